Background: an optimization exercise with open tools, aiming at a short achievable clock period and few clock cycles. Do not read the settings as production practice. Function was checked by simulation only, so behaviour that the tests miss may differ from the original. The runs stand in the order in which they began. Some may have run side by side, so a run need not build on the results above it, and the first need not be the original design. Not every run is shown, and edits may drop behaviour that the tests do not exercise. Power is estimated from default activity; no workload was simulated.

==> flow/design.v <==
	typedef struct packed {
		logic [6:0] funct7;
		logic [4:0] rs2;
		logic [4:0] rs1;
		logic [2:0] funct3;
		logic [4:0] rd;
		logic [6:0] opcode;
	} r_fmt_t;
	typedef struct packed {
		logic [11:0] imm;
		logic [4:0]  rs1;
		logic [2:0]  funct3;
		logic [4:0]  rd;
		logic [6:0]  opcode;
	} i_fmt_t;
	typedef struct packed {
		logic [6:0] imm_hi;
		logic [4:0] rs2;
		logic [4:0] rs1;
		logic [2:0] funct3;
		logic [4:0] imm_lo;
		logic [6:0] opcode;
	} s_fmt_t;
	typedef struct packed {
		logic       imm_12;
		logic [5:0] imm_10_5;
		logic [4:0] rs2;
		logic [4:0] rs1;
		logic [2:0] funct3;
		logic [3:0] imm_4_1;
		logic       imm_11;
		logic [6:0] opcode;
	} b_fmt_t;
	typedef struct packed {
		logic [19:0] imm;
		logic [4:0]  rd;
		logic [6:0]  opcode;
	} u_fmt_t;
	typedef struct packed {
		logic       imm_20;
		logic [9:0] imm_10_1;
		logic       imm_11;
		logic [7:0] imm_19_12;
		logic [4:0] rd;
		logic [6:0] opcode;
	} j_fmt_t;
	typedef union packed {
		r_fmt_t r;
		i_fmt_t i;
		s_fmt_t s;
		b_fmt_t b;
		u_fmt_t u;
		j_fmt_t j;
	} instr_u;
	typedef enum logic [3:0] {
		cls_lui, cls_auipc, cls_jal, cls_jalr, cls_branch,
		cls_load, cls_store, cls_op_imm, cls_op_reg, cls_illegal
	} op_class_e;
	typedef enum logic [3:0] {
		alu_add, alu_sub, alu_sll, alu_srl, alu_sra,
		alu_and, alu_or, alu_xor, alu_slt, alu_sltu
	} alu_op_e;
	typedef enum logic [1:0] {
		mem_byte, mem_half, mem_word
	} mem_size_e;
	typedef struct packed {
		op_class_e        op_class;
		logic [4:0]       rd;
		logic [4:0]       rs1;
		logic [4:0]       rs2;
		logic [2:0]       funct3;
		logic [32-1:0] imm;
		alu_op_e          alu_op;
	} dec_t;
	typedef struct packed {
		logic               write;
		mem_size_e          size;
		logic [18-1:0] addr;
		logic [32-1:0]   wdata;
	} mem_req_t;
module alu (
	input  logic [32-1:0] a,
	input  logic [32-1:0] b,
	input  alu_op_e          op,
	input  logic [2:0]       funct3,
	output logic [32-1:0] result,
	output logic             branch_taken
);
	logic [4:0] shamt;
	logic       eq;
	logic       lt;
	logic       ltu;
	assign shamt = b[4:0];
	assign eq = (a == b);
	assign lt = ($signed(a) < $signed(b));
	assign ltu = (a < b);
	always_comb begin
		case (op)
			alu_add:  result = a + b;
			alu_sub:  result = a - b;
			alu_sll:  result = a << shamt;
			alu_srl:  result = a >> shamt;
			alu_sra:  result = $unsigned($signed(a) >>> shamt);
			alu_and:  result = a & b;
			alu_or:   result = a | b;
			alu_xor:  result = a ^ b;
			alu_slt:  result = 32'(lt);
			alu_sltu: result = 32'(ltu);
			default:  result = a + b;
		endcase
	end
	always_comb begin
		case (funct3)
			3'b000:  branch_taken = eq;
			3'b001:  branch_taken = !eq;
			3'b100:  branch_taken = lt;
			3'b101:  branch_taken = !lt;
			3'b110:  branch_taken = ltu;
			3'b111:  branch_taken = !ltu;
			default: branch_taken = 1'b0;
		endcase
	end
endmodule
module reg_file (
	input  logic             clk_in,
	input  logic             rdy_in,
	input  logic [4:0]       rs1_addr,
	input  logic [4:0]       rs2_addr,
	input  logic             we,
	input  logic [4:0]       wr_addr,
	input  logic [32-1:0] wr_data,
	output logic [32-1:0] rs1_data,
	output logic [32-1:0] rs2_data
);
	logic [32-1:0] regs [32];
	always_ff @(posedge clk_in) begin
		if (rdy_in && we && (wr_addr != 5'd0))
			regs[wr_addr] <= wr_data;
	end
	assign rs1_data = (rs1_addr == 5'd0) ? '0 : regs[rs1_addr];
	assign rs2_data = (rs2_addr == 5'd0) ? '0 : regs[rs2_addr];
endmodule
module instr_decode (
	input  instr_u instr,
	output dec_t   dec
);
	logic [32-1:0] imm_i;
	function automatic logic [3:0] map_alu(input logic [2:0] f3, input logic alt);
		case (f3)
			3'b000:  map_alu = alt ? alu_sub : alu_add;
			3'b001:  map_alu = alu_sll;
			3'b010:  map_alu = alu_slt;
			3'b011:  map_alu = alu_sltu;
			3'b100:  map_alu = alu_xor;
			3'b101:  map_alu = alt ? alu_sra : alu_srl;
			3'b110:  map_alu = alu_or;
			default: map_alu = alu_and;
		endcase
	endfunction
	assign imm_i = {{(32-12){instr.i.imm[11]}}, instr.i.imm};
	always_comb begin
		dec.op_class = cls_illegal;
		dec.rd = instr.r.rd;
		dec.rs1 = instr.r.rs1;
		dec.rs2 = instr.r.rs2;
		dec.funct3 = instr.r.funct3;
		dec.imm = '0;
		dec.alu_op = alu_add;
		case (instr.r.opcode)
			7'b0110111: begin
				dec.op_class = cls_lui;
				dec.imm = {instr.u.imm, 12'b0};
			end
			7'b0010111: begin
				dec.op_class = cls_auipc;
				dec.imm = {instr.u.imm, 12'b0};
			end
			7'b1101111: begin
				dec.op_class = cls_jal;
				dec.imm = {{(32-20){instr.j.imm_20}}, instr.j.imm_19_12,
					instr.j.imm_11, instr.j.imm_10_1, 1'b0};
			end
			7'b1100111: begin
				dec.op_class = cls_jalr;
				dec.imm = imm_i;
			end
			7'b1100011: begin
				dec.op_class = cls_branch;
				dec.imm = {{(32-12){instr.b.imm_12}}, instr.b.imm_11,
					instr.b.imm_10_5, instr.b.imm_4_1, 1'b0};
				dec.alu_op = instr.b.funct3[1] ? alu_sltu : alu_slt;
			end
			7'b0000011: begin
				dec.op_class = cls_load;
				dec.imm = imm_i;
			end
			7'b0100011: begin
				dec.op_class = cls_store;
				dec.imm = {{(32-12){instr.s.imm_hi[6]}}, instr.s.imm_hi, instr.s.imm_lo};
			end
			7'b0010011: begin
				dec.op_class = cls_op_imm;
				dec.imm = imm_i;
				dec.alu_op = alu_op_e'(map_alu(instr.i.funct3,
					(instr.i.funct3 == 3'b101) && instr.r.funct7[5]));
			end
			7'b0110011: begin
				dec.op_class = cls_op_reg;
				dec.alu_op = alu_op_e'(map_alu(instr.r.funct3, instr.r.funct7[5]));
			end
			default: dec.op_class = cls_illegal;
		endcase
	end
endmodule
module mem_port (
	input  logic               clk_in,
	input  logic               rst_in,
	input  logic               rdy_in,
	input  mem_req_t           req,
	input  logic               req_valid,
	input  logic [7:0]         mem_din,
	output logic [7:0]         mem_dout,
	output logic [18-1:0] mem_a,
	output logic               mem_wr,
	output logic [32-1:0]   rdata,
	output logic               done
);
	logic                     busy;
	logic                     is_write;
	logic [2:0]               nbytes;
	logic [2:0]               issued;
	logic [2:0]               sampled;
	logic [18-1:0]       base;
	logic [32-1:0]         wdata;
	logic [2-1:0] in_flight;
	logic [2:0]               req_bytes;
	logic                     issue_more;
	logic                     issue_rd;
	logic                     sample_now;
	always_comb begin
		case (req.size)
			mem_byte: req_bytes = 3'd1;
			mem_half: req_bytes = 3'd2;
			default:  req_bytes = 3'd4;
		endcase
	end
	assign issue_more = busy && (issued != nbytes);
	assign issue_rd = (req_valid && !req.write) || (issue_more && !is_write);
	assign sample_now = in_flight[2-1];
	always_ff @(posedge clk_in) begin
		if (rst_in) begin
			busy <= 1'b0;
			done <= 1'b0;
			mem_wr <= 1'b0;
			mem_a <= '0;
			in_flight <= '0;
		end else if (rdy_in) begin
			done <= 1'b0;
			in_flight <= {in_flight[2-2:0], issue_rd};
			if (req_valid) begin
				busy <= 1'b1;
				is_write <= req.write;
				nbytes <= req_bytes;
				base <= req.addr;
				wdata <= req.wdata;
				issued <= 3'd1;
				sampled <= 3'd0;
				rdata <= '0;
				mem_a <= req.addr;
				mem_wr <= req.write;
				mem_dout <= req.wdata[7:0];
			end else if (issue_more) begin
				issued <= issued + 3'd1;
				mem_a <= base + 18'(issued);
				mem_wr <= is_write;
				mem_dout <= wdata[8*issued[1:0] +: 8];
			end else if (busy && is_write) begin
				mem_wr <= 1'b0;
				busy <= 1'b0;
				done <= 1'b1;
			end
			if (sample_now) begin
				rdata[8*sampled[1:0] +: 8] <= mem_din;
				sampled <= sampled + 3'd1;
				if (sampled == nbytes - 3'd1) begin
					busy <= 1'b0;
					done <= 1'b1;
				end
			end
		end
	end
endmodule
module core_control (
	input  logic             clk_in,
	input  logic             rst_in,
	input  logic             rdy_in,
	input  dec_t             dec,
	input  logic [32-1:0] rs1_data,
	input  logic [32-1:0] rs2_data,
	input  logic [32-1:0] alu_result,
	input  logic             branch_taken,
	input  logic [32-1:0] rdata,
	input  logic             done,
	output instr_u           instr,
	output logic             rd_we,
	output logic [4:0]       rd_addr,
	output logic [32-1:0] rd_data,
	output logic [32-1:0] alu_a,
	output logic [32-1:0] alu_b,
	output alu_op_e          alu_op,
	output mem_req_t         req,
	output logic             req_valid
);
	typedef enum logic [2:0] {
		st_fetch, st_decode, st_execute, st_memory, st_writeback
	} state_e;
	state_e           state;
	logic             booted;
	logic [32-1:0] pc;
	logic [32-1:0] npc;
	logic [32-1:0] rs1_q;
	logic [32-1:0] rs2_q;
	logic [32-1:0] pc_plus4;
	logic [32-1:0] target;
	logic [32-1:0] load_val;
	assign pc_plus4 = pc + 32'(4);
	assign alu_a = (dec.op_class == cls_lui) ? '0 :
		(dec.op_class == cls_auipc) ? pc : rs1_q;
	assign alu_b = (dec.op_class == cls_op_reg || dec.op_class == cls_branch) ? rs2_q : dec.imm;
	assign alu_op = dec.alu_op;
	always_comb begin
		case (dec.op_class)
			cls_jal:    target = pc + dec.imm;
			cls_jalr:   target = {alu_result[32-1:1], 1'b0};
			cls_branch: target = branch_taken ? pc + dec.imm : pc_plus4;
			default:    target = pc_plus4;
		endcase
	end
	always_comb begin
		case (dec.funct3)
			3'b000:  load_val = {{(32-8){rdata[7]}}, rdata[7:0]};
			3'b001:  load_val = {{(32-16){rdata[15]}}, rdata[15:0]};
			default: load_val = rdata;
		endcase
	end
	assign rd_we = (state == st_writeback);
	assign rd_addr = dec.rd;
	task automatic start_fetch(input logic [32-1:0] addr);
		pc <= addr;
		req.write <= 1'b0;
		req.size <= mem_word;
		req.addr <= addr[18-1:0];
		req_valid <= 1'b1;
		state <= st_fetch;
	endtask
	always_ff @(posedge clk_in) begin
		if (rst_in) begin
			state <= st_fetch;
			booted <= 1'b0;
			pc <= 32'h0000_0000;
			req_valid <= 1'b0;
		end else if (rdy_in) begin
			req_valid <= 1'b0;
			case (state)
				st_fetch: begin
					if (!booted) begin
						booted <= 1'b1;
						start_fetch(pc);
					end else if (done) begin
						instr <= rdata;
						state <= st_decode;
					end
				end
				st_decode: begin
					rs1_q <= rs1_data;
					rs2_q <= rs2_data;
					state <= st_execute;
				end
				st_execute: begin
					npc <= target;
					rd_data <= (dec.op_class == cls_jal || dec.op_class == cls_jalr) ? pc_plus4 : alu_result;
					case (dec.op_class)
						cls_load, cls_store: begin
							req.write <= (dec.op_class == cls_store);
							req.size <= (dec.funct3[1:0] == 2'b00) ? mem_byte :
								(dec.funct3[1:0] == 2'b01) ? mem_half : mem_word;
							req.addr <= alu_result[18-1:0];
							req.wdata <= rs2_q;
							req_valid <= 1'b1;
							state <= st_memory;
						end
						cls_branch, cls_illegal: start_fetch(target);
						default: state <= st_writeback;
					endcase
				end
				st_memory: begin
					if (done) begin
						rd_data <= load_val;
						if (dec.op_class == cls_store)
							start_fetch(npc);
						else
							state <= st_writeback;
					end
				end
				st_writeback: start_fetch(npc);
			endcase
		end
	end
endmodule
module cpu_top (
	input  logic               clk_in,
	input  logic               rst_in,
	input  logic               rdy_in,
	input  logic [7:0]         mem_din,
	output logic [7:0]         mem_dout,
	output logic [18-1:0] mem_a,
	output logic               mem_wr
);
	instr_u           instr;
	dec_t             dec;
	logic [32-1:0] rs1_data;
	logic [32-1:0] rs2_data;
	logic             rd_we;
	logic [4:0]       rd_addr;
	logic [32-1:0] rd_data;
	logic [32-1:0] alu_a;
	logic [32-1:0] alu_b;
	alu_op_e          alu_op;
	logic [32-1:0] alu_result;
	logic             branch_taken;
	mem_req_t         req;
	logic             req_valid;
	logic [32-1:0] rdata;
	logic             done;
	core_control core_control_i (.*);
	instr_decode instr_decode_i (
		.instr (instr),
		.dec   (dec)
	);
	reg_file reg_file_i (
		.clk_in   (clk_in),
		.rdy_in   (rdy_in),
		.rs1_addr (dec.rs1),
		.rs2_addr (dec.rs2),
		.we       (rd_we),
		.wr_addr  (rd_addr),
		.wr_data  (rd_data),
		.rs1_data (rs1_data),
		.rs2_data (rs2_data)
	);
	alu alu_i (
		.a            (alu_a),
		.b            (alu_b),
		.op           (alu_op),
		.funct3       (dec.funct3),
		.result       (alu_result),
		.branch_taken (branch_taken)
	);
	mem_port mem_port_i (.*);
endmodule
==> flow/run.sh <==
#!/bin/bash
# synth_recipe.tcl (not shown) runs the flow's synth.tcl, then flattens the netlist and writes it again
# the make line also repeats each setting of config.mk as NAME=value (left out here)
make -C /OpenROAD-flow-scripts/flow DESIGN_CONFIG=/design/flow/config.mk WORK_HOME=/design/flow/orfs CLKGATE_MAP_FILE= SYNTH_SCRIPT=/design/flow/synth_recipe.tcl finish
==> flow/config.mk <==
export PLATFORM = sky130hd
export DESIGN_NAME = cpu_top
export DESIGN_NICKNAME = cpu_top
export VERILOG_FILES = /design/flow/design.v
export SDC_FILE = /design/flow/constraint.sdc
export NUM_CORES = 4
export LEC_CHECK = 0
export CAP_MARGIN = 20
export CORE_MARGIN = 2
export CORE_UTILIZATION = 40
export SLEW_MARGIN = 20
==> flow/constraint.sdc <==
create_clock -name core_clock -period 8.5 [get_ports {clk_in}]
set_input_delay 1.7000 -clock core_clock [delete_from_list [all_inputs] [get_ports {clk_in}]]
set_output_delay 1.7000 -clock core_clock [all_outputs]
set_load 0.01 [all_outputs]
==> flow_summary_export.csv, run 1 <==
group,metric,value,unit
outcome,status,"no timing/DRC/antenna violations",
yosys,yosys_most_used_dff,"edfxtp_1",
drt,routedWlPerCell,34.9,um
clock_tree,clkTransAtPathRegs,0.06,ns
worst_setup_path,end_kind,"register",
final_layout,fin_cells,7813,
drt,routed_wl,273000,um
worst_setup_path,arrival,7.71,ns
floorplan,start_util,40.1,%
global_route,antenna_found_initial,28,
global_route,grt_pass1_wl,383000,um
floorplan,dieHeight,437,um
sta,clock.fmax,0.139,GHz
floorplan,die_width,437,um
place,dp_hpwl,177000,um
final_layout,drive_gt1_share,21.8,%
sta,setup_viol,0,
power,comb_power_share,1.9,%
sta,rsz0062_at_grt,"no",
yosys,synth_cells,5187,
final_layout,layout.nets,5342,
sta,maxSlewViolCount,0,
worst_setup_path,worstReg2RegEnd,"core_control_i.npc[24]$_DFFE_PP_",
clock_tree,cts_resized,0,
worst_setup_path,crit_path_top_delay_cell,"a311oi_1",
yosys,syn-cell-area,75100,um2
power,swShare,21.5,%
global_route,grt_pass1_vias,49700,
drt,drc,0,
worst_setup_path,r2r-start,"core_control_i.instr[4]$_DFFE_PP_",
worst_setup_path,startpoint,"core_control_i.instr[4]$_DFFE_PP_",
clock_tree,htreeDepth,4,
final_layout,mostFrequentLayoutCell,"edfxtp_1",
yosys,yosys.area_share.simple,6.81,%
floorplan,dieArea,191000,um2
clock_tree,post_cts_buffers,0,
global_route,grt_use_total,28.1,%
power,clock_power_share,45.0,%
floorplan,core_area,187000,um2
worst_setup_path,cp_cell_sequence,"nand2b_1 > nor2_4 > mux2i_1 > inv_1 > ha_1 > fa_1 > nor2b_1 > o21ai_0 > a21boi_0 > o31ai_1 > nand3_1 > a311oi_1 > nor2_1 > a2111oi_2 > o221ai_1 > and2_1 > a211oi_2 > inv_1",
drt,first_iter_violations,7691,
yosys,synth-edff-count,1337,
yosys,synth_comb_area_leader,"multiplexers",
global_route,grt-ovfl-total,0,
worst_setup_path,crit_path_end,"core_control_i.npc[24]$_DFFE_PP_",
power,p_int,11200,uW
sta,fin_crit_sh,84.4,%
final_layout,layout_common_cells,"edfxtp_1, mux4_2, nand2_1",
final_layout,area_growth,11.4,%
final_layout,seq_area,41400,um2
worst_setup_path,crit_top_cell,"inv_1",
yosys,synth_compound_area_share,9.45,%
worst_setup_path,crit_type,"reg -> reg",
power,leakage,0.0277,uW
yosys,seq_area_frac_synth,55.1,%
yosys,synth_fa_ha_area_share,2.41,%
clock_tree,cts_made_buffers,153,
place,dp.cells,7520,
clock_tree,clkLatencyLatePin,0.84,ns
yosys,synthMuxAreaShare,22.1,%
sta,worst-slew-pin-transition,1.23,ns
clock_tree,cts_root_buf,"clkbuf_16",
final_layout,multiInputGateArea,32100,um2
clock_tree,clock-sinks,1397,
sta,fin_skew,0.0668,ns
power,ir_drop,0.000174,V
power,switchingPower,3050,uW
worst_setup_path,required,9.03,ns
final_layout,final_core_utilization,44.7,%
clock_tree,ctsHoldBuffers,0,
clock_tree,cts_tree,"done",
sta,slew_headroom,18.0,%
yosys,syn_area_per_cell,14.5,um2
floorplan,io_pins,38,
clock_tree,clock_path_buffers,3,
worst_setup_path,start_kind,"register",
run,cap_violations,0,
worst_setup_path,r2r_setup_slack,1.32,ns
floorplan,rows,159,
drt,num_vias,51500,
global_route,grt_max_degree,111,
yosys,ys_types,107,
worst_setup_path,r2r_cells,18,
yosys,ys_warn_count,5,
drt,via_per_inst,6.59,
yosys,yosys.area_share.xor_xnor,1.31,%
place,io_buffers,37,
worst_setup_path,cp_max_fo,21,
power,power.density,170,nW/um2
yosys,synth_seq_cells,1397,
power,power_frac_seq,53.0,%
drt,first_pass_iters,8,
drt,ant_nets,0,
final_layout,n_fill_cell,16400,
yosys,synthArstFlopShare,0,%
hold_path,hold_path.class,"reg -> reg",
sta,final.setup.tns,0,ns
sta,min_period,7.18,ns
place,gp_congestion,1.01,
sta,hold_viol,0,
worst_setup_path,slowest_delay,0.96,ns
kinds of logic (layout without fill, tap and decap cells):
logic type                 Yosys count  count (layout)
xor gates and xnor gates           112             112
other                                1              40
adders and majority gates          142             142
buffers and inverters              534             626
muxes                              834             834
DFF                               1397            1397
AOI/OAI and AO/OA                 1054            1054
and+or+nand+nor                   1113            1113
routing by layer:
metal	vias to the layer above	track usage [%]	part of all wire, %
li1	20900	-	-
met2	3020	43.5	46
met3	557	5.31	9.3
met1	26900	38.5	39
met4	8	12.8	5.2
met5	-	0	0.022
through the flow:
stage	instance area (um2)	hold slack [ns]	total power, uW	setup slack, ns
6_report	83700	0.400	14200	1.32
5_1_grt	83600	0.404	14600	1.01
4_1_cts	83500	0.400	14300	1.48
3_5_place_dp	78700	0.405	7950	1.52
3_3_place_gp	78600	0.401	7950	0.799
2_1_floorplan	75200	0.400	7820	2.18
critical path, delay by kind of cell (launching register included):
family	cells	cell delay, ns
flops	1	0.62
compound gates	7	2.76
mux	1	0.70
buf+inv	2	0.23
fa+ha+maj	2	0.75
simple gates	6	1.84
worst min-delay path by stage:
stage                                           from                              to  slack, ns  cells after the start
finish               core_control_i.req[8]$_DFFE_PP_   mem_port_i.wdata[8]$_DFFE_PP_       0.40                      0
global route         core_control_i.req[8]$_DFFE_PP_   mem_port_i.wdata[8]$_DFFE_PP_       0.40                      0
CTS                  core_control_i.req[8]$_DFFE_PP_   mem_port_i.wdata[8]$_DFFE_PP_       0.40                      0
detailed placement  core_control_i.req[18]$_DFFE_PP_  mem_port_i.wdata[18]$_DFFE_PP_       0.40                      0
global placement    core_control_i.req[15]$_DFFE_PP_  mem_port_i.wdata[15]$_DFFE_PP_       0.40                      0
floorplan           core_control_i.req[10]$_DFFE_PP_  mem_port_i.wdata[10]$_DFFE_PP_       0.40                      0
flip-flops by register name (all words and copies together), names as in the netlist, 2 cells and up:
signal,cells
core_control_i.instr,32
core_control_i.npc,32
core_control_i.pc,32
core_control_i.rd_data,32
core_control_i.req,53
core_control_i.rs1_q,32
core_control_i.rs2_q,32
core_control_i.state,3
mem_port_i.base,18
mem_port_i.in_flight,2
mem_port_i.issued,3
mem_port_i.mem_a,18
mem_port_i.mem_dout,8
mem_port_i.nbytes,3
mem_port_i.rdata,32
mem_port_i.sampled,3
mem_port_i.wdata,32
reg_file_i.regs,1024
power by group through the flow:
stage / Clock, uW / Combinational, uW / Sequential, uW
floorplan: 0 / 154 / 7660
global placement: 0 / 265 / 7680
detailed placement: 0 / 268 / 7680
CTS: 6490 / 269 / 7540
global route: 6760 / 294 / 7540
finish: 6400 / 276 / 7540
cell type report:
cell class / count / share of cell area [%]
Antenna cell: 8 / 0.0239
Multi-Input combinational cell: 3287 / 38.3
Sequential cell: 1397 / 49.4
Clock buffer: 193 / 4.83
Tap cell: 2495 / 3.73
Timing Repair Buffer: 204 / 2.12
Clock inverter: 83 / 0.884
Inverter: 146 / 0.661
synthesized netlist by cell type, types with 85 or more instances:
cell type  instances  area [um2]
o21ai_0          203        1020
clkbuf_1         254         953
edfxtp_1        1337       40100
mux4_2           655       14800
a21oi_1          261        1310
nor2_1           376        1410
buf_1             85         319
mux2i_1          149        1490
inv_1            141         529
nand3_1           88         440
ha_1             138        1730
nand2_1          346        1300
Testbench counts, summed over its fixed seeds: cycles 313,116.
==> run 2: changes to the inputs <==
==> flow/design.v (replaced) <==
module alu (
	input  logic [32-1:0] a,
	input  logic [32-1:0] b,
	input  logic [9:0]       op,      
	input  logic [2:0]       funct3,
	output logic [32-1:0] sum,
	output logic [32-1:0] result,
	output logic             branch_taken
);
	logic [32:0]   diff;
	logic             eq;
	logic             lt;
	logic             ltu;
	logic [4:0]       shamt;
	logic [32-1:0] sll_r;
	logic [32-1:0] srl_r;
	assign sum = a + b;
	assign diff = {1'b0, a} - {1'b0, b};
	assign eq = (a == b);
	assign ltu = diff[32];
	assign lt = (a[32-1] ^ b[32-1]) ? a[32-1] : diff[32-1];
	assign shamt = b[4:0];
	assign sll_r = a << shamt;
	assign srl_r = $unsigned($signed({op[4] & a[32-1], a}) >>> shamt);
	always_comb begin
		result = '0;
		if (op[0]) result = result | sum;
		if (op[1]) result = result | diff[32-1:0];
		if (op[2]) result = result | sll_r;
		if (op[3] | op[4]) result = result | srl_r;
		if (op[5]) result = result | (a & b);
		if (op[6]) result = result | (a | b);
		if (op[7]) result = result | (a ^ b);
		if (op[8]) result = result | 32'(lt);
		if (op[9]) result = result | 32'(ltu);
	end
	always_comb begin
		case (funct3)
			3'b000:  branch_taken = eq;
			3'b001:  branch_taken = !eq;
			3'b100:  branch_taken = lt;
			3'b101:  branch_taken = !lt;
			3'b110:  branch_taken = ltu;
			3'b111:  branch_taken = !ltu;
			default: branch_taken = 1'b0;
		endcase
	end
endmodule
module reg_file (
	input  logic             clk_in,
	input  logic [4:0]       rs1_addr,
	input  logic [4:0]       rs2_addr,
	input  logic             we,
	input  logic [4:0]       wr_addr,
	input  logic [32-1:0] wr_data,
	output logic [32-1:0] rs1_data,
	output logic [32-1:0] rs2_data
);
	logic [32-1:0] regs [1:32-1];
	always_ff @(posedge clk_in) begin
		if (we && (wr_addr != 5'd0))
			regs[wr_addr] <= wr_data;
	end
	assign rs1_data = (rs1_addr == 5'd0) ? '0 : regs[rs1_addr];
	assign rs2_data = (rs2_addr == 5'd0) ? '0 : regs[rs2_addr];
endmodule
module cpu_top (
	input  logic               clk_in,
	input  logic               rst_in,
	input  logic               rdy_in,
	input  logic [7:0]         mem_din,
	output logic [7:0]         mem_dout,
	output logic [18-1:0] mem_a,
	output logic               mem_wr
);
	localparam logic [6:0] OP_LUI    = 7'b0110111;
	localparam logic [6:0] OP_AUIPC  = 7'b0010111;
	localparam logic [6:0] OP_JAL    = 7'b1101111;
	localparam logic [6:0] OP_JALR   = 7'b1100111;
	localparam logic [6:0] OP_BRANCH = 7'b1100011;
	localparam logic [6:0] OP_LOAD   = 7'b0000011;
	localparam logic [6:0] OP_STORE  = 7'b0100011;
	localparam logic [6:0] OP_IMM    = 7'b0010011;
	localparam logic [6:0] OP_REG    = 7'b0110011;
	typedef enum logic [2:0] {
		st_idle, st_decode, st_execute, st_memory, st_writeback
	} state_e;
	logic               cur_fetch;
	logic               cur_load;
	logic               prv_fetch;
	logic               prv_load;
	logic [18-1:0] fa;          
	logic [32-1:0]   fpc;         
	logic [63:0]        ib;          
	logic [3:0]         ibn;         
	state_e             state;
	logic [31:0]        ir;
	logic [32-1:0]   pc;
	logic [32-1:0]   pc4;
	logic [32-1:0]   op_a;
	logic [32-1:0]   op_b;
	logic [32-1:0]   sdata;
	logic [32-1:0]   tgt;
	logic [32-1:0]   res;
	logic [9:0]         alu_op;
	logic [2:0]         x_f3;
	logic [4:0]         x_rd;
	logic               x_wr;
	logic               x_ld;
	logic               x_st;
	logic               x_br;
	logic               x_jalr;
	logic               x_link;
	logic [1:0]         m_left;      
	logic [1:0]         m_idx;       
	logic [1:0]         m_last;      
	logic [32-1:0] sum;
	logic [32-1:0] alu_res;
	logic             taken;
	logic [32-1:0] wb_data;
	logic [6:0]         opc;
	logic [2:0]         f3;
	logic               d_lui, d_auipc, d_jal, d_jalr, d_br, d_ld, d_st, d_imm, d_reg;
	logic [32-1:0]   imm_i, imm_s, imm_b, imm_u, imm_j;
	logic [32-1:0]   rs1_data;
	logic [32-1:0]   rs2_data;
	logic [32-1:0]   d_tgt;
	logic [9:0]         d_alu;
	logic               alt;
	assign opc = ir[6:0];
	assign f3 = ir[14:12];
	assign d_lui = (opc == OP_LUI);
	assign d_auipc = (opc == OP_AUIPC);
	assign d_jal = (opc == OP_JAL);
	assign d_jalr = (opc == OP_JALR);
	assign d_br = (opc == OP_BRANCH);
	assign d_ld = (opc == OP_LOAD);
	assign d_st = (opc == OP_STORE);
	assign d_imm = (opc == OP_IMM);
	assign d_reg = (opc == OP_REG);
	assign imm_i = {{20{ir[31]}}, ir[31:20]};
	assign imm_s = {{20{ir[31]}}, ir[31:25], ir[11:7]};
	assign imm_b = {{19{ir[31]}}, ir[31], ir[7], ir[30:25], ir[11:8], 1'b0};
	assign imm_u = {ir[31:12], 12'b0};
	assign imm_j = {{11{ir[31]}}, ir[31], ir[19:12], ir[20], ir[30:21], 1'b0};
	assign d_tgt = pc + (d_jal ? imm_j : imm_b);
	assign alt = ir[30] && (d_reg || (f3 == 3'b101));
	always_comb begin
		d_alu = '0;
		if (d_imm || d_reg) begin
			case (f3)
				3'b000:  d_alu[alt ? 1 : 0] = 1'b1;
				3'b001:  d_alu[2] = 1'b1;
				3'b010:  d_alu[8] = 1'b1;
				3'b011:  d_alu[9] = 1'b1;
				3'b100:  d_alu[7] = 1'b1;
				3'b101:  d_alu[alt ? 4 : 3] = 1'b1;
				3'b110:  d_alu[6] = 1'b1;
				default: d_alu[5] = 1'b1;
			endcase
		end else begin
			d_alu[0] = 1'b1;
		end
	end
	reg_file reg_file_i (
		.clk_in   (clk_in),
		.rs1_addr (ir[19:15]),
		.rs2_addr (ir[24:20]),
		.we       (state == st_writeback && x_wr),
		.wr_addr  (x_rd),
		.wr_data  (wb_data),
		.rs1_data (rs1_data),
		.rs2_data (rs2_data)
	);
	alu alu_i (
		.a            (op_a),
		.b            (op_b),
		.op           (alu_op),
		.funct3       (x_f3),
		.sum          (sum),
		.result       (alu_res),
		.branch_taken (taken)
	);
	always_comb begin
		wb_data = res;
		if (x_ld) begin
			case (x_f3)
				3'b000:  wb_data = {{24{res[7]}}, res[7:0]};
				3'b001:  wb_data = {{16{res[15]}}, res[15:0]};
				default: wb_data = res;
			endcase
		end
	end
	logic               redirect;
	logic [32-1:0]   redirect_pc;
	logic               mem_start;
	logic               mem_more;
	logic               accept;
	logic [3:0]         ibn_in;
	logic               take;
	logic [3:0]         ibn_next;
	logic               room;
	logic [18-1:0] next_fa;
	logic [63:0]        ib_in;
	always_comb begin
		redirect = 1'b0;
		redirect_pc = tgt;
		if (state == st_decode && d_jal) begin
			redirect = 1'b1;
			redirect_pc = d_tgt;
		end else if (state == st_execute && x_br && taken) begin
			redirect = 1'b1;
			redirect_pc = tgt;
		end else if (state == st_execute && x_jalr) begin
			redirect = 1'b1;
			redirect_pc = {sum[32-1:1], 1'b0};
		end
	end
	assign mem_start = (state == st_execute) && (x_ld || x_st);
	assign mem_more = (state == st_memory) && (m_left != 2'd0);
	assign accept = (state == st_idle) || (state == st_writeback);
	always_comb begin
		ib_in = ib;
		if (prv_fetch)
			ib_in[8*ibn[2:0] +: 8] = mem_din;
	end
	assign ibn_in = ibn + {3'b0, prv_fetch};
	assign take = accept && (ibn_in >= 4'd4) && !redirect;
	assign ibn_next = take ? ibn_in - 4'd4 : ibn_in;
	assign room = (ibn_next + {3'b0, cur_fetch}) < 4'd8;
	assign next_fa = cur_fetch ? mem_a + 18'(1) : fa;
	always_ff @(posedge clk_in) begin
		if (rst_in) begin
			mem_a <= 32'h0000_0000;
			mem_wr <= 1'b0;
			cur_fetch <= 1'b1;
			cur_load <= 1'b0;
			prv_fetch <= 1'b0;
			prv_load <= 1'b0;
			fpc <= 32'h0000_0000;
			ibn <= 4'd0;
			state <= st_idle;
		end else if (rdy_in) begin
			prv_fetch <= cur_fetch && !redirect;
			prv_load <= cur_load;
			fa <= next_fa;
			ib <= take ? {32'b0, ib_in[63:32]} : ib_in;
			ibn <= ibn_next;
			if (take) begin
				ir <= ib_in[31:0];
				pc <= fpc;
				fpc <= fpc + 32'(4);
			end
			if (redirect) begin
				ibn <= 4'd0;
				fpc <= redirect_pc;
			end
			if (redirect) begin
				mem_a <= redirect_pc[18-1:0];
				mem_wr <= 1'b0;
				cur_fetch <= 1'b1;
				cur_load <= 1'b0;
			end else if (mem_start) begin
				mem_a <= sum[18-1:0];
				mem_wr <= x_st;
				mem_dout <= sdata[7:0];
				sdata <= sdata >> 8;
				cur_fetch <= 1'b0;
				cur_load <= x_ld;
			end else if (mem_more) begin
				mem_a <= mem_a + 18'(1);
				mem_dout <= sdata[7:0];
				sdata <= sdata >> 8;
				cur_fetch <= 1'b0;
			end else if (room) begin
				mem_a <= next_fa;
				mem_wr <= 1'b0;
				cur_fetch <= 1'b1;
				cur_load <= 1'b0;
			end else begin
				mem_wr <= 1'b0;
				cur_fetch <= 1'b0;
				cur_load <= 1'b0;
			end
			if (prv_load) begin
				res[8*m_idx +: 8] <= mem_din;
				m_idx <= m_idx + 2'd1;
			end
			case (state)
				st_idle, st_writeback: begin
					state <= take ? st_decode : st_idle;
				end
				st_decode: begin
					op_a <= d_lui ? '0 : d_auipc ? pc : rs1_data;
					op_b <= (d_reg || d_br) ? rs2_data :
						(d_lui || d_auipc) ? imm_u :
						d_st ? imm_s : imm_i;
					sdata <= rs2_data;
					tgt <= d_tgt;
					pc4 <= pc + 32'(4);
					alu_op <= d_alu;
					x_f3 <= f3;
					x_rd <= ir[11:7];
					x_wr <= d_lui || d_auipc || d_jal || d_jalr || d_ld || d_imm || d_reg;
					x_ld <= d_ld;
					x_st <= d_st;
					x_br <= d_br;
					x_jalr <= d_jalr;
					x_link <= d_jal || d_jalr;
					state <= st_execute;
				end
				st_execute: begin
					res <= x_link ? pc4 : x_ld ? '0 : alu_res;
					m_idx <= 2'd0;
					m_left <= (x_f3[1:0] == 2'b00) ? 2'd0 : (x_f3[1:0] == 2'b01) ? 2'd1 : 2'd3;
					m_last <= (x_f3[1:0] == 2'b00) ? 2'd0 : (x_f3[1:0] == 2'b01) ? 2'd1 : 2'd3;
					if (x_ld || x_st)
						state <= st_memory;
					else if (x_wr)
						state <= st_writeback;
					else
						state <= st_idle;
				end
				st_memory: begin
					if (m_left != 2'd0)
						m_left <= m_left - 2'd1;
					if (x_st) begin
						if (m_left == 2'd0)
							state <= st_idle;
					end else if (prv_load && m_idx == m_last) begin
						state <= st_writeback;
					end
				end
				default: state <= st_idle;
			endcase
		end
	end
endmodule
==> flow_summary_export.csv, run 2 <==
group,metric,value,unit
drt,ant_nets,0,
power,p_int,11600,uW
power,comb_power_share,2.9,%
final_layout,layout.nets,5500,
global_route,grt_use_total,27.4,%
worst_setup_path,path_buf_inv,1,
sta,hold_viol,0,
yosys,syn_area_per_cell,14.1,um2
worst_setup_path,crit_top_cell,"nor2_1",
global_route,grt_pass1_wl,377000,um
yosys,netlist_top_cells_area,"edfxtp_1, mux4_2, ha_1",
final_layout,largest_reg_flops,992,
power,power.density,176,nW/um2
yosys,seq_area_frac_synth,55.6,%
power,leakage,0.0279,uW
drt,num_vias,51900,
sta,fin_skew,0.0505,ns
drt,drc,0,
floorplan,dieArea,194000,um2
yosys,yosys_most_used_dff,"edfxtp_1",
clock_tree,cts_root_buf,"clkbuf_16",
run,cap_violations,0,
hold_path,hold_path.class,"reg -> reg",
global_route,grt-ovfl-total,0,
final_layout,final_core_utilization,44.6,%
clock_tree,cts_tree,"done",
final_layout,layout_common_cells,"edfxtp_1, mux4_2, nor2_1",
power,switchingPower,3300,uW
final_layout,drive_gt1_share,19.9,%
outcome,status,"no timing/DRC/antenna violations",
yosys,yosys.area.top_type,"edfxtp_1",
worst_setup_path,cp_max_fo,32,
place,io_buffers,37,
drt,routedWlPerCell,33.7,um
floorplan,dieHeight,441,um
sta,worst-slew-pin-transition,1.15,ns
worst_setup_path,slowest_delay,0.72,ns
clock_tree,cts_resized,0,
worst_setup_path,crit_family,"compound AO/OA/AOI/OAI gates",
worst_setup_path,crit_path_top_delay_cell,"o311ai_0",
sta,final.setup.tns,0,ns
worst_setup_path,cp_cell_sequence,"inv_1 > ha_1 > or3_1 > nor4_1 > o21ai_0 > o21ba_2 > o311ai_0 > a31o_2 > o41a_1 > a21oi_1 > nor2_1 > nor2_1 > fa_1 > a32oi_1 > xor2_1 > o221ai_4 > nor2_2 > nand2_1 > a211oi_2 > or2_2",
drt,via_per_inst,6.50,
power,ir_drop,0.000183,V
power,swShare,22.1,%
worst_setup_path,end_kind,"register",
floorplan,core_area,190000,um2
clock_tree,clkLatencyLatePin,0.84,ns
floorplan,start_util,40.2,%
yosys,synthArstFlopShare,0,%
clock_tree,ctsHoldBuffers,0,
yosys,syn-cell-area,76400,um2
global_route,grt_pass1_vias,49900,
sta,clock.fmax,0.137,GHz
worst_setup_path,path_depth,20,
hold_path,whs_path_depth,0,
clock_tree,clock-sinks,1439,
floorplan,io_pins,38,
clock_tree,htreeDepth,4,
sta,min_period,7.32,ns
yosys,ys_warn_count,3,
floorplan,rows,160,
final_layout,area_growth,11.0,%
clock_tree,clock_path_buffers,3,
worst_setup_path,required,8.95,ns
clock_tree,clkTransAtPathRegs,0.06,ns
worst_setup_path,crit_type,"reg -> reg",
yosys,yosysMostFrequentCell,"edfxtp_1",
sta,setup_viol,0,
yosys,synth_top_area_share,53.7,%
sta,rsz0062_at_grt,"no",
power,power_frac_seq,52.0,%
global_route,grt_max_degree,119,
yosys,synth_cells,5402,
drt,routed_wl,269000,um
drt,first_pass_iters,6,
floorplan,die_width,441,um
clock_tree,post_cts_buffers,0,
yosys,ys_types,93,
drt,first_iter_violations,7420,
place,dp_hpwl,172000,um
power,clock_power_share,45.2,%
worst_setup_path,arrival,7.77,ns
yosys,synth_common_cells,"edfxtp_1, mux4_2, nor2_1, nand2_1, a21oi_1",
yosys,synth_seq_cells,1439,
yosys,synth-edff-count,1367,
worst_setup_path,start_kind,"register",
sta,slew_headroom,22.4,%
place,gp_congestion,1.01,
global_route,antenna_found_initial,14,
worst_setup_path,r2r_cells,20,
final_layout,mostFrequentLayoutCell,"edfxtp_1",
clock_tree,cts_made_buffers,159,
final_layout,regMostFlops,"reg_file_i.regs",
power,total_power,14900,uW
sta,maxSlewViolCount,0,
sta,fin_crit_sh,86.1,%
-- run 2: cell count changes after synthesis, sizes merged, moves of 34 or more --
cell    previous run  this run
nand2            346       418
a221oi            24        65
o221ai            44        10
mux4             655       621
a21oi            262       298
nor2             378       462
-- run 2: final timing paths --
| check | from | slack, ns | end |
|---|---|---|---|
| hold / removal | sdata[6]$_DFFE_PP_ | 0.42 | mem_dout[6]$_DFFE_PP_ |
| setup / recovery | op_a[10]$_SDFFCE_PN0P_ | 1.18 | sdata[30]$_SDFFCE_PN0P_ |
| setup reg to reg | op_a[10]$_SDFFCE_PN0P_ | 1.18 | sdata[30]$_SDFFCE_PN0P_ |
| hold reg to reg | sdata[6]$_DFFE_PP_ | 0.42 | mem_dout[6]$_DFFE_PP_ |
-- run 2: stage by stage --
step	instances	setup slack [ns]	instance area (um2)	hold slack, ns
after floorplan	5402	1.12	76400	0.400
after global placement	7680	1.34	79700	0.408
after detailed placement	7680	1.28	79700	0.408
after CTS	7971	1.27	84700	0.418
after global routing	7977	0.856	84800	0.436
final	7984	1.18	84800	0.418
-- run 2: cell families after synthesis --
kind of cell / share of synthesized area [%]
AO/OA/AOI/OAI: 9.43
XOR/XNOR: 1.43
flip-flops: 55.6
buffers and inverters: 2.71
multiplexers: 21.0
adder cells (fa/ha/maj): 2.55
AND/OR/NAND/NOR: 7.27
-- run 2: power by group through the flow --
stage	clock [uW]	sequential [uW]	combinational (uW)
2_1_floorplan	0	7890	257
3_3_place_gp	0	7900	416
3_5_place_dp	0	7910	417
4_1_cts	6810	7760	420
5_1_grt	7080	7760	456
6_report	6740	7760	428
-- run 2: metal layers --
layer | up-vias | routed length, um | track usage (%)
li1 | 21500 | - | -
met3 | 570 | 25400 | 5.62
met1 | 26900 | 106000 | 37.1
met2 | 2923 | 123000 | 42.1
met5 | - | 61 | 0
met4 | 8 | 14900 | 13.6
-- run 2: layout make-up --
type	count	area, um2
inverter	142	534
timing repair buffer	164	1500
antenna	7	17.5
clock inverter	90	726
fill	16700	105000
sequential	1439	42500
tap	2511	3140
clock buffer	201	4240
multi-input combinational	3430	32100
Testbench counts for the RTL of run 2, summed over its fixed seeds: cycles 152,234.
==> run 3: changes to the inputs <==
--- a/flow/config.mk
+++ b/flow/config.mk
@@ -5,7 +5,9 @@
 export SDC_FILE = /design/flow/constraint.sdc
 export NUM_CORES = 4
 export LEC_CHECK = 0
+export ABC_CLOCK_PERIOD_IN_PS = 3000
 export CAP_MARGIN = 20
 export CORE_MARGIN = 2
 export CORE_UTILIZATION = 40
+export SETUP_SLACK_MARGIN = 5
 export SLEW_MARGIN = 20
==> flow_summary_export.csv, run 3 <==
group,metric,value,unit
final_layout,drive_gt1_share,26.6,%
worst_setup_path,r2r-start,"op_b[1]$_DFFE_PP_",
power,leakage,0.0294,uW
hold_path,hold_path.class,"reg -> reg",
yosys,syn_area_per_cell,14.1,um2
drt,via_per_inst,6.54,
worst_setup_path,cp_max_fo,11,
drt,drc,0,
drt,ant_nets,0,
outcome,status,"no timing/DRC/antenna violations",
clock_tree,clkLatencyLatePin,0.84,ns
clock_tree,ctsHoldBuffers,0,
sta,hold_viol,0,
global_route,grt_use_total,28.1,%
worst_setup_path,crit_type,"reg -> reg",
clock_tree,clock-sinks,1439,
clock_tree,cts_tree,"done",
sta,worst-slew-pin-transition,1.21,ns
floorplan,core_area,190000,um2
power,ir_drop,0.000189,V
drt,first_iter_violations,7746,
sta,setup_viol,0,
final_layout,seq_area,42600,um2
drt,routed_wl,278000,um
yosys,syn-cell-area,76400,um2
worst_setup_path,start_kind,"register",
sta,rsz0062_at_grt,"yes",
final_layout,multiInputGateArea,33700,um2
run,cap_violations,0,
hold_path,whs_path_depth,0,
final_layout,area_growth,16.0,%
sta,maxSlewViolCount,0,
global_route,grt-ovfl-total,0,
sta,clock.fmax,0.194,GHz
final_layout,largest_reg_flops,992,
yosys,yosys_most_used_dff,"edfxtp_1",
worst_setup_path,end_kind,"register",
yosys,yosys.area.top_type,"edfxtp_1",
sta,slew_headroom,18.2,%
yosys,yosysMostFrequentCell,"edfxtp_1",
clock_tree,clkTransAtPathRegs,0.06,ns
hold_path,hold_end,"mem_dout[6]$_DFFE_PP_",
hold_path,hp-start,"sdata[6]$_DFFE_PP_",
yosys,synth_cells,5402,
yosys,ys_warn_count,3,
yosys,seq_area_frac_synth,55.6,%
power,total_power,15100,uW
power,power.density,170,nW/um2
floorplan,rows,160,
worst_setup_path,required,9.18,ns
yosys,synth-edff-count,1367,
yosys,synth_top_area_share,53.7,%
floorplan,die_width,441,um
floorplan,start_util,40.2,%
yosys,ys_types,93,
place,gp_congestion,0.996,
floorplan,io_pins,38,
drt,first_pass_iters,8,
floorplan,dieHeight,441,um
sta,fin_skew,0.0580,ns
clock_tree,cts_root_buf,"clkbuf_16",
sta,final.setup.tns,0,ns
sta,fin_crit_sh,60.7,%
place,io_buffers,37,
worst_setup_path,arrival,5.83,ns
clock_tree,cts_made_buffers,160,
drt,num_vias,53300,
global_route,grt_pass1_vias,50600,
yosys,synth_seq_cells,1439,
worst_setup_path,worstReg2RegEnd,"fpc[22]$_SDFFE_PP0P_",
final_layout,regMostFlops,"reg_file_i.regs",
global_route,antenna_found_initial,12,
worst_setup_path,r2r_cells,23,
final_layout,layout.nets,5673,
worst_setup_path,r2r_setup_slack,3.34,ns
sta,min_period,5.16,ns
place,dp_hpwl,173000,um
final_layout,mostFrequentLayoutCell,"edfxtp_1",
final_layout,layout_common_cells,"edfxtp_1, mux4_2, nor2_1",
global_route,grt_max_degree,113,
drt,routedWlPerCell,34.1,um
yosys,synth_common_cells,"edfxtp_1, mux4_2, nor2_1, nand2_1, a21oi_1",
global_route,grt_pass1_wl,388000,um
yosys,netlist_top_cells_area,"edfxtp_1, mux4_2, ha_1",
yosys,synthArstFlopShare,0,%
floorplan,dieArea,194000,um2
clock_tree,htreeDepth,4,
clock_tree,clock_path_buffers,3,
final_layout,n_fill_cell,16400,
run 3: critical path, stage by stage, from the launching register on:
cell and delay, ns:
edfxtp_1 0.39, clkinvlp_4 0.21, ha_4 0.32, o21bai_1 0.07, a21o_1 0.25, a2111oi_4 0.49, o21ba_4 0.23, o311ai_4 0.14
a31o_2 0.25, o41a_1 0.35, a21oi_2 0.13, nor2_1 0.05, nor2_1 0.14, fa_2 0.26, a32oi_2 0.08, xor2_2 0.23
o221ai_4 0.18, or2_4 0.31, buf_12 0.16, o31ai_4 0.24, buf_4 0.17, buf_6 0.14, a31o_2 0.12, a21oi_1 0.06
run 3: how the worst max path moves through the flow:
stage	startpoint	end	slack, ns	depth (start not counted)
after global placement	op_a[10]$_SDFFCE_PN0P_	fpc[9]$_SDFFE_PP0P_	1.90	22
final	op_b[1]$_DFFE_PP_	fpc[22]$_SDFFE_PP0P_	3.34	23
after CTS	op_b[1]$_DFFE_PP_	fpc[22]$_SDFFE_PP0P_	3.38	22
after detailed placement	op_a[10]$_SDFFCE_PN0P_	fpc[4]$_SDFFE_PP0P_	1.81	22
after global routing	op_a[12]$_SDFFCE_PN0P_	fpc[26]$_SDFFE_PP0P_	3.20	21
after floorplan	rdy_in	sdata[0]$_DFFE_PP_	3.13	5
run 3: metal layers:
metal	vias to the layer above	track usage (%)	routed length (um)
met5	-	0	69
met4	10	12.6	14500
met3	522	5.51	26900
met2	3176	42.9	127000
met1	27700	38.9	110000
li1	21900	-	-
run 3: repair_timing:
action	CTS	global route
endpoints found under the setup margin	841	345
gates resized for setup	233	112
gates cloned	14	5
pin swaps	54	76
setup buffers	95	58
run 3: per-stage QoR:
stage	setup slack [ns]	instances	utilization, %	instance area [um2]	hold WS (ns)
2_1_floorplan	3.13	5402	-	77100	0.400
3_3_place_gp	1.90	7679	42.2	80100	0.412
3_5_place_dp	1.81	7680	42.2	80200	0.408
4_1_cts	3.38	8084	46.0	87300	0.423
5_1_grt	3.20	8154	46.6	88600	0.429
6_report	3.34	8158	46.6	88600	0.423
run 3: where the power goes:
part / total [uW] / internal, uW / switching [uW]
Clock: 6870 / 3850 / 3020
Sequential: 7750 / 7720 / 35.7
Combinational: 472 / 159 / 313
Total: 15100 / 11700 / 3370
run 3: layout make-up:
type,instances,share of cell area (%)
timing repair buffer,329,3.94
tap,2511,3.55
clock inverter,97,0.993
sequential,1439,48.0
clock buffer,198,4.79
antenna,5,0.0141
inverter,142,0.607
multi-input combinational,3437,38.1
run 3: cells by family (layout without fill, tap and decap cells):
group | after synthesis | in the layout | synth area share (%)
other | 0 | 5 | 0
XOR/XNOR | 125 | 125 | 1.43
AO/OA/AOI/OAI | 1080 | 1082 | 9.43
multiplexers | 822 | 822 | 21.0
adder cells (fa/ha/maj) | 153 | 153 | 2.55
AND/OR/NAND/NOR | 1250 | 1255 | 7.27
buffers and inverters | 533 | 766 | 2.71
flip-flops | 1439 | 1439 | 55.6
==> run 4: changes to the inputs <==
--- a/flow/design.v
+++ b/flow/design.v
@@ -89,10 +89,17 @@
 	logic               cur_load;
 	logic               prv_fetch;
 	logic               prv_load;
-	logic [18-1:0] fa;          
+	logic [18-1:0] prv_a;       
+	localparam int CW = 4;           
+	localparam int TW = 18 - 2 - CW;
 	logic [32-1:0]   fpc;         
-	logic [63:0]        ib;          
-	logic [3:0]         ibn;         
+	logic [18-1:2] ipc;         
+	logic [1:0]         icnt;        
+	logic [1:0]         ahead;       
+	logic [23:0]        asm_b;       
+	logic [(1<<CW)-1:0] c_valid;
+	logic [TW-1:0]      c_tag  [1<<CW];
+	logic [31:0]        c_data [1<<CW];
 	state_e             state;
 	logic [31:0]        ir;
 	logic [32-1:0]   pc;
@@ -196,12 +203,15 @@
 	logic               mem_start;
 	logic               mem_more;
 	logic               accept;
-	logic [3:0]         ibn_in;
+	logic               hit_f;
+	logic               hit_i;
+	logic               fill;
+	logic               arrive_f;
 	logic               take;
-	logic [3:0]         ibn_next;
-	logic               room;
-	logic [18-1:0] next_fa;
-	logic [63:0]        ib_in;
+	logic               skip;
+	logic               issue;
+	logic               ipc_step;
+	logic [31:0]        f_word;
 	always_comb begin
 		redirect = 1'b0;
 		redirect_pc = tgt;
@@ -219,16 +229,27 @@
 	assign mem_start = (state == st_execute) && (x_ld || x_st);
 	assign mem_more = (state == st_memory) && (m_left != 2'd0);
 	assign accept = (state == st_idle) || (state == st_writeback);
-	always_comb begin
-		ib_in = ib;
-		if (prv_fetch)
-			ib_in[8*ibn[2:0] +: 8] = mem_din;
+	assign hit_f = c_valid[fpc[CW+1:2]] && (c_tag[fpc[CW+1:2]] == fpc[18-1:CW+2]);
+	assign hit_i = c_valid[ipc[CW+1:2]] && (c_tag[ipc[CW+1:2]] == ipc[18-1:CW+2]);
+	assign fill = prv_fetch && (prv_a[1:0] == 2'd3);
+	assign arrive_f = fill && (prv_a[18-1:2] == fpc[18-1:2]);
+	assign f_word = hit_f ? c_data[fpc[CW+1:2]] : {mem_din, asm_b};
+	assign take = accept && (hit_f || arrive_f) && !redirect;
+	assign skip = hit_i && (ahead != 2'd2);
+	assign issue = !hit_i && (ahead != 2'd2) && !mem_start && !mem_more;
+	assign ipc_step = skip || (issue && icnt == 2'd3);
+	always_ff @(posedge clk_in) begin
+		if (rst_in)
+			c_valid <= '0;
+		else if (fill)
+			c_valid[prv_a[CW+1:2]] <= 1'b1;
+	end
+	always_ff @(posedge clk_in) begin
+		if (fill) begin
+			c_tag[prv_a[CW+1:2]] <= prv_a[18-1:CW+2];
+			c_data[prv_a[CW+1:2]] <= {mem_din, asm_b};
+		end
 	end
-	assign ibn_in = ibn + {3'b0, prv_fetch};
-	assign take = accept && (ibn_in >= 4'd4) && !redirect;
-	assign ibn_next = take ? ibn_in - 4'd4 : ibn_in;
-	assign room = (ibn_next + {3'b0, cur_fetch}) < 4'd8;
-	assign next_fa = cur_fetch ? mem_a + 18'(1) : fa;
 	always_ff @(posedge clk_in) begin
 		if (rst_in) begin
 			mem_a <= 32'h0000_0000;
@@ -238,49 +259,65 @@
 			prv_fetch <= 1'b0;
 			prv_load <= 1'b0;
 			fpc <= 32'h0000_0000;
-			ibn <= 4'd0;
+			ipc <= '0;
+			icnt <= 2'd1;
+			ahead <= 2'd0;
 			state <= st_idle;
 		end else if (rdy_in) begin
 			prv_fetch <= cur_fetch && !redirect;
 			prv_load <= cur_load;
-			fa <= next_fa;
-			ib <= take ? {32'b0, ib_in[63:32]} : ib_in;
-			ibn <= ibn_next;
+			prv_a <= mem_a;
+			if (prv_fetch)
+				case (prv_a[1:0])
+					2'd0: asm_b[7:0] <= mem_din;
+					2'd1: asm_b[15:8] <= mem_din;
+					2'd2: asm_b[23:16] <= mem_din;
+					default: ;
+				endcase
 			if (take) begin
-				ir <= ib_in[31:0];
+				ir <= f_word;
 				pc <= fpc;
 				fpc <= fpc + 32'(4);
 			end
 			if (redirect) begin
-				ibn <= 4'd0;
 				fpc <= redirect_pc;
-			end
-			if (redirect) begin
-				mem_a <= redirect_pc[18-1:0];
-				mem_wr <= 1'b0;
-				cur_fetch <= 1'b1;
-				cur_load <= 1'b0;
-			end else if (mem_start) begin
-				mem_a <= sum[18-1:0];
-				mem_wr <= x_st;
-				mem_dout <= sdata[7:0];
-				sdata <= sdata >> 8;
-				cur_fetch <= 1'b0;
-				cur_load <= x_ld;
-			end else if (mem_more) begin
-				mem_a <= mem_a + 18'(1);
-				mem_dout <= sdata[7:0];
-				sdata <= sdata >> 8;
-				cur_fetch <= 1'b0;
-			end else if (room) begin
-				mem_a <= next_fa;
+				ipc <= redirect_pc[18-1:2];
+				ahead <= 2'd0;
+				icnt <= 2'd1;
+				mem_a <= {redirect_pc[18-1:2], 2'b00};
 				mem_wr <= 1'b0;
 				cur_fetch <= 1'b1;
 				cur_load <= 1'b0;
 			end else begin
-				mem_wr <= 1'b0;
-				cur_fetch <= 1'b0;
-				cur_load <= 1'b0;
+				ahead <= ahead + {1'b0, ipc_step} - {1'b0, take};
+				if (ipc_step)
+					ipc <= ipc + 1'b1;
+				if (skip)
+					icnt <= 2'd0;
+				else if (issue)
+					icnt <= icnt + 2'd1;
+				if (mem_start) begin
+					mem_a <= sum[18-1:0];
+					mem_wr <= x_st;
+					mem_dout <= sdata[7:0];
+					sdata <= sdata >> 8;
+					cur_fetch <= 1'b0;
+					cur_load <= x_ld;
+				end else if (mem_more) begin
+					mem_a <= mem_a + 18'(1);
+					mem_dout <= sdata[7:0];
+					sdata <= sdata >> 8;
+					cur_fetch <= 1'b0;
+				end else if (issue) begin
+					mem_a <= {ipc, icnt};
+					mem_wr <= 1'b0;
+					cur_fetch <= 1'b1;
+					cur_load <= 1'b0;
+				end else begin
+					mem_wr <= 1'b0;
+					cur_fetch <= 1'b0;
+					cur_load <= 1'b0;
+				end
 			end
 			if (prv_load) begin
 				res[8*m_idx +: 8] <= mem_din;
==> flow_summary_export.csv, run 4 <==
group,metric,value,unit
outcome,status,"no timing/DRC/antenna violations",
floorplan,rows,187,
floorplan,io_pins,38,
sta,slew_headroom,11.5,%
final_layout,fin_cells,10400,
global_route,grt_pass1_wl,495000,um
global_route,grt_pass1_vias,65100,
yosys,yosys.area.top_type,"edfxtp_1",
global_route,grt-ovfl-total,0,
power,leakage,0.0397,uW
place,dp_hpwl,208000,um
sta,hold_viol,0,
sta,fin_skew,0.0463,ns
yosys,syn_area_per_cell,16.0,um2
run,cap_violations,0,
place,gp_congestion,0.962,
drt,first_iter_violations,9913,
final_layout,area_growth,17.1,%
worst_setup_path,start_kind,"register",
final_layout,n_fill_cell,21900,
yosys,ys_types,84,
power,power.density,180,nW/um2
clock_tree,ctsHoldBuffers,0,
place,dp.cells,9688,
final_layout,mostFrequentLayoutCell,"edfxtp_1",
place,post-place-ws,1.68,ns
floorplan,dieHeight,515,um
drt,drc,0,
floorplan,die_width,515,um
drt,ant_nets,0,
worst_setup_path,cp_max_fo,21,
yosys,synth_common_cells,"edfxtp_1, mux4_2, nand2_1, nor2_1, a21oi_1",
sta,maxSlewViolCount,0,
yosys,seq_area_frac_synth,60.5,%
clock_tree,cts_tree,"done",
worst_setup_path,r2r_cells,23,
final_layout,final_cell_area,122000,um2
drt,via_per_inst,6.45,
sta,worst-slew-pin-transition,1.31,ns
sta,final.setup.tns,0,ns
sta,setup_viol,0,
global_route,antenna_found_initial,14,
final_layout,layout.nets,6969,
place,io_buffers,37,
drt,num_vias,67100,
drt,routedWlPerCell,34.0,um
clock_tree,htreeDepth,4,
floorplan,dieArea,265000,um2
clock_tree,clock-sinks,2143,
floorplan,start_util,40.2,%
sta,min_period,5.17,ns
worst_setup_path,required,9.22,ns
sta,fin_crit_sh,60.9,%
final_layout,drive_gt1_share,30.8,%
yosys,synthArstFlopShare,0,%
power,ir_drop,0.000207,V
sta,rsz0062_at_grt,"yes",
yosys,synth_top_area_share,58.4,%
yosys,synth_seq_cells,2143,
yosys,yosys_most_used_dff,"edfxtp_1",
worst_setup_path,arrival,5.90,ns
final_layout,layout_common_cells,"edfxtp_1, mux4_2, nand2_1",
drt,routed_wl,354000,um
yosys,synth_cells,6541,
yosys,synth-edff-count,2031,
yosys,ys_warn_count,3,
sta,setup_ws,3.33,ns
global_route,grt_use_total,26.1,%
final_layout,regMostFlops,"reg_file_i.regs",
global_route,grt_max_degree,152,
hold_path,whs_path_depth,0,
hold_path,hold_path.class,"reg -> reg",
floorplan,core_area,260000,um2
place,place_area,110000,um2
clock_tree,cts_root_buf,"clkbuf_16",
clock_tree,clock_path_buffers,3,
clock_tree,clkTransAtPathRegs,0.07,ns
worst_setup_path,end_kind,"register",
drt,first_pass_iters,14,
clock_tree,cts_made_buffers,217,
yosys,netlist_top_cells_area,"edfxtp_1, mux4_2, mux2i_1",
yosys,yosysMostFrequentCell,"edfxtp_1",
clock_tree,clkLatencyLatePin,0.89,ns
yosys,syn-cell-area,104000,um2
sta,clock.fmax,0.193,GHz
worst_setup_path,crit_type,"reg -> reg",
final_layout,largest_reg_flops,992,
==> run 4: cell types whose count changed after synthesis, moves of 20 or more <==
cell / before / now
mux2i_1: 181 / 230
mux4_2: 621 / 894
nor2_1: 460 / 430
clkbuf_1: 256 / 288
buf_2: 30 / 50
edfxtp_1: 1367 / 2031
mux2_2: 19 / 48
dfxtp_1: 72 / 112
xor2_1: 40 / 73
==> run 4: stage by stage <==
stage	utilization (%)	hold WS, ns	power, uW
global route	47.1	0.431	22500
floorplan	-	0.400	12200
CTS	46.6	0.426	22000
detailed placement	42.2	0.414	12500
finish	47.1	0.424	22000
global placement	42.2	0.416	12500
==> run 4: kinds of logic (layout without fill, tap and decap cells) <==
logic type | after synthesis | after routing | share of synthesized area [%]
mux | 1172 | 1172 | 22.0
flops | 2143 | 2143 | 60.5
simple gates | 1269 | 1280 | 5.45
fa+ha+maj | 150 | 150 | 1.82
xor+xnor | 160 | 160 | 1.34
compound gates | 1058 | 1060 | 6.69
buf+inv | 589 | 1020 | 2.19
other cells | 0 | 5 | 0
==> run 4: critical path, cell delays in order (launching register included) <==
cell	delay [ns]
edfxtp_1	0.36
buf_8	0.12
inv_1	0.08
buf_4	0.22
ha_2	0.24
o31a_1	0.34
o41a_1	0.42
a311o_1	0.41
a21oi_2	0.21
o21ai_2	0.11
a21oi_2	0.17
a21oi_2	0.08
o41ai_2	0.29
fa_2	0.32
xor2_2	0.16
a21oi_2	0.08
buf_4	0.16
o21ai_4	0.07
and3_4	0.25
buf_4	0.15
a31oi_4	0.16
a221o_1	0.44
a21oi_1	0.13
a211oi_1	0.08
==> run 4: layout make-up <==
| class | count | area (um2) | share of cell area (%) |
|---|---|---|---|
| tap | 3402 | 4260 | 3.48 |
| clock inverter | 131 | 1250 | 1.02 |
| inverter | 141 | 591 | 0.482 |
| clock buffer | 265 | 5710 | 4.67 |
| multi-input combinational | 3822 | 41700 | 34.0 |
| timing repair buffer | 481 | 5560 | 4.54 |
| antenna | 5 | 12.5 | 0.0102 |
| timing repair inverter | 2 | 17.5 | 0.0143 |
| sequential | 2143 | 63300 | 51.7 |
==> run 4: what timing repair did <==
| item | in CTS | in global routing |
|---|---|---|
| setup endpoints to repair | 970 | 466 |
| pin swaps | 113 | 103 |
| setup buffers | 202 | 54 |
| gates resized for setup | 427 | 168 |
| gates cloned | 34 | 10 |
==> run 4: per-layer routing <==
| layer | vias to the layer above | global-route usage, % | routed length (um) |
|---|---|---|---|
| met5 | - | 0 | 41 |
| met4 | 6 | 10.4 | 16300 |
| met3 | 722 | 5.27 | 34900 |
| met2 | 3937 | 40.0 | 161000 |
| met1 | 35200 | 36.6 | 141000 |
| li1 | 27200 | - | - |
==> run 4: final timing paths <==
path | slack [ns] | to | start
max | 3.33 | mem_a[16]$_SDFFE_PP0P_ | op_b[4]$_DFFE_PP_
min | 0.42 | mem_dout[5]$_DFFE_PP_ | sdata[5]$_DFFE_PP_
max reg2reg | 3.33 | mem_a[16]$_SDFFE_PP0P_ | op_b[4]$_DFFE_PP_
min reg2reg | 0.42 | mem_dout[5]$_DFFE_PP_ | sdata[5]$_DFFE_PP_
==> run 4: where the power goes <==
part / switching, uW / total, uW / internal (uW)
combinational: 500 / 833 / 332
sequential: 81.6 / 11600 / 11500
clock: 4210 / 9570 / 5360
Testbench counts for the RTL of run 4, summed over its fixed seeds: cycles 134,612.
==> run 5: changes to the inputs <==
--- a/flow/design.v
+++ b/flow/design.v
@@ -1,3 +1,52 @@
+module ks_add #(
+	parameter int W = 32,
+	parameter int L = 5      
+) (
+	input  logic [W-1:0] a,
+	input  logic [W-1:0] b,
+	input  logic         cin,
+	output logic [W-1:0] s,
+	output logic         cout
+);
+	logic [W-1:0] g [L+1];
+	logic [W-1:0] p [L+1];
+	logic [W-1:0] c;
+	always_comb begin
+		g[0] = a & b;
+		p[0] = a ^ b;
+		g[0][0] = (a[0] & b[0]) | ((a[0] ^ b[0]) & cin);
+		for (int l = 0; l < L; l++) begin
+			for (int i = 0; i < W; i++) begin
+				if (i >= (1 << l)) begin
+					g[l+1][i] = g[l][i] | (p[l][i] & g[l][i-(1<<l)]);
+					p[l+1][i] = p[l][i] & p[l][i-(1<<l)];
+				end else begin
+					g[l+1][i] = g[l][i];
+					p[l+1][i] = p[l][i];
+				end
+			end
+		end
+		c = {g[L][W-2:0], cin};
+		s = (a ^ b) ^ c;
+		cout = g[L][W-1];
+	end
+endmodule
+module ks_inc #(
+	parameter int W = 32,
+	parameter int L = 5      
+) (
+	input  logic [W-1:0] a,
+	output logic [W-1:0] s
+);
+	logic [W-1:0] p [L+1];
+	always_comb begin
+		p[0] = a;
+		for (int l = 0; l < L; l++)
+			for (int i = 0; i < W; i++)
+				p[l+1][i] = (i >= (1 << l)) ? (p[l][i] & p[l][i-(1<<l)]) : p[l][i];
+		s = a ^ {p[L][W-2:0], 1'b1};
+	end
+endmodule
 module alu (
 	input  logic [32-1:0] a,
 	input  logic [32-1:0] b,
@@ -7,25 +56,26 @@
 	output logic [32-1:0] result,
 	output logic             branch_taken
 );
-	logic [32:0]   diff;
+	logic [32-1:0] diff;
+	logic             nborrow;
 	logic             eq;
 	logic             lt;
 	logic             ltu;
 	logic [4:0]       shamt;
 	logic [32-1:0] sll_r;
 	logic [32-1:0] srl_r;
-	assign sum = a + b;
-	assign diff = {1'b0, a} - {1'b0, b};
+	ks_add #(.W(32)) add_i (.a(a), .b(b), .cin(1'b0), .s(sum), .cout());
+	ks_add #(.W(32)) sub_i (.a(a), .b(~b), .cin(1'b1), .s(diff), .cout(nborrow));
 	assign eq = (a == b);
-	assign ltu = diff[32];
+	assign ltu = !nborrow;
 	assign lt = (a[32-1] ^ b[32-1]) ? a[32-1] : diff[32-1];
 	assign shamt = b[4:0];
 	assign sll_r = a << shamt;
-	assign srl_r = $unsigned($signed({op[4] & a[32-1], a}) >>> shamt);
+	assign srl_r = 32'($signed({op[4] & a[32-1], a}) >>> shamt);
 	always_comb begin
 		result = '0;
 		if (op[0]) result = result | sum;
-		if (op[1]) result = result | diff[32-1:0];
+		if (op[1]) result = result | diff;
 		if (op[2]) result = result | sll_r;
 		if (op[3] | op[4]) result = result | srl_r;
 		if (op[5]) result = result | (a & b);
@@ -134,6 +184,10 @@
 	logic [32-1:0]   d_tgt;
 	logic [9:0]         d_alu;
 	logic               alt;
+	logic [32-1:2]   fpc_inc;
+	logic [32-1:2]   pc_inc;
+	logic [18-1:2] ipc_inc;
+	logic [18-1:0] mem_a_inc;
 	assign opc = ir[6:0];
 	assign f3 = ir[14:12];
 	assign d_lui = (opc == OP_LUI);
@@ -150,7 +204,11 @@
 	assign imm_b = {{19{ir[31]}}, ir[31], ir[7], ir[30:25], ir[11:8], 1'b0};
 	assign imm_u = {ir[31:12], 12'b0};
 	assign imm_j = {{11{ir[31]}}, ir[31], ir[19:12], ir[20], ir[30:21], 1'b0};
-	assign d_tgt = pc + (d_jal ? imm_j : imm_b);
+	ks_add #(.W(32)) tgt_add_i (.a(pc), .b(d_jal ? imm_j : imm_b), .cin(1'b0), .s(d_tgt), .cout());
+	ks_inc #(.W(32-2)) fpc_inc_i (.a(fpc[32-1:2]), .s(fpc_inc));
+	ks_inc #(.W(32-2)) pc_inc_i (.a(pc[32-1:2]), .s(pc_inc));
+	ks_inc #(.W(18-2)) ipc_inc_i (.a(ipc), .s(ipc_inc));
+	ks_inc #(.W(18)) mem_a_inc_i (.a(mem_a), .s(mem_a_inc));
 	assign alt = ir[30] && (d_reg || (f3 == 3'b101));
 	always_comb begin
 		d_alu = '0;
@@ -234,7 +292,7 @@
 	assign fill = prv_fetch && (prv_a[1:0] == 2'd3);
 	assign arrive_f = fill && (prv_a[18-1:2] == fpc[18-1:2]);
 	assign f_word = hit_f ? c_data[fpc[CW+1:2]] : {mem_din, asm_b};
-	assign take = accept && (hit_f || arrive_f) && !redirect;
+	assign take = accept && (hit_f || arrive_f);
 	assign skip = hit_i && (ahead != 2'd2);
 	assign issue = !hit_i && (ahead != 2'd2) && !mem_start && !mem_more;
 	assign ipc_step = skip || (issue && icnt == 2'd3);
@@ -277,7 +335,7 @@
 			if (take) begin
 				ir <= f_word;
 				pc <= fpc;
-				fpc <= fpc + 32'(4);
+				fpc <= {fpc_inc, fpc[1:0]};
 			end
 			if (redirect) begin
 				fpc <= redirect_pc;
@@ -291,7 +349,7 @@
 			end else begin
 				ahead <= ahead + {1'b0, ipc_step} - {1'b0, take};
 				if (ipc_step)
-					ipc <= ipc + 1'b1;
+					ipc <= ipc_inc;
 				if (skip)
 					icnt <= 2'd0;
 				else if (issue)
@@ -304,7 +362,7 @@
 					cur_fetch <= 1'b0;
 					cur_load <= x_ld;
 				end else if (mem_more) begin
-					mem_a <= mem_a + 18'(1);
+					mem_a <= mem_a_inc;
 					mem_dout <= sdata[7:0];
 					sdata <= sdata >> 8;
 					cur_fetch <= 1'b0;
@@ -334,7 +392,7 @@
 						d_st ? imm_s : imm_i;
 					sdata <= rs2_data;
 					tgt <= d_tgt;
-					pc4 <= pc + 32'(4);
+					pc4 <= {pc_inc, pc[1:0]};
 					alu_op <= d_alu;
 					x_f3 <= f3;
 					x_rd <= ir[11:7];
==> flow/flow/run.sh (new file) <==
#!/bin/bash
# The standard layout, with timing repair aimed past the clock period's own slack
# (the constraints stay the design's; only how hard repair_timing works changes)
set -euo pipefail
MARGIN=5.5
bash standard.sh SETUP_SLACK_MARGIN=$MARGIN finish > standard_finish.log 2>&1
==> flow/standard.sh (new file) <==
#!/bin/bash
# synth_recipe.tcl (not shown) runs the flow's synth.tcl, then flattens the netlist and writes it again
# the make line also repeats each setting of config.mk as NAME=value (left out here)
make -C /OpenROAD-flow-scripts/flow DESIGN_CONFIG=/design/flow/config.mk WORK_HOME=/design/flow/orfs CLKGATE_MAP_FILE= SYNTH_SCRIPT=/design/flow/synth_recipe.tcl "${@:-finish}"
removed: flow/run.sh
==> flow_summary_export.csv, run 5 <==
group,metric,value,unit
clock_tree,cts_tree,"done",
power,p_int,17300,uW
global_route,grt-ovfl-total,0,
floorplan,io_pins,38,
worst_setup_path,r2r_cells,22,
yosys,synth_seq_cells,2143,
power,power_frac_seq,52.1,%
yosys,synth_common_cells,"edfxtp_1, mux4_2, nor2_1, nand2_1, a21oi_1",
global_route,grt_use_total,27.7,%
drt,first_iter_violations,10700,
sta,setup_viol,0,
sta,maxSlewViolCount,0,
drt,via_per_inst,6.49,
clock_tree,cts_root_buf,"clkbuf_16",
place,io_buffers,37,
clock_tree,clkTransAtPathRegs,0.06,ns
hold_path,hold_path.class,"reg -> reg",
hold_path,hold_end,"mem_dout[5]$_DFFE_PP_",
final_layout,largest_reg_flops,992,
floorplan,rows,188,
sta,fin_skew,0.0762,ns
yosys,yosys_most_used_dff,"edfxtp_1",
floorplan,die_width,517,um
yosys,synth-edff-count,2031,
drt,drc,0,
worst_setup_path,r2r_setup_slack,3.58,ns
sta,rsz0062_at_grt,"yes",
yosys,yosysMostFrequentCell,"edfxtp_1",
drt,num_vias,70600,
global_route,antenna_found_initial,27,
clock_tree,clock-sinks,2143,
worst_setup_path,crit_type,"reg -> reg",
hold_path,whs_path_depth,0,
final_layout,regMostFlops,"reg_file_i.regs",
worst_setup_path,required,9.35,ns
worst_setup_path,slowest_delay,0.42,ns
global_route,grt_pass1_vias,67700,
place,gp_congestion,0.969,
hold_path,hp-start,"sdata[5]$_DFFE_PP_",
sta,worst-slew-pin-transition,1.38,ns
power,comb_power_share,4.1,%
drt,first_pass_iters,8,
power,total_power,22200,uW
power,switchingPower,4920,uW
sta,min_period,4.92,ns
yosys,synth_top_area_share,57.9,%
sta,clock.fmax,0.203,GHz
worst_setup_path,arrival,5.77,ns
power,swShare,22.2,%
yosys,ys_types,103,
global_route,grt_max_degree,124,
yosys,synth_cells,6655,
floorplan,start_util,40.2,%
yosys,netlist_top_cells_area,"edfxtp_1, mux4_2, mux2i_1",
worst_setup_path,r2r-start,"op_b[3]$_DFFE_PP_",
place,dp_hpwl,214000,um
outcome,status,"no timing/DRC/antenna violations",
floorplan,dieHeight,517,um
drt,routedWlPerCell,35.0,um
yosys,syn_area_per_cell,15.8,um2
power,clock_power_share,43.8,%
clock_tree,clock_path_buffers,3,
yosys,seq_area_frac_synth,60.0,%
yosys,yosys.area.top_type,"edfxtp_1",
yosys,ys_warn_count,12,
clock_tree,cts_made_buffers,220,
final_layout,seq_area,63400,um2
final_layout,layout_common_cells,"edfxtp_1, mux4_2, buf_4",
final_layout,layout.nets,7327,
drt,routed_wl,381000,um
sta,final.setup.tns,0,ns
floorplan,dieArea,268000,um2
sta,slew_headroom,7.97,%
drt,ant_nets,0,
worst_setup_path,worstReg2RegEnd,"ahead[1]$_SDFFE_PP0P_",
worst_setup_path,cp_cell_sequence,"buf_12 > clkinvlp_4 > ha_4 > nand2b_4 > a21oi_2 > o211ai_1 > nand3_1 > o211ai_1 > and4_4 > o31ai_4 > o31ai_2 > o21bai_1 > a221oi_2 > fa_2 > nand2b_4 > o2111a_2 > nor4_4 > buf_6 > buf_8 > nand3_4 > or3b_4 > a21oi_2",
final_layout,drive_gt1_share,36.7,%
yosys,syn-cell-area,105000,um2
worst_setup_path,crit_path_top_delay_cell,"or3b_4",
power,power.density,172,nW/um2
final_layout,mostFrequentLayoutCell,"edfxtp_1",
clock_tree,htreeDepth,4,
worst_setup_path,cp_max_fo,5,
sta,fin_crit_sh,57.9,%
worst_setup_path,end_kind,"register",
power,leakage,0.0421,uW
floorplan,core_area,262000,um2
final_layout,area_growth,22.2,%
final_layout,n_fill_cell,21600,
yosys,synthArstFlopShare,0,%
worst_setup_path,crit_family,"compound AO/OA/AOI/OAI gates",
global_route,grt_pass1_wl,524000,um
clock_tree,ctsHoldBuffers,0,
power,ir_drop,0.000220,V
clock_tree,clkLatencyLatePin,0.92,ns
worst_setup_path,path_buf_inv,4,
sta,hold_viol,0,
worst_setup_path,start_kind,"register",
final_layout,multiInputGateArea,44300,um2
run,cap_violations,0,
run 5: cell types whose count changed after synthesis, moves of 17 or more:
cell | previous run | this run
nand2_1 | 434 | 379
xnor2_1 | 87 | 111
nand3_1 | 68 | 105
nor2_1 | 430 | 478
o21ai_0 | 230 | 189
xor2_1 | 73 | 41
o31ai_1 | 13 | 30
run 5: layout make-up:
| type | instances | area share [%] |
|---|---|---|
| clock inverter | 149 | 1.12 |
| clock buffer | 260 | 4.45 |
| multi-input combinational | 3917 | 34.4 |
| timing repair inverter | 1 | 0.00389 |
| inverter | 146 | 0.472 |
| antenna | 11 | 0.0214 |
| tap | 3515 | 3.41 |
| timing repair buffer | 737 | 6.93 |
| sequential | 2143 | 49.2 |
run 5: how the worst max path moves through the flow:
| stage | to | from | cells past startpoint | slack, ns |
|---|---|---|---|---|
| after CTS | register | op_b[3]$_DFFE_PP_ | 23 | 3.74 |
| after detailed placement | fpc[13]$_SDFFE_PP0N_ | op_a[3]$_SDFFCE_PN0P_ | 19 | 2.08 |
| after floorplan | sdata[0]$_DFFE_PP_ | rst_in | 5 | 3.19 |
| after global placement | register | op_b[3]$_DFFE_PP_ | 20 | 2.17 |
| final | ahead[1]$_SDFFE_PP0P_ | op_b[3]$_DFFE_PP_ | 22 | 3.58 |
| after global routing | fpc[13]$_SDFFE_PP0N_ | op_b[3]$_DFFE_PP_ | 22 | 3.45 |
run 5: through the flow:
stage	area, um2	cells	hold slack, ns	setup WS [ns]	utilization [%]
after detailed placement	111000	9921	0.407	2.08	42.2
after CTS	125000	10700	0.392	3.74	47.8
after floorplan	106000	6655	0.400	3.19	-
after global routing	129000	10900	0.416	3.45	49.1
final	129000	10900	0.399	3.58	49.1
after global placement	111000	9919	0.404	2.17	42.1
run 5: what timing repair did:
| item | 4_1_cts | 5_1_grt |
|---|---|---|
| setup buffers | 279 | 174 |
| cloned | 61 | 22 |
| resized for setup | 927 | 313 |
| pin swaps | 202 | 154 |
| setup endpoints to repair | 2337 | 1422 |
run 5: cell families (layout without fill, tap and decap cells):
logic type      count (synthesis)  count (layout)  synth area share (%)
buf+inv                       606            1293                  2.25
mux                          1178            1178                  21.8
simple gates                 1335            1343                  5.81
flops                        2143            2143                  60.0
other cells                     0              11                     0
xor+xnor                      152             152                  1.26
fa+ha+maj                     150             150                  1.81
compound gates               1091            1094                  7.02
run 5: metal layers:
layer	track usage, %	up-vias	part of all wire, %
li1	-	28300	-
met1	37.7	37100	38
met2	42.9	4355	46
met3	5.12	887	9.9
met4	13.8	6	5.9
met5	0	-	0.0092
run 5: power groups by stage:
stage | logic (uW) | registers, uW | clock network [uW]
2_1_floorplan | 464 | 11800 | 0
4_1_cts | 859 | 11600 | 9820
3_3_place_gp | 690 | 11800 | 0
6_report | 918 | 11600 | 9720
3_5_place_dp | 694 | 11800 | 0
5_1_grt | 955 | 11600 | 10200
Testbench counts for the RTL of run 5, summed over its fixed seeds: cycles 134,612.
==> run 6: changes to the inputs <==
--- a/flow/design.v
+++ b/flow/design.v
@@ -133,7 +133,7 @@
 	localparam logic [6:0] OP_IMM    = 7'b0010011;
 	localparam logic [6:0] OP_REG    = 7'b0110011;
 	typedef enum logic [2:0] {
-		st_idle, st_decode, st_execute, st_memory, st_writeback
+		st_idle, st_decode, st_execute, st_memory, st_resolve
 	} state_e;
 	logic               cur_fetch;
 	logic               cur_load;
@@ -168,7 +168,15 @@
 	logic               x_br;
 	logic               x_jalr;
 	logic               x_link;
+	logic               x_jal;
+	logic               br_q;        
 	logic [1:0]         m_left;      
+	logic [23:0]        me_data;     
+	logic               w_valid;     
+	logic               fwd1;
+	logic               fwd2;
+	logic [32-1:0]   rs1_v;
+	logic [32-1:0]   rs2_v;
 	logic [1:0]         m_idx;       
 	logic [1:0]         m_last;      
 	logic [32-1:0] sum;
@@ -231,7 +239,7 @@
 		.clk_in   (clk_in),
 		.rs1_addr (ir[19:15]),
 		.rs2_addr (ir[24:20]),
-		.we       (state == st_writeback && x_wr),
+		.we       (w_valid && x_wr),
 		.wr_addr  (x_rd),
 		.wr_data  (wb_data),
 		.rs1_data (rs1_data),
@@ -256,6 +264,10 @@
 			endcase
 		end
 	end
+	assign fwd1 = w_valid && x_wr && (x_rd != 5'd0) && (x_rd == ir[19:15]);
+	assign fwd2 = w_valid && x_wr && (x_rd != 5'd0) && (x_rd == ir[24:20]);
+	assign rs1_v = fwd1 ? wb_data : rs1_data;
+	assign rs2_v = fwd2 ? wb_data : rs2_data;
 	logic               redirect;
 	logic [32-1:0]   redirect_pc;
 	logic               mem_start;
@@ -270,23 +282,14 @@
 	logic               issue;
 	logic               ipc_step;
 	logic [31:0]        f_word;
-	always_comb begin
-		redirect = 1'b0;
-		redirect_pc = tgt;
-		if (state == st_decode && d_jal) begin
-			redirect = 1'b1;
-			redirect_pc = d_tgt;
-		end else if (state == st_execute && x_br && taken) begin
-			redirect = 1'b1;
-			redirect_pc = tgt;
-		end else if (state == st_execute && x_jalr) begin
-			redirect = 1'b1;
-			redirect_pc = {sum[32-1:1], 1'b0};
-		end
-	end
-	assign mem_start = (state == st_execute) && (x_ld || x_st);
-	assign mem_more = (state == st_memory) && (m_left != 2'd0);
-	assign accept = (state == st_idle) || (state == st_writeback);
+	assign redirect = ((state == st_execute) && x_jal) || ((state == st_resolve) && br_q);
+	assign redirect_pc = tgt;
+	assign mem_more = (m_left != 2'd0);
+	assign mem_start = (state == st_execute) && (x_ld || x_st) && !mem_more;
+	assign accept = (state == st_idle) ||
+		((state == st_execute) && ((x_wr && !x_ld && !x_link) || (x_st && !mem_more))) ||
+		((state == st_resolve) && !br_q) ||
+		((state == st_memory) && prv_load && (m_idx == m_last));
 	assign hit_f = c_valid[fpc[CW+1:2]] && (c_tag[fpc[CW+1:2]] == fpc[18-1:CW+2]);
 	assign hit_i = c_valid[ipc[CW+1:2]] && (c_tag[ipc[CW+1:2]] == ipc[18-1:CW+2]);
 	assign fill = prv_fetch && (prv_a[1:0] == 2'd3);
@@ -320,6 +323,8 @@
 			ipc <= '0;
 			icnt <= 2'd1;
 			ahead <= 2'd0;
+			m_left <= 2'd0;
+			w_valid <= 1'b0;
 			state <= st_idle;
 		end else if (rdy_in) begin
 			prv_fetch <= cur_fetch && !redirect;
@@ -341,11 +346,19 @@
 				fpc <= redirect_pc;
 				ipc <= redirect_pc[18-1:2];
 				ahead <= 2'd0;
-				icnt <= 2'd1;
-				mem_a <= {redirect_pc[18-1:2], 2'b00};
-				mem_wr <= 1'b0;
-				cur_fetch <= 1'b1;
-				cur_load <= 1'b0;
+				if (mem_more) begin
+					icnt <= 2'd0;
+					mem_a <= mem_a_inc;
+					mem_dout <= me_data[7:0];
+					me_data <= me_data >> 8;
+					cur_fetch <= 1'b0;
+				end else begin
+					icnt <= 2'd1;
+					mem_a <= {redirect_pc[18-1:2], 2'b00};
+					mem_wr <= 1'b0;
+					cur_fetch <= 1'b1;
+					cur_load <= 1'b0;
+				end
 			end else begin
 				ahead <= ahead + {1'b0, ipc_step} - {1'b0, take};
 				if (ipc_step)
@@ -358,13 +371,13 @@
 					mem_a <= sum[18-1:0];
 					mem_wr <= x_st;
 					mem_dout <= sdata[7:0];
-					sdata <= sdata >> 8;
+					me_data <= sdata[31:8];
 					cur_fetch <= 1'b0;
 					cur_load <= x_ld;
 				end else if (mem_more) begin
 					mem_a <= mem_a_inc;
-					mem_dout <= sdata[7:0];
-					sdata <= sdata >> 8;
+					mem_dout <= me_data[7:0];
+					me_data <= me_data >> 8;
 					cur_fetch <= 1'b0;
 				end else if (issue) begin
 					mem_a <= {ipc, icnt};
@@ -377,20 +390,23 @@
 					cur_load <= 1'b0;
 				end
 			end
+			if (mem_more)
+				m_left <= m_left - 2'd1;
+			w_valid <= 1'b0;
 			if (prv_load) begin
 				res[8*m_idx +: 8] <= mem_din;
 				m_idx <= m_idx + 2'd1;
 			end
 			case (state)
-				st_idle, st_writeback: begin
+				st_idle: begin
 					state <= take ? st_decode : st_idle;
 				end
 				st_decode: begin
-					op_a <= d_lui ? '0 : d_auipc ? pc : rs1_data;
-					op_b <= (d_reg || d_br) ? rs2_data :
+					op_a <= d_lui ? '0 : d_auipc ? pc : rs1_v;
+					op_b <= (d_reg || d_br) ? rs2_v :
 						(d_lui || d_auipc) ? imm_u :
 						d_st ? imm_s : imm_i;
-					sdata <= rs2_data;
+					sdata <= rs2_v;
 					tgt <= d_tgt;
 					pc4 <= {pc_inc, pc[1:0]};
 					alu_op <= d_alu;
@@ -402,30 +418,37 @@
 					x_br <= d_br;
 					x_jalr <= d_jalr;
 					x_link <= d_jal || d_jalr;
+					x_jal <= d_jal;
 					state <= st_execute;
 				end
 				st_execute: begin
-					res <= x_link ? pc4 : x_ld ? '0 : alu_res;
-					m_idx <= 2'd0;
-					m_left <= (x_f3[1:0] == 2'b00) ? 2'd0 : (x_f3[1:0] == 2'b01) ? 2'd1 : 2'd3;
-					m_last <= (x_f3[1:0] == 2'b00) ? 2'd0 : (x_f3[1:0] == 2'b01) ? 2'd1 : 2'd3;
-					if (x_ld || x_st)
-						state <= st_memory;
-					else if (x_wr)
-						state <= st_writeback;
-					else
-						state <= st_idle;
+					if (!((x_ld || x_st) && mem_more)) begin
+						res <= x_link ? pc4 : x_ld ? '0 : alu_res;
+						m_idx <= 2'd0;
+						if (x_ld || x_st)
+							m_left <= (x_f3[1:0] == 2'b00) ? 2'd0 : (x_f3[1:0] == 2'b01) ? 2'd1 : 2'd3;
+						m_last <= (x_f3[1:0] == 2'b00) ? 2'd0 : (x_f3[1:0] == 2'b01) ? 2'd1 : 2'd3;
+						w_valid <= x_wr && !x_ld;
+						br_q <= (x_br && taken) || x_jalr;
+						if (x_jalr)
+							tgt <= {sum[32-1:1], 1'b0};
+						if (x_ld)
+							state <= st_memory;
+						else if (x_br || x_jalr)
+							state <= st_resolve;
+						else
+							state <= take ? st_decode : st_idle;
+					end
 				end
 				st_memory: begin
-					if (m_left != 2'd0)
-						m_left <= m_left - 2'd1;
-					if (x_st) begin
-						if (m_left == 2'd0)
-							state <= st_idle;
-					end else if (prv_load && m_idx == m_last) begin
-						state <= st_writeback;
+					if (prv_load && m_idx == m_last) begin
+						w_valid <= 1'b1;
+						state <= take ? st_decode : st_idle;
 					end
 				end
+				st_resolve: begin
+					state <= take ? st_decode : st_idle;
+				end
 				default: state <= st_idle;
 			endcase
 		end
==> flow_summary_export.csv, run 6 <==
group,metric,value,unit
clock_tree,clkLatencyLatePin,0.93,ns
sta,fin_skew,0.138,ns
outcome,status,"no timing/DRC/antenna violations",
final_layout,mostFrequentLayoutCell,"edfxtp_1",
yosys,synth-edff-count,2056,
yosys,syn-cell-area,107000,um2
final_layout,layout.nets,7574,
sta,timing.hold.ws,0.478,ns
hold_path,whs_path_depth,0,
yosys,synth_cells,6846,
final_layout,layout_common_cells,"edfxtp_1, mux4_2, buf_4",
power,ir_drop,0.000206,V
hold_path,hold_end,"pc[1]$_DFFE_PP_",
drt,routed_wl,385000,um
sta,setup_ws,4.13,ns
global_route,antenna_found_initial,12,
clock_tree,clock_path_buffers,3,
worst_setup_path,cp_cell_sequence,"inv_2 > ha_4 > or3_4 > or4_4 > a21oi_4 > o31ai_4 > a21oi_2 > o21ai_2 > a21oi_2 > o21bai_1 > a21oi_1 > nor2_1 > fa_2 > o22ai_1 > a2111oi_2 > o21ai_1 > o21ai_1 > o31ai_1",
clock_tree,ctsHoldBuffers,0,
place,post-place-ws,2.89,ns
sta,final.setup.tns,0,ns
worst_setup_path,cp_max_fo,2,
clock_tree,cts_tree,"done",
worst_setup_path,path_buf_inv,1,
clock_tree,cts_made_buffers,224,
worst_setup_path,r2r_setup_slack,4.13,ns
final_layout,drive_gt1_share,37.9,%
floorplan,dieHeight,521,um
yosys,netlist_top_cells_area,"edfxtp_1, mux4_2, mux2i_1",
place,dp.cells,10100,
worst_setup_path,slowest_delay,0.52,ns
yosys,yosys.area.top_type,"edfxtp_1",
worst_setup_path,r2r_cells,18,
yosys,syn_area_per_cell,15.6,um2
drt,num_vias,73400,
global_route,grt_pass1_wl,533000,um
worst_setup_path,crit_type,"reg -> reg",
place,io_buffers,37,
final_layout,fin_cells,11200,
drt,first_iter_violations,10800,
sta,fin_crit_sh,51.4,%
yosys,synth_seq_cells,2171,
floorplan,rows,189,
clock_tree,cts_root_buf,"clkbuf_16",
global_route,grt_max_degree,89,
yosys,ys_warn_count,12,
global_route,grt-ovfl-total,0,
power,total_power,22700,uW
sta,hold_viol,0,
floorplan,die_width,521,um
drt,ant_nets,0,
global_route,grt_pass1_vias,70200,
hold_path,hold_path.class,"reg -> reg",
place,gp_congestion,0.988,
sta,clock.fmax,0.229,GHz
worst_setup_path,end_kind,"register",
drt,via_per_inst,6.58,
worst_setup_path,r2r-start,"op_a[9]$_SDFFCE_PN0P_",
final_layout,regMostFlops,"reg_file_i.regs",
worst_setup_path,arrival,4.91,ns
sta,worst-slew-pin-transition,1.20,ns
yosys,seq_area_frac_synth,60.0,%
yosys,synthArstFlopShare,0,%
worst_setup_path,crit_family,"compound AO/OA/AOI/OAI gates",
hold_path,hp-start,"fpc[1]$_SDFFE_PP0P_",
sta,min_period,4.37,ns
final_layout,area_growth,24.7,%
drt,first_pass_iters,8,
worst_setup_path,required,9.04,ns
yosys,synth_common_cells,"edfxtp_1, mux4_2, nor2_1, a21oi_1, clkbuf_1",
sta,maxSlewViolCount,0,
sta,rsz0062_at_grt,"yes",
floorplan,dieArea,271000,um2
power,power.density,171,nW/um2
yosys,ys_types,87,
floorplan,io_pins,38,
worst_setup_path,start_kind,"register",
global_route,grt_use_total,27.4,%
drt,routedWlPerCell,34.6,um
yosys,yosys_most_used_dff,"edfxtp_1",
yosys,yosysMostFrequentCell,"edfxtp_1",
clock_tree,htreeDepth,4,
worst_setup_path,worstReg2RegEnd,"res[31]$_DFFE_PP_",
power,leakage,0.0434,uW
clock_tree,clkTransAtPathRegs,0.06,ns
clock_tree,clock-sinks,2171,
final_layout,largest_reg_flops,992,
sta,slew_headroom,20.0,%
run,cap_violations,0,
worst_setup_path,crit_path_top_delay_cell,"fa_2",
floorplan,start_util,40.2,%
drt,drc,0,
place,dp_hpwl,210000,um
yosys,synth_top_area_share,57.8,%
sta,setup_viol,0,
floorplan,core_area,265000,um2
## run 6: worst max path at each step
stage | slack (ns) | start | endpoint | cells past startpoint
floorplan | 2.49 | rst_in | alu_op[0]$_SDFFCE_PN1P_ | 4
global placement | 3.00 | register | pc[5]$_DFFE_PP_ | 11
detailed placement | 2.89 | op_b[2]$_DFFE_PP_ | res[31]$_DFFE_PP_ | 19
CTS | 4.20 | op_a[9]$_SDFFCE_PN0P_ | res[31]$_DFFE_PP_ | 18
global route | 4.04 | op_a[9]$_SDFFCE_PN0P_ | res[31]$_DFFE_PP_ | 18
finish | 4.13 | op_a[9]$_SDFFCE_PN0P_ | res[31]$_DFFE_PP_ | 18
## run 6: what timing repair did
action,in CTS,in global routing
gates cloned,95,28
gates resized for setup,1161,388
endpoints found under the setup margin,1130,672
setup buffers,321,197
pin swaps,213,180
## run 6: stage by stage
stage	util [%]	area [um2]
floorplan	-	107000
global placement	42.1	112000
detailed placement	42.1	112000
CTS	48.6	129000
global route	50.2	133000
finish	50.2	133000
## run 6: logic make-up after synthesis
group	after synthesis	synth area share [%]
XOR/XNOR	153	1.26
adder cells (fa/ha/maj)	147	1.75
AO/OA/AOI/OAI	1274	7.74
multiplexers	1186	21.4
AND/OR/NAND/NOR	1248	5.46
buffers and inverters	667	2.43
flip-flops	2171	60.0
## run 6: area by class of cell
cell class                 instances  area, um2
timing repair inverter            31        223
clock inverter                   165       2210
sequential                      2171      64200
timing repair buffer             806      10100
tap                             3533       4420
clock buffer                     259       5800
inverter                         171        832
multi-input combinational       4011      45300
fill                           21600     132000
antenna                            4       10.0
## run 6: report_power, final
part           internal, uW  total, uW  switching, uW
registers             11600      11700           53.2
logic                   135        373            238
clock network          6180      10700           4480
## run 6: layer usage
layer	up-vias	global-route usage (%)	wire length (um)
met4	8	12.7	22400
met3	1066	6.21	43100
met1	38100	37.0	145000
li1	29100	-	-
met5	-	0	42
met2	5122	42.4	175000
Testbench counts for the RTL of run 6, summed over its fixed seeds: cycles 116,109.
==> run 7: changes to the inputs <==
==> flow/run.sh (new file) <==
#!/bin/bash
# synth_recipe.tcl (not shown) runs the flow's synth.tcl, then flattens the netlist and writes it again
# the make line also repeats each setting of config.mk as NAME=value (left out here)
make -C /OpenROAD-flow-scripts/flow DESIGN_CONFIG=/design/flow/config.mk WORK_HOME=/design/flow/orfs CLKGATE_MAP_FILE= SYNTH_SCRIPT=/design/flow/synth_recipe.tcl finish
--- a/flow/config.mk
+++ b/flow/config.mk
@@ -5,7 +5,7 @@
 export SDC_FILE = /design/flow/constraint.sdc
 export NUM_CORES = 4
 export LEC_CHECK = 0
-export ABC_CLOCK_PERIOD_IN_PS = 3000
+export ABC_CLOCK_PERIOD_IN_PS = 1000
 export CAP_MARGIN = 20
 export CORE_MARGIN = 2
 export CORE_UTILIZATION = 40
removed: flow/flow/run.sh
removed: flow/standard.sh
==> flow_summary_export.csv, run 7 <==
group,metric,value,unit
worst_setup_path,cp_max_fo,2,
worst_setup_path,required,9.08,ns
worst_setup_path,crit_path_top_delay_cell,"fa_2",
worst_setup_path,startpoint,"op_b[9]$_DFFE_PP_",
yosys,synthMuxAreaShare,21.4,%
drt,routedWlPerCell,34.3,um
global_route,grt_pass1_vias,67600,
floorplan,dieArea,271000,um2
yosys,yosys.area_share.xor_xnor,1.26,%
drt,routed_wl,372000,um
final_layout,drive_gt1_share,31.2,%
floorplan,dieHeight,521,um
yosys,synth_seq_cells,2171,
final_layout,layout.nets,7273,
floorplan,die_width,521,um
worst_setup_path,start_kind,"register",
run,cap_violations,0,
place,place_area,112000,um2
drt,num_vias,70800,
yosys,synth_top_area_share,57.8,%
outcome,status,"no timing/DRC/antenna violations",
worst_setup_path,r2r-start,"op_b[9]$_DFFE_PP_",
yosys,ys_warn_count,12,
hold_path,hp-start,"fpc[1]$_SDFFE_PP0P_",
yosys,syn_area_per_cell,15.6,um2
sta,setup_viol,0,
yosys,yosys.area_share.simple,5.46,%
place,io_buffers,37,
drt,via_per_inst,6.53,
clock_tree,cts_made_buffers,224,
global_route,grt-ovfl-total,0,
worst_setup_path,r2r_setup_slack,4.12,ns
sta,rsz0062_at_grt,"yes",
yosys,synth_compound_area_share,7.74,%
worst_setup_path,slowest_delay,0.52,ns
worst_setup_path,crit_type,"reg -> reg",
drt,drc,0,
sta,fin_crit_sh,51.6,%
sta,hold_viol,0,
yosys,syn-cell-area,107000,um2
final_layout,largest_reg_flops,992,
global_route,grt_pass1_wl,515000,um
yosys,seq_area_frac_synth,60.0,%
yosys,synthArstFlopShare,0,%
place,dp_hpwl,211000,um
worst_setup_path,crit_path_end,"res[31]$_DFFE_PP_",
sta,slew_headroom,20.1,%
place,gp_congestion,0.990,
yosys,synth_fa_ha_area_share,1.75,%
worst_setup_path,worstReg2RegEnd,"res[31]$_DFFE_PP_",
clock_tree,clock_path_buffers,3,
yosys,ys_types,87,
floorplan,core_area,265000,um2
worst_setup_path,end_kind,"register",
yosys,synth-edff-count,2056,
floorplan,start_util,40.2,%
final_layout,n_fill_cell,22400,
power,leakage,0.0407,uW
sta,fin_skew,0.124,ns
power,power.density,175,nW/um2
clock_tree,cts_root_buf,"clkbuf_16",
yosys,synth_cells,6846,
floorplan,io_pins,38,
final_layout,final_cell_area,126000,um2
final_layout,regMostFlops,"reg_file_i.regs",
clock_tree,cts_tree,"done",
sta,clock.fmax,0.228,GHz
worst_setup_path,cp_cell_sequence,"inv_2 > ha_4 > or3_4 > or4_4 > a21oi_4 > o31ai_4 > a21oi_2 > o21ai_2 > a21oi_2 > o21bai_1 > a21oi_1 > nor2_1 > fa_2 > o22ai_1 > a2111oi_2 > o21ai_1 > o21ai_1 > o31ai_1",
worst_setup_path,arrival,4.96,ns
drt,ant_nets,0,
sta,maxSlewViolCount,0,
clock_tree,clkTransAtPathRegs,0.06,ns
global_route,grt_use_total,26.5,%
floorplan,rows,189,
global_route,grt_max_degree,130,
yosys,netlist_top_cells_area,"edfxtp_1, mux4_2, mux2i_1",
yosys,yosysMostFrequentCell,"edfxtp_1",
power,ir_drop,0.000173,V
clock_tree,clkLatencyLatePin,0.93,ns
final_layout,layout_common_cells,"edfxtp_1, mux4_2, nor2_1",
yosys,yosys_most_used_dff,"edfxtp_1",
clock_tree,htreeDepth,4,
final_layout,area_growth,18.4,%
global_route,antenna_found_initial,18,
clock_tree,clock-sinks,2171,
yosys,synth_comb_area_leader,"multiplexers",
drt,first_pass_iters,7,
sta,min_period,4.38,ns
final_layout,mostFrequentLayoutCell,"edfxtp_1",
hold_path,hold_path.class,"reg -> reg",
yosys,synth_common_cells,"edfxtp_1, mux4_2, nor2_1, a21oi_1, clkbuf_1",
yosys,yosys.area.top_type,"edfxtp_1",
sta,final.setup.tns,0,ns
drt,first_iter_violations,11100,
sta,worst-slew-pin-transition,1.20,ns
worst_setup_path,r2r_cells,18,
run 7: cell counts after synthesis:
Identical to the previous run, type by type.
run 7: layout make-up:
| cell class | count | area, um2 | share of cell area, % |
|---|---|---|---|
| clock inverter | 138 | 1630 | 1.29 |
| timing repair buffer | 514 | 6040 | 4.78 |
| multi-input combinational | 4009 | 43200 | 34.2 |
| timing repair inverter | 24 | 150 | 0.119 |
| sequential | 2171 | 64200 | 50.8 |
| tap | 3533 | 4420 | 3.50 |
| antenna | 6 | 15.0 | 0.0119 |
| clock buffer | 276 | 5890 | 4.66 |
| inverter | 171 | 805 | 0.637 |
run 7: cell families (layout without fill, tap and decap cells):
| kind of cell | Yosys count | after routing |
|---|---|---|
| AO/OA/AOI/OAI | 1274 | 1275 |
| XOR/XNOR | 153 | 153 |
| adder cells (fa/ha/maj) | 147 | 147 |
| buffers and inverters | 667 | 1123 |
| flip-flops | 2171 | 2171 |
| multiplexers | 1186 | 1186 |
| other | 0 | 6 |
| AND/OR/NAND/NOR | 1248 | 1248 |
run 7: per-stage QoR:
stage / power, uW / hold WS, ns / utilization, % / std cells / worst slack, ns
6_report: 22100 / 0.440 / 47.6 / 10800 / 4.12
2_1_floorplan: 12000 / 0.406 / - / 6846 / 2.49
4_1_cts: 22200 / 0.439 / 46.5 / 10700 / 4.22
5_1_grt: 22700 / 0.463 / 47.6 / 10800 / 4.02
3_5_place_dp: 12200 / 0.430 / 42.1 / 10100 / 2.94
3_3_place_gp: 12200 / 0.413 / 42.0 / 10100 / 3.06
run 7: where the power goes:
group / internal, uW / switching, uW / total, uW
clock: 5740 / 4390 / 10100
sequential: 11600 / 56.0 / 11700
combinational: 104 / 213 / 317
run 7: worst max-delay path, delay by kind of cell, from the launching register on:
family | cells | cell delay [ns]
AOI/OAI and AO/OA | 12 | 1.82
and+or+nand+nor | 3 | 0.91
adders and majority gates | 2 | 0.72
DFF | 1 | 0.50
buffers and inverters | 1 | 0.13
run 7: repair_timing:
item                       4_1_cts  5_1_grt
hold buffers                     0        0
pin swaps                       83      109
setup buffers                  161      107
resized for setup              474      336
setup endpoints to repair      366      221
cloned                          43       28
run 7: metal layers:
metal,up-vias,GRT usage (%),routed length [um]
met5,-,0,84
met4,12,11.5,20300
met3,935,5.47,39000
met2,4514,40.9,169000
met1,36900,36.4,144000
li1,28400,-,-
run 7: worst min path at each step:
stage          depth (start not counted)  slack (ns)                to
6_report                               0        0.44   pc[1]$_DFFE_PP_
3_3_place_gp                           0        0.41   pc[1]$_DFFE_PP_
3_5_place_dp                           0        0.43   pc[1]$_DFFE_PP_
4_1_cts                                0        0.44   pc[1]$_DFFE_PP_
5_1_grt                                0        0.46   pc[1]$_DFFE_PP_
2_1_floorplan                          0        0.41  pc[10]$_DFFE_PP_
==> run 8: changes to the inputs <==
--- a/flow/config.mk
+++ b/flow/config.mk
@@ -5,7 +5,7 @@
 export SDC_FILE = /design/flow/constraint.sdc
 export NUM_CORES = 4
 export LEC_CHECK = 0
-export ABC_CLOCK_PERIOD_IN_PS = 1000
+export ABC_CLOCK_PERIOD_IN_PS = 2000
 export CAP_MARGIN = 20
 export CORE_MARGIN = 2
 export CORE_UTILIZATION = 40
==> flow_summary_export.csv, run 8 <==
group,metric,value,unit
outcome,status,"no timing/DRC/antenna violations",
yosys,synth_common_cells,"edfxtp_1, mux4_2, nor2_1, a21oi_1, clkbuf_1",
clock_tree,cts_root_buf,"clkbuf_16",
final_layout,drive_gt1_share,31.2,%
yosys,syn-cell-area,107000,um2
yosys,syn_area_per_cell,15.6,um2
yosys,yosys.area_share.xor_xnor,1.26,%
hold_path,whs_path_depth,0,
worst_setup_path,crit_type,"reg -> reg",
worst_setup_path,cp_cell_sequence,"inv_2 > ha_4 > or3_4 > or4_4 > a21oi_4 > o31ai_4 > a21oi_2 > o21ai_2 > a21oi_2 > o21bai_1 > a21oi_1 > nor2_1 > fa_2 > o22ai_1 > a2111oi_2 > o21ai_1 > o21ai_1 > o31ai_1",
drt,ant_nets,0,
yosys,yosysMostFrequentCell,"edfxtp_1",
hold_path,hold_path.class,"reg -> reg",
worst_setup_path,crit_path_top_delay_cell,"fa_2",
drt,num_vias,70800,
sta,hold_viol,0,
final_layout,layout.nets,7273,
yosys,synth_top_area_share,57.8,%
sta,final.setup.tns,0,ns
power,leakage,0.0407,uW
yosys,ys_warn_count,12,
clock_tree,clkLatencyLatePin,0.93,ns
yosys,synth_seq_cells,2171,
final_layout,area_growth,18.4,%
drt,drc,0,
power,total_power,22100,uW
global_route,grt_max_degree,130,
final_layout,final_core_utilization,47.6,%
worst_setup_path,cp_max_fo,2,
yosys,synth_comb_area_leader,"multiplexers",
drt,routedWlPerCell,34.3,um
clock_tree,ctsHoldBuffers,0,
global_route,grt_pass1_wl,515000,um
worst_setup_path,arrival,4.96,ns
clock_tree,cts_made_buffers,224,
sta,fin_crit_sh,51.6,%
final_layout,layout_common_cells,"edfxtp_1, mux4_2, nor2_1",
power,power.density,175,nW/um2
drt,first_pass_iters,7,
drt,via_per_inst,6.53,
final_layout,fin_cells,10800,
worst_setup_path,slowest_delay,0.52,ns
yosys,synth_cells,6846,
run,cap_violations,0,
worst_setup_path,required,9.08,ns
global_route,grt_pass1_vias,67600,
yosys,yosys.area_share.simple,5.46,%
global_route,grt_use_total,26.5,%
sta,maxSlewViolCount,0,
floorplan,die_width,521,um
drt,first_iter_violations,11100,
final_layout,largest_reg_flops,992,
yosys,synth-edff-count,2056,
yosys,synthMuxAreaShare,21.4,%
yosys,ys_types,87,
place,io_buffers,37,
floorplan,io_pins,38,
clock_tree,clock_path_buffers,3,
yosys,synth_fa_ha_area_share,1.75,%
floorplan,dieArea,271000,um2
yosys,yosys.area.top_type,"edfxtp_1",
place,gp_congestion,0.990,
sta,rsz0062_at_grt,"yes",
place,dp_hpwl,211000,um
yosys,synth_compound_area_share,7.74,%
place,dp.cells,10100,
floorplan,start_util,40.2,%
yosys,synthArstFlopShare,0,%
clock_tree,cts_tree,"done",
yosys,yosys_most_used_dff,"edfxtp_1",
sta,worst-slew-pin-transition,1.20,ns
clock_tree,htreeDepth,4,
worst_setup_path,start_kind,"register",
global_route,grt-ovfl-total,0,
sta,min_period,4.38,ns
sta,clock.fmax,0.228,GHz
floorplan,dieHeight,521,um
clock_tree,clock-sinks,2171,
yosys,netlist_top_cells_area,"edfxtp_1, mux4_2, mux2i_1",
drt,routed_wl,372000,um
global_route,antenna_found_initial,18,
power,ir_drop,0.000173,V
final_layout,regMostFlops,"reg_file_i.regs",
yosys,seq_area_frac_synth,60.0,%
floorplan,core_area,265000,um2
floorplan,rows,189,
clock_tree,clkTransAtPathRegs,0.06,ns
sta,slew_headroom,20.1,%
sta,fin_skew,0.124,ns
sta,setup_viol,0,
worst_setup_path,end_kind,"register",
worst_setup_path,r2r_cells,18,
final_layout,mostFrequentLayoutCell,"edfxtp_1",
==> run 8: final cells by class <==
class	count	area, um2
diodes	6	15.0
clock buffers	276	5890
clock inverters	138	1630
fillers	22400	139000
inverters	171	805
multi-input cells	4009	43200
flip-flops and latches	2171	64200
well taps	3533	4420
repair buffers	514	6040
repair inverters	24	150
==> run 8: critical path, delay by kind of cell (launching register included) <==
family,cells,cell delay [ns]
fa+ha+maj,2,0.72
compound gates,12,1.82
flops,1,0.50
buf+inv,1,0.13
simple gates,3,0.91
==> run 8: worst paths after layout <==
kind	from	to	slack [ns]
max reg2reg	op_b[9]$_DFFE_PP_	res[31]$_DFFE_PP_	4.12
max	op_b[9]$_DFFE_PP_	res[31]$_DFFE_PP_	4.12
min reg2reg	fpc[1]$_SDFFE_PP0P_	pc[1]$_DFFE_PP_	0.44
min	fpc[1]$_SDFFE_PP0P_	pc[1]$_DFFE_PP_	0.44
==> run 8: routing by layer <==
| layer | wire [um] | GRT usage, % | share of wire [%] | vias up |
|---|---|---|---|---|
| li1 | - | - | - | 28400 |
| met1 | 144000 | 36.4 | 39 | 36900 |
| met2 | 169000 | 40.9 | 45 | 4514 |
| met3 | 39000 | 5.47 | 10 | 935 |
| met4 | 20300 | 11.5 | 5.4 | 12 |
| met5 | 84 | 0 | 0.023 | - |
==> run 8: report_power, final <==
part	total [uW]	internal [uW]	leakage (uW)	switching [uW]
logic	317	104	0.0175	213
registers	11700	11600	0.0196	56.0
clock network	10100	5740	0.00365	4390
total	22100	17500	0.0407	4660
==> run 8: metrics by stage <==
step / setup WS (ns) / hold slack (ns) / area [um2]
floorplan: 2.49 / 0.406 / 107000
CTS: 4.22 / 0.439 / 123000
finish: 4.12 / 0.440 / 126000
global route: 4.02 / 0.463 / 126000
global placement: 3.06 / 0.413 / 112000
detailed placement: 2.94 / 0.430 / 112000
==> run 8: what timing repair did <==
item | in CTS | in global routing
pin swaps | 83 | 109
setup endpoints to repair | 366 | 221
resized for setup | 474 | 336
gates cloned | 43 | 28
setup buffers | 161 | 107
==> run 8: cell families (layout without fill, tap and decap cells) <==
logic type | count (synthesis) | in the layout
multiplexers | 1186 | 1186
adder cells (fa/ha/maj) | 147 | 147
AO/OA/AOI/OAI | 1274 | 1275
XOR/XNOR | 153 | 153
other | 0 | 6
AND/OR/NAND/NOR | 1248 | 1248
buffers and inverters | 667 | 1123
flip-flops | 2171 | 2171
==> run 9: changes to the inputs <==
--- a/flow/config.mk
+++ b/flow/config.mk
@@ -5,9 +5,9 @@
 export SDC_FILE = /design/flow/constraint.sdc
 export NUM_CORES = 4
 export LEC_CHECK = 0
-export ABC_CLOCK_PERIOD_IN_PS = 2000
 export CAP_MARGIN = 20
 export CORE_MARGIN = 2
 export CORE_UTILIZATION = 40
 export SETUP_SLACK_MARGIN = 5
 export SLEW_MARGIN = 20
+export SYNTH_HIERARCHICAL = 1
==> flow_summary_export.csv, run 9 <==
group,metric,value,unit
global_route,grt_pass1_vias,72400,
drt,routed_wl,383000,um
final_layout,mostFrequentLayoutCell,"edfxtp_1",
floorplan,start_util,40.2,%
floorplan,io_pins,38,
worst_setup_path,arrival,5.22,ns
final_layout,fin_cells,11500,
worst_setup_path,crit_type,"reg -> reg",
drt,ant_nets,0,
worst_setup_path,path_buf_inv,1,
worst_setup_path,cp_cell_sequence,"buf_12 > fa_2 > fa_2 > a21o_1 > a221oi_4 > o221a_4 > o21ai_4 > o22ai_4 > mux2i_1 > nand3_2 > a222oi_1 > o2111ai_1 > a311oi_2 > o21ai_1 > a221oi_2 > a21oi_1",
final_layout,layout.nets,7868,
clock_tree,clkTransAtPathRegs,0.06,ns
power,leakage,0.0432,uW
worst_setup_path,path_depth,16,
place,dp_hpwl,226000,um
sta,maxSlewViolCount,0,
sta,setup_viol,0,
floorplan,dieArea,279000,um2
clock_tree,cts_tree,"done",
sta,rsz0062_at_grt,"yes",
global_route,antenna_found_initial,19,
power,power.density,173,nW/um2
global_route,grt_pass1_wl,537000,um
final_layout,largest_reg_flops,992,
yosys,syn_area_per_cell,14.8,um2
sta,worst-slew-pin-transition,1.21,ns
worst_setup_path,cp_max_fo,5,
final_layout,final_cell_area,128000,um2
worst_setup_path,slowest_delay,0.52,ns
worst_setup_path,crit_path_top_delay_cell,"a222oi_1",
drt,first_iter_violations,11100,
floorplan,rows,192,
clock_tree,cts_root_buf,"clkbuf_16",
global_route,grt-ovfl-total,0,
floorplan,die_width,528,um
drt,first_pass_iters,9,
worst_setup_path,r2r_cells,16,
sta,fin_skew,0.0945,ns
sta,final.setup.tns,0,ns
hold_path,hold_path.class,"reg -> reg",
sta,slew_headroom,18.7,%
sta,fin_crit_sh,55.2,%
place,io_buffers,37,
clock_tree,clkLatencyLatePin,0.91,ns
final_layout,area_growth,16.8,%
floorplan,core_area,273000,um2
final_layout,regMostFlops,"reg_file_i.regs",
clock_tree,htreeDepth,4,
global_route,grt_use_total,26.7,%
drt,routedWlPerCell,33.4,um
final_layout,layout_common_cells,"edfxtp_1, mux4_2, nand2_1, mux2i_1, buf_4",
clock_tree,ctsHoldBuffers,0,
worst_setup_path,required,9.03,ns
worst_setup_path,end_kind,"register",
yosys,synth_cells,7443,
place,place_area,115000,um2
yosys,syn-cell-area,110000,um2
clock_tree,cts_made_buffers,219,
final_layout,n_fill_cell,23500,
sta,timing.hold.ws,0.442,ns
clock_tree,clock-sinks,2161,
worst_setup_path,crit_top_cell,"fa_2",
place,gp_congestion,1.01,
sta,min_period,4.69,ns
hold_path,whs_path_depth,0,
floorplan,dieHeight,528,um
drt,via_per_inst,6.50,
final_layout,final_core_utilization,46.9,%
global_route,grt_max_degree,154,
worst_setup_path,start_kind,"register",
place,dp.cells,10800,
sta,clock.fmax,0.213,GHz
clock_tree,clock_path_buffers,3,
drt,num_vias,74500,
outcome,status,"no timing/DRC/antenna violations",
power,ir_drop,0.000211,V
final_layout,drive_gt1_share,26.3,%
run,cap_violations,0,
drt,drc,0,
yosys,ys_warn_count,18,
sta,hold_viol,0,
worst_setup_path,crit_family,"compound AO/OA/AOI/OAI gates",
-- run 9: area by class of cell --
type / instances / area, um2 / share of cell area, %
flip-flops and latches: 2161 / 63900 / 49.8
diodes: 3 / 7.51 / 0.00585
repair buffers: 523 / 6120 / 4.77
multi-input cells: 4653 / 45600 / 35.5
clock buffers: 266 / 5670 / 4.42
clock inverters: 148 / 1950 / 1.52
inverters: 118 / 489 / 0.382
well taps: 3589 / 4490 / 3.50
repair inverters: 1 / 8.76 / 0.00683
-- run 9: metrics by stage --
stage               power (uW)  setup slack (ns)
finish                   22200              3.81
global route             22800              3.75
CTS                      22300              3.77
detailed placement       12200              3.12
global placement         12200              3.17
floorplan                12000              2.42
-- run 9: final timing paths --
kind	to	from	slack, ns
worst max-delay path	res[26]$_DFFE_PP_	op_b[0]$_DFFE_PP_	3.81
worst max register to register	res[26]$_DFFE_PP_	op_b[0]$_DFFE_PP_	3.81
worst min-delay path	pc[0]$_DFFE_PP_	fpc[0]$_SDFFE_PP0P_	0.44
worst min register to register	pc[0]$_DFFE_PP_	fpc[0]$_SDFFE_PP0P_	0.44
-- run 9: where the power goes --
part	leakage [uW]	switching, uW	internal (uW)
clock	0.00369	4310	5910
combinational	0.0200	236	130
sequential	0.0195	64.5	11600
-- run 9: metal layers --
metal / GRT usage, % / vias to the layer above / part of all wire (%)
met5: 0 / - / 0.016
li1: - / 30400 / -
met4: 11.1 / 10 / 4.7
met1: 36.8 / 38500 / 39
met2: 40.8 / 4698 / 45
met3: 5.84 / 874 / 11
-- run 9: repair_timing --
| item | 4_1_cts | 5_1_grt |
|---|---|---|
| setup endpoints to repair | 578 | 256 |
| gates resized for setup | 472 | 201 |
| pin swaps | 138 | 106 |
| cloned | 36 | 12 |
| endpoints found under the hold margin | 0 | 0 |
| setup buffers | 155 | 66 |
==> run 10: changes to the inputs <==
--- a/flow/design.v
+++ b/flow/design.v
@@ -53,7 +53,7 @@
 	input  logic [9:0]       op,      
 	input  logic [2:0]       funct3,
 	output logic [32-1:0] sum,
-	output logic [32-1:0] result,
+	output logic [32-1:0] result,        
 	output logic             branch_taken
 );
 	logic [32-1:0] diff;
@@ -74,7 +74,6 @@
 	assign srl_r = 32'($signed({op[4] & a[32-1], a}) >>> shamt);
 	always_comb begin
 		result = '0;
-		if (op[0]) result = result | sum;
 		if (op[1]) result = result | diff;
 		if (op[2]) result = result | sll_r;
 		if (op[3] | op[4]) result = result | srl_r;
@@ -159,6 +158,9 @@
 	logic [32-1:0]   sdata;
 	logic [32-1:0]   tgt;
 	logic [32-1:0]   res;
+	logic [32-1:0]   r_sum;       
+	logic               r_use_sum;
+	logic [32-1:0]   wb_raw;
 	logic [9:0]         alu_op;
 	logic [2:0]         x_f3;
 	logic [4:0]         x_rd;
@@ -255,7 +257,8 @@
 		.branch_taken (taken)
 	);
 	always_comb begin
-		wb_data = res;
+		wb_raw = r_use_sum ? r_sum : res;
+		wb_data = wb_raw;
 		if (x_ld) begin
 			case (x_f3)
 				3'b000:  wb_data = {{24{res[7]}}, res[7:0]};
@@ -424,6 +427,8 @@
 				st_execute: begin
 					if (!((x_ld || x_st) && mem_more)) begin
 						res <= x_link ? pc4 : x_ld ? '0 : alu_res;
+						r_sum <= sum;
+						r_use_sum <= alu_op[0] && !x_link && !x_ld;
 						m_idx <= 2'd0;
 						if (x_ld || x_st)
 							m_left <= (x_f3[1:0] == 2'b00) ? 2'd0 : (x_f3[1:0] == 2'b01) ? 2'd1 : 2'd3;
--- a/flow/config.mk
+++ b/flow/config.mk
@@ -10,4 +10,3 @@
 export CORE_UTILIZATION = 40
 export SETUP_SLACK_MARGIN = 5
 export SLEW_MARGIN = 20
-export SYNTH_HIERARCHICAL = 1
==> flow_summary_export.csv, run 10 <==
group,metric,value,unit
outcome,status,"no timing/DRC/antenna violations",
floorplan,start_util,40.1,%
final_layout,area_growth,17.3,%
hold_path,hp-start,"fpc[0]$_SDFFE_PP0P_",
sta,slew_headroom,14.6,%
clock_tree,clock-sinks,2204,
run,cap_violations,0,
floorplan,rows,190,
worst_setup_path,path_buf_inv,4,
power,total_power,23200,uW
floorplan,dieArea,272000,um2
global_route,grt_pass1_wl,508000,um
hold_path,hold_path.class,"reg -> reg",
worst_setup_path,required,9.12,ns
global_route,met1_usage,36.2,%
drt,first_pass_iters,9,
worst_setup_path,start_kind,"register",
yosys,synthMuxAreaShare,21.5,%
yosys,yosys.area.top_type,"edfxtp_1",
global_route,use_met3,5.01,%
yosys,yosysMostFrequentCell,"edfxtp_1",
yosys,syn_area_per_cell,15.9,um2
yosys,yosys.area_share.simple,4.91,%
global_route,grt_max_degree,154,
worst_setup_path,slowest_delay,0.44,ns
clock_tree,clock_path_buffers,3,
floorplan,die_width,522,um
yosys,synth_common_cells,"edfxtp_1, mux4_2, nor2_1, clkbuf_1, nand2_1",
yosys,ys_warn_count,12,
power,leakage,0.0408,uW
sta,maxSlewViolCount,0,
drt,via_per_inst,6.43,
final_layout,largest_reg_flops,992,
sta,fin_crit_sh,52.4,%
yosys,synth_cells,6748,
global_route,antenna_found_initial,32,
worst_setup_path,arrival,5.07,ns
global_route,grt_use_total,26.1,%
power,power.density,184,nW/um2
yosys,seq_area_frac_synth,60.6,%
sta,timing.hold.ws,0.446,ns
yosys,synth_comb_area_leader,"multiplexers",
sta,clock.fmax,0.225,GHz
sta,min_period,4.45,ns
worst_setup_path,crit_top_cell,"buf_6",
drt,first_iter_violations,9818,
final_layout,mostFrequentLayoutCell,"edfxtp_1",
yosys,yosys.area_share.xor_xnor,1.44,%
yosys,synth-edff-count,2089,
place,gp_congestion,0.979,
yosys,netlist_top_cells_area,"edfxtp_1, mux4_2, mux2i_1",
yosys,synthArstFlopShare,0,%
clock_tree,cts_made_buffers,231,
drt,ant_nets,0,
worst_setup_path,r2r-start,"ir[5]$_DFFE_PP_",
yosys,synth_compound_area_share,7.38,%
final_layout,final_core_utilization,47.1,%
drt,routedWlPerCell,33.9,um
clock_tree,cts_tree,"done",
yosys,ys_types,95,
sta,final.setup.tns,0,ns
clock_tree,cts_root_buf,"clkbuf_16",
sta,setup_ws,4.05,ns
drt,num_vias,69100,
power,ir_drop,0.000216,V
sta,worst-slew-pin-transition,1.27,ns
worst_setup_path,end_kind,"register",
final_layout,layout_common_cells,"edfxtp_1, mux4_2, nor2_1",
clock_tree,clkTransAtPathRegs,0.07,ns
worst_setup_path,crit_family,"compound AO/OA/AOI/OAI gates",
sta,setup_viol,0,
sta,rsz0062_at_grt,"yes",
worst_setup_path,cp_max_fo,3,
worst_setup_path,cp_cell_sequence,"buf_12 > nand3b_1 > nor2_2 > and2_4 > buf_4 > buf_6 > buf_6 > mux2_4 > ha_4 > o21a_4 > a2111oi_4 > o211ai_1 > o21ba_2 > and4_4 > o41ai_4 > o21ai_2 > o41ai_2 > xnor2_1 > mux2i_1",
place,post-place-ws,3.18,ns
final_layout,layout.nets,7148,
yosys,synth_top_area_share,58.5,%
clock_tree,clkLatencyLatePin,0.88,ns
yosys,synth_seq_cells,2204,
sta,hold_viol,0,
final_layout,drive_gt1_share,29.8,%
worst_setup_path,crit_path_top_delay_cell,"edfxtp_1",
global_route,grt_pass1_vias,66800,
yosys,syn-cell-area,107000,um2
drt,drc,0,
global_route,met2_usage,40.5,%
yosys,synth_fa_ha_area_share,1.74,%
worst_setup_path,crit_type,"reg -> reg",
final_layout,regMostFlops,"reg_file_i.regs",
clock_tree,htreeDepth,4,
floorplan,io_pins,38,
global_route,grt-ovfl-total,0,
sta,fin_skew,0.0766,ns
clock_tree,ctsHoldBuffers,0,
floorplan,dieHeight,522,um
drt,routed_wl,364000,um
worst_setup_path,startpoint,"ir[5]$_DFFE_PP_",
floorplan,core_area,267000,um2
global_route,grt-busiest-layer,"met2",
yosys,yosys_most_used_dff,"edfxtp_1",
place,io_buffers,37,
place,dp_hpwl,210000,um
## run 10: worst register-to-register path, stage by stage, from the launching register on
cell and delay [ns]:
edfxtp_1 0.44, buf_12 0.16, nand3b_1 0.13, nor2_2 0.06
and2_4 0.18, buf_4 0.13, buf_6 0.12, buf_6 0.12
mux2_4 0.31, ha_4 0.23, o21a_4 0.23, a2111oi_4 0.43
o211ai_1 0.21, o21ba_2 0.26, and4_4 0.21, o41ai_4 0.37
o21ai_2 0.12, o41ai_2 0.25, xnor2_1 0.16, mux2i_1 0.09
## run 10: logic make-up after synthesis
logic type / count (synthesis)
flops: 2204
mux: 1217
compound gates: 1213
simple gates: 1140
buf+inv: 651
xor+xnor: 176
fa+ha+maj: 147
## run 10: power breakdown
group	switching [uW]	internal (uW)	total [uW]
combinational	424	241	666
clock	4420	6170	10600
sequential	81.7	11900	11900
## run 10: metrics by stage
stage,instances,cell area [um2]
after floorplan,6748,108000
after global placement,10000,112000
after detailed placement,10000,112000
after CTS,10700,124000
after global routing,10700,126000
final,10700,126000
## run 10: area by class of cell
type | instances | area [um2]
multi-input cells | 3897 | 42000
clock inverters | 158 | 1840
fillers | 22600 | 142000
inverters | 164 | 639
well taps | 3552 | 4440
diodes | 2 | 5.00
clock buffers | 279 | 6050
flip-flops and latches | 2204 | 65100
repair buffers | 492 | 5690
## run 10: routing by layer
| layer | routed length (um) | part of all wire [%] |
|---|---|---|
| met1 | 144000 | 39 |
| met2 | 168000 | 46 |
| met3 | 35500 | 9.8 |
| met4 | 17100 | 4.7 |
| met5 | 84 | 0.023 |
## run 10: what timing repair did
item	CTS	global route
gates resized for setup	336	246
gates cloned	30	12
setup endpoints to repair	440	330
pin swaps	76	119
setup buffers	171	79
## run 10: final timing paths
kind | depth (start not counted) | slack, ns | to
worst max-delay path | 19 | 4.05 | tgt[31]$_DFFE_PP_
worst min-delay path | 0 | 0.45 | pc[0]$_DFFE_PP_
worst max register to register | 19 | 4.05 | tgt[31]$_DFFE_PP_
worst min register to register | 0 | 0.45 | pc[0]$_DFFE_PP_
Testbench counts for the RTL of run 10, summed over its fixed seeds: cycles 116,109.
==> run 11: changes to the inputs <==
--- a/flow/design.v
+++ b/flow/design.v
@@ -53,10 +53,10 @@
 	input  logic [9:0]       op,      
 	input  logic [2:0]       funct3,
 	output logic [32-1:0] sum,
+	output logic [32-1:0] diff,
 	output logic [32-1:0] result,        
 	output logic             branch_taken
 );
-	logic [32-1:0] diff;
 	logic             nborrow;
 	logic             eq;
 	logic             lt;
@@ -74,7 +74,6 @@
 	assign srl_r = 32'($signed({op[4] & a[32-1], a}) >>> shamt);
 	always_comb begin
 		result = '0;
-		if (op[1]) result = result | diff;
 		if (op[2]) result = result | sll_r;
 		if (op[3] | op[4]) result = result | srl_r;
 		if (op[5]) result = result | (a & b);
@@ -144,7 +143,7 @@
 	logic [32-1:0]   fpc;         
 	logic [18-1:2] ipc;         
 	logic [1:0]         icnt;        
-	logic [1:0]         ahead;       
+	logic [2:0]         ahead;       
 	logic [23:0]        asm_b;       
 	logic [(1<<CW)-1:0] c_valid;
 	logic [TW-1:0]      c_tag  [1<<CW];
@@ -160,6 +159,8 @@
 	logic [32-1:0]   res;
 	logic [32-1:0]   r_sum;       
 	logic               r_use_sum;
+	logic [32-1:0]   r_diff;      
+	logic               r_use_diff;
 	logic [32-1:0]   wb_raw;
 	logic [9:0]         alu_op;
 	logic [2:0]         x_f3;
@@ -183,6 +184,7 @@
 	logic [1:0]         m_last;      
 	logic [32-1:0] sum;
 	logic [32-1:0] alu_res;
+	logic [32-1:0] diff;
 	logic             taken;
 	logic [32-1:0] wb_data;
 	logic [6:0]         opc;
@@ -253,11 +255,12 @@
 		.op           (alu_op),
 		.funct3       (x_f3),
 		.sum          (sum),
+		.diff         (diff),
 		.result       (alu_res),
 		.branch_taken (taken)
 	);
 	always_comb begin
-		wb_raw = r_use_sum ? r_sum : res;
+		wb_raw = r_use_sum ? r_sum : r_use_diff ? r_diff : res;
 		wb_data = wb_raw;
 		if (x_ld) begin
 			case (x_f3)
@@ -286,21 +289,27 @@
 	logic               ipc_step;
 	logic [31:0]        f_word;
 	assign redirect = ((state == st_execute) && x_jal) || ((state == st_resolve) && br_q);
-	assign redirect_pc = tgt;
+	assign redirect_pc = x_jalr ? {r_sum[32-1:1], 1'b0} : tgt;
 	assign mem_more = (m_left != 2'd0);
 	assign mem_start = (state == st_execute) && (x_ld || x_st) && !mem_more;
 	assign accept = (state == st_idle) ||
 		((state == st_execute) && ((x_wr && !x_ld && !x_link) || (x_st && !mem_more))) ||
 		((state == st_resolve) && !br_q) ||
 		((state == st_memory) && prv_load && (m_idx == m_last));
-	assign hit_f = c_valid[fpc[CW+1:2]] && (c_tag[fpc[CW+1:2]] == fpc[18-1:CW+2]);
-	assign hit_i = c_valid[ipc[CW+1:2]] && (c_tag[ipc[CW+1:2]] == ipc[18-1:CW+2]);
+	always_comb begin
+		hit_f = 1'b0;
+		hit_i = 1'b0;
+		for (int k = 0; k < (1 << CW); k++) begin
+			hit_f = hit_f | (c_valid[k] && (fpc[CW+1:2] == CW'(k)) && (c_tag[k] == fpc[18-1:CW+2]));
+			hit_i = hit_i | (c_valid[k] && (ipc[CW+1:2] == CW'(k)) && (c_tag[k] == ipc[18-1:CW+2]));
+		end
+	end
 	assign fill = prv_fetch && (prv_a[1:0] == 2'd3);
 	assign arrive_f = fill && (prv_a[18-1:2] == fpc[18-1:2]);
-	assign f_word = hit_f ? c_data[fpc[CW+1:2]] : {mem_din, asm_b};
+	assign f_word = arrive_f ? {mem_din, asm_b} : c_data[fpc[CW+1:2]];
 	assign take = accept && (hit_f || arrive_f);
-	assign skip = hit_i && (ahead != 2'd2);
-	assign issue = !hit_i && (ahead != 2'd2) && !mem_start && !mem_more;
+	assign skip = hit_i && !ahead[2];
+	assign issue = !hit_i && !ahead[2] && !mem_start && !mem_more;
 	assign ipc_step = skip || (issue && icnt == 2'd3);
 	always_ff @(posedge clk_in) begin
 		if (rst_in)
@@ -325,7 +334,7 @@
 			fpc <= 32'h0000_0000;
 			ipc <= '0;
 			icnt <= 2'd1;
-			ahead <= 2'd0;
+			ahead <= 3'b001;
 			m_left <= 2'd0;
 			w_valid <= 1'b0;
 			state <= st_idle;
@@ -340,15 +349,17 @@
 					2'd2: asm_b[23:16] <= mem_din;
 					default: ;
 				endcase
-			if (take) begin
+			if (accept) begin
 				ir <= f_word;
 				pc <= fpc;
+			end
+			if (take) begin
 				fpc <= {fpc_inc, fpc[1:0]};
 			end
 			if (redirect) begin
 				fpc <= redirect_pc;
 				ipc <= redirect_pc[18-1:2];
-				ahead <= 2'd0;
+				ahead <= 3'b001;
 				if (mem_more) begin
 					icnt <= 2'd0;
 					mem_a <= mem_a_inc;
@@ -363,7 +374,10 @@
 					cur_load <= 1'b0;
 				end
 			end else begin
-				ahead <= ahead + {1'b0, ipc_step} - {1'b0, take};
+				if (ipc_step && !take)
+					ahead <= {ahead[1:0], 1'b0};
+				else if (take && !ipc_step)
+					ahead <= {1'b0, ahead[2:1]};
 				if (ipc_step)
 					ipc <= ipc_inc;
 				if (skip)
@@ -429,14 +443,14 @@
 						res <= x_link ? pc4 : x_ld ? '0 : alu_res;
 						r_sum <= sum;
 						r_use_sum <= alu_op[0] && !x_link && !x_ld;
+						r_diff <= diff;
+						r_use_diff <= alu_op[1];
 						m_idx <= 2'd0;
 						if (x_ld || x_st)
 							m_left <= (x_f3[1:0] == 2'b00) ? 2'd0 : (x_f3[1:0] == 2'b01) ? 2'd1 : 2'd3;
 						m_last <= (x_f3[1:0] == 2'b00) ? 2'd0 : (x_f3[1:0] == 2'b01) ? 2'd1 : 2'd3;
 						w_valid <= x_wr && !x_ld;
 						br_q <= (x_br && taken) || x_jalr;
-						if (x_jalr)
-							tgt <= {sum[32-1:1], 1'b0};
 						if (x_ld)
 							state <= st_memory;
 						else if (x_br || x_jalr)
==> flow_summary_export.csv, run 11 <==
group,metric,value,unit
outcome,status,"no timing/DRC/antenna violations",
clock_tree,clock_path_buffers,4,
worst_setup_path,start_kind,"register",
final_layout,drive_gt1_share,25.7,%
yosys,synth_seq_cells,2232,
yosys,synth_common_cells,"edfxtp_1, mux4_2, nor2_1, xnor2_1, nand2_1",
drt,via_per_inst,6.33,
drt,drc,0,
yosys,synth_top_area_share,58.3,%
yosys,yosys.area.top_type,"edfxtp_1",
power,power.density,190,nW/um2
power,ir_drop,0.000180,V
sta,fin_crit_sh,47.9,%
floorplan,start_util,40.3,%
clock_tree,clkTransAtPathRegs,0.07,ns
sta,clock.fmax,0.245,GHz
power,p_int,18700,uW
floorplan,rows,191,
drt,num_vias,70400,
clock_tree,clkLatencyLatePin,0.94,ns
power,switchingPower,5290,uW
drt,routed_wl,371000,um
sta,setup_viol,0,
sta,slew_headroom,16.9,%
hold_path,hold_path.class,"reg -> reg",
global_route,grt-ovfl-total,0,
final_layout,final_cell_area,126000,um2
final_layout,fin_cells,11100,
drt,routedWlPerCell,33.3,um
run,cap_violations,0,
yosys,ys_types,84,
floorplan,die_width,526,um
place,place_area,114000,um2
power,comb_power_share,5.3,%
clock_tree,cts_made_buffers,239,
yosys,syn-cell-area,109000,um2
yosys,synth_cells,7167,
floorplan,dieHeight,526,um
sta,rsz0062_at_grt,"yes",
place,dp_hpwl,218000,um
sta,final.setup.tns,0,ns
yosys,netlist_top_cells_area,"edfxtp_1, mux4_2, xnor2_1",
clock_tree,cts_tree,"done",
power,clock_power_share,44.2,%
place,dp.cells,10500,
sta,hold_viol,0,
global_route,grt_pass1_wl,519000,um
floorplan,core_area,271000,um2
final_layout,largest_reg_flops,992,
final_layout,layout.nets,7509,
sta,min_period,4.07,ns
drt,first_pass_iters,8,
drt,ant_nets,0,
power,power_frac_seq,50.5,%
yosys,synth-edff-count,2120,
yosys,yosysMostFrequentCell,"edfxtp_1",
clock_tree,cts_root_buf,"clkbuf_16",
power,leakage,0.0409,uW
global_route,antenna_found_initial,25,
global_route,grt_use_total,26.1,%
sta,maxSlewViolCount,0,
worst_setup_path,cp_max_fo,4,
yosys,seq_area_frac_synth,60.4,%
floorplan,io_pins,38,
global_route,grt_pass1_vias,68700,
worst_setup_path,required,9.13,ns
final_layout,layout_common_cells,"edfxtp_1, mux4_2, nor2_1",
final_layout,mostFrequentLayoutCell,"edfxtp_1",
final_layout,area_growth,15.6,%
yosys,syn_area_per_cell,15.2,um2
sta,worst-slew-pin-transition,1.24,ns
final_layout,regMostFlops,"reg_file_i.regs",
yosys,yosys_most_used_dff,"edfxtp_1",
worst_setup_path,arrival,4.71,ns
place,io_buffers,37,
power,total_power,23900,uW
worst_setup_path,end_kind,"register",
drt,first_iter_violations,9988,
global_route,grt_max_degree,144,
floorplan,dieArea,277000,um2
worst_setup_path,crit_type,"reg -> reg",
clock_tree,htreeDepth,4,
yosys,synthArstFlopShare,0,%
power,swShare,22.1,%
place,gp_congestion,0.923,
sta,fin_skew,0.0632,ns
clock_tree,clock-sinks,2232,
yosys,ys_warn_count,12,
-- run 11: worst paths after layout --
path / to / from / cells after the start / slack (ns)
max: res[0]$_DFFE_PP_ / op_b[4]$_DFFE_PP_ / 20 / 4.43
min: r_use_diff$_DFFE_PP_ / alu_op[1]$_SDFFCE_PN0P_ / 0 / 0.42
max reg2reg: res[0]$_DFFE_PP_ / op_b[4]$_DFFE_PP_ / 20 / 4.43
min reg2reg: r_use_diff$_DFFE_PP_ / alu_op[1]$_SDFFCE_PN0P_ / 0 / 0.42
-- run 11: cell families (layout without fill, tap and decap cells) --
logic type / after synthesis / in the layout / synth area share [%]
buf+inv: 694 / 1064 / 2.52
mux: 1021 / 1021 / 18.3
other cells: 0 / 11 / 0
fa+ha+maj: 151 / 151 / 1.76
simple gates: 1425 / 1425 / 6.16
compound gates: 1105 / 1107 / 6.62
flops: 2232 / 2232 / 60.4
xor+xnor: 539 / 539 / 4.32
-- run 11: area by class of cell --
cell class                      instances  area [um2]
Sequential cell                      2232       66000
Clock inverter                        151        1610
Inverter                              191         795
Antenna cell                           11        27.5
Timing Repair inverter                  1        8.76
Timing Repair Buffer                  439        4640
Clock buffer                          282        6210
Tap cell                             3570        4470
Fill cell                           23200      145000
Multi-Input combinational cell       4243       42400
-- run 11: metrics by stage --
stage | util [%] | hold WS (ns) | worst slack [ns]
after floorplan | - | 0.400 | 1.94
after global placement | 42.1 | 0.403 | 3.15
after detailed placement | 42.1 | 0.411 | 3.24
after CTS | 46.1 | 0.421 | 4.43
after global routing | 46.5 | 0.429 | 4.27
final | 46.5 | 0.423 | 4.43
-- run 11: worst max-delay path: stages, from the launching register on --
cell        delay, ns
edfxtp_1         0.39
buf_12           0.13
clkinvlp_4       0.15
ha_4             0.31
inv_4            0.07
nand3_2          0.08
o21ai_2          0.20
nor3_4           0.08
o211ai_1         0.17
buf_4            0.19
a311oi_4         0.12
o41ai_2          0.26
a21oi_1          0.13
nor2_1           0.15
nor2_2           0.07
fa_2             0.40
a222oi_1         0.33
and3_1           0.20
o2111ai_1        0.11
a21oi_1          0.18
nor3_1           0.07
-- run 11: repair_timing --
action | in CTS | in global routing
gates resized for setup | 308 | 159
hold buffers | 0 | 0
setup buffers | 130 | 61
pin swaps | 64 | 62
gates cloned | 19 | 6
endpoints found under the setup margin | 513 | 446
-- run 11: routing by layer --
metal	global-route usage, %	share of wire, %	vias to the layer above
met1	35.2	39	36700
li1	-	-	28900
met3	4.77	9.4	809
met2	41.3	47	3989
met5	0	0.034	-
met4	11.6	4.9	18
-- run 11: power by group through the flow --
stage | clock [uW] | combinational, uW | sequential, uW
after global placement | 0 | 1130 | 12300
after global routing | 11100 | 1320 | 12100
final | 10600 | 1270 | 12100
after CTS | 10700 | 1230 | 12100
after floorplan | 0 | 755 | 12300
after detailed placement | 0 | 1140 | 12300
Testbench counts for the RTL of run 11, summed over its fixed seeds: cycles 116,109.
==> run 12: changes to the inputs <==
--- a/flow/design.v
+++ b/flow/design.v
@@ -216,7 +216,7 @@
 	assign imm_b = {{19{ir[31]}}, ir[31], ir[7], ir[30:25], ir[11:8], 1'b0};
 	assign imm_u = {ir[31:12], 12'b0};
 	assign imm_j = {{11{ir[31]}}, ir[31], ir[19:12], ir[20], ir[30:21], 1'b0};
-	ks_add #(.W(32)) tgt_add_i (.a(pc), .b(d_jal ? imm_j : imm_b), .cin(1'b0), .s(d_tgt), .cout());
+	ks_add #(.W(32)) tgt_add_i (.a(pc), .b(ir[3] ? imm_j : imm_b), .cin(1'b0), .s(d_tgt), .cout());
 	ks_inc #(.W(32-2)) fpc_inc_i (.a(fpc[32-1:2]), .s(fpc_inc));
 	ks_inc #(.W(32-2)) pc_inc_i (.a(pc[32-1:2]), .s(pc_inc));
 	ks_inc #(.W(18-2)) ipc_inc_i (.a(ipc), .s(ipc_inc));
==> flow_summary_export.csv, run 12 <==
group,metric,value,unit
power,ir_drop,0.000189,V
sta,min_period,4.39,ns
final_layout,mostFrequentLayoutCell,"edfxtp_1",
sta,clock.fmax,0.228,GHz
sta,slew_headroom,26.6,%
yosys,synth_seq_cells,2232,
drt,routedWlPerCell,33.3,um
yosys,synth_common_cells,"edfxtp_1, mux4_2, nor2_1, nand2_1, xnor2_1",
global_route,antenna_found_initial,13,
yosys,synthArstFlopShare,0,%
final_layout,layout_common_cells,"edfxtp_1, mux4_2, nor2_1",
run,cap_violations,0,
clock_tree,htreeDepth,4,
outcome,status,"no timing/DRC/antenna violations",
clock_tree,cts_tree,"done",
hold_path,hold_path.class,"reg -> reg",
final_layout,layout.nets,7488,
final_layout,largest_reg_flops,992,
global_route,grt-ovfl-total,0,
place,dp_hpwl,213000,um
clock_tree,cts_made_buffers,235,
yosys,yosys_most_used_dff,"edfxtp_1",
global_route,grt_max_degree,92,
floorplan,rows,192,
clock_tree,clock_path_buffers,4,
floorplan,die_width,528,um
place,dp.cells,10500,
sta,rsz0062_at_grt,"yes",
final_layout,drive_gt1_share,24.8,%
drt,first_pass_iters,9,
worst_setup_path,crit_path_top_delay_cell,"or4_4",
yosys,synth-edff-count,2120,
sta,fin_crit_sh,51.7,%
worst_setup_path,start_kind,"register",
sta,setup_ws,4.11,ns
sta,maxSlewViolCount,0,
sta,final.setup.tns,0,ns
floorplan,io_pins,38,
power,leakage,0.0408,uW
worst_setup_path,cp_max_fo,2,
final_layout,regMostFlops,"reg_file_i.regs",
clock_tree,ctsHoldBuffers,0,
worst_setup_path,arrival,4.99,ns
global_route,grt_pass1_vias,68100,
drt,first_iter_violations,10000,
yosys,ys_warn_count,12,
clock_tree,clock-sinks,2232,
global_route,grt_use_total,25.7,%
worst_setup_path,cp_cell_sequence,"buf_12 > clkinvlp_4 > ha_4 > or4_4 > o211ai_1 > nand4_1 > a2111oi_4 > buf_4 > o311ai_4 > a21oi_2 > o21ai_2 > o31a_1 > fa_2 > a222oi_1 > o2111ai_1 > a21oi_1 > a221oi_1",
clock_tree,clkLatencyLatePin,0.92,ns
drt,ant_nets,0,
power,power.density,186,nW/um2
sta,fin_skew,0.0489,ns
worst_setup_path,slowest_delay,0.53,ns
place,post-place-ws,3.17,ns
sta,setup_viol,0,
drt,via_per_inst,6.38,
drt,num_vias,70800,
sta,worst-slew-pin-transition,1.10,ns
yosys,synth_cells,7186,
yosys,syn_area_per_cell,15.3,um2
place,io_buffers,37,
sta,hold_viol,0,
worst_setup_path,crit_type,"reg -> reg",
yosys,yosys.area.top_type,"edfxtp_1",
yosys,seq_area_frac_synth,60.0,%
floorplan,core_area,273000,um2
floorplan,dieHeight,528,um
yosys,netlist_top_cells_area,"edfxtp_1, mux4_2, xnor2_1",
yosys,ys_types,95,
global_route,grt_pass1_wl,514000,um
yosys,synth_top_area_share,58.0,%
floorplan,start_util,40.2,%
worst_setup_path,required,9.10,ns
floorplan,dieArea,279000,um2
sta,timing.hold.ws,0.428,ns
worst_setup_path,crit_family,"compound AO/OA/AOI/OAI gates",
final_layout,fin_cells,11100,
place,gp_congestion,0.963,
clock_tree,cts_root_buf,"clkbuf_16",
drt,routed_wl,369000,um
final_layout,area_growth,14.4,%
worst_setup_path,end_kind,"register",
yosys,syn-cell-area,110000,um2
drt,drc,0,
worst_setup_path,path_buf_inv,3,
clock_tree,clkTransAtPathRegs,0.07,ns
yosys,yosysMostFrequentCell,"edfxtp_1",
final_layout,final_core_utilization,46.0,%
-- run 12: where the power goes --
group	internal, uW	total [uW]	leakage [uW]	switching (uW)
registers	12000	12100	0.0200	90.2
clock network	5610	9960	0.00353	4350
logic	539	1290	0.0172	748
-- run 12: metrics by stage --
stage / area (um2) / power, uW
2_1_floorplan: 110000 / 13000
3_3_place_gp: 115000 / 13400
3_5_place_dp: 115000 / 13500
4_1_cts: 124000 / 23400
5_1_grt: 126000 / 23900
6_report: 126000 / 23300
-- run 12: cell type report --
| cell class | count | area, um2 |
|---|---|---|
| Fill cell | 23600 | 148000 |
| Sequential cell | 2232 | 66000 |
| Multi-Input combinational cell | 4276 | 42900 |
| Clock buffer | 281 | 6150 |
| Tap cell | 3589 | 4490 |
| Timing Repair Buffer | 385 | 4110 |
| Clock inverter | 137 | 1130 |
| Inverter | 174 | 785 |
| Timing Repair inverter | 22 | 126 |
| Antenna cell | 2 | 5.00 |
-- run 12: timing repair --
item,4_1_cts,5_1_grt
gates cloned,37,11
setup buffers,61,75
pin swaps,31,38
endpoints found under the setup margin,487,498
gates resized for setup,273,132
-- run 12: layer usage --
layer  up-vias  global-route usage, %  wire (um)
met5         -                      0         58
met1     36900                   35.2     144000
met4         8                   10.1      17200
li1      28900                      -          -
met3       832                   4.89      36600
met2      4140                   40.4     171000
-- run 12: path summary, 6_finish.rpt --
path / startpoint / endpoint / slack (ns) / cells past startpoint
worst min register to register: alu_op[1]$_SDFFCE_PN0P_ / r_use_diff$_DFFE_PP_ / 0.43 / 0
worst min-delay path: alu_op[1]$_SDFFCE_PN0P_ / r_use_diff$_DFFE_PP_ / 0.43 / 0
worst max-delay path: op_b[4]$_DFFE_PP_ / res[0]$_DFFE_PP_ / 4.11 / 17
worst max register to register: op_b[4]$_DFFE_PP_ / res[0]$_DFFE_PP_ / 4.11 / 17
-- run 12: logic make-up (layout without fill, tap and decap cells) --
| logic type | Yosys count | after routing | share of synthesized area [%] |
|---|---|---|---|
| DFF | 2232 | 2232 | 60.0 |
| and+or+nand+nor | 1407 | 1407 | 6.10 |
| AOI/OAI and AO/OA | 1128 | 1131 | 6.69 |
| muxes | 1052 | 1052 | 18.5 |
| buffers and inverters | 681 | 999 | 2.66 |
| xor gates and xnor gates | 535 | 535 | 4.27 |
| adders and majority gates | 151 | 151 | 1.75 |
| other | 0 | 2 | 0 |
Testbench counts for the RTL of run 12, summed over its fixed seeds: cycles 116,109.
==> run 13: changes to the inputs <==
--- a/flow/design.v
+++ b/flow/design.v
@@ -51,16 +51,14 @@
 	input  logic [32-1:0] a,
 	input  logic [32-1:0] b,
 	input  logic [9:0]       op,      
-	input  logic [2:0]       funct3,
 	output logic [32-1:0] sum,
 	output logic [32-1:0] diff,
 	output logic [32-1:0] result,        
-	output logic             branch_taken
+	output logic             eq,
+	output logic             lt,
+	output logic             ltu
 );
 	logic             nborrow;
-	logic             eq;
-	logic             lt;
-	logic             ltu;
 	logic [4:0]       shamt;
 	logic [32-1:0] sll_r;
 	logic [32-1:0] srl_r;
@@ -79,19 +77,6 @@
 		if (op[5]) result = result | (a & b);
 		if (op[6]) result = result | (a | b);
 		if (op[7]) result = result | (a ^ b);
-		if (op[8]) result = result | 32'(lt);
-		if (op[9]) result = result | 32'(ltu);
-	end
-	always_comb begin
-		case (funct3)
-			3'b000:  branch_taken = eq;
-			3'b001:  branch_taken = !eq;
-			3'b100:  branch_taken = lt;
-			3'b101:  branch_taken = !lt;
-			3'b110:  branch_taken = ltu;
-			3'b111:  branch_taken = !ltu;
-			default: branch_taken = 1'b0;
-		endcase
 	end
 endmodule
 module reg_file (
@@ -185,7 +170,15 @@
 	logic [32-1:0] sum;
 	logic [32-1:0] alu_res;
 	logic [32-1:0] diff;
-	logic             taken;
+	logic             eq;
+	logic             lt;
+	logic             ltu;
+	logic             r_eq;
+	logic             r_lt;
+	logic             r_ltu;
+	logic             r_slt;
+	logic             r_sltu;
+	logic             br_taken;
 	logic [32-1:0] wb_data;
 	logic [6:0]         opc;
 	logic [2:0]         f3;
@@ -253,14 +246,16 @@
 		.a            (op_a),
 		.b            (op_b),
 		.op           (alu_op),
-		.funct3       (x_f3),
 		.sum          (sum),
 		.diff         (diff),
 		.result       (alu_res),
-		.branch_taken (taken)
+		.eq           (eq),
+		.lt           (lt),
+		.ltu          (ltu)
 	);
 	always_comb begin
-		wb_raw = r_use_sum ? r_sum : r_use_diff ? r_diff : res;
+		wb_raw = r_use_sum ? r_sum : r_use_diff ? r_diff :
+			r_slt ? 32'(r_lt) : r_sltu ? 32'(r_ltu) : res;
 		wb_data = wb_raw;
 		if (x_ld) begin
 			case (x_f3)
@@ -288,6 +283,18 @@
 	logic               issue;
 	logic               ipc_step;
 	logic [31:0]        f_word;
+	always_comb begin
+		case (x_f3)
+			3'b000:  br_taken = r_eq;
+			3'b001:  br_taken = !r_eq;
+			3'b100:  br_taken = r_lt;
+			3'b101:  br_taken = !r_lt;
+			3'b110:  br_taken = r_ltu;
+			3'b111:  br_taken = !r_ltu;
+			default: br_taken = 1'b0;
+		endcase
+		br_q = x_jalr || (x_br && br_taken);
+	end
 	assign redirect = ((state == st_execute) && x_jal) || ((state == st_resolve) && br_q);
 	assign redirect_pc = x_jalr ? {r_sum[32-1:1], 1'b0} : tgt;
 	assign mem_more = (m_left != 2'd0);
@@ -450,7 +457,11 @@
 							m_left <= (x_f3[1:0] == 2'b00) ? 2'd0 : (x_f3[1:0] == 2'b01) ? 2'd1 : 2'd3;
 						m_last <= (x_f3[1:0] == 2'b00) ? 2'd0 : (x_f3[1:0] == 2'b01) ? 2'd1 : 2'd3;
 						w_valid <= x_wr && !x_ld;
-						br_q <= (x_br && taken) || x_jalr;
+						r_eq <= eq;
+						r_lt <= lt;
+						r_ltu <= ltu;
+						r_slt <= alu_op[8];
+						r_sltu <= alu_op[9];
 						if (x_ld)
 							state <= st_memory;
 						else if (x_br || x_jalr)
==> flow_summary_export.csv, run 13 <==
group,metric,value,unit
clock_tree,htreeDepth,4,
yosys,synth_fa_ha_area_share,1.76,%
place,io_buffers,37,
yosys,synth-edff-count,2124,
sta,hold_viol,0,
global_route,antenna_found_initial,16,
sta,rsz0062_at_grt,"yes",
final_layout,regMostFlops,"reg_file_i.regs",
worst_setup_path,r2r_cells,13,
worst_setup_path,required,9.15,ns
yosys,synth_comb_area_leader,"multiplexers",
worst_setup_path,startpoint,"op_b[7]$_DFFE_PP_",
worst_setup_path,r2r-start,"op_b[7]$_DFFE_PP_",
final_layout,layout_common_cells,"edfxtp_1, mux4_2, xnor2_1",
yosys,ys_warn_count,12,
drt,first_iter_violations,10400,
floorplan,rows,191,
worst_setup_path,crit_type,"reg -> reg",
final_layout,largest_reg_flops,992,
final_layout,mostFrequentLayoutCell,"edfxtp_1",
sta,maxSlewViolCount,0,
worst_setup_path,start_kind,"register",
yosys,synth_seq_cells,2236,
yosys,yosys.area_share.xor_xnor,4.30,%
yosys,synth_compound_area_share,6.56,%
sta,worst-slew-pin-transition,1.23,ns
clock_tree,cts_made_buffers,235,
hold_path,hold_path.class,"reg -> reg",
drt,ant_nets,0,
sta,clock.fmax,0.274,GHz
drt,routed_wl,363000,um
sta,min_period,3.65,ns
global_route,grt-ovfl-total,0,
yosys,syn_area_per_cell,15.5,um2
yosys,syn-cell-area,109000,um2
floorplan,die_width,527,um
drt,drc,0,
yosys,yosys.area.top_type,"edfxtp_1",
clock_tree,clock-sinks,2236,
power,leakage,0.0399,uW
yosys,synthArstFlopShare,0,%
clock_tree,cts_tree,"done",
place,gp_congestion,0.943,
drt,first_pass_iters,7,
sta,setup_ws,4.85,ns
sta,timing.hold.ws,0.419,ns
power,ir_drop,0.000185,V
place,dp_hpwl,214000,um
floorplan,io_pins,38,
final_layout,layout.nets,7313,
yosys,yosys.area_share.simple,5.89,%
floorplan,core_area,271000,um2
hold_path,hp-start,"alu_op[9]$_SDFFCE_PN0P_",
sta,slew_headroom,17.6,%
yosys,yosys_most_used_dff,"edfxtp_1",
global_route,grt_use_total,25.4,%
clock_tree,clkTransAtPathRegs,0.06,ns
sta,fin_crit_sh,42.9,%
worst_setup_path,cp_max_fo,6,
worst_setup_path,arrival,4.30,ns
sta,final.setup.tns,0,ns
floorplan,dieHeight,527,um
final_layout,final_core_utilization,45.9,%
yosys,netlist_top_cells_area,"edfxtp_1, mux4_2, xnor2_1",
yosys,synth_top_area_share,58.4,%
worst_setup_path,worstReg2RegEnd,"r_diff[31]$_DFFE_PP_",
clock_tree,cts_root_buf,"clkbuf_16",
clock_tree,clkLatencyLatePin,0.93,ns
final_layout,drive_gt1_share,24.6,%
clock_tree,clock_path_buffers,4,
worst_setup_path,crit_path_end,"r_diff[31]$_DFFE_PP_",
run,cap_violations,0,
yosys,yosysMostFrequentCell,"edfxtp_1",
worst_setup_path,r2r_setup_slack,4.85,ns
yosys,synthMuxAreaShare,18.5,%
worst_setup_path,end_kind,"register",
floorplan,start_util,40.3,%
outcome,status,"no timing/DRC/antenna violations",
global_route,grt_max_degree,95,
sta,fin_skew,0.0772,ns
place,post-place-ws,3.03,ns
sta,setup_viol,0,
yosys,synth_cells,7068,
drt,num_vias,69400,
yosys,synth_common_cells,"edfxtp_1, mux4_2, xnor2_1, nor2_1, nand2_1",
yosys,seq_area_frac_synth,60.4,%
yosys,ys_types,92,
clock_tree,ctsHoldBuffers,0,
global_route,grt_pass1_vias,67200,
drt,via_per_inst,6.36,
power,power.density,194,nW/um2
final_layout,area_growth,13.9,%
global_route,grt_pass1_wl,508000,um
floorplan,dieArea,277000,um2
drt,routedWlPerCell,33.2,um
## run 13: cell count changes after synthesis, sizes merged, moves of 33 or more
| cell | delta |
|---|---|
| nor2 | -64 |
| xnor2 | +55 |
| xor2 | -53 |
| a21oi | -42 |
| buf | -40 |
| inv | +33 |
| o21ai | -33 |
## run 13: routing by layer
metal,wire [um],vias to the layer above,global-route usage (%)
met4,13200,10,8.44
met3,34700,705,5.00
met2,170000,3915,40.2
met1,145000,36300,35.2
li1,-,28400,-
met5,69,-,0
## run 13: metrics by stage
step | total power (uW) | instances | area (um2)
after floorplan | 13300 | 7068 | 109000
after global placement | 13800 | 10400 | 114000
after detailed placement | 13800 | 10400 | 114000
after CTS | 24200 | 10900 | 124000
after global routing | 24700 | 10900 | 124000
final | 24200 | 10900 | 124000
## run 13: timing repair
| action | 4_1_cts | 5_1_grt |
|---|---|---|
| pin swaps | 27 | 29 |
| resized for setup | 295 | 124 |
| setup buffers | 61 | 35 |
| setup endpoints to repair | 1243 | 830 |
| gates cloned | 15 | 6 |
## run 13: where the power goes
part	switching [uW]	total, uW	internal, uW
combinational	894	1530	636
sequential	134	12200	12100
clock	4430	10500	6030
## run 13: how the worst min path moves through the flow
stage                                 endpoint  slack (ns)  depth (start not counted)
after CTS                     r_sltu$_DFFE_PP_        0.42                          0
final                         r_sltu$_DFFE_PP_        0.42                          0
after global routing      r_use_diff$_DFFE_PP_        0.44                          0
after global placement        r_sltu$_DFFE_PP_        0.40                          0
after floorplan                r_slt$_DFFE_PP_        0.40                          0
after detailed placement      r_sltu$_DFFE_PP_        0.40                          0
## run 13: layout make-up
class / count / area (um2)
fillers: 23200 / 147000
flip-flops and latches: 2236 / 66200
multi-input cells: 4135 / 42000
clock buffers: 286 / 6190
well taps: 3570 / 4470
repair buffers: 323 / 3280
clock inverters: 142 / 1470
inverters: 212 / 853
repair inverters: 8 / 57.6
diodes: 8 / 20.0
## run 13: cells by family (layout without fill, tap and decap cells)
| family | count (synthesis) | after routing |
|---|---|---|
| compound gates | 1076 | 1077 |
| xor+xnor | 537 | 537 |
| fa+ha+maj | 151 | 151 |
| buf+inv | 700 | 971 |
| flops | 2236 | 2236 |
| mux | 1036 | 1036 |
| other cells | 0 | 8 |
| simple gates | 1332 | 1334 |
## run 13: critical path: stages, from the launching register on
cell	delay, ns
edfxtp_1	0.51
inv_2	0.13
ha_4	0.22
or4_4	0.45
a21oi_4	0.15
o31ai_4	0.10
o2111ai_2	0.10
a21boi_2	0.12
a2111oi_4	0.49
a21oi_4	0.14
o31a_1	0.29
o21a_1	0.20
fa_1	0.47
inv_1	0.04
Testbench counts for the RTL of run 13, summed over its fixed seeds: cycles 116,109.
==> run 14: changes to the inputs <==
==> flow/flow/run.sh (new file) <==
#!/bin/bash
# The standard layout, with timing repair aimed past the clock period's own slack
# (the constraints stay the design's; only how hard repair_timing works changes)
set -euo pipefail
MARGIN=6.0
bash standard.sh SETUP_SLACK_MARGIN=$MARGIN finish > standard_finish.log 2>&1
==> flow/standard.sh (new file) <==
#!/bin/bash
# synth_recipe.tcl (not shown) runs the flow's synth.tcl, then flattens the netlist and writes it again
# the make line also repeats each setting of config.mk as NAME=value (left out here)
make -C /OpenROAD-flow-scripts/flow DESIGN_CONFIG=/design/flow/config.mk WORK_HOME=/design/flow/orfs CLKGATE_MAP_FILE= SYNTH_SCRIPT=/design/flow/synth_recipe.tcl "${@:-finish}"
removed: flow/run.sh
==> flow_summary_export.csv, run 14 <==
group,metric,value,unit
floorplan,core_area,271000,um2
final_layout,largest_reg_flops,992,
drt,num_vias,77000,
worst_setup_path,r2r_setup_slack,4.88,ns
floorplan,die_width,527,um
worst_setup_path,required,9.16,ns
clock_tree,clock-sinks,2236,
final_layout,area_growth,31.6,%
yosys,synthArstFlopShare,0,%
drt,ant_nets,0,
power,power.density,174,nW/um2
clock_tree,cts_made_buffers,235,
yosys,yosys.area_share.xor_xnor,4.30,%
yosys,synthMuxAreaShare,18.5,%
drt,via_per_inst,6.50,
floorplan,dieHeight,527,um
sta,setup_viol,0,
drt,drc,0,
sta,fin_crit_sh,42.6,%
drt,top_layer,"met5",
final_layout,drive_gt1_share,42.4,%
yosys,syn-cell-area,109000,um2
yosys,synth_cells,7068,
sta,maxSlewViolCount,0,
yosys,synth_common_cells,"edfxtp_1, mux4_2, xnor2_1, nor2_1, nand2_1",
drt,drt-met1-wl,154000,um
worst_setup_path,worstReg2RegEnd,"r_diff[31]$_DFFE_PP_",
yosys,synth_compound_area_share,6.56,%
drt,met3_length,46300,um
global_route,grt_pass1_vias,73200,
worst_setup_path,crit_path_top_delay_cell,"edfxtp_1",
worst_setup_path,r2r_cells,14,
yosys,yosys.area_share.simple,5.89,%
global_route,grt_pass1_wl,567000,um
floorplan,rows,191,
clock_tree,clkTransAtPathRegs,0.06,ns
final_layout,mostFrequentLayoutCell,"edfxtp_1",
yosys,synth-edff-count,2124,
place,dp_hpwl,214000,um
worst_setup_path,cp_max_fo,3,
sta,rsz0062_at_grt,"yes",
sta,worst-slew-pin-transition,1.18,ns
clock_tree,ctsHoldBuffers,0,
yosys,synth_top_area_share,58.4,%
yosys,synth_fa_ha_area_share,1.76,%
worst_setup_path,arrival,4.27,ns
yosys,yosys_most_used_dff,"edfxtp_1",
clock_tree,clkLatencyLatePin,0.93,ns
drt,routedWlPerCell,35.2,um
sta,min_period,3.62,ns
final_layout,regMostFlops,"reg_file_i.regs",
final_layout,layout_common_cells,"edfxtp_1, mux4_2, buf_4",
clock_tree,htreeDepth,4,
worst_setup_path,start_kind,"register",
place,io_buffers,37,
floorplan,start_util,40.3,%
power,leakage,0.0478,uW
clock_tree,cts_root_buf,"clkbuf_16",
yosys,yosys.area.top_type,"edfxtp_1",
drt,routed_wl,417000,um
final_layout,layout.nets,8242,
worst_setup_path,startpoint,"op_b[7]$_DFFE_PP_",
worst_setup_path,cp_cell_sequence,"inv_2 > ha_4 > or4_4 > a21oi_4 > o31ai_4 > o2111ai_2 > a21boi_2 > a2111oi_4 > buf_4 > a21oi_4 > o31a_1 > o21a_1 > fa_1 > inv_1",
yosys,ys_types,92,
drt,first_pass_iters,9,
sta,timing.hold.ws,0.420,ns
power,ir_drop,0.000198,V
worst_setup_path,crit_path_end,"r_diff[31]$_DFFE_PP_",
global_route,grt-ovfl-total,0,
place,gp_congestion,0.943,
yosys,syn_area_per_cell,15.5,um2
yosys,netlist_top_cells_area,"edfxtp_1, mux4_2, xnor2_1",
clock_tree,clock_path_buffers,4,
global_route,grt_use_total,28.7,%
worst_setup_path,crit_top_cell,"a21oi_4",
global_route,grt_max_degree,83,
yosys,synth_seq_cells,2236,
sta,clock.fmax,0.276,GHz
outcome,status,"no timing/DRC/antenna violations",
worst_setup_path,r2r-start,"op_b[7]$_DFFE_PP_",
hold_path,hold_path.class,"reg -> reg",
sta,final.setup.tns,0,ns
yosys,synth_comb_area_leader,"multiplexers",
worst_setup_path,crit_type,"reg -> reg",
floorplan,io_pins,38,
sta,hold_viol,0,
sta,slew_headroom,20.6,%
sta,fin_skew,0.0789,ns
drt,wl_met2,190000,um
worst_setup_path,end_kind,"register",
floorplan,dieArea,277000,um2
worst_setup_path,slowest_delay,0.52,ns
drt,first_iter_violations,12300,
global_route,antenna_found_initial,8,
yosys,yosysMostFrequentCell,"edfxtp_1",
yosys,ys_warn_count,12,
run,cap_violations,0,
clock_tree,cts_tree,"done",
yosys,seq_area_frac_synth,60.4,%
## run 14: cell types whose count changed in the layout (fill, tap and decap cells not counted), moves of 52 or more
cell / delta
buf_12: +175
o21ai_0: -111
a21oi_1: -96
buf_6: +231
clkinvlp_4: +69
o21ai_2: +58
xnor2_1: -52
buf_16: +119
a21oi_2: +65
buf_4: +303
## run 14: per-stage QoR
| stage | std cells | util [%] | setup slack [ns] | power [uW] | instance area (um2) |
|---|---|---|---|---|---|
| 2_1_floorplan | 7068 | - | 0.235 | 13300 | 109000 |
| 3_3_place_gp | 10400 | 42.0 | 3.12 | 13800 | 114000 |
| 3_5_place_dp | 10400 | 42.0 | 3.03 | 13800 | 114000 |
| 4_1_cts | 11600 | 50.9 | 4.90 | 24800 | 138000 |
| 5_1_grt | 11800 | 53.0 | 4.83 | 25500 | 144000 |
| 6_report | 11800 | 53.0 | 4.88 | 25000 | 144000 |
## run 14: routing by layer
layer / vias to the layer above / global-route usage (%)
li1: 30400 / -
met1: 39900 / 38.1
met2: 5370 / 44.9
met3: 1314 / 6.10
met4: 8 / 13.8
met5: - / 0
## run 14: area by class of cell
class / count / area, um2
multi-input combinational: 4138 / 47600
tap: 3570 / 4470
inverter: 212 / 968
timing repair buffer: 1205 / 16400
timing repair inverter: 52 / 385
clock inverter: 142 / 1470
fill: 21100 / 127000
clock buffer: 286 / 6190
antenna: 4 / 10.0
sequential: 2236 / 66300
## run 14: power breakdown
part | switching, uW | leakage [uW] | internal, uW
Combinational | 1210 | 0.0239 | 1090
Sequential | 111 | 0.0201 | 12000
Clock | 4480 | 0.00375 | 6030
## run 14: worst min-delay path by stage
| stage | start | to | slack, ns | depth (start not counted) |
|---|---|---|---|---|
| final | alu_op[9]$_SDFFCE_PN0P_ | r_sltu$_DFFE_PP_ | 0.42 | 0 |
| after global routing | alu_op[1]$_SDFFCE_PN0P_ | r_use_diff$_DFFE_PP_ | 0.43 | 0 |
| after CTS | alu_op[9]$_SDFFCE_PN0P_ | r_sltu$_DFFE_PP_ | 0.42 | 0 |
| after detailed placement | alu_op[9]$_SDFFCE_PN0P_ | r_sltu$_DFFE_PP_ | 0.40 | 0 |
| after global placement | alu_op[9]$_SDFFCE_PN0P_ | r_sltu$_DFFE_PP_ | 0.40 | 0 |
| after floorplan | alu_op[8]$_SDFFCE_PN0P_ | r_slt$_DFFE_PP_ | 0.40 | 0 |
## run 14: worst max-delay path: cells and delay by family (launching register included)
family | cells | cell delay (ns)
AO/OA/AOI/OAI | 8 | 1.38
buffers and inverters | 3 | 0.37
flip-flops | 1 | 0.52
AND/OR/NAND/NOR | 1 | 0.44
adder cells (fa/ha/maj) | 2 | 0.68
## run 14: cells by family after synthesis
logic type      after synthesis
flops                      2236
simple gates               1332
compound gates             1076
mux                        1036
buf+inv                     700
xor+xnor                    537
fa+ha+maj                   151
## run 14: what timing repair did
action,in CTS,in global routing
gates cloned,183,35
setup buffers,578,253
pin swaps,367,335
endpoints found under the setup margin,2996,2119
resized for setup,1787,621
==> run 15: changes to the inputs <==
--- a/flow/design.v
+++ b/flow/design.v
@@ -47,26 +47,53 @@
 		s = a ^ {p[L][W-2:0], 1'b1};
 	end
 endmodule
+module split_add #(
+	parameter int LW = 18,
+	parameter int HW = 14
+) (
+	input  logic [LW+HW-1:0] a,
+	input  logic [LW+HW-1:0] b,
+	input  logic             cin,
+	output logic [LW-1:0]    lo,
+	output logic             clo,
+	output logic [HW-1:0]    hi0,
+	output logic [HW-1:0]    hi1,
+	output logic             co0,
+	output logic             co1
+);
+	ks_add #(.W(LW)) lo_i (.a(a[LW-1:0]), .b(b[LW-1:0]), .cin(cin), .s(lo), .cout(clo));
+	ks_add #(.W(HW)) hi0_i (.a(a[LW+HW-1:LW]), .b(b[LW+HW-1:LW]), .cin(1'b0), .s(hi0), .cout(co0));
+	ks_add #(.W(HW)) hi1_i (.a(a[LW+HW-1:LW]), .b(b[LW+HW-1:LW]), .cin(1'b1), .s(hi1), .cout(co1));
+endmodule
 module alu (
 	input  logic [32-1:0] a,
 	input  logic [32-1:0] b,
 	input  logic [9:0]       op,      
-	output logic [32-1:0] sum,
-	output logic [32-1:0] diff,
+	output logic [17:0]      sum_lo,    
+	output logic             sum_c,
+	output logic [13:0]      sum_hi0,
+	output logic [13:0]      sum_hi1,
+	output logic [17:0]      diff_lo,
+	output logic             diff_c,
+	output logic [13:0]      diff_hi0,
+	output logic [13:0]      diff_hi1,
 	output logic [32-1:0] result,        
 	output logic             eq,
 	output logic             lt,
 	output logic             ltu
 );
-	logic             nborrow;
+	logic             nb0;
+	logic             nb1;
 	logic [4:0]       shamt;
 	logic [32-1:0] sll_r;
 	logic [32-1:0] srl_r;
-	ks_add #(.W(32)) add_i (.a(a), .b(b), .cin(1'b0), .s(sum), .cout());
-	ks_add #(.W(32)) sub_i (.a(a), .b(~b), .cin(1'b1), .s(diff), .cout(nborrow));
+	split_add add_i (.a(a), .b(b), .cin(1'b0), .lo(sum_lo), .clo(sum_c),
+		.hi0(sum_hi0), .hi1(sum_hi1), .co0(), .co1());
+	split_add sub_i (.a(a), .b(~b), .cin(1'b1), .lo(diff_lo), .clo(diff_c),
+		.hi0(diff_hi0), .hi1(diff_hi1), .co0(nb0), .co1(nb1));
 	assign eq = (a == b);
-	assign ltu = !nborrow;
-	assign lt = (a[32-1] ^ b[32-1]) ? a[32-1] : diff[32-1];
+	assign ltu = !(diff_c ? nb1 : nb0);
+	assign lt = (a[32-1] ^ b[32-1]) ? a[32-1] : (diff_c ? diff_hi1[13] : diff_hi0[13]);
 	assign shamt = b[4:0];
 	assign sll_r = a << shamt;
 	assign srl_r = 32'($signed({op[4] & a[32-1], a}) >>> shamt);
@@ -140,11 +167,23 @@
 	logic [32-1:0]   op_a;
 	logic [32-1:0]   op_b;
 	logic [32-1:0]   sdata;
+	logic [17:0]        tgt_lo;      
+	logic               tgt_c;
+	logic [13:0]        tgt_hi0;
+	logic [13:0]        tgt_hi1;
 	logic [32-1:0]   tgt;
 	logic [32-1:0]   res;
-	logic [32-1:0]   r_sum;       
+	logic [17:0]        r_sum_lo;    
+	logic               r_sum_c;
+	logic [13:0]        r_sum_hi0;
+	logic [13:0]        r_sum_hi1;
+	logic [32-1:0]   r_sum;
 	logic               r_use_sum;
-	logic [32-1:0]   r_diff;      
+	logic [17:0]        r_diff_lo;   
+	logic               r_diff_c;
+	logic [13:0]        r_diff_hi0;
+	logic [13:0]        r_diff_hi1;
+	logic [32-1:0]   r_diff;
 	logic               r_use_diff;
 	logic [32-1:0]   wb_raw;
 	logic [9:0]         alu_op;
@@ -167,9 +206,15 @@
 	logic [32-1:0]   rs2_v;
 	logic [1:0]         m_idx;       
 	logic [1:0]         m_last;      
-	logic [32-1:0] sum;
+	logic [17:0]      sum_lo;
+	logic             sum_c;
+	logic [13:0]      sum_hi0;
+	logic [13:0]      sum_hi1;
 	logic [32-1:0] alu_res;
-	logic [32-1:0] diff;
+	logic [17:0]      diff_lo;
+	logic             diff_c;
+	logic [13:0]      diff_hi0;
+	logic [13:0]      diff_hi1;
 	logic             eq;
 	logic             lt;
 	logic             ltu;
@@ -186,7 +231,10 @@
 	logic [32-1:0]   imm_i, imm_s, imm_b, imm_u, imm_j;
 	logic [32-1:0]   rs1_data;
 	logic [32-1:0]   rs2_data;
-	logic [32-1:0]   d_tgt;
+	logic [17:0]        d_tgt_lo;
+	logic               d_tgt_c;
+	logic [13:0]        d_tgt_hi0;
+	logic [13:0]        d_tgt_hi1;
 	logic [9:0]         d_alu;
 	logic               alt;
 	logic [32-1:2]   fpc_inc;
@@ -209,7 +257,8 @@
 	assign imm_b = {{19{ir[31]}}, ir[31], ir[7], ir[30:25], ir[11:8], 1'b0};
 	assign imm_u = {ir[31:12], 12'b0};
 	assign imm_j = {{11{ir[31]}}, ir[31], ir[19:12], ir[20], ir[30:21], 1'b0};
-	ks_add #(.W(32)) tgt_add_i (.a(pc), .b(ir[3] ? imm_j : imm_b), .cin(1'b0), .s(d_tgt), .cout());
+	split_add tgt_add_i (.a(pc), .b(ir[3] ? imm_j : imm_b), .cin(1'b0), .lo(d_tgt_lo), .clo(d_tgt_c),
+		.hi0(d_tgt_hi0), .hi1(d_tgt_hi1), .co0(), .co1());
 	ks_inc #(.W(32-2)) fpc_inc_i (.a(fpc[32-1:2]), .s(fpc_inc));
 	ks_inc #(.W(32-2)) pc_inc_i (.a(pc[32-1:2]), .s(pc_inc));
 	ks_inc #(.W(18-2)) ipc_inc_i (.a(ipc), .s(ipc_inc));
@@ -246,13 +295,22 @@
 		.a            (op_a),
 		.b            (op_b),
 		.op           (alu_op),
-		.sum          (sum),
-		.diff         (diff),
+		.sum_lo       (sum_lo),
+		.sum_c        (sum_c),
+		.sum_hi0      (sum_hi0),
+		.sum_hi1      (sum_hi1),
+		.diff_lo      (diff_lo),
+		.diff_c       (diff_c),
+		.diff_hi0     (diff_hi0),
+		.diff_hi1     (diff_hi1),
 		.result       (alu_res),
 		.eq           (eq),
 		.lt           (lt),
 		.ltu          (ltu)
 	);
+	assign r_sum = {r_sum_c ? r_sum_hi1 : r_sum_hi0, r_sum_lo};
+	assign r_diff = {r_diff_c ? r_diff_hi1 : r_diff_hi0, r_diff_lo};
+	assign tgt = {tgt_c ? tgt_hi1 : tgt_hi0, tgt_lo};
 	always_comb begin
 		wb_raw = r_use_sum ? r_sum : r_use_diff ? r_diff :
 			r_slt ? 32'(r_lt) : r_sltu ? 32'(r_ltu) : res;
@@ -392,7 +450,7 @@
 				else if (issue)
 					icnt <= icnt + 2'd1;
 				if (mem_start) begin
-					mem_a <= sum[18-1:0];
+					mem_a <= sum_lo;
 					mem_wr <= x_st;
 					mem_dout <= sdata[7:0];
 					me_data <= sdata[31:8];
@@ -431,7 +489,10 @@
 						(d_lui || d_auipc) ? imm_u :
 						d_st ? imm_s : imm_i;
 					sdata <= rs2_v;
-					tgt <= d_tgt;
+					tgt_lo <= d_tgt_lo;
+					tgt_c <= d_tgt_c;
+					tgt_hi0 <= d_tgt_hi0;
+					tgt_hi1 <= d_tgt_hi1;
 					pc4 <= {pc_inc, pc[1:0]};
 					alu_op <= d_alu;
 					x_f3 <= f3;
@@ -448,9 +509,15 @@
 				st_execute: begin
 					if (!((x_ld || x_st) && mem_more)) begin
 						res <= x_link ? pc4 : x_ld ? '0 : alu_res;
-						r_sum <= sum;
+						r_sum_lo <= sum_lo;
+						r_sum_c <= sum_c;
+						r_sum_hi0 <= sum_hi0;
+						r_sum_hi1 <= sum_hi1;
 						r_use_sum <= alu_op[0] && !x_link && !x_ld;
-						r_diff <= diff;
+						r_diff_lo <= diff_lo;
+						r_diff_c <= diff_c;
+						r_diff_hi0 <= diff_hi0;
+						r_diff_hi1 <= diff_hi1;
 						r_use_diff <= alu_op[1];
 						m_idx <= 2'd0;
 						if (x_ld || x_st)
==> flow/run.sh (new file) <==
#!/bin/bash
# synth_recipe.tcl (not shown) runs the flow's synth.tcl, then flattens the netlist and writes it again
# the make line also repeats each setting of config.mk as NAME=value (left out here)
make -C /OpenROAD-flow-scripts/flow DESIGN_CONFIG=/design/flow/config.mk WORK_HOME=/design/flow/orfs CLKGATE_MAP_FILE= SYNTH_SCRIPT=/design/flow/synth_recipe.tcl finish
removed: flow/flow/run.sh
removed: flow/standard.sh
==> flow_summary_export.csv, run 15 <==
group,metric,value,unit
floorplan,rows,194,
global_route,grt-busiest-layer,"met2",
worst_setup_path,cp_max_fo,79,
global_route,grt_use_total,26.0,%
clock_tree,cts_made_buffers,240,
global_route,grt_max_degree,88,
clock_tree,clkTransAtPathRegs,0.06,ns
place,post-place-ws,3.68,ns
global_route,grt_pass1_wl,531000,um
clock_tree,htreeDepth,4,
drt,first_iter_violations,10200,
global_route,met2_usage,40.5,%
power,power.density,192,nW/um2
place,io_buffers,37,
drt,num_vias,71800,
yosys,seq_area_frac_synth,60.2,%
sta,fin_skew,0.0613,ns
clock_tree,cts_tree,"done",
final_layout,final_cell_area,127000,um2
floorplan,die_width,533,um
hold_path,hold_path.class,"reg -> reg",
global_route,antenna_found_initial,17,
global_route,met1_usage,35.5,%
worst_setup_path,required,9.12,ns
floorplan,dieArea,284000,um2
global_route,grt-ovfl-total,0,
floorplan,io_pins,38,
yosys,synth_common_cells,"edfxtp_1, mux4_2, nor2_1, nand2_1, a21oi_1",
place,dp_hpwl,224000,um
sta,setup_viol,0,
sta,hold_viol,0,
yosys,yosysMostFrequentCell,"edfxtp_1",
final_layout,regMostFlops,"reg_file_i.regs",
sta,slew_headroom,20.5,%
yosys,syn_area_per_cell,15.2,um2
worst_setup_path,crit_type,"reg -> reg",
yosys,yosys.area.top_type,"edfxtp_1",
clock_tree,clock_path_buffers,4,
place,gp_congestion,0.955,
yosys,ys_types,89,
floorplan,start_util,40.1,%
yosys,synth_cells,7351,
sta,setup_ws,5.01,ns
power,leakage,0.0413,uW
drt,drc,0,
global_route,use_met3,4.87,%
final_layout,drive_gt1_share,22.4,%
clock_tree,cts_root_buf,"clkbuf_16",
final_layout,n_fill_cell,24200,
outcome,status,"no timing/DRC/antenna violations",
sta,min_period,3.49,ns
yosys,ys_warn_count,15,
final_layout,layout.nets,7584,
final_layout,fin_cells,11300,
drt,routed_wl,379000,um
yosys,yosys_most_used_dff,"edfxtp_1",
final_layout,largest_reg_flops,992,
sta,maxSlewViolCount,0,
drt,ant_nets,0,
worst_setup_path,end_kind,"register",
sta,fin_crit_sh,41.1,%
sta,rsz0062_at_grt,"yes",
yosys,synth-edff-count,2167,
final_layout,mostFrequentLayoutCell,"edfxtp_1",
drt,via_per_inst,6.34,
clock_tree,clkLatencyLatePin,0.93,ns
floorplan,dieHeight,533,um
yosys,synth_top_area_share,58.2,%
yosys,netlist_top_cells_area,"edfxtp_1, mux4_2, xnor2_1",
clock_tree,clock-sinks,2279,
power,ir_drop,0.000189,V
sta,worst-slew-pin-transition,1.19,ns
drt,first_pass_iters,6,
yosys,syn-cell-area,112000,um2
final_layout,area_growth,13.3,%
run,cap_violations,0,
floorplan,core_area,279000,um2
sta,timing.hold.ws,0.422,ns
global_route,grt_pass1_vias,69800,
place,place_area,117000,um2
final_layout,layout_common_cells,"edfxtp_1, mux4_2, nand2_1",
drt,routedWlPerCell,33.5,um
yosys,synthArstFlopShare,0,%
worst_setup_path,start_kind,"register",
sta,final.setup.tns,0,ns
worst_setup_path,arrival,4.12,ns
place,dp.cells,10800,
yosys,synth_seq_cells,2279,
sta,clock.fmax,0.286,GHz
## run 15: metal layers
layer	vias up	part of all wire (%)	wire length, um
li1	29300	-	-
met1	37400	39	148000
met2	4241	46	174000
met3	886	9.9	37400
met4	8	5.1	19400
met5	-	0.014	52
## run 15: cells by family after synthesis
logic type,count (synthesis),synth area share (%)
flops,2279,60.2
simple gates,1452,6.13
compound gates,1156,6.74
mux,1031,18.0
buf+inv,703,2.60
xor+xnor,572,4.48
fa+ha+maj,158,1.83
## run 15: area by class of cell
type / instances / area (um2) / area share (%)
diodes: 6 / 15.0 / 0.0119
inverters: 191 / 777 / 0.613
flip-flops and latches: 2279 / 67400 / 53.2
repair buffers: 324 / 3280 / 2.59
repair inverters: 6 / 40.0 / 0.0316
clock inverters: 149 / 1570 / 1.24
multi-input cells: 4373 / 42600 / 33.6
well taps: 3724 / 4660 / 3.68
clock buffers: 286 / 6340 / 5.01
## run 15: worst max-delay path, stage by stage, from the launching register on
cell and delay [ns]:
dfxtp_4 0.53, buf_12 0.48, mux4_2 0.61, mux4_2 0.50, mux2i_1 0.34, o22a_1 0.37, o21ai_0 0.11
## run 15: repair_timing
| action | CTS | global route |
|---|---|---|
| pin swaps | 9 | 9 |
| hold buffers | 0 | 0 |
| endpoints found under the setup margin | 1068 | 646 |
| cloned | 10 | 9 |
| setup buffers | 65 | 26 |
| gates resized for setup | 172 | 83 |
## run 15: report_power, final
group          internal (uW)  total [uW]  switching (uW)
Sequential             12200       12300            92.1
Clock                   6190       10700            4530
Combinational            514        1220             702
Total                  18900       24300            5330
## run 15: worst paths after layout
path,start,to,slack [ns],cells after the start
setup / recovery,register,op_a[5]$_SDFFCE_PN0P_,5.01,6
hold / removal,alu_op[1]$_SDFFCE_PN0P_,r_use_diff$_DFFE_PP_,0.42,0
setup reg to reg,register,op_a[5]$_SDFFCE_PN0P_,5.01,6
hold reg to reg,alu_op[1]$_SDFFCE_PN0P_,r_use_diff$_DFFE_PP_,0.42,0
## run 15: per-stage QoR
stage | total power [uW] | util [%]
2_1_floorplan | 13300 | -
3_3_place_gp | 13700 | 41.9
3_5_place_dp | 13700 | 41.9
4_1_cts | 24400 | 45.2
5_1_grt | 24800 | 45.5
6_report | 24300 | 45.5
Testbench counts for the RTL of run 15, summed over its fixed seeds: cycles 116,109.
==> run 16: changes to the inputs <==
==> flow/flow/run.sh (new file) <==
#!/bin/bash
# The standard layout, with timing repair aimed past the clock period's own slack
# (the constraints stay the design's; only how hard repair_timing works changes)
set -euo pipefail
MARGIN=6.0
bash standard.sh SETUP_SLACK_MARGIN=$MARGIN finish > standard_finish.log 2>&1
==> flow/standard.sh (new file) <==
#!/bin/bash
# synth_recipe.tcl (not shown) runs the flow's synth.tcl, then flattens the netlist and writes it again
# the make line also repeats each setting of config.mk as NAME=value (left out here)
make -C /OpenROAD-flow-scripts/flow DESIGN_CONFIG=/design/flow/config.mk WORK_HOME=/design/flow/orfs CLKGATE_MAP_FILE= SYNTH_SCRIPT=/design/flow/synth_recipe.tcl "${@:-finish}"
removed: flow/run.sh
==> flow_summary_export.csv, run 16 <==
group,metric,value,unit
yosys,yosys.area_share.xor_xnor,4.48,%
yosys,synth_comb_area_leader,"multiplexers",
global_route,met2_usage,43.7,%
yosys,synth_common_cells,"edfxtp_1, mux4_2, nor2_1, nand2_1, a21oi_1",
power,leakage,0.0477,uW
sta,final.setup.tns,0,ns
worst_setup_path,required,6.80,ns
final_layout,final_core_utilization,51.2,%
worst_setup_path,end_kind,"output pin",
floorplan,dieArea,284000,um2
clock_tree,clkLatencyLatePin,0.93,ns
yosys,yosys_most_used_dff,"edfxtp_1",
sta,rsz0062_at_grt,"yes",
global_route,met1_usage,37.0,%
final_layout,area_growth,27.7,%
drt,num_vias,77800,
drt,first_pass_iters,6,
worst_setup_path,path_buf_inv,1,
clock_tree,cts_made_buffers,238,
global_route,grt_pass1_wl,571000,um
outcome,status,"no timing/DRC/antenna violations",
sta,worst-slew-pin-transition,1.31,ns
yosys,ys_warn_count,15,
power,power.density,174,nW/um2
drt,routedWlPerCell,34.3,um
worst_setup_path,start_kind,"register",
final_layout,drive_gt1_share,38.5,%
floorplan,core_area,279000,um2
yosys,yosysMostFrequentCell,"edfxtp_1",
yosys,ys_types,89,
worst_setup_path,crit_path_top_delay_cell,"edfxtp_1",
worst_setup_path,crit_family,"flip-flops",
place,io_buffers,37,
place,dp_hpwl,220000,um
drt,routed_wl,416000,um
power,ir_drop,0.000199,V
yosys,syn_area_per_cell,15.2,um2
clock_tree,cts_tree,"done",
final_layout,regMostFlops,"reg_file_i.regs",
clock_tree,htreeDepth,4,
yosys,netlist_top_cells_area,"edfxtp_1, mux4_2, xnor2_1",
sta,maxSlewViolCount,0,
floorplan,io_pins,38,
global_route,antenna_found_initial,16,
worst_setup_path,cp_cell_sequence,"buf_2",
sta,setup_viol,0,
floorplan,die_width,533,um
global_route,grt_use_total,28.1,%
run,cap_violations,0,
drt,drc,0,
final_layout,layout_common_cells,"edfxtp_1, mux4_2, buf_4",
power,total_power,24900,uW
yosys,synth-edff-count,2167,
final_layout,final_cell_area,143000,um2
final_layout,layout.nets,8384,
yosys,synth_seq_cells,2279,
worst_setup_path,cp_max_fo,2,
global_route,grt_pass1_vias,74400,
clock_tree,cts_root_buf,"clkbuf_16",
yosys,synthArstFlopShare,0,%
final_layout,multiInputGateArea,47400,um2
sta,slew_headroom,11.5,%
final_layout,n_fill_cell,22700,
yosys,yosys.area_share.simple,6.13,%
drt,via_per_inst,6.41,
yosys,synth_compound_area_share,6.74,%
floorplan,rows,194,
worst_setup_path,crit_type,"reg -> out",
global_route,grt-busiest-layer,"met2",
yosys,synth_cells,7351,
worst_setup_path,arrival,1.69,ns
final_layout,seq_area,67500,um2
yosys,synthMuxAreaShare,18.0,%
floorplan,start_util,40.1,%
yosys,synth_fa_ha_area_share,1.83,%
sta,fin_crit_sh,39.9,%
global_route,grt_max_degree,81,
yosys,synth_top_area_share,58.2,%
global_route,use_met3,5.94,%
clock_tree,clkTransAtPathRegs,0.07,ns
floorplan,dieHeight,533,um
final_layout,mostFrequentLayoutCell,"edfxtp_1",
sta,min_period,3.39,ns
worst_setup_path,slowest_delay,0.54,ns
drt,first_iter_violations,11400,
yosys,syn-cell-area,112000,um2
place,place_area,117000,um2
final_layout,largest_reg_flops,992,
hold_path,hold_path.class,"reg -> reg",
global_route,grt-ovfl-total,0,
yosys,seq_area_frac_synth,60.2,%
drt,ant_nets,0,
sta,fin_skew,0.0838,ns
clock_tree,clock_path_buffers,4,
sta,hold_viol,0,
yosys,yosys.area.top_type,"edfxtp_1",
clock_tree,clock-sinks,2279,
sta,clock.fmax,0.295,GHz
place,gp_congestion,0.939,
-- run 16: cell types whose count changed in the layout (fill, tap and decap cells not counted), sizes merged, moves of 2 or more --
| cell | previous run | this run |
|---|---|---|
| bufinv | 29 | 34 |
| inv | 185 | 159 |
| bufbuf | 5 | 24 |
| diode | 6 | 3 |
| buf | 279 | 1036 |
| clkdlybuf4s15 | 6 | 1 |
| or4 | 8 | 10 |
| clkinvlp | 36 | 83 |
| dlygate4sd2 | 21 | 0 |
| clkinv | 96 | 101 |
| o21ai | 266 | 268 |
| clkbuf | 290 | 308 |
-- run 16: metrics by stage --
step                hold WS, ns  std cells  worst slack [ns]
global placement          0.401      10800              3.72
floorplan                 0.400       7351              1.41
global route              0.427      12100              5.11
detailed placement        0.408      10800              3.69
CTS                       0.424      11900              5.07
finish                    0.425      12100              5.11
-- run 16: timing repair --
item                                   4_1_cts  5_1_grt
pin swaps                                  241      307
endpoints found under the hold margin        0        0
gates cloned                               127       33
hold buffers                                 0        0
setup buffers                              524      215
resized for setup                         1458      518
setup endpoints to repair                 3341     1525
-- run 16: cell families (layout without fill, tap and decap cells) --
logic type | Yosys count | after routing
buffers and inverters | 703 | 1754
multiplexers | 1031 | 1031
AO/OA/AOI/OAI | 1156 | 1161
flip-flops | 2279 | 2279
adder cells (fa/ha/maj) | 158 | 158
other | 0 | 3
AND/OR/NAND/NOR | 1452 | 1457
XOR/XNOR | 572 | 572
-- run 16: final timing paths --
path                                              start                    to  slack, ns  cells past startpoint
worst max-delay path              mem_dout[1]$_DFFE_PP_           mem_dout[1]       5.11                      1
worst max register to register          ir[3]$_DFFE_PP_  tgt_lo[15]$_DFFE_PP_       5.19                     16
worst min-delay path            alu_op[8]$_SDFFCE_PN0P_       r_slt$_DFFE_PP_       0.42                      0
worst min register to register  alu_op[8]$_SDFFCE_PN0P_       r_slt$_DFFE_PP_       0.42                      0
-- run 16: power by group --
group	internal (uW)	switching, uW	total [uW]
clock network	6250	4550	10800
logic	832	910	1740
registers	12200	82.3	12300
-- run 16: layout make-up --
| type | count | area share, % |
|---|---|---|
| Antenna cell | 3 | 0.00526 |
| Clock inverter | 152 | 1.19 |
| Sequential cell | 2279 | 47.3 |
| Multi-Input combinational cell | 4379 | 33.2 |
| Timing Repair inverter | 34 | 0.177 |
| Tap cell | 3724 | 3.26 |
| Inverter | 191 | 0.640 |
| Clock buffer | 285 | 4.37 |
| Timing Repair Buffer | 1092 | 9.86 |
-- run 16: metal layers --
metal	up-vias	wire length [um]
met2	5292	190000
met3	1318	46100
met4	6	28000
met5	-	42
li1	31000	-
met1	40100	152000
==> run 17: changes to the inputs <==
--- a/flow/design.v
+++ b/flow/design.v
@@ -403,6 +403,26 @@
 			m_left <= 2'd0;
 			w_valid <= 1'b0;
 			state <= st_idle;
+			mem_dout <= '0;
+			ir <= '0;
+			pc <= '0;
+			pc4 <= '0;
+			op_a <= '0;
+			op_b <= '0;
+			sdata <= '0;
+			tgt_lo <= '0;
+			tgt_c <= 1'b0;
+			tgt_hi0 <= '0;
+			tgt_hi1 <= '0;
+			r_sum_lo <= '0;
+			r_sum_c <= 1'b0;
+			r_sum_hi0 <= '0;
+			r_sum_hi1 <= '0;
+			r_diff_lo <= '0;
+			r_diff_c <= 1'b0;
+			r_diff_hi0 <= '0;
+			r_diff_hi1 <= '0;
+			res <= '0;
 		end else if (rdy_in) begin
 			prv_fetch <= cur_fetch && !redirect;
 			prv_load <= cur_load;
==> flow/flow/run.sh (replaced) <==
#!/bin/bash
# The standard layout, with timing repair aimed past the clock period's own slack
# (the constraints stay the design's; only how hard repair_timing works changes)
set -euo pipefail
MARGIN=6.3
bash standard.sh SETUP_SLACK_MARGIN=$MARGIN finish > standard_finish.log 2>&1
==> flow_summary_export.csv, run 17 <==
group,metric,value,unit
outcome,status,"no timing/DRC/antenna violations",
clock_tree,clock-sinks,2279,
sta,fin_skew,0.115,ns
floorplan,rows,194,
drt,routedWlPerCell,36.2,um
clock_tree,clkTransAtPathRegs,0.07,ns
final_layout,mostFrequentLayoutCell,"edfxtp_1",
final_layout,regMostFlops,"reg_file_i.regs",
worst_setup_path,arrival,3.91,ns
final_layout,largest_reg_flops,992,
final_layout,final_cell_area,153000,um2
power,power.density,172,nW/um2
run,cap_violations,0,
yosys,ys_types,83,
yosys,synthArstFlopShare,0,%
drt,drc,0,
yosys,netlist_top_cells_area,"edfxtp_1, mux4_2, dfxtp_1",
power,power_frac_seq,46.2,%
yosys,yosysMostFrequentCell,"edfxtp_1",
yosys,yosys_most_used_dff,"edfxtp_1",
global_route,grt_max_degree,94,
floorplan,dieHeight,533,um
yosys,synth-edff-count,1798,
yosys,syn_area_per_cell,13.8,um2
place,dp_hpwl,228000,um
yosys,synth_seq_cells,2279,
place,place_area,117000,um2
clock_tree,ctsHoldBuffers,0,
sta,setup_viol,0,
clock_tree,cts_made_buffers,247,
clock_tree,clkLatencyLatePin,0.97,ns
place,io_buffers,37,
floorplan,die_width,533,um
sta,clock.fmax,0.306,GHz
power,clock_power_share,40.5,%
power,leakage,0.0509,uW
global_route,grt_pass1_wl,631000,um
place,gp_congestion,0.968,
clock_tree,cts_tree,"done",
hold_path,hold_path.class,"reg -> reg",
sta,hold_viol,0,
final_layout,layout_common_cells,"edfxtp_1, mux4_2, buf_4",
floorplan,core_area,279000,um2
yosys,synth_top_area_share,48.2,%
worst_setup_path,cp_max_fo,3,
yosys,ys_warn_count,15,
sta,rsz0062_at_grt,"yes",
clock_tree,cts_root_buf,"clkbuf_16",
final_layout,layout.nets,9384,
sta,worst-slew-pin-transition,1.22,ns
drt,ant_nets,0,
global_route,grt_use_total,31.0,%
worst_setup_path,end_kind,"register",
final_layout,area_growth,36.4,%
power,p_int,19600,uW
place,dp.cells,11500,
sta,min_period,3.27,ns
worst_setup_path,crit_type,"reg -> reg",
power,swShare,25.4,%
power,total_power,26300,uW
power,comb_power_share,13.3,%
yosys,yosys.area.top_type,"edfxtp_1",
worst_setup_path,required,9.14,ns
global_route,grt_pass1_vias,82000,
global_route,antenna_found_initial,15,
power,switchingPower,6690,uW
final_layout,drive_gt1_share,43.8,%
worst_setup_path,start_kind,"register",
floorplan,dieArea,285000,um2
yosys,syn-cell-area,112000,um2
floorplan,io_pins,38,
yosys,synth_common_cells,"edfxtp_1, mux4_2, nor2_1, nand2_1, a21oi_1",
clock_tree,clock_path_buffers,4,
final_layout,fin_cells,13100,
drt,first_pass_iters,9,
drt,num_vias,87000,
drt,routed_wl,476000,um
yosys,synth_cells,8153,
clock_tree,htreeDepth,4,
power,ir_drop,0.000211,V
sta,final.setup.tns,0,ns
drt,via_per_inst,6.62,
yosys,seq_area_frac_synth,56.7,%
floorplan,start_util,40.2,%
sta,fin_crit_sh,38.4,%
sta,slew_headroom,17.3,%
drt,first_iter_violations,13300,
sta,maxSlewViolCount,0,
global_route,grt-ovfl-total,0,
==> run 17: cell count changes in the layout (fill, tap and decap cells not counted), sizes merged, moves of 50 or more <==
cell | previous run | this run
a211oi | 108 | 306
a21oi | 328 | 484
buf | 1036 | 1323
clkbuf | 308 | 378
clkinvlp | 83 | 33
dfxtp | 112 | 481
edfxtp | 2167 | 1798
nand2 | 422 | 532
nor2 | 455 | 623
xnor2 | 309 | 450
xor2 | 263 | 113
==> run 17: power by group through the flow <==
stage	Sequential [uW]	Clock, uW	Combinational [uW]
after floorplan	12300	0	1430
after global placement	12400	0	2000
after detailed placement	12400	0	2010
after CTS	12100	10700	3040
after global routing	12100	11100	3580
final	12100	10700	3510
==> run 17: final timing paths <==
path,slack [ns],end,cells after the start,startpoint
max,5.23,r_lt$_DFFE_PP_,13,op_b[4]$_SDFFE_PP0P_
min,0.42,r_sltu$_DFFE_PP_,0,alu_op[9]$_SDFFCE_PN0P_
max reg2reg,5.23,r_lt$_DFFE_PP_,13,op_b[4]$_SDFFE_PP0P_
min reg2reg,0.42,r_sltu$_DFFE_PP_,0,alu_op[9]$_SDFFCE_PN0P_
==> run 17: layout make-up <==
class / instances / area, um2
sequential: 2279 / 64000
tap: 3724 / 4660
timing repair buffer: 1413 / 21000
inverter: 168 / 948
fill: 21400 / 126000
clock buffer: 334 / 6820
multi-input combinational: 5094 / 54400
clock inverter: 115 / 992
timing repair inverter: 12 / 106
antenna: 8 / 20.0
==> run 17: repair_timing <==
item                        CTS  global route
gates resized for setup    2185           842
pin swaps                   504           529
setup buffers               668           268
setup endpoints to repair  3255          2352
gates cloned                204            63
==> run 17: cells by family (layout without fill, tap and decap cells) <==
group           count (synthesis)  count (layout)  share of synthesized area, %
other cells                     0               8                             0
fa+ha+maj                     158             158                          1.82
simple gates                 1821            1829                          7.50
compound gates               1481            1491                          8.46
mux                          1053            1053                          18.2
buf+inv                       798            2042                          2.83
xor+xnor                      563             563                          4.40
flops                        2279            2279                          56.7
==> run 17: worst max-delay path, stage by stage, from the launching register on <==
cell	delay, ns
dfxtp_4	0.36
buf_12	0.10
clkinvlp_4	0.15
ha_2	0.26
or3_4	0.39
a21oi_4	0.18
o31ai_4	0.09
a21oi_2	0.19
o21ai_2	0.11
a2111oi_4	0.36
o41a_1	0.31
buf_4	0.18
mux2i_1	0.22
o21ai_2	0.11
==> run 17: per-stage QoR <==
step | hold WS [ns] | setup WS [ns] | utilization, %
floorplan | 0.400 | 5.05 | -
global placement | 0.403 | 3.87 | 42.0
detailed placement | 0.406 | 3.79 | 42.0
CTS | 0.394 | 5.24 | 52.2
global route | 0.422 | 5.19 | 54.8
finish | 0.423 | 5.23 | 54.8
==> run 17: metal layers <==
layer	share of wire (%)	wire (um)	track usage [%]	up-vias
met1	35	167000	39.7	44300
met5	0.055	260	0	-
li1	-	-	-	34100
met2	44	209000	47.1	6794
met3	13	61500	8.44	1816
met4	8.1	38500	18.3	12
Testbench counts for the RTL of run 17, summed over its fixed seeds: cycles 116,109.
==> run 18: changes to the inputs <==
--- a/flow/design.v
+++ b/flow/design.v
@@ -155,7 +155,7 @@
 	logic [32-1:0]   fpc;         
 	logic [18-1:2] ipc;         
 	logic [1:0]         icnt;        
-	logic [2:0]         ahead;       
+	logic [3:0]         ahead;       
 	logic [23:0]        asm_b;       
 	logic [(1<<CW)-1:0] c_valid;
 	logic [TW-1:0]      c_tag  [1<<CW];
@@ -373,8 +373,8 @@
 	assign arrive_f = fill && (prv_a[18-1:2] == fpc[18-1:2]);
 	assign f_word = arrive_f ? {mem_din, asm_b} : c_data[fpc[CW+1:2]];
 	assign take = accept && (hit_f || arrive_f);
-	assign skip = hit_i && !ahead[2];
-	assign issue = !hit_i && !ahead[2] && !mem_start && !mem_more;
+	assign skip = hit_i && !ahead[3];
+	assign issue = !hit_i && !ahead[3] && !mem_start && !mem_more;
 	assign ipc_step = skip || (issue && icnt == 2'd3);
 	always_ff @(posedge clk_in) begin
 		if (rst_in)
@@ -399,7 +399,7 @@
 			fpc <= 32'h0000_0000;
 			ipc <= '0;
 			icnt <= 2'd1;
-			ahead <= 3'b001;
+			ahead <= 4'b0001;
 			m_left <= 2'd0;
 			w_valid <= 1'b0;
 			state <= st_idle;
@@ -423,6 +423,23 @@
 			r_diff_hi0 <= '0;
 			r_diff_hi1 <= '0;
 			res <= '0;
+			r_eq <= 1'b0;
+			r_lt <= 1'b0;
+			r_ltu <= 1'b0;
+			r_slt <= 1'b0;
+			r_sltu <= 1'b0;
+			r_use_sum <= 1'b0;
+			r_use_diff <= 1'b0;
+			alu_op <= '0;
+			x_f3 <= '0;
+			x_rd <= '0;
+			x_wr <= 1'b0;
+			x_ld <= 1'b0;
+			x_st <= 1'b0;
+			x_br <= 1'b0;
+			x_jalr <= 1'b0;
+			x_jal <= 1'b0;
+			x_link <= 1'b0;
 		end else if (rdy_in) begin
 			prv_fetch <= cur_fetch && !redirect;
 			prv_load <= cur_load;
@@ -444,7 +461,7 @@
 			if (redirect) begin
 				fpc <= redirect_pc;
 				ipc <= redirect_pc[18-1:2];
-				ahead <= 3'b001;
+				ahead <= 4'b0001;
 				if (mem_more) begin
 					icnt <= 2'd0;
 					mem_a <= mem_a_inc;
@@ -460,9 +477,9 @@
 				end
 			end else begin
 				if (ipc_step && !take)
-					ahead <= {ahead[1:0], 1'b0};
+					ahead <= {ahead[2:0], 1'b0};
 				else if (take && !ipc_step)
-					ahead <= {1'b0, ahead[2:1]};
+					ahead <= {1'b0, ahead[3:1]};
 				if (ipc_step)
 					ipc <= ipc_inc;
 				if (skip)
==> flow_summary_export.csv, run 18 <==
group,metric,value,unit
outcome,status,"no timing/DRC/antenna violations",
yosys,netlist_top_cells_area,"edfxtp_1, mux4_2, dfxtp_1",
power,p_int,18900,uW
power,clock_power_share,44.2,%
floorplan,start_util,40.1,%
floorplan,dieArea,287000,um2
yosys,synth_cells,8262,
sta,rsz0062_at_grt,"yes",
floorplan,rows,195,
yosys,syn-cell-area,113000,um2
drt,routed_wl,510000,um
yosys,synthArstFlopShare,0,%
drt,routedWlPerCell,38.0,um
floorplan,io_pins,38,
sta,clock.fmax,0.308,GHz
power,switchingPower,5620,uW
hold_path,hold_path.class,"reg -> reg",
worst_setup_path,crit_type,"reg -> reg",
clock_tree,cts_tree,"done",
final_layout,layout.nets,9657,
drt,via_per_inst,6.76,
worst_setup_path,start_kind,"register",
sta,setup_ws,5.26,ns
power,power_frac_seq,48.8,%
power,ir_drop,0.000182,V
place,post-place-ws,3.58,ns
clock_tree,cts_made_buffers,244,
power,leakage,0.0507,uW
sta,hold_viol,0,
clock_tree,cts_root_buf,"clkbuf_16",
global_route,grt_pass1_vias,85800,
global_route,grt_max_degree,100,
drt,first_pass_iters,9,
clock_tree,htreeDepth,4,
clock_tree,clkLatencyLatePin,0.95,ns
floorplan,core_area,282000,um2
drt,num_vias,90800,
sta,final.setup.tns,0,ns
sta,min_period,3.24,ns
final_layout,largest_reg_flops,992,
clock_tree,clock-sinks,2280,
power,comb_power_share,7.0,%
sta,slew_headroom,19.5,%
yosys,seq_area_frac_synth,56.0,%
sta,maxSlewViolCount,0,
place,gp_congestion,0.967,
yosys,synth-edff-count,1766,
sta,worst-slew-pin-transition,1.19,ns
final_layout,final_core_utilization,56.3,%
final_layout,mostFrequentLayoutCell,"edfxtp_1",
clock_tree,clkTransAtPathRegs,0.07,ns
worst_setup_path,required,9.24,ns
final_layout,fin_cells,13400,
yosys,synth_top_area_share,46.9,%
worst_setup_path,cp_max_fo,6,
global_route,grt-ovfl-total,0,
yosys,syn_area_per_cell,13.7,um2
global_route,grt_pass1_wl,673000,um
yosys,ys_types,94,
drt,first_iter_violations,14500,
worst_setup_path,r2r_setup_slack,5.26,ns
worst_setup_path,end_kind,"register",
sta,setup_viol,0,
floorplan,dieHeight,536,um
yosys,ys_warn_count,15,
final_layout,layout_common_cells,"edfxtp_1, mux4_2, buf_4",
power,power.density,155,nW/um2
power,total_power,24500,uW
yosys,yosys.area.top_type,"edfxtp_1",
power,swShare,23.0,%
sta,fin_crit_sh,38.2,%
place,dp.cells,11600,
global_route,antenna_found_initial,22,
place,io_buffers,37,
worst_setup_path,arrival,3.99,ns
yosys,yosys_most_used_dff,"edfxtp_1",
global_route,grt_use_total,33.2,%
place,dp_hpwl,235000,um
run,cap_violations,0,
yosys,synth_common_cells,"edfxtp_1, mux4_2, nor2_1, nand2_1, dfxtp_1",
yosys,yosysMostFrequentCell,"edfxtp_1",
sta,fin_skew,0.0939,ns
drt,ant_nets,0,
final_layout,area_growth,40.1,%
clock_tree,clock_path_buffers,4,
floorplan,die_width,536,um
final_layout,regMostFlops,"reg_file_i.regs",
yosys,synth_seq_cells,2280,
final_layout,n_fill_cell,21000,
final_layout,drive_gt1_share,46.3,%
drt,drc,0,
## run 18: changes by cell type in the layout (fill, tap and decap cells not counted), sizes merged, moves of 19 or more
cell | before | now
clkinvlp | 33 | 82
nor4 | 66 | 103
xnor2 | 450 | 324
o21ai | 227 | 191
nor2 | 623 | 602
buf | 1323 | 1486
o32ai | 2 | 21
xor2 | 113 | 238
edfxtp | 1798 | 1766
a21oi | 484 | 458
clkbuf | 378 | 357
a221oi | 92 | 114
nand2 | 532 | 577
dfxtp | 481 | 514
## run 18: metal layers
metal	share of wire (%)	vias to the layer above	global-route usage [%]
met5	0.037	-	0.466
met4	9.1	12	22.4
met3	14	2379	9.97
met2	43	7775	50.0
met1	34	45700	41.3
li1	-	35000	-
## run 18: worst paths after layout
check	startpoint	depth (start not counted)	endpoint
max	op_b[0]$_SDFFE_PP0P_	13	res[17]$_SDFFE_PP0P_
min	tgt_hi1[7]$_SDFFE_PP0P_	2	tgt_hi1[7]$_SDFFE_PP0P_
max reg2reg	op_b[0]$_SDFFE_PP0P_	13	res[17]$_SDFFE_PP0P_
min reg2reg	tgt_hi1[7]$_SDFFE_PP0P_	2	tgt_hi1[7]$_SDFFE_PP0P_
## run 18: final cells by class
class | instances | area, um2 | area share, %
flip-flops and latches | 2280 | 63800 | 40.2
multi-input cells | 5177 | 57100 | 36.0
inverters | 175 | 922 | 0.582
repair inverters | 49 | 395 | 0.249
well taps | 3743 | 4680 | 2.95
diodes | 12 | 30.0 | 0.0189
clock buffers | 318 | 6710 | 4.23
repair buffers | 1561 | 23700 | 15.0
clock inverters | 121 | 1230 | 0.776
## run 18: cells by family after synthesis
| family | after synthesis | synth area share, % |
|---|---|---|
| DFF | 2280 | 56.0 |
| and+or+nand+nor | 1885 | 7.75 |
| AOI/OAI and AO/OA | 1505 | 8.84 |
| muxes | 1057 | 18.3 |
| buffers and inverters | 815 | 2.97 |
| xor gates and xnor gates | 562 | 4.35 |
| adders and majority gates | 158 | 1.81 |
## run 18: critical path: stages (launching register included)
cell and delay (ns):
dfxtp_4 0.39, buf_12 0.15, buf_8 0.13, buf_16 0.13
buf_6 0.10, buf_6 0.08, mux4_2 0.51, mux4_2 0.57
o21ai_2 0.16, nand4_1 0.22, a221oi_2 0.35, nor3_1 0.09
a21oi_1 0.16, nor2_1 0.06
## run 18: power groups by stage
stage	sequential (uW)	clock [uW]	combinational [uW]
after CTS	12000	10800	1470
after global placement	12200	0	877
after detailed placement	12200	0	881
final	12000	10800	1710
after global routing	12000	11300	1720
after floorplan	12200	0	628
## run 18: metrics by stage
stage / area (um2) / hold WS (ns)
floorplan: 116000 / 0.417
global placement: 119000 / 0.433
detailed placement: 119000 / 0.440
CTS: 150000 / 0.440
global route: 159000 / 0.465
finish: 159000 / 0.453
## run 18: repair_timing
action	CTS	global route
setup buffers	762	290
cloned	281	49
gates resized for setup	2472	976
pin swaps	602	574
setup endpoints to repair	3199	2691
hold buffers	0	0
Testbench counts for the RTL of run 18, summed over its fixed seeds: cycles 115,859.
==> run 19: changes to the inputs <==
--- a/flow/config.mk
+++ b/flow/config.mk
@@ -7,6 +7,7 @@
 export LEC_CHECK = 0
 export CAP_MARGIN = 20
 export CORE_MARGIN = 2
-export CORE_UTILIZATION = 40
+export CORE_UTILIZATION = 60
+export PLACE_DENSITY = 0.75
 export SETUP_SLACK_MARGIN = 5
 export SLEW_MARGIN = 20
==> flow_summary_export.csv, run 19 <==
group,metric,value,unit
outcome,stop_stage,"global routing (5_1_grt)",
floorplan,rows,159,
place,io_buffers,37,
clock_tree,clock-sinks,2280,
global_route,grt-ovfl-total,164,
yosys,synth_top_area_share,46.9,%
clock_tree,ctsHoldBuffers,0,
yosys,yosys_most_used_dff,"edfxtp_1",
clock_tree,cts_root_buf,"clkbuf_16",
yosys,synth-edff-count,1766,
outcome,error,"[ERROR GRT-0232] Routing congestion too high. Check the congestion heatmap in the GUI.",
floorplan,dieHeight,438,um
clock_tree,cts_made_buffers,226,
floorplan,start_util,60.3,%
floorplan,die_width,438,um
clock_tree,clock_path_buffers,3,
place,gp_congestion,1.07,
outcome,status,"aborted with a tool error",
yosys,yosys.area.top_type,"edfxtp_1",
global_route,grt_max_degree,92,
yosys,synth_seq_cells,2280,
yosys,netlist_top_cells_area,"edfxtp_1, mux4_2, dfxtp_1",
yosys,ys_types,94,
floorplan,io_pins,38,
yosys,synth_common_cells,"edfxtp_1, mux4_2, nor2_1, nand2_1, dfxtp_1",
yosys,yosysMostFrequentCell,"edfxtp_1",
yosys,seq_area_frac_synth,56.0,%
yosys,ys_warn_count,15,
place,dp_hpwl,237000,um
place,post-place-ws,3.27,ns
global_route,grt_use_total,67.9,%
yosys,synthArstFlopShare,0,%
place,dp.cells,10300,
clock_tree,htreeDepth,4,
yosys,synth_cells,8262,
yosys,syn_area_per_cell,13.7,um2
yosys,syn-cell-area,113000,um2
[run 19: stage by stage]
stage	cell area, um2	hold WS (ns)
2_1_floorplan	116000	0.417
3_3_place_gp	117000	0.429
3_5_place_dp	117000	0.440
4_1_cts	147000	0.441
[run 19: how the worst min path moves through the flow]
stage / from / endpoint / slack, ns / depth (start not counted)
after detailed placement: tgt_hi0[2]$_SDFFE_PP0P_ / tgt_hi0[2]$_SDFFE_PP0P_ / 0.44 / 2
after CTS: alu_op[0]$_SDFFE_PP0P_ / r_use_sum$_SDFFE_PP0P_ / 0.44 / 2
after floorplan: tgt_hi0[13]$_SDFFE_PP0P_ / tgt_hi0[13]$_SDFFE_PP0P_ / 0.42 / 2
after global placement: tgt_hi0[13]$_SDFFE_PP0P_ / tgt_hi0[13]$_SDFFE_PP0P_ / 0.43 / 2
[run 19: per-layer routing]
metal	overflow	GRT usage, %
met3	2	50.0
met4	95	63.3
met5	0	26.7
met1	1	70.9
met2	66	84.5
[run 19: timing repair]
| item | CTS |
|---|---|
| endpoints found under the setup margin | 3277 |
| pin swaps | 623 |
| gates resized for setup | 2477 |
| setup buffers | 788 |
| cloned | 233 |
[run 19: power by group through the flow]
stage                     combinational, uW  clock [uW]  sequential [uW]
after detailed placement                864           0            12200
after CTS                              1460       10100            11900
after global placement                  857           0            12200
after floorplan                         628           0            12200
[run 19: logic make-up after synthesis]
family,synth area share [%]
DFF,56.0
and+or+nand+nor,7.75
AOI/OAI and AO/OA,8.84
muxes,18.3
buffers and inverters,2.97
xor gates and xnor gates,4.35
adders and majority gates,1.81
==> run 20: changes to the inputs <==
--- a/flow/config.mk
+++ b/flow/config.mk
@@ -7,7 +7,6 @@
 export LEC_CHECK = 0
 export CAP_MARGIN = 20
 export CORE_MARGIN = 2
-export CORE_UTILIZATION = 60
-export PLACE_DENSITY = 0.75
+export CORE_UTILIZATION = 50
 export SETUP_SLACK_MARGIN = 5
 export SLEW_MARGIN = 20
==> flow_summary_export.csv, run 20 <==
group,metric,value,unit
yosys,synth-edff-count,1766,
place,dp_hpwl,243000,um
global_route,grt_pass1_vias,84800,
yosys,yosysMostFrequentCell,"edfxtp_1",
yosys,synthMuxAreaShare,18.3,%
power,ir_drop,0.000211,V
worst_setup_path,path_buf_inv,5,
sta,setup_viol,0,
worst_setup_path,crit_type,"reg -> reg",
yosys,ys_warn_count,15,
final_layout,area_growth,37.8,%
yosys,synth_cells,8262,
clock_tree,clock-sinks,2280,
final_layout,regMostFlops,"reg_file_i.regs",
run,cap_violations,0,
clock_tree,cts_tree,"done",
clock_tree,cts_root_buf,"clkbuf_16",
final_layout,layout.nets,9583,
worst_setup_path,arrival,4.19,ns
yosys,synth_comb_area_leader,"multiplexers",
sta,clock.fmax,0.294,GHz
sta,hold_viol,0,
clock_tree,clkLatencyLatePin,0.93,ns
worst_setup_path,crit_family,"simple AND/OR/NAND/NOR gates",
worst_setup_path,r2r_setup_slack,5.10,ns
floorplan,dieHeight,480,um
yosys,synth_common_cells,"edfxtp_1, mux4_2, nor2_1, nand2_1, dfxtp_1",
clock_tree,htreeDepth,4,
drt,via_per_inst,7.23,
worst_setup_path,end_kind,"register",
worst_setup_path,path_depth,14,
final_layout,drive_gt1_share,46.0,%
yosys,yosys.area.top_type,"edfxtp_1",
clock_tree,clkTransAtPathRegs,0.06,ns
final_layout,multiInputGateArea,57500,um2
final_layout,n_fill_cell,14300,
global_route,grt_pass1_wl,655000,um
floorplan,io_pins,38,
power,power.density,157,nW/um2
sta,min_period,3.40,ns
worst_setup_path,slowest_delay,0.61,ns
final_layout,layout_common_cells,"edfxtp_1, mux4_2, buf_4",
sta,fin_skew,0.0968,ns
worst_setup_path,worstReg2RegEnd,"mem_a[12]$_SDFFE_PP0P_",
place,io_buffers,37,
drt,routedWlPerCell,40.1,um
power,swShare,23.5,%
worst_setup_path,required,9.28,ns
power,comb_power_share,6.9,%
sta,final.setup.tns,0,ns
yosys,seq_area_frac_synth,56.0,%
power,clock_power_share,44.2,%
worst_setup_path,cp_cell_sequence,"buf_4 > xnor2_1 > nand4_1 > nor4_4 > nor4_1 > and4_4 > nor2b_4 > o41ai_4 > buf_4 > buf_12 > buf_12 > buf_4 > nor2_2 > o32ai_2",
floorplan,dieArea,230000,um2
global_route,grt_max_degree,96,
worst_setup_path,r2r-start,"ipc[17]$_SDFFE_PP0P_",
yosys,netlist_top_cells_area,"edfxtp_1, mux4_2, dfxtp_1",
global_route,antenna_found_initial,24,
power,p_int,18700,uW
global_route,grt-ovfl-total,0,
drt,num_vias,91300,
final_layout,largest_reg_flops,992,
yosys,synth_seq_cells,2280,
drt,first_pass_iters,16,
worst_setup_path,crit_path_top_delay_cell,"dfxtp_4",
yosys,yosys.area_share.xor_xnor,4.35,%
power,switchingPower,5760,uW
yosys,synthArstFlopShare,0,%
drt,drc,0,
yosys,yosys.area_share.simple,7.75,%
yosys,ys_types,94,
final_layout,final_core_utilization,69.3,%
clock_tree,cts_made_buffers,237,
clock_tree,clock_path_buffers,3,
global_route,grt_use_total,40.4,%
worst_setup_path,start_kind,"register",
drt,routed_wl,506000,um
floorplan,start_util,50.3,%
sta,fin_crit_sh,40.1,%
outcome,status,"no timing/DRC/antenna violations",
hold_path,hold_path.class,"reg -> reg",
worst_setup_path,crit_path_end,"mem_a[12]$_SDFFE_PP0P_",
power,power_frac_seq,48.9,%
floorplan,die_width,480,um
sta,slew_headroom,11.7,%
place,gp_congestion,1.01,
sta,maxSlewViolCount,0,
power,leakage,0.0499,uW
worst_setup_path,startpoint,"ipc[17]$_SDFFE_PP0P_",
yosys,synth_top_area_share,46.9,%
floorplan,core_area,225000,um2
drt,first_iter_violations,14500,
final_layout,seq_area,63700,um2
yosys,synth_compound_area_share,8.84,%
worst_setup_path,r2r_cells,14,
hold_path,hp-start,"tgt_hi0[13]$_SDFFE_PP0P_",
worst_setup_path,crit_top_cell,"buf_4",
sta,worst-slew-pin-transition,1.32,ns
yosys,synth_fa_ha_area_share,1.81,%
final_layout,mostFrequentLayoutCell,"edfxtp_1",
drt,ant_nets,0,
floorplan,rows,174,
sta,rsz0062_at_grt,"yes",
clock_tree,ctsHoldBuffers,0,
worst_setup_path,cp_max_fo,8,
yosys,syn_area_per_cell,13.7,um2
yosys,syn-cell-area,113000,um2
yosys,yosys_most_used_dff,"edfxtp_1",
[run 20: cell counts after synthesis]
Identical to the previous run, type by type.
[run 20: metrics by stage]
stage	hold WS [ns]	area, um2	worst slack, ns	power (uW)	std cells
6_report	0.454	156000	5.10	24500	12600
5_1_grt	0.472	156000	5.03	24900	12600
4_1_cts	0.452	147000	5.23	24200	12200
3_5_place_dp	0.440	118000	3.35	13100	10900
3_3_place_gp	0.435	118000	3.37	13100	10900
2_1_floorplan	0.417	116000	5.21	12800	8262
[run 20: power by group through the flow]
stage / Clock [uW] / Sequential, uW / Combinational, uW
detailed placement: 0 / 12200 / 913
global route: 11200 / 11900 / 1690
floorplan: 0 / 12200 / 628
finish: 10800 / 12000 / 1680
global placement: 0 / 12200 / 909
CTS: 10800 / 11900 / 1460
[run 20: kinds of logic after synthesis]
kind of cell | Yosys count
flops | 2280
simple gates | 1885
compound gates | 1505
mux | 1057
buf+inv | 815
xor+xnor | 562
fa+ha+maj | 158
[run 20: area by class of cell]
type	instances	share of cell area, %
clock inverters	147	1.09
repair inverters	52	0.270
diodes	17	0.0273
repair buffers	1483	13.9
well taps	2992	2.40
clock buffers	294	4.04
flip-flops and latches	2280	40.9
multi-input cells	5185	36.8
inverters	175	0.601
[run 20: metal layers]
layer | part of all wire [%] | global-route usage, % | up-vias
met5 | 0.14 | 0.0829 | -
met4 | 9.1 | 24.7 | 26
met3 | 15 | 14.1 | 2406
met2 | 42 | 59.3 | 7922
met1 | 34 | 51.7 | 46200
li1 | - | - | 34800
[run 20: timing repair]
| action | in CTS | in global routing |
|---|---|---|
| pin swaps | 585 | 588 |
| gates cloned | 222 | 86 |
| endpoints found under the setup margin | 3298 | 2426 |
| gates resized for setup | 2338 | 1021 |
| setup buffers | 692 | 304 |
[run 20: worst min-delay path, stage by stage (launching register included)]
cell and delay [ns]:
dfxtp_1 0.31, nand2_1 0.05, o21ai_1 0.05
[run 20: how the worst min path moves through the flow]
stage                     slack (ns)                  endpoint  depth (start not counted)
after CTS                       0.45  tgt_hi0[13]$_SDFFE_PP0P_                          2
final                           0.45  tgt_hi0[13]$_SDFFE_PP0P_                          2
after global routing            0.47  tgt_hi0[13]$_SDFFE_PP0P_                          2
after global placement          0.44   tgt_hi0[5]$_SDFFE_PP0P_                          2
after detailed placement        0.44   tgt_hi0[3]$_SDFFE_PP0P_                          2
after floorplan                 0.42  tgt_hi0[13]$_SDFFE_PP0P_                          2
==> run 21: changes to the inputs <==
--- a/flow/design.v
+++ b/flow/design.v
@@ -68,6 +68,7 @@
 module alu (
 	input  logic [32-1:0] a,
 	input  logic [32-1:0] b,
+	input  logic [4:0]       shamt_n,   
 	input  logic [9:0]       op,      
 	output logic [17:0]      sum_lo,    
 	output logic             sum_c,
@@ -94,7 +95,7 @@
 	assign eq = (a == b);
 	assign ltu = !(diff_c ? nb1 : nb0);
 	assign lt = (a[32-1] ^ b[32-1]) ? a[32-1] : (diff_c ? diff_hi1[13] : diff_hi0[13]);
-	assign shamt = b[4:0];
+	assign shamt = ~shamt_n;
 	assign sll_r = a << shamt;
 	assign srl_r = 32'($signed({op[4] & a[32-1], a}) >>> shamt);
 	always_comb begin
@@ -197,6 +198,7 @@
 	logic               x_link;
 	logic               x_jal;
 	logic               br_q;        
+	logic [4:0]         shamt_n;     
 	logic [1:0]         m_left;      
 	logic [23:0]        me_data;     
 	logic               w_valid;     
@@ -292,6 +294,7 @@
 		.rs2_data (rs2_data)
 	);
 	alu alu_i (
+		.shamt_n      (shamt_n),
 		.a            (op_a),
 		.b            (op_b),
 		.op           (alu_op),
@@ -370,7 +373,7 @@
 		end
 	end
 	assign fill = prv_fetch && (prv_a[1:0] == 2'd3);
-	assign arrive_f = fill && (prv_a[18-1:2] == fpc[18-1:2]);
+	assign arrive_f = fill && (prv_a[CW+1:2] == fpc[CW+1:2]);
 	assign f_word = arrive_f ? {mem_din, asm_b} : c_data[fpc[CW+1:2]];
 	assign take = accept && (hit_f || arrive_f);
 	assign skip = hit_i && !ahead[3];
@@ -526,6 +529,7 @@
 						(d_lui || d_auipc) ? imm_u :
 						d_st ? imm_s : imm_i;
 					sdata <= rs2_v;
+					shamt_n <= ~(d_reg ? rs2_v[4:0] : ir[24:20]);
 					tgt_lo <= d_tgt_lo;
 					tgt_c <= d_tgt_c;
 					tgt_hi0 <= d_tgt_hi0;
--- a/flow/config.mk
+++ b/flow/config.mk
@@ -7,6 +7,6 @@
 export LEC_CHECK = 0
 export CAP_MARGIN = 20
 export CORE_MARGIN = 2
-export CORE_UTILIZATION = 50
+export CORE_UTILIZATION = 40
 export SETUP_SLACK_MARGIN = 5
 export SLEW_MARGIN = 20
==> flow_summary_export.csv, run 21 <==
group,metric,value,unit
worst_setup_path,r2r_setup_slack,5.15,ns
yosys,synth_cells,8409,
worst_setup_path,start_kind,"register",
yosys,ys_warn_count,15,
drt,first_iter_violations,14400,
power,ir_drop,0.000206,V
yosys,synthArstFlopShare,0,%
clock_tree,clock-sinks,2271,
yosys,netlist_top_cells_area,"edfxtp_1, mux4_2, dfxtp_1",
place,dp_hpwl,237000,um
sta,maxSlewViolCount,0,
floorplan,dieHeight,533,um
floorplan,dieArea,284000,um2
sta,fin_crit_sh,39.5,%
drt,routedWlPerCell,37.1,um
clock_tree,clkLatencyLatePin,0.98,ns
place,io_buffers,37,
worst_setup_path,cp_max_fo,7,
floorplan,io_pins,38,
drt,first_pass_iters,13,
sta,hold_viol,0,
floorplan,core_area,279000,um2
sta,fin_skew,0.0939,ns
sta,slew_headroom,16.8,%
power,leakage,0.0529,uW
clock_tree,clkTransAtPathRegs,0.07,ns
final_layout,final_core_utilization,56.4,%
sta,rsz0062_at_grt,"yes",
run,cap_violations,0,
worst_setup_path,r2r_cells,15,
yosys,yosys.area.top_type,"edfxtp_1",
sta,final.setup.tns,0,ns
final_layout,regMostFlops,"reg_file_i.regs",
final_layout,area_growth,40.4,%
sta,worst-slew-pin-transition,1.25,ns
drt,num_vias,92600,
hold_path,hp-start,"tgt_hi0[3]$_SDFFE_PP0P_",
yosys,syn-cell-area,112000,um2
clock_tree,cts_root_buf,"clkbuf_16",
drt,ant_nets,0,
final_layout,largest_reg_flops,992,
clock_tree,cts_tree,"done",
global_route,grt_max_degree,89,
global_route,grt_pass1_wl,667000,um
hold_path,hold_path.class,"reg -> reg",
worst_setup_path,end_kind,"register",
floorplan,start_util,40.2,%
final_layout,drive_gt1_share,45.9,%
worst_setup_path,required,9.41,ns
yosys,synth_seq_cells,2271,
global_route,antenna_found_initial,25,
clock_tree,clock_path_buffers,4,
worst_setup_path,startpoint,"fpc[17]$_SDFFE_PP0P_",
global_route,grt-ovfl-total,0,
worst_setup_path,worstReg2RegEnd,"fpc[3]$_SDFFE_PP0P_",
hold_path,whs_path_depth,2,
drt,drc,0,
hold_path,hold_end,"tgt_hi0[3]$_SDFFE_PP0P_",
sta,setup_viol,0,
worst_setup_path,crit_type,"reg -> reg",
power,power.density,163,nW/um2
final_layout,mostFrequentLayoutCell,"edfxtp_1",
yosys,ys_types,84,
final_layout,layout.nets,9824,
global_route,grt_use_total,32.8,%
sta,clock.fmax,0.298,GHz
yosys,seq_area_frac_synth,56.4,%
final_layout,layout_common_cells,"edfxtp_1, mux4_2, buf_4",
yosys,yosysMostFrequentCell,"edfxtp_1",
global_route,grt_pass1_vias,87000,
outcome,status,"no timing/DRC/antenna violations",
worst_setup_path,arrival,4.26,ns
yosys,syn_area_per_cell,13.3,um2
yosys,synth_common_cells,"edfxtp_1, mux4_2, nor2_1, nand2_1, a21oi_1",
sta,min_period,3.35,ns
yosys,yosys_most_used_dff,"edfxtp_1",
clock_tree,ctsHoldBuffers,0,
clock_tree,htreeDepth,4,
yosys,synth-edff-count,1771,
floorplan,die_width,533,um
place,gp_congestion,0.971,
worst_setup_path,r2r-start,"fpc[17]$_SDFFE_PP0P_",
floorplan,rows,194,
clock_tree,cts_made_buffers,241,
yosys,synth_top_area_share,47.5,%
drt,via_per_inst,6.81,
drt,routed_wl,505000,um
-- run 21: what timing repair did --
item,4_1_cts,5_1_grt
pin swaps,662,611
setup endpoints to repair,3203,2215
setup buffers,860,291
gates cloned,226,41
resized for setup,2511,1056
-- run 21: area by class of cell --
cell class	count	area, um2
well taps	3724	4660
diodes	15	37.5
multi-input cells	5326	57200
clock buffers	320	6720
inverters	174	826
flip-flops and latches	2271	63600
repair inverters	23	173
fillers	20600	122000
repair buffers	1619	22800
clock inverters	130	1320
-- run 21: logic make-up (layout without fill, tap and decap cells) --
kind of cell               Yosys count  in the layout  synth area share (%)
and+or+nand+nor                   1816           1836                  7.33
xor gates and xnor gates           550            550                  4.30
buffers and inverters              841           2266                  2.96
DFF                               2271           2271                  56.4
adders and majority gates          157            157                  1.81
AOI/OAI and AO/OA                 1722           1731                  10.2
muxes                             1052           1052                  17.0
other                                0             15                     0
-- run 21: how the worst max path moves through the flow --
stage	end	slack, ns
finish	fpc[3]$_SDFFE_PP0P_	5.15
global route	ipc[6]$_SDFFE_PP0P_	5.11
detailed placement	r_sum_hi1[0]$_SDFFE_PP0P_	3.62
global placement	r_sum_hi1[0]$_SDFFE_PP0P_	3.62
floorplan	asm_b[10]$_DFFE_PP_	5.24
CTS	fpc[9]$_SDFFE_PP0P_	5.25
-- run 21: per-stage QoR --
step                      cells  hold slack, ns  setup slack [ns]  area, um2  power [uW]
after floorplan            8409           0.427              5.24     115000       13200
after global placement    11700           0.434              3.62     117000       13700
after detailed placement  11700           0.443              3.62     117000       13700
after CTS                 13300           0.436              5.25     149000       25200
after global routing      13600           0.473              5.11     157000       26000
final                     13600           0.454              5.15     157000       25600
-- run 21: power breakdown --
group / leakage (uW) / total, uW / switching (uW) / internal, uW
Sequential: 0.0205 / 12000 / 107 / 11900
Combinational: 0.0284 / 2730 / 1520 / 1210
Clock: 0.00391 / 10900 / 4750 / 6100
Total: 0.0529 / 25600 / 6380 / 19200
-- run 21: layer usage --
metal	GRT usage, %	wire (um)
met4	20.4	43900
met5	0.217	784
met3	10.5	72200
met1	41.1	172000
met2	49.4	217000
-- run 21: critical path: stages, from the launching register on --
cell and delay, ns:
dfxtp_4 0.36, buf_12 0.15, buf_4 0.15, buf_4 0.13, xnor2_1 0.15, nand3_1 0.13, or4_4 0.54, o41ai_4 0.09
or4_4 0.24, o41ai_4 0.09, buf_6 0.17, a21oi_4 0.31, buf_6 0.16, buf_12 0.15, mux2_2 0.35, nor2_1 0.10
Testbench counts for the RTL of run 21, summed over its fixed seeds: cycles 115,859.
==> run 22: changes to the inputs <==
--- a/flow/design.v
+++ b/flow/design.v
@@ -68,6 +68,8 @@
 module alu (
 	input  logic [32-1:0] a,
 	input  logic [32-1:0] b,
+	input  logic [32-1:0] an,        
+	input  logic [32-1:0] bn,
 	input  logic [4:0]       shamt_n,   
 	input  logic [9:0]       op,      
 	output logic [17:0]      sum_lo,    
@@ -90,21 +92,21 @@
 	logic [32-1:0] srl_r;
 	split_add add_i (.a(a), .b(b), .cin(1'b0), .lo(sum_lo), .clo(sum_c),
 		.hi0(sum_hi0), .hi1(sum_hi1), .co0(), .co1());
-	split_add sub_i (.a(a), .b(~b), .cin(1'b1), .lo(diff_lo), .clo(diff_c),
+	split_add sub_i (.a(a), .b(bn), .cin(1'b1), .lo(diff_lo), .clo(diff_c),
 		.hi0(diff_hi0), .hi1(diff_hi1), .co0(nb0), .co1(nb1));
 	assign eq = (a == b);
 	assign ltu = !(diff_c ? nb1 : nb0);
 	assign lt = (a[32-1] ^ b[32-1]) ? a[32-1] : (diff_c ? diff_hi1[13] : diff_hi0[13]);
 	assign shamt = ~shamt_n;
-	assign sll_r = a << shamt;
-	assign srl_r = 32'($signed({op[4] & a[32-1], a}) >>> shamt);
+	assign sll_r = (~an) << shamt;
+	assign srl_r = 32'($signed({op[4] & !an[32-1], ~an}) >>> shamt);
 	always_comb begin
 		result = '0;
 		if (op[2]) result = result | sll_r;
 		if (op[3] | op[4]) result = result | srl_r;
-		if (op[5]) result = result | (a & b);
-		if (op[6]) result = result | (a | b);
-		if (op[7]) result = result | (a ^ b);
+		if (op[5]) result = result | ~(an | bn);
+		if (op[6]) result = result | ~(an & bn);
+		if (op[7]) result = result | (an ^ bn);
 	end
 endmodule
 module reg_file (
@@ -199,6 +201,10 @@
 	logic               x_jal;
 	logic               br_q;        
 	logic [4:0]         shamt_n;     
+	logic [32-1:0]   op_an;       
+	logic [32-1:0]   op_bn;       
+	logic [32-1:0]   d_a;
+	logic [32-1:0]   d_b;
 	logic [1:0]         m_left;      
 	logic [23:0]        me_data;     
 	logic               w_valid;     
@@ -294,6 +300,8 @@
 		.rs2_data (rs2_data)
 	);
 	alu alu_i (
+		.an           (op_an),
+		.bn           (op_bn),
 		.shamt_n      (shamt_n),
 		.a            (op_a),
 		.b            (op_b),
@@ -326,6 +334,8 @@
 			endcase
 		end
 	end
+	assign d_a = d_lui ? '0 : d_auipc ? pc : rs1_v;
+	assign d_b = (d_reg || d_br) ? rs2_v : (d_lui || d_auipc) ? imm_u : d_st ? imm_s : imm_i;
 	assign fwd1 = w_valid && x_wr && (x_rd != 5'd0) && (x_rd == ir[19:15]);
 	assign fwd2 = w_valid && x_wr && (x_rd != 5'd0) && (x_rd == ir[24:20]);
 	assign rs1_v = fwd1 ? wb_data : rs1_data;
@@ -412,6 +422,8 @@
 			pc4 <= '0;
 			op_a <= '0;
 			op_b <= '0;
+			op_an <= '0;
+			op_bn <= '0;
 			sdata <= '0;
 			tgt_lo <= '0;
 			tgt_c <= 1'b0;
@@ -524,10 +536,10 @@
 					state <= take ? st_decode : st_idle;
 				end
 				st_decode: begin
-					op_a <= d_lui ? '0 : d_auipc ? pc : rs1_v;
-					op_b <= (d_reg || d_br) ? rs2_v :
-						(d_lui || d_auipc) ? imm_u :
-						d_st ? imm_s : imm_i;
+					op_a <= d_a;
+					op_b <= d_b;
+					op_an <= ~d_a;
+					op_bn <= ~d_b;
 					sdata <= rs2_v;
 					shamt_n <= ~(d_reg ? rs2_v[4:0] : ir[24:20]);
 					tgt_lo <= d_tgt_lo;
==> flow_summary_export.csv, run 22 <==
group,metric,value,unit
outcome,status,"no timing/DRC/antenna violations",
floorplan,dieArea,291000,um2
sta,final.setup.tns,0,ns
worst_setup_path,crit_path_top_delay_cell,"or4_4",
sta,slew_headroom,14.6,%
global_route,grt_pass1_vias,87200,
run,cap_violations,0,
clock_tree,clkTransAtPathRegs,0.07,ns
sta,hold_viol,0,
place,gp_congestion,0.958,
yosys,syn_area_per_cell,13.2,um2
sta,fin_skew,0.0626,ns
final_layout,n_fill_cell,22100,
worst_setup_path,required,9.31,ns
worst_setup_path,crit_type,"reg -> reg",
clock_tree,cts_root_buf,"clkbuf_16",
yosys,synth_common_cells,"edfxtp_1, mux4_2, nand2_1, a21oi_1, dfxtp_1",
power,switchingPower,6690,uW
place,dp_hpwl,254000,um
yosys,ys_warn_count,15,
final_layout,fin_cells,13700,
global_route,grt_max_degree,95,
yosys,synth-edff-count,1771,
drt,num_vias,91100,
worst_setup_path,cp_cell_sequence,"buf_12 > xnor2_1 > nand4_1 > nor4_1 > or4_4 > or4_4 > or4_4 > buf_6 > a21boi_4 > o31a_1 > o32ai_2",
yosys,seq_area_frac_synth,56.3,%
clock_tree,cts_tree,"done",
power,total_power,26700,uW
final_layout,mostFrequentLayoutCell,"edfxtp_1",
yosys,yosys.area.top_type,"edfxtp_1",
worst_setup_path,path_buf_inv,2,
final_layout,drive_gt1_share,41.9,%
power,power_frac_seq,46.5,%
yosys,yosysMostFrequentCell,"edfxtp_1",
final_layout,regMostFlops,"reg_file_i.regs",
worst_setup_path,arrival,4.12,ns
drt,first_pass_iters,8,
hold_path,hold_path.class,"reg -> reg",
clock_tree,clock-sinks,2338,
floorplan,start_util,40.2,%
drt,drc,0,
global_route,grt_use_total,32.3,%
power,leakage,0.0536,uW
clock_tree,clkLatencyLatePin,0.96,ns
yosys,yosys_most_used_dff,"edfxtp_1",
clock_tree,htreeDepth,4,
yosys,synth_top_area_share,46.4,%
global_route,grt_pass1_wl,672000,um
yosys,syn-cell-area,115000,um2
global_route,antenna_found_initial,15,
sta,setup_viol,0,
sta,rsz0062_at_grt,"yes",
drt,ant_nets,0,
yosys,synthArstFlopShare,0,%
power,clock_power_share,41.3,%
worst_setup_path,crit_top_cell,"or4_4",
clock_tree,cts_made_buffers,243,
sta,fin_crit_sh,38.9,%
floorplan,die_width,540,um
drt,routedWlPerCell,36.2,um
yosys,synth_seq_cells,2338,
power,p_int,20000,uW
floorplan,dieHeight,540,um
drt,via_per_inst,6.67,
yosys,ys_types,82,
clock_tree,clock_path_buffers,4,
place,dp.cells,12000,
global_route,grt-ovfl-total,0,
worst_setup_path,end_kind,"register",
final_layout,layout_common_cells,"edfxtp_1, mux4_2, buf_4",
sta,maxSlewViolCount,0,
final_layout,area_growth,35.6,%
floorplan,io_pins,38,
yosys,synth_cells,8682,
final_layout,layout.nets,9894,
worst_setup_path,crit_family,"simple AND/OR/NAND/NOR gates",
sta,clock.fmax,0.302,GHz
drt,first_iter_violations,14100,
sta,worst-slew-pin-transition,1.28,ns
place,io_buffers,37,
worst_setup_path,cp_max_fo,6,
floorplan,core_area,285000,um2
yosys,netlist_top_cells_area,"edfxtp_1, mux4_2, dfxtp_1",
worst_setup_path,slowest_delay,0.56,ns
floorplan,rows,196,
power,swShare,25.1,%
worst_setup_path,start_kind,"register",
final_layout,largest_reg_flops,992,
power,comb_power_share,12.2,%
power,ir_drop,0.000197,V
sta,min_period,3.31,ns
drt,routed_wl,494000,um
power,power.density,172,nW/um2
==> run 22: cell types whose count changed in the layout (fill, tap and decap cells not counted), sizes merged, moves of 32 or more <==
| cell | delta |
|---|---|
| dfxtp | +67 |
| ha | +32 |
| a21oi | +75 |
| nand2 | +73 |
| nor3 | +54 |
| buf | -183 |
| clkinvlp | -40 |
| nor2 | -41 |
==> run 22: power by group through the flow <==
stage	registers, uW	clock network [uW]	logic [uW]
3_3_place_gp	12700	0	1690
5_1_grt	12400	11500	3290
4_1_cts	12400	11000	2850
2_1_floorplan	12600	0	1150
6_report	12400	11000	3250
3_5_place_dp	12700	0	1700
==> run 22: routing by layer <==
| metal | GRT usage, % | wire length (um) |
|---|---|---|
| met5 | 0 | 219 |
| met4 | 21.5 | 41600 |
| met3 | 9.38 | 65300 |
| met2 | 48.5 | 215000 |
| met1 | 40.7 | 173000 |
==> run 22: final timing paths <==
check,from,endpoint,slack [ns],cells past startpoint
worst max-delay path,fpc[8]$_SDFFE_PP0P_,ahead[1]$_SDFFE_PP0P_,5.19,11
worst min-delay path,r_diff_hi0[10]$_SDFFE_PP0P_,r_diff_hi0[10]$_SDFFE_PP0P_,0.45,2
worst max register to register,fpc[8]$_SDFFE_PP0P_,ahead[1]$_SDFFE_PP0P_,5.19,11
worst min register to register,r_diff_hi0[10]$_SDFFE_PP0P_,r_diff_hi0[10]$_SDFFE_PP0P_,0.45,2
==> run 22: cell type report <==
| type | instances | area (um2) | share of cell area (%) |
|---|---|---|---|
| Timing Repair Buffer | 1417 | 19500 | 12.6 |
| Tap cell | 3762 | 4710 | 3.03 |
| Sequential cell | 2338 | 64900 | 41.7 |
| Multi-Input combinational cell | 5533 | 57600 | 37.0 |
| Timing Repair inverter | 6 | 50.0 | 0.0322 |
| Inverter | 155 | 676 | 0.434 |
| Clock buffer | 321 | 6560 | 4.22 |
| Clock inverter | 129 | 1440 | 0.927 |
| Antenna cell | 9 | 22.5 | 0.0145 |
==> run 22: logic make-up after synthesis <==
logic type	count (synthesis)	share of synthesized area, %
adders and majority gates	189	2.12
muxes	1067	16.7
and+or+nand+nor	1949	7.76
AOI/OAI and AO/OA	1769	10.2
xor gates and xnor gates	531	4.05
DFF	2338	56.3
buffers and inverters	839	2.91
==> run 22: metrics by stage <==
stage / hold WS (ns) / instance area [um2] / utilization, % / worst slack (ns)
CTS: 0.448 / 149000 / 52.1 / 5.24
floorplan: 0.427 / 117000 / - / 5.11
global placement: 0.438 / 120000 / 42.1 / 3.24
finish: 0.448 / 156000 / 54.5 / 5.19
detailed placement: 0.440 / 120000 / 42.1 / 3.18
global route: 0.469 / 156000 / 54.5 / 5.17
==> run 22: worst reg2reg max path, delay by kind of cell, from the launching register on <==
family / cells / cell delay [ns]
xor gates and xnor gates: 1 / 0.15
buffers and inverters: 2 / 0.33
and+or+nand+nor: 5 / 1.74
AOI/OAI and AO/OA: 3 / 0.59
DFF: 1 / 0.38
==> run 22: what timing repair did <==
| item | 4_1_cts | 5_1_grt |
|---|---|---|
| setup buffers | 708 | 267 |
| endpoints found under the setup margin | 3004 | 1768 |
| resized for setup | 2207 | 885 |
| cloned | 177 | 21 |
| hold buffers | 0 | 0 |
| pin swaps | 515 | 582 |
| endpoints found under the hold margin | 0 | 0 |
Testbench counts for the RTL of run 22, summed over its fixed seeds: cycles 115,859.
==> run 23: changes to the inputs <==
--- a/flow/design.v
+++ b/flow/design.v
@@ -346,6 +346,10 @@
 	logic               mem_more;
 	logic               accept;
 	logic               hit_f;
+	logic               hit_t;
+	logic               take_r;
+	logic [32-1:2]   tgt_inc;
+	logic [32-1:0]   next_pc;
 	logic               hit_i;
 	logic               fill;
 	logic               arrive_f;
@@ -385,6 +389,14 @@
 	assign fill = prv_fetch && (prv_a[1:0] == 2'd3);
 	assign arrive_f = fill && (prv_a[CW+1:2] == fpc[CW+1:2]);
 	assign f_word = arrive_f ? {mem_din, asm_b} : c_data[fpc[CW+1:2]];
+	always_comb begin
+		hit_t = 1'b0;
+		for (int k = 0; k < (1 << CW); k++)
+			hit_t = hit_t | (c_valid[k] && (tgt_lo[CW+1:2] == CW'(k)) && (c_tag[k] == tgt_lo[18-1:CW+2]));
+	end
+	assign take_r = (state == st_resolve) && x_br && br_q && hit_t;
+	ks_inc #(.W(32-2)) tgt_inc_i (.a(tgt[32-1:2]), .s(tgt_inc));
+	assign next_pc = take_r ? {tgt_inc, tgt[1:0]} : redirect_pc;
 	assign take = accept && (hit_f || arrive_f);
 	assign skip = hit_i && !ahead[3];
 	assign issue = !hit_i && !ahead[3] && !mem_start && !mem_more;
@@ -466,7 +478,10 @@
 					2'd2: asm_b[23:16] <= mem_din;
 					default: ;
 				endcase
-			if (accept) begin
+			if (take_r) begin
+				ir <= c_data[tgt_lo[CW+1:2]];
+				pc <= tgt;
+			end else if (accept) begin
 				ir <= f_word;
 				pc <= fpc;
 			end
@@ -474,8 +489,8 @@
 				fpc <= {fpc_inc, fpc[1:0]};
 			end
 			if (redirect) begin
-				fpc <= redirect_pc;
-				ipc <= redirect_pc[18-1:2];
+				fpc <= next_pc;
+				ipc <= next_pc[18-1:2];
 				ahead <= 4'b0001;
 				if (mem_more) begin
 					icnt <= 2'd0;
@@ -485,7 +500,7 @@
 					cur_fetch <= 1'b0;
 				end else begin
 					icnt <= 2'd1;
-					mem_a <= {redirect_pc[18-1:2], 2'b00};
+					mem_a <= {next_pc[18-1:2], 2'b00};
 					mem_wr <= 1'b0;
 					cur_fetch <= 1'b1;
 					cur_load <= 1'b0;
@@ -597,7 +612,7 @@
 					end
 				end
 				st_resolve: begin
-					state <= take ? st_decode : st_idle;
+					state <= (take || take_r) ? st_decode : st_idle;
 				end
 				default: state <= st_idle;
 			endcase
==> flow_summary_export.csv, run 23 <==
group,metric,value,unit
outcome,status,"no timing/DRC/antenna violations",
sta,slew_headroom,25.8,%
place,place_area,129000,um2
place,gp_congestion,0.988,
global_route,antenna_found_initial,33,
clock_tree,ctsHoldBuffers,0,
floorplan,core_area,306000,um2
final_layout,mostFrequentLayoutCell,"edfxtp_1",
hold_path,hold_path.class,"reg -> reg",
sta,fin_skew,0.0823,ns
yosys,synth_seq_cells,2356,
worst_setup_path,end_kind,"register",
sta,fin_crit_sh,41.3,%
final_layout,n_fill_cell,23300,
floorplan,rows,203,
place,post-place-ws,3.59,ns
worst_setup_path,r2r-start,"x_link$_SDFFE_PP0P_",
yosys,syn_area_per_cell,13.1,um2
clock_tree,clock_path_buffers,4,
place,dp.cells,13000,
clock_tree,clock-sinks,2356,
final_layout,drive_gt1_share,43.9,%
worst_setup_path,cp_max_fo,40,
sta,final.setup.tns,0,ns
worst_setup_path,worstReg2RegEnd,"fpc[16]$_SDFFE_PP0N_",
yosys,seq_area_frac_synth,52.8,%
yosys,netlist_top_cells_area,"edfxtp_1, mux4_2, dfxtp_1",
floorplan,start_util,40.2,%
sta,min_period,3.51,ns
sta,hold_viol,0,
yosys,synth_common_cells,"edfxtp_1, mux4_2, nand2_1, nor2_1, a21oi_1",
global_route,grt_pass1_wl,736000,um
drt,ant_nets,0,
clock_tree,clkTransAtPathRegs,0.07,ns
sta,maxSlewViolCount,0,
yosys,ys_types,93,
power,clock_power_share,46.4,%
final_layout,largest_reg_flops,992,
drt,routedWlPerCell,37.8,um
global_route,grt_max_degree,91,
final_layout,area_growth,37.4,%
yosys,synthArstFlopShare,0,%
power,p_int,19500,uW
worst_setup_path,r2r_setup_slack,4.99,ns
worst_setup_path,startpoint,"x_link$_SDFFE_PP0P_",
power,switchingPower,6030,uW
worst_setup_path,start_kind,"register",
sta,rsz0062_at_grt,"yes",
yosys,syn-cell-area,123000,um2
worst_setup_path,required,9.30,ns
clock_tree,htreeDepth,5,
final_layout,layout.nets,10700,
power,power.density,152,nW/um2
worst_setup_path,crit_type,"reg -> reg",
run,cap_violations,0,
power,ir_drop,0.000164,V
yosys,ys_warn_count,15,
place,io_buffers,37,
yosys,synth-edff-count,1771,
drt,first_iter_violations,16400,
power,comb_power_share,5.4,%
clock_tree,clkLatencyLatePin,0.92,ns
global_route,grt-busiest-layer,"met2",
drt,first_pass_iters,19,
floorplan,die_width,558,um
drt,num_vias,101000,
power,swShare,23.6,%
floorplan,dieHeight,558,um
sta,clock.fmax,0.285,GHz
power,leakage,0.0535,uW
yosys,yosys.area.top_type,"edfxtp_1",
global_route,grt-ovfl-total,0,
yosys,synth_top_area_share,43.3,%
final_layout,final_cell_area,169000,um2
final_layout,regMostFlops,"reg_file_i.regs",
global_route,grt_pass1_vias,94900,
clock_tree,cts_root_buf,"clkbuf_16",
worst_setup_path,arrival,4.31,ns
final_layout,fin_cells,14800,
final_layout,multiInputGateArea,65300,um2
yosys,yosysMostFrequentCell,"edfxtp_1",
global_route,use_met3,9.92,%
sta,worst-slew-pin-transition,1.11,ns
final_layout,layout_common_cells,"edfxtp_1, mux4_2, nand2_1",
yosys,yosys_most_used_dff,"edfxtp_1",
global_route,met2_usage,49.5,%
global_route,grt_use_total,33.3,%
power,total_power,25600,uW
floorplan,dieArea,311000,um2
final_layout,seq_area,65400,um2
worst_setup_path,r2r_cells,13,
floorplan,io_pins,38,
drt,drc,0,
yosys,synth_cells,9376,
clock_tree,cts_made_buffers,270,
clock_tree,cts_tree,"done",
drt,via_per_inst,6.78,
sta,setup_ws,4.99,ns
drt,routed_wl,562000,um
place,dp_hpwl,274000,um
global_route,met1_usage,42.1,%
power,power_frac_seq,48.2,%
worst_setup_path,crit_path_end,"fpc[16]$_SDFFE_PP0N_",
sta,setup_viol,0,
## run 23: cell types whose count changed in the layout (fill, tap and decap cells not counted), moves of 62 or more
cell / before / now
buf_12: 235 / 297
clkbuf_16: 267 / 336
mux2_4: 82 / 17
mux4_2: 662 / 923
nand2_1: 573 / 649
nor2_1: 395 / 472
xnor2_1: 424 / 309
xor2_1: 67 / 375
## run 23: repair_timing
item	4_1_cts	5_1_grt
setup buffers	738	296
gates cloned	218	83
resized for setup	2336	979
setup endpoints to repair	3356	2182
pin swaps	605	619
## run 23: worst min-delay path by stage
| stage | startpoint | to | slack, ns | cells past startpoint |
|---|---|---|---|---|
| after global placement | r_use_sum$_SDFFE_PP0P_ | r_use_sum$_SDFFE_PP0P_ | 0.44 | 2 |
| after detailed placement | r_diff_hi1[11]$_SDFFE_PP0P_ | r_diff_hi1[11]$_SDFFE_PP0P_ | 0.44 | 2 |
| after CTS | tgt_hi0[5]$_SDFFE_PP0P_ | tgt_hi0[5]$_SDFFE_PP0P_ | 0.45 | 2 |
| final | tgt_hi0[5]$_SDFFE_PP0P_ | tgt_hi0[5]$_SDFFE_PP0P_ | 0.45 | 2 |
| after floorplan | r_diff_hi1[10]$_SDFFE_PP0P_ | r_diff_hi1[10]$_SDFFE_PP0P_ | 0.43 | 2 |
| after global routing | r_diff_hi0[8]$_SDFFE_PP0P_ | r_diff_hi0[8]$_SDFFE_PP0P_ | 0.47 | 2 |
## run 23: per-layer routing
metal	vias to the layer above	routed length (um)
met4	20	51800
li1	38900	-
met3	2568	80500
met5	-	132
met1	50700	191000
met2	8520	238000
## run 23: power groups by stage
stage	sequential [uW]	combinational [uW]	clock, uW
finish	12300	1380	11900
global placement	12600	716	0
CTS	12300	1190	11900
detailed placement	12600	724	0
floorplan	12500	508	0
global route	12300	1390	12300
## run 23: kinds of logic after synthesis
family          share of synthesized area [%]
mux                                      19.6
fa+ha+maj                                2.02
flops                                    52.8
simple gates                             8.14
buf+inv                                  3.14
xor+xnor                                 5.31
compound gates                           8.97
## run 23: metrics by stage
| step | hold WS [ns] | util (%) |
|---|---|---|
| 6_report | 0.453 | 55.2 |
| 5_1_grt | 0.467 | 55.2 |
| 2_1_floorplan | 0.428 | - |
| 3_5_place_dp | 0.443 | 42.3 |
| 3_3_place_gp | 0.436 | 42.2 |
| 4_1_cts | 0.452 | 52.3 |
## run 23: cell type report
type,count,share of cell area [%]
Antenna cell,12,0.0178
Clock buffer,353,4.29
Clock inverter,129,0.910
Inverter,175,0.493
Multi-Input combinational cell,6120,38.7
Sequential cell,2356,38.7
Tap cell,4100,3.04
Timing Repair Buffer,1577,13.7
Timing Repair inverter,23,0.102
## run 23: critical path, cell delays in order, from the launching register on
cell and delay, ns:
dfxtp_1 0.31, buf_6 0.24, nor2_2 0.23, buf_12 0.30, a22oi_1 0.11, or3_1 0.58, a32oi_2 0.36, buf_6 0.17
o21a_4 0.20, buf_4 0.14, buf_12 0.13, o21ai_0 0.13, a32oi_1 0.35, o21ai_2 0.10
Testbench counts for the RTL of run 23, summed over its fixed seeds: cycles 113,934.
==> run 24: changes to the inputs <==
--- a/flow/design.v
+++ b/flow/design.v
@@ -347,6 +347,8 @@
 	logic               accept;
 	logic               hit_f;
 	logic               hit_t;
+	logic               hit_t_q;     
+	logic               t_clash;
 	logic               take_r;
 	logic [32-1:2]   tgt_inc;
 	logic [32-1:0]   next_pc;
@@ -394,7 +396,8 @@
 		for (int k = 0; k < (1 << CW); k++)
 			hit_t = hit_t | (c_valid[k] && (tgt_lo[CW+1:2] == CW'(k)) && (c_tag[k] == tgt_lo[18-1:CW+2]));
 	end
-	assign take_r = (state == st_resolve) && x_br && br_q && hit_t;
+	assign t_clash = fill && (prv_a[CW+1:2] == tgt_lo[CW+1:2]);
+	assign take_r = (state == st_resolve) && x_br && br_q && hit_t_q && !t_clash;
 	ks_inc #(.W(32-2)) tgt_inc_i (.a(tgt[32-1:2]), .s(tgt_inc));
 	assign next_pc = take_r ? {tgt_inc, tgt[1:0]} : redirect_pc;
 	assign take = accept && (hit_f || arrive_f);
@@ -451,6 +454,7 @@
 			r_diff_hi1 <= '0;
 			res <= '0;
 			r_eq <= 1'b0;
+			hit_t_q <= 1'b0;
 			r_lt <= 1'b0;
 			r_ltu <= 1'b0;
 			r_slt <= 1'b0;
@@ -593,6 +597,7 @@
 						m_last <= (x_f3[1:0] == 2'b00) ? 2'd0 : (x_f3[1:0] == 2'b01) ? 2'd1 : 2'd3;
 						w_valid <= x_wr && !x_ld;
 						r_eq <= eq;
+						hit_t_q <= hit_t && !t_clash;
 						r_lt <= lt;
 						r_ltu <= ltu;
 						r_slt <= alu_op[8];
==> flow_summary_export.csv, run 24 <==
group,metric,value,unit
outcome,status,"no timing/DRC/antenna violations",
yosys,synth_comb_area_leader,"multiplexers",
clock_tree,cts_tree,"done",
yosys,yosysMostFrequentCell,"edfxtp_1",
final_layout,multiInputGateArea,64200,um2
worst_setup_path,start_kind,"register",
yosys,synth-edff-count,1771,
sta,worst-slew-pin-transition,1.32,ns
drt,first_iter_violations,17100,
yosys,ys_warn_count,15,
clock_tree,clkTransAtPathRegs,0.07,ns
sta,setup_viol,0,
drt,first_pass_iters,12,
final_layout,layout_common_cells,"edfxtp_1, mux4_2, nand2_1",
yosys,synthArstFlopShare,0,%
yosys,yosys.area.top_type,"edfxtp_1",
global_route,met1_usage,41.1,%
power,power.density,160,nW/um2
yosys,synth_top_area_share,43.2,%
sta,maxSlewViolCount,0,
clock_tree,htreeDepth,5,
global_route,grt_max_degree,100,
place,io_buffers,37,
clock_tree,clock-sinks,2357,
worst_setup_path,path_buf_inv,1,
global_route,grt_use_total,32.8,%
drt,routedWlPerCell,37.0,um
yosys,synthMuxAreaShare,19.1,%
drt,num_vias,100000,
worst_setup_path,required,9.29,ns
yosys,synth_cells,9448,
worst_setup_path,arrival,4.10,ns
final_layout,seq_area,65300,um2
yosys,syn-cell-area,123000,um2
final_layout,layout.nets,10600,
power,ir_drop,0.000162,V
run,cap_violations,0,
sta,rsz0062_at_grt,"yes",
sta,final.setup.tns,0,ns
yosys,yosys_most_used_dff,"edfxtp_1",
sta,fin_crit_sh,39.0,%
final_layout,regMostFlops,"reg_file_i.regs",
yosys,synth_seq_cells,2357,
floorplan,io_pins,38,
global_route,use_met3,9.95,%
sta,slew_headroom,11.9,%
floorplan,dieArea,312000,um2
yosys,synth_common_cells,"edfxtp_1, mux4_2, nand2_1, nor2_1, a21oi_1",
final_layout,mostFrequentLayoutCell,"edfxtp_1",
clock_tree,clkLatencyLatePin,0.96,ns
floorplan,start_util,40.2,%
yosys,yosys.area_share.simple,8.36,%
global_route,grt-busiest-layer,"met2",
drt,routed_wl,546000,um
final_layout,n_fill_cell,23800,
drt,ant_nets,0,
worst_setup_path,crit_path_top_delay_cell,"dfxtp_1",
yosys,yosys.area_share.xor_xnor,5.36,%
sta,fin_skew,0.0722,ns
worst_setup_path,slowest_delay,0.64,ns
sta,hold_viol,0,
place,dp_hpwl,261000,um
global_route,met2_usage,49.2,%
floorplan,rows,203,
drt,via_per_inst,6.78,
final_layout,drive_gt1_share,42.0,%
clock_tree,ctsHoldBuffers,0,
floorplan,dieHeight,559,um
worst_setup_path,end_kind,"register",
clock_tree,cts_root_buf,"clkbuf_16",
worst_setup_path,crit_type,"reg -> reg",
floorplan,core_area,306000,um2
yosys,netlist_top_cells_area,"edfxtp_1, mux4_2, dfxtp_1",
sta,min_period,3.31,ns
yosys,seq_area_frac_synth,52.8,%
hold_path,hold_path.class,"reg -> reg",
worst_setup_path,crit_family,"compound AO/OA/AOI/OAI gates",
sta,timing.hold.ws,0.450,ns
yosys,syn_area_per_cell,13.0,um2
global_route,grt-ovfl-total,0,
clock_tree,clock_path_buffers,4,
sta,clock.fmax,0.302,GHz
worst_setup_path,cp_cell_sequence,"mux2_4 > ha_4 > nor2b_1 > o21ai_2 > a21boi_2 > o21a_1 > a221o_2 > a2111oi_4 > buf_4 > o31ai_2 > mux2i_1 > nand2_1",
global_route,antenna_found_initial,25,
clock_tree,cts_made_buffers,266,
yosys,synth_compound_area_share,9.22,%
yosys,synth_fa_ha_area_share,2.02,%
place,gp_congestion,0.969,
global_route,grt_pass1_vias,94900,
drt,drc,0,
floorplan,die_width,559,um
power,leakage,0.0579,uW
global_route,grt_pass1_wl,726000,um
worst_setup_path,cp_max_fo,7,
final_layout,area_growth,34.4,%
final_layout,largest_reg_flops,992,
yosys,ys_types,97,
-- run 24: changes by cell type after synthesis, moves of 12 or more --
cell      delta
a211oi_1    +24
and3_1      -18
mux2i_1     -58
nand2_1     +34
nand3_1     +22
nor2_1      +43
nor4_1      -12
o21ai_1     -22
o32ai_1     +15
xnor2_1     -17
xor2_1      +25
-- run 24: what timing repair did --
item,in CTS,in global routing
gates cloned,216,50
setup buffers,651,301
pin swaps,587,651
endpoints found under the setup margin,3379,2113
resized for setup,2321,1022
-- run 24: final cells by class --
cell class / count / share of cell area, %
flip-flops and latches: 2357 / 39.5
multi-input cells: 6183 / 38.8
repair buffers: 1429 / 12.9
clock buffers: 338 / 4.35
well taps: 4100 / 3.10
clock inverters: 137 / 0.730
inverters: 173 / 0.507
repair inverters: 19 / 0.0969
diodes: 16 / 0.0242
-- run 24: worst register-to-register path: cells and delay by family, from the launching register on --
family | cells | cell delay (ns)
AO/OA/AOI/OAI | 6 | 1.42
adder cells (fa/ha/maj) | 1 | 0.22
buffers and inverters | 1 | 0.19
flip-flops | 1 | 0.64
multiplexers | 2 | 0.47
AND/OR/NAND/NOR | 2 | 0.20
-- run 24: worst paths after layout --
| check | from | end | slack [ns] | depth (start not counted) |
|---|---|---|---|---|
| setup reg to reg | ir[23]$_SDFFE_PP0P_ | tgt_lo[17]$_SDFFE_PP0P_ | 5.19 | 12 |
| hold / removal | r_sum_hi0[10]$_SDFFE_PP0P_ | r_sum_hi0[10]$_SDFFE_PP0P_ | 0.45 | 2 |
| setup / recovery | ir[23]$_SDFFE_PP0P_ | tgt_lo[17]$_SDFFE_PP0P_ | 5.19 | 12 |
| hold reg to reg | r_sum_hi0[10]$_SDFFE_PP0P_ | r_sum_hi0[10]$_SDFFE_PP0P_ | 0.45 | 2 |
-- run 24: report_power, final --
| part | internal, uW | leakage, uW | switching (uW) |
|---|---|---|---|
| combinational | 1120 | 0.0312 | 1390 |
| sequential | 12300 | 0.0226 | 182 |
| clock | 6350 | 0.00412 | 5080 |
| total | 19800 | 0.0579 | 6650 |
-- run 24: per-layer routing --
layer | part of all wire (%) | wire length (um) | vias to the layer above
li1 | - | - | 38800
met1 | 34 | 184000 | 50200
met2 | 43 | 236000 | 8414
met3 | 14 | 75500 | 2606
met4 | 9.2 | 50400 | 14
met5 | 0.014 | 78 | -
-- run 24: cell families (layout without fill, tap and decap cells) --
| kind of cell | Yosys count | after routing |
|---|---|---|
| other cells | 0 | 16 |
| simple gates | 2265 | 2276 |
| mux | 1185 | 1185 |
| buf+inv | 929 | 2096 |
| fa+ha+maj | 193 | 193 |
| flops | 2357 | 2357 |
| compound gates | 1767 | 1777 |
| xor+xnor | 752 | 752 |
-- run 24: per-stage QoR --
step	std cells	setup slack, ns	utilization, %	instance area [um2]	power, uW
finish	14800	5.19	54.1	165000	26400
CTS	14400	5.15	51.3	157000	26100
floorplan	9448	5.12	-	125000	13600
detailed placement	13000	3.39	41.9	128000	14100
global placement	13000	3.46	41.9	128000	14100
global route	14700	5.08	54.1	165000	26900
Testbench counts for the RTL of run 24, summed over its fixed seeds: cycles 113,934.

-- re-timing with driven ports --
The flow's constraints put no driver on any port. The routed layouts listed below were extracted and timed again, unchanged, in two steps.
Step 1 assumes that a clkbuf_16 drives the clock port and a buf_2 every other input.
Step 2 moves the port delays by t, midway between the first and last clock arrival at a register: inputs arrive t later, outputs are due t later. That takes back most of the time a late clock gives input paths.
Slacks: no drivers / after step 1 / after step 2; pairs: no drivers / after step 1.
run | t, ns | setup slack, ns | clock arrival spread, ns | worst slew at a driven data input, ns | cell pins on the clock port's net
run 1 | 0.889 | 1.323 / 1.323 / 1.323 | 0.067 / 0.067 | 0.07 | 1
run 2 | 0.901 | 1.178 / 1.178 / 1.178 | 0.054 / 0.053 | 0.03 | 1
run 3 | 0.901 | 3.344 / 3.344 / 3.344 | 0.061 / 0.060 | 0.03 | 1
run 4 | 0.957 | 3.327 / 3.327 / 3.327 | 0.047 / 0.048 | 0.04 | 1
run 5 | 0.978 | 3.576 / 3.576 / 3.576 | 0.081 / 0.081 | 0.05 | 1
run 6 | 0.962 | 4.131 / 4.131 / 4.131 | 0.138 / 0.137 | 0.04 | 1
run 7 | 0.971 | 4.118 / 4.118 / 4.034 | 0.128 / 0.128 | 0.04 | 1
run 8 | 0.971 | 4.118 / 4.118 / 4.034 | 0.128 / 0.128 | 0.04 | 1
run 9 | 0.949 | 3.812 / 3.812 / 3.812 | 0.103 / 0.103 | 0.05 | 1
run 10 | 0.945 | 4.046 / 4.046 / 4.046 | 0.096 / 0.097 | 0.06 | 1
run 11 | 0.993 | 4.425 / 4.425 / 4.155 | 0.085 / 0.084 | 0.03 | 1
run 12 | 0.998 | 4.108 / 4.108 / 4.108 | 0.061 / 0.061 | 0.04 | 1
run 13 | 0.984 | 4.854 / 4.854 / 4.163 | 0.084 / 0.084 | 0.04 | 1
run 14 | 0.987 | 4.883 / 4.883 / 4.737 | 0.086 / 0.086 | 0.04 | 1
run 15 | 0.996 | 5.007 / 4.932 / 4.145 | 0.066 / 0.065 | 0.04 | 1
run 16 | 0.991 | 5.110 / 5.010 / 5.097 | 0.087 / 0.087 | 0.03 | 1
run 17 | 1.012 | 5.233 / 5.226 / 4.777 | 0.116 / 0.116 | 0.20 | 1
run 18 | 1.003 | 5.256 / 5.240 / 4.881 | 0.095 / 0.095 | 0.20 | 1
run 20 | 0.985 | 5.095 / 5.078 / 4.834 | 0.104 / 0.104 | 0.33 | 1
run 21 | 1.034 | 5.146 / 5.146 / 4.738 | 0.094 / 0.094 | 0.33 | 1
run 22 | 1.018 | 5.189 / 5.189 / 4.686 | 0.063 / 0.063 | 0.40 | 1
run 23 | 0.998 | 4.990 / 4.990 / 4.875 | 0.111 / 0.111 | 0.24 | 1
run 24 | 1.021 | 5.185 / 5.185 / 4.844 | 0.079 / 0.078 | 0.36 | 1
After both steps setup and hold are still met in every run listed. For run 15, which loses most, drivers alone change the setup slack by -0.075 ns; drivers and shift together by -0.862 ns.
